Source: an optimization exercise on an open RTL-to-GDS flow (aim: small area, a short achievable clock period and few clock cycles). Production flows keep margins and buffers that such runs may drop. RTL that was checked went through simulation tests only; none was proved equivalent to the original. Order is by start time. A run may have started before the one above it ended, and the first run may already hold edits. Not every run is shown, and edits may drop behaviour that the tests do not exercise. Only the layout flow was run in runs 2, 8 to 10 and 14 to 19; the RTL was not checked for function there.

## run.sh

```bash
#!/bin/bash
# synth_recipe.tcl (not shown) runs the flow's synth.tcl, then flattens the netlist and writes it again
# the make line also repeats each setting of config.mk as NAME=value (left out here)
make -C /OpenROAD-flow-scripts/flow DESIGN_CONFIG=/design/flow/config.mk WORK_HOME=/design/flow/orfs CLKGATE_MAP_FILE= SYNTH_SCRIPT=/design/flow/synth_recipe.tcl finish
```

## config.mk

```make
export PLATFORM = sky130hd
export DESIGN_NAME = hrlf_top
export DESIGN_NICKNAME = hrlf_top
export VERILOG_FILES = /design/flow/design.v
export SDC_FILE = /design/flow/constraint.sdc
export NUM_CORES = 4
export LEC_CHECK = 0
export CAP_MARGIN = 20
export CORE_MARGIN = 2
export CORE_UTILIZATION = 40
export SLEW_MARGIN = 20
```

## constraint.sdc

```tcl
create_clock -name core_clock -period 6.0 [get_ports {clk_i}]
set_input_delay 1.2000 -clock core_clock [delete_from_list [all_inputs] [get_ports {clk_i}]]
set_output_delay 1.2000 -clock core_clock [all_outputs]
set_load 0.01 [all_outputs]
```

## design.v

```verilog
`timescale 1ns / 1ps
`default_nettype none
package hrlf_pkg;
  localparam int LengthBits = 32;
  localparam logic [LengthBits-1:0] LenMax = {LengthBits{1'b1}};
  localparam int NameLen = 15;
  localparam int EndLen = 4;
  localparam logic [NameLen*8-1:0] FieldName = "Content-Length:";
  localparam logic [EndLen*8-1:0] BlankLine = {8'h0d, 8'h0a, 8'h0d, 8'h0a};
  localparam int NameIdxW = $clog2(NameLen + 1);
  localparam int NameSelW = $clog2(NameLen);
  localparam int EndIdxW = $clog2(EndLen + 1);
  localparam int EndSelW = $clog2(EndLen);
  localparam logic [7:0] CharCr = 8'h0d;
  localparam logic [7:0] CharSpace = 8'h20;
  localparam logic [7:0] CharZero = 8'h30;
  localparam logic [7:0] CharNine = 8'h39;
  localparam int QueueDepth = 4;
  localparam int QueuePtrW = $clog2(QueueDepth);
  localparam int QueueCntW = $clog2(QueueDepth + 1);
  localparam int OutDepth = 2;
  localparam int OutCntW = $clog2(OutDepth + 1);
  localparam int ClsBits = 8 + NameLen + EndLen;
  localparam int OutWordBits = 34;
  typedef enum logic [1:0] {
    PhHeader,
    PhSpaces,
    PhDigits,
    PhBody
  } phase_e;
  typedef struct packed {
    logic [7:0] rx_byte;
    logic       restart;
  } in_word_t;
  typedef struct packed {
    logic        message_done;
    logic        length_error;
    logic [31:0] message_length;
  } out_word_t;
  typedef struct packed {
    logic               restart;
    logic               is_cr;
    logic               is_space;
    logic               is_digit;
    logic [3:0]         digit;
    logic [NameLen-1:0] name_eq;
    logic [EndLen-1:0]  end_eq;
  } cls_t;
endpackage
`default_nettype wire
`timescale 1ns / 1ps
`default_nettype none
import hrlf_pkg::*;
module hrlf_front (
  input  hrlf_pkg::in_word_t word_i,
  output hrlf_pkg::cls_t     cls_o
);
  logic [7:0] b;
  logic [7:0] b_off;
  assign b = word_i.rx_byte;
  assign b_off = b - CharZero;
  always_comb begin
    cls_o.restart  = word_i.restart;
    cls_o.is_cr    = (b == CharCr);
    cls_o.is_space = (b == CharSpace);
    cls_o.is_digit = (b >= CharZero) && (b <= CharNine);
    cls_o.digit    = b_off[3:0];
    for (int k = 0; k < NameLen; k++) begin
      cls_o.name_eq[k] = (b == FieldName[(NameLen-1-k)*8 +: 8]);
    end
    for (int k = 0; k < EndLen; k++) begin
      cls_o.end_eq[k] = (b == BlankLine[(EndLen-1-k)*8 +: 8]);
    end
  end
endmodule
`default_nettype wire
`timescale 1ns / 1ps
`default_nettype none
import hrlf_pkg::*;
module hrlf_queue (
  input  wire            clk_i,
  input  wire            rst_ni,
  input  wire            push_i,
  input  hrlf_pkg::cls_t word_i,
  output logic           full_o,
  input  wire            pop_i,
  output hrlf_pkg::cls_t word_o,
  output logic           empty_o
);
  logic [hrlf_pkg::ClsBits-1:0] mem_q [0:QueueDepth-1];
  logic [QueuePtrW-1:0] wr_q, wr_d;
  logic [QueuePtrW-1:0] rd_q, rd_d;
  logic [QueueCntW-1:0] cnt_q, cnt_d;
  logic                 do_push;
  logic                 do_pop;
  assign full_o  = (cnt_q == QueueCntW'(QueueDepth));
  assign empty_o = (cnt_q == '0);
  assign do_push = push_i && !full_o;
  assign do_pop  = pop_i && !empty_o;
  assign word_o  = mem_q[rd_q];
  always_comb begin
    wr_d  = wr_q;
    rd_d  = rd_q;
    cnt_d = cnt_q;
    if (do_push) begin
      wr_d = (wr_q == QueuePtrW'(QueueDepth - 1)) ? '0 : wr_q + 1'b1;
    end
    if (do_pop) begin
      rd_d = (rd_q == QueuePtrW'(QueueDepth - 1)) ? '0 : rd_q + 1'b1;
    end
    if (do_push && !do_pop) begin
      cnt_d = cnt_q + 1'b1;
    end else if (do_pop && !do_push) begin
      cnt_d = cnt_q - 1'b1;
    end
  end
  always_ff @(posedge clk_i or negedge rst_ni) begin
    if (!rst_ni) begin
      wr_q  <= '0;
      rd_q  <= '0;
      cnt_q <= '0;
    end else begin
      wr_q  <= wr_d;
      rd_q  <= rd_d;
      cnt_q <= cnt_d;
    end
  end
  always_ff @(posedge clk_i) begin
    if (do_push) begin
      mem_q[wr_q] <= word_i;
    end
  end
endmodule
`default_nettype wire
`timescale 1ns / 1ps
`default_nettype none
import hrlf_pkg::*;
module hrlf_back (
  input  wire                 clk_i,
  input  wire                 rst_ni,
  input  hrlf_pkg::cls_t      cls_i,
  input  wire                 cls_empty_i,
  output logic                cls_pop_o,
  output hrlf_pkg::out_word_t out_word_o,
  output logic                empty,
  input  wire                 pop
);
  typedef struct packed {
    logic emit;
    logic err;
    logic to_body;
    logic to_spaces;
    logic to_digits;
    logic to_header;
  } step_t;
  hrlf_pkg::phase_e                phase_q, phase_d, ph;
  logic [NameIdxW-1:0]   name_idx_q, name_idx_d, nidx, nidx_next;
  logic [EndIdxW-1:0]    end_idx_q, end_idx_d, eidx, eidx_next;
  logic                  seen_q, seen_d, seen;
  logic [LengthBits-1:0] len_q, len_d, len;
  logic [LengthBits-1:0] hdr_q, hdr_d, hdr, hdr_inc;
  logic [LengthBits-1:0] body_q, body_d, body;
  logic [LengthBits-1:0] total_q, total_d;
  logic [LengthBits:0]   sum;
  logic [LengthBits+3:0] len_x10;
  logic                  take;
  step_t                 st;
  logic [LengthBits-1:0] res_len;
  logic [hrlf_pkg::OutWordBits-1:0] out_mem_q [0:OutDepth-1];
  logic                  out_wr_q, out_rd_q;
  logic [OutCntW-1:0]    out_cnt_q;
  logic                  res_push;
  logic                  out_pop;
  hrlf_pkg::out_word_t             res_word;
  assign take      = !cls_empty_i && (out_cnt_q != OutCntW'(OutDepth));
  assign cls_pop_o = take;
  always_comb begin
    if (cls_i.restart) begin
      ph   = PhHeader;
      nidx = '0;
      eidx = '0;
      seen = 1'b0;
      len  = '0;
      hdr  = '0;
      body = '0;
    end else begin
      ph   = phase_q;
      nidx = name_idx_q;
      eidx = end_idx_q;
      seen = seen_q;
      len  = len_q;
      hdr  = hdr_q;
      body = body_q;
    end
  end
  assign hdr_inc = hdr + 1'b1;
  assign sum     = {1'b0, hdr} + {1'b0, len} + 1'b1;
  assign len_x10 = ({4'b0, len} << 3) + ({4'b0, len} << 1) + (LengthBits+4)'(cls_i.digit);
  always_comb begin
    eidx_next = cls_i.end_eq[eidx[EndSelW-1:0]] ? eidx + 1'b1 : EndIdxW'(cls_i.is_cr);
    nidx_next = cls_i.name_eq[nidx[NameSelW-1:0]] ? nidx + 1'b1
                                                  : NameIdxW'(cls_i.name_eq[0]);
  end
  always_comb begin
    st         = '0;
    res_len    = '0;
    name_idx_d = name_idx_q;
    end_idx_d  = end_idx_q;
    seen_d     = seen_q;
    len_d      = len_q;
    hdr_d      = hdr_q;
    body_d     = body_q;
    total_d    = total_q;
    if (take) begin
      name_idx_d = nidx;
      end_idx_d  = eidx;
      seen_d     = seen;
      len_d      = len;
      hdr_d      = hdr;
      body_d     = body;
      if (ph == PhBody) begin
        body_d = body - 1'b1;
        if (body == LengthBits'(1)) begin
          st.emit = 1'b1;
          res_len = total_q;
        end
      end else if (hdr == LenMax) begin
        st.emit = 1'b1;
        st.err  = 1'b1;
      end else begin
        hdr_d = hdr_inc;
        if (ph == PhHeader) begin
          if (eidx_next == EndIdxW'(EndLen)) begin
            if (!seen || len == '0) begin
              st.emit = 1'b1;
              res_len = hdr_inc;
            end else if (sum[LengthBits]) begin
              st.emit = 1'b1;
              st.err  = 1'b1;
            end else begin
              st.to_body = 1'b1;
              body_d     = len;
              total_d    = sum[LengthBits-1:0];
              name_idx_d = '0;
              end_idx_d  = '0;
            end
          end else begin
            end_idx_d = eidx_next;
            if (!seen) begin
              if (nidx_next == NameIdxW'(NameLen)) begin
                name_idx_d   = '0;
                st.to_spaces = 1'b1;
              end else begin
                name_idx_d = nidx_next;
              end
            end
          end
        end else begin
          end_idx_d = '0;
          if (cls_i.is_cr) begin
            seen_d       = 1'b1;
            end_idx_d    = EndIdxW'(1);
            st.to_header = 1'b1;
          end else if (ph == PhSpaces && cls_i.is_space) begin
            st.to_header = 1'b0;
          end else if (cls_i.is_digit) begin
            st.to_digits = 1'b1;
            if (|len_x10[LengthBits+3:LengthBits]) begin
              st.emit = 1'b1;
              st.err  = 1'b1;
            end else begin
              len_d = len_x10[LengthBits-1:0];
            end
          end else begin
            st.emit = 1'b1;
            st.err  = 1'b1;
          end
        end
      end
      if (st.emit) begin
        name_idx_d = '0;
        end_idx_d  = '0;
        seen_d     = 1'b0;
        len_d      = '0;
        hdr_d      = '0;
        body_d     = '0;
      end
    end
  end
  always_comb begin
    phase_d = phase_q;
    if (take) begin
      if (st.emit) begin
        phase_d = PhHeader;
      end else if (st.to_body) begin
        phase_d = PhBody;
      end else if (st.to_spaces) begin
        phase_d = PhSpaces;
      end else if (st.to_digits) begin
        phase_d = PhDigits;
      end else if (st.to_header) begin
        phase_d = PhHeader;
      end else begin
        phase_d = ph;
      end
    end
  end
  always_comb begin
    res_push                = take && st.emit;
    res_word.message_done   = !st.err;
    res_word.length_error   = st.err;
    res_word.message_length = st.err ? 32'd0 : 32'(res_len);
  end
  always_ff @(posedge clk_i or negedge rst_ni) begin
    if (!rst_ni) begin
      phase_q    <= PhHeader;
      name_idx_q <= '0;
      end_idx_q  <= '0;
      seen_q     <= 1'b0;
      len_q      <= '0;
      hdr_q      <= '0;
      body_q     <= '0;
      total_q    <= '0;
    end else begin
      phase_q    <= phase_d;
      name_idx_q <= name_idx_d;
      end_idx_q  <= end_idx_d;
      seen_q     <= seen_d;
      len_q      <= len_d;
      hdr_q      <= hdr_d;
      body_q     <= body_d;
      total_q    <= total_d;
    end
  end
  assign empty      = (out_cnt_q == '0);
  assign out_pop    = pop && !empty;
  assign out_word_o = out_mem_q[out_rd_q];
  always_ff @(posedge clk_i or negedge rst_ni) begin
    if (!rst_ni) begin
      out_wr_q  <= 1'b0;
      out_rd_q  <= 1'b0;
      out_cnt_q <= '0;
    end else begin
      if (res_push) begin
        out_wr_q <= !out_wr_q;
      end
      if (out_pop) begin
        out_rd_q <= !out_rd_q;
      end
      if (res_push && !out_pop) begin
        out_cnt_q <= out_cnt_q + 1'b1;
      end else if (out_pop && !res_push) begin
        out_cnt_q <= out_cnt_q - 1'b1;
      end
    end
  end
  always_ff @(posedge clk_i) begin
    if (res_push) begin
      out_mem_q[out_wr_q] <= res_word;
    end
  end
endmodule
`default_nettype wire
`timescale 1ns / 1ps
`default_nettype none
import hrlf_pkg::*;
module http_response_length_framer (
  input  wire                 clk_i,
  input  wire                 rst_ni,
  input  wire                 push,
  input  hrlf_pkg::in_word_t  in_word_i,
  output logic                full,
  output logic                empty,
  input  wire                 pop,
  output hrlf_pkg::out_word_t out_word_o
);
  hrlf_pkg::cls_t cls_in;
  hrlf_pkg::cls_t cls_head;
  logic cls_empty;
  logic cls_pop;
  hrlf_front u_front (
    .word_i (in_word_i),
    .cls_o  (cls_in)
  );
  hrlf_queue u_queue (
    .clk_i   (clk_i),
    .rst_ni  (rst_ni),
    .push_i  (push),
    .word_i  (cls_in),
    .full_o  (full),
    .pop_i   (cls_pop),
    .word_o  (cls_head),
    .empty_o (cls_empty)
  );
  hrlf_back u_back (
    .clk_i       (clk_i),
    .rst_ni      (rst_ni),
    .cls_i       (cls_head),
    .cls_empty_i (cls_empty),
    .cls_pop_o   (cls_pop),
    .out_word_o  (out_word_o),
    .empty       (empty),
    .pop         (pop)
  );
endmodule
`default_nettype wire
`timescale 1ns / 1ps
`default_nettype none
module hrlf_top (
  input  wire        clk_i,
  input  wire        rst_ni,
  input  wire        push,
  input  wire [7:0]  rx_byte,
  input  wire        restart,
  output wire        full,
  output wire        empty,
  input  wire        pop,
  output wire        message_done,
  output wire        length_error,
  output wire [31:0] message_length
);
  hrlf_pkg::in_word_t  in_word;
  hrlf_pkg::out_word_t out_word;
  assign in_word.rx_byte = rx_byte;
  assign in_word.restart = restart;
  http_response_length_framer u_framer (
    .clk_i      (clk_i),
    .rst_ni     (rst_ni),
    .push       (push),
    .in_word_i  (in_word),
    .full       (full),
    .empty      (empty),
    .pop        (pop),
    .out_word_o (out_word)
  );
  assign message_done   = out_word.message_done;
  assign length_error   = out_word.length_error;
  assign message_length = out_word.message_length;
endmodule
`default_nettype wire
```

==> reports/metrics.yaml, run 1 <==
global_routing:
  grt_overflow_total: 0
  grt_pass1_wl_um: 85400
  antenna_found_initial: 1
  grt_max_degree: 93
  track_usage: 0.227
  grt_pass1_vias: 14800
clock_network:
  cts_hold_buffers: 0
  cts.clk_slew.worst_paths_ns: 0.06
  cts_setup_buffers: 0
  cts_tree: "done"
  htreeDepth: 2
  root_buffer: "clkbuf_16"
  clk_latency_ns: 0.56
  cts_buffer_depth: 3
  cts_resized: 0
  cts_buffers: 35
  cts_sinks: 293
finish:
  fillers: 4313
  layout_commonest_cell: "nand2_1"
  layout.nets: 2054
  utilization: 0.460
  mostFrequentLayoutCells: "nand2_1 (195), nor2_1 (158), dfrtp_1 (149)"
  num_antenna_cells: 0
  syn2layout_area_growth_pct: 13.6
  drive_gt1_frac: 0.112
critical_path:
  arrival_ns: 6.11
  path_buf_inv: 1
  crit_chain: "mux4_4 -> buf_12 -> nor2b_1 -> ha_1 -> ha_1 -> a21oi_1 -> o21bai_1 -> a21oi_1 -> o21bai_1 -> or4_1 -> a211o_1 -> o31a_1 -> a21oi_1 -> a21o_1 -> a22o_1"
  worstPathMaxFanout: 34
  critPathCaptureType: "flip-flop"
  crit_top_cell: "a21oi_1"
  critPathLaunchType: "flip-flop"
  crit_family: "compound AO/OA/AOI/OAI gates"
  max_stage_delay_ns: 0.74
  path_class: "reg2reg"
  required_ns: 6.48
  slowest_stage: "mux4_4"
timing:
  hold_viol_final: 0
  setup-tns-final_ns: 0
  slew_headroom: 0.270
  clock_skew_ns: 0.0260
  finalCritPeriodShare: 0.937
  slew_viol_final: 0
  rsz0062_at_grt: "false"
  worstMarginPinSlew_ns: 1.08
  finalSetupViolations: 0
  min_period_ns: 5.62
  max_freq_mhz: 178
die:
  die_height_um: 220
  fp-row-count: 79
  dieArea_um2: 48600
  initial_core_util: 0.404
  ios: 49
  fp.dieW_um: 220
  core_area_um2: 46400
detailed_routing:
  ant_nets: 0
  vias_per_cell: 5.93
  dr.pass1.iters: 7
  drc: 0
  wire_per_inst_um: 21.5
  vias: 15200
  wirelength_um: 55300
  drtIter0Drc: 1277
yosys:
  ys_types: 90
  syn_area_per_cell_um2: 9.98
  ys_warn_count: 3
  synth-seq-cells: 293
  synth_ff_type: "dfrtp_1"
  yosysSeqAreaShare: 0.430
  syn_area_um2: 18700
  async_flop_share: 0.509
  syn_nets: 2001
  netlist_instances: 1878
  synth_edf_count: 144
flow_run:
  maxCapViolations: 0
placed_design:
  dpl.hpwl_um: 39600
  gp_congestion: 1.00
  io_buffers: 48
status:
  status: "no timing/DRC/antenna violations"
min_path:
  min_path_type: "reg2reg"
## routing by layer
layer | global-route usage | routed length [um]
met1 | 0.323 | 25400
met2 | 0.354 | 24800
met3 | 0.0313 | 3370
met4 | 0.0784 | 1700
met5 | 0 | 0
## synthesized netlist by cell type, drive strengths merged (8+ instances only)
cell	instances	area, um^2
nand4	20	125
o21ai	100	516
o31a	10	87.6
a211o	8	70.1
a211oi	10	80.1
nor2	161	607
mux2	39	439
or3	10	62.6
inv	39	146
a21o	44	330
o21bai	15	113
a22o	33	289
o211ai	13	103
nand2	196	736
a21oi	118	594
a31oi	33	228
clkbuf	66	249
xor2	43	377
ha	107	1340
xnor2	66	578
mux4	20	450
dfrtp	149	3730
nor4	25	216
and3	13	81.3
o2bb2ai	10	87.6
buf	31	199
nand3	35	175
nor3	38	200
o21a	17	128
a22oi	44	330
o31ai	24	194
or4	8	60.1
edfxtp	144	4320
and2	14	87.6
nor2b	64	400
## registers in the layout, summed over array words and instances, names as in the netlist
name and cells:
u_framer.u_back.len_q 32, u_framer.u_back.total_q 32, u_framer.u_back.out_wr_q 1, u_framer.u_back.hdr_q 32
u_framer.u_queue.rd_q 2, u_framer.u_queue.mem_q 76, u_framer.u_back.out_cnt_q 2, u_framer.u_back.out_mem_q 68
u_framer.u_queue.wr_q 2, u_framer.u_back.phase_q 2, u_framer.u_queue.cnt_q 3, u_framer.u_back.body_q 32
u_framer.u_back.end_idx_q 3, u_framer.u_back.name_idx_q 4, u_framer.u_back.out_rd_q 1, u_framer.u_back.seen_q 1
## worst min-delay path, cell delays in order, from the launching register on
cell	delay (ns)
dfrtp_1	0.34
nand2_1	0.05
o21ai_0	0.06
## final cells by class
class	instances	area, um^2	area share
inverter	39	146	0.00687
multi-input combinational	1450	10100	0.476
sequential	293	8050	0.378
clock inverter	23	314	0.0147
tap	607	759	0.0356
timing repair buffer	112	975	0.0457
clock buffer	41	918	0.0431
## logic make-up after synthesis
group,count (synthesis),synth area share
adders and majority gates,110,0.0746
buffers and inverters,136,0.0317
xor gates and xnor gates,109,0.0509
and+or+nand+nor,624,0.164
muxes,66,0.0512
AOI/OAI and AO/OA,540,0.198
DFF,293,0.430
## per-stage QoR
| stage | setup WS [ns] | area, um^2 | hold slack (ns) | cells |
|---|---|---|---|---|
| after floorplan | 0.118 | 18800 | 0.439 | 1878 |
| after global placement | 0.261 | 20100 | 0.456 | 2500 |
| after detailed placement | 0.164 | 20100 | 0.466 | 2500 |
| after CTS | 0.102 | 21300 | 0.480 | 2564 |
| after global routing | 0.0619 | 21300 | 0.508 | 2565 |
| final | 0.377 | 21300 | 0.480 | 2565 |
## final timing paths
kind / from / to / slack, ns / cells after the start
max: u_framer.u_queue.mem_q[3][26] / u_framer.u_back.len_q[0] / 0.38 / 15
min: u_framer.u_back.total_q[20] / u_framer.u_back.total_q[20] / 0.48 / 2
max reg2reg: u_framer.u_queue.mem_q[3][26] / u_framer.u_back.len_q[0] / 0.38 / 15
min reg2reg: u_framer.u_back.total_q[20] / u_framer.u_back.total_q[20] / 0.48 / 2
max in group asynchronous: rst_ni / u_framer.u_back.body_q[13] / 4.15 / 2
min in group asynchronous: rst_ni / u_framer.u_queue.wr_q[1] / 0.72 / 1
Testbench counts, summed over its fixed seeds: cycles 66,163.
Power of run 1 is not shown: the default activity estimate is doubtful for this run.
==> inputs of run 2 (changes only) <==
==> design.v (replaced) <==
`timescale 1ns / 1ps
`default_nettype none
module hrlf_top (
  input  wire        clk_i,
  input  wire        rst_ni,
  input  wire        push,
  input  wire [7:0]  rx_byte,
  input  wire        restart,
  output wire        full,
  output wire        empty,
  input  wire        pop,
  output wire        message_done,
  output wire        length_error,
  output wire [31:0] message_length
);
  localparam logic [119:0] FieldName = "Content-Length:";
  logic        out_valid_q;   
  logic        out_err_q;     
  logic        fresh_q;       
  logic        body_q;        
  logic        field_q;       
  logic        dig_q;         
  logic        seen_q;        
  logic [3:0]  nidx_q;        
  logic [1:0]  eidx_q;        
  logic [31:0] cnt_q;         
  logic [31:0] len_q;         
  wire [7:0] b   = rx_byte;
  wire acc       = push && !full;
  wire nw        = fresh_q || restart;
  assign full           = out_valid_q;
  assign empty          = !out_valid_q;
  assign message_done   = !out_err_q;
  assign length_error   = out_err_q;
  assign message_length = cnt_q;
  wire       body  = body_q && !nw;
  wire       field = field_q && !nw;
  wire       seen  = seen_q && !nw;
  wire [3:0] nidx  = nw ? 4'd0 : nidx_q;
  wire [1:0] eidx  = nw ? 2'd0 : eidx_q;
  wire is_cr  = (b == 8'h0d);
  wire is_lf  = (b == 8'h0a);
  wire is_sp  = (b == 8'h20);
  wire is_dig = (b[7:4] == 4'h3) && (b[3:0] <= 4'd9);
  logic [7:0] nchar;
  always_comb begin
    nchar = FieldName[119 -: 8];
    for (int k = 0; k < 15; k++) begin
      if (nidx == 4'(k)) nchar = FieldName[(14-k)*8 +: 8];
    end
  end
  wire       name_hit  = (b == nchar);
  wire       name_done = name_hit && (nidx == 4'd14);
  wire [3:0] nidx_nx   = name_hit ? nidx + 4'd1 : {3'd0, b == FieldName[119 -: 8]};
  wire       end_hit = eidx[0] ? is_lf : is_cr;
  wire [1:0] eidx_nx = end_hit ? eidx + 2'd1 : {1'b0, is_cr};
  wire       hdr_end = !field && end_hit && (eidx == 2'd3);
  wire        hmax    = (&cnt_q) && !nw;
  wire        lnz     = |len_q;
  wire        len_is1 = (len_q[31:1] == 31'd0) && len_q[0];
  wire [32:0] hl      = {1'b0, cnt_q} + {1'b0, len_q} + 33'd1;
  wire        ovf_hl  = hl[32];
  wire        ovf10   = (len_q > 32'd429496729) || ((len_q == 32'd429496729) && (b[3:0] > 4'd5));
  wire [31:0] x10     = {len_q[28:0], 3'd0} + {len_q[30:0], 1'b0} + {28'd0, b[3:0]};
  wire [31:0] dec     = len_q - 32'd1;
  wire f_ok  = is_cr || (!dig_q && is_sp) || (is_dig && !ovf10);
  wire err   = !body && (hmax || (field && !f_ok) || (hdr_end && seen && lnz && ovf_hl));
  wire done  = body ? len_is1 : (!hmax && hdr_end && !(seen && lnz));
  wire emit  = acc && (err || done);
  wire to_body  = !body && hdr_end && seen && lnz;
  wire to_field = !body && !field && !seen && name_done;
  always_ff @(posedge clk_i or negedge rst_ni) begin
    if (!rst_ni) begin
      out_valid_q <= 1'b0;
      fresh_q     <= 1'b1;
    end else begin
      if (emit) begin
        out_valid_q <= 1'b1;
      end else if (pop) begin
        out_valid_q <= 1'b0;
      end
      if (acc) begin
        fresh_q <= emit;
      end
    end
  end
  always_ff @(posedge clk_i) begin
    if (emit) begin
      out_err_q <= err;
    end
    if (acc) begin
      body_q  <= body || to_body;
      field_q <= field ? !is_cr : to_field;
      dig_q   <= field && (dig_q || is_dig);
      seen_q  <= seen || (field && is_cr);
      nidx_q  <= nidx_nx;
      eidx_q  <= eidx_nx;
      if (err) begin
        cnt_q <= 32'd0;
      end else if (nw) begin
        cnt_q <= 32'd1;
      end else begin
        cnt_q <= cnt_q + 32'd1;
      end
      if (body) begin
        len_q <= dec;
      end else if (field && is_dig) begin
        len_q <= x10;
      end else if (to_field) begin
        len_q <= 32'd0;
      end
    end
  end
endmodule
`default_nettype wire
==> run 2 against run 1 <==
Synthesized cell count down 58%. First-iteration DRC count is 66% lower. Critical path depth shrank 3. Clock skew is 0.017 ns lower. Count of clock-buffer cells in the layout shrank 31. Global-route usage fell by 0.66 points. Worst hold slack gained 0.052 ns. Register-to-register slack better by 1.5 ns. Core utilization rose by 1.2 points.
==> reports/metrics.yaml, run 2 <==
timing:
  max_freq_mhz: 207  # +16%
  worstMarginPinSlew_ns: 0.851  # -0.234 ns
  finalCritPeriodShare: 0.806  # -0.131
  slew_headroom: 0.428  # +0.158
  setup-tns-final_ns: 0  # unchanged
  rsz0062_at_grt: "false"
  min_period_ns: 4.84  # -0.787 ns
  hold_viol_final: 0  # unchanged
  clock_skew_ns: 0.00905  # -0.0169 ns
  finalSetupViolations: 0  # unchanged
  slew_viol_final: 0  # unchanged
clock_network:
  cts_buffers: 9  # -74%
  cts_buffer_depth: 2  # -1
  cts_sinks: 77  # -74%
  cts_tree: "done"
  cts_setup_buffers: 0  # unchanged
  cts_hold_buffers: 0  # unchanged
  cts.clk_slew.worst_paths_ns: 0.07  # about the same
  cts_resized: 0  # unchanged
  clk_latency_ns: 0.36  # -0.20 ns
  root_buffer: "clkbuf_16"
  htreeDepth: 3  # +1
placed_design:
  io_buffers: 48  # unchanged
  gp_congestion: 0.923  # -7.8%
  dpl.hpwl_um: 14400  # -64%
yosys:
  ys_types: 66  # -27%
  netlist_instances: 785  # -58%
  syn_area_per_cell_um2: 9.12  # -8.6%
  synthTopCellsByCount: "ha_1 (93), nor2_1 (83), edfxtp_1 (75), nand2_1 (71), xor2_1 (53)"
  netlist.area_leader.share: 0.314  # +0.0838
  async_flop_share: 0.0260  # -0.483
  syn_area_um2: 7160  # -62%
  synth_top_cells_by_area: "edfxtp_1 (31%), ha_1 (16%), xor2_1 (6.5%)"
  syn_nets: 893  # -55%
  ys_warn_count: 1  # -2
  yosysSeqAreaShare: 0.322  # -0.108
  yosysTopAreaCell: "edfxtp_1"
  synth_ff_type: "edfxtp_1"
  yosysMostFrequentCell: "ha_1"
  synth-seq-cells: 77  # -74%
  synth_edf_count: 75  # -48%
finish:
  drive_gt1_frac: 0.0384  # -0.0740
  register_area_um2: 2300  # -71%
  layout.nets: 937  # -54%
  layout_commonest_cell: "ha_1"
  fillers: 1697  # -61%
  syn2layout_area_growth_pct: 14.7
  multiInputGateArea_um2: 4700  # -54%
  mostFrequentLayoutCells: "ha_1 (93), nor2_1 (83), edfxtp_1 (75)"
  largestRegisters: "cnt_q (32), len_q (32), nidx_q (4)"
critical_path:
  critPathLaunchType: "input pin"
  critPathCaptureType: "flip-flop"
  crit_chain: "clkdlybuf4s50_1 -> fa_1 -> inv_1 -> fa_1 -> nor2b_1 -> o31a_1 -> o21ai_0 -> o21ai_1 -> a31oi_1 -> o311ai_0 -> mux2i_1 -> nand2_1"
  arrival_ns: 4.94  # -1.17 ns
  required_ns: 6.11  # -0.37 ns
  reg2reg_from: "len_q[0]"
  r2r.worst_path.cells: 11  # -4
  worstPathMaxFanout: 7  # -79%
  max_stage_delay_ns: 0.59  # -0.15 ns
  crit_top_cell: "fa_1"
  slowest_stage: "fa_1"
  rrSetupSlack_ns: 1.88  # +1.50 ns
  r2r_end: "len_q[30]"
  path_class: "in2reg"
die:
  core_area_um2: 17400  # -62%
  ios: 49  # unchanged
  fp.dieW_um: 138  # -37%
  dieArea_um2: 19000  # -61%
  fp-row-count: 48  # -39%
  initial_core_util: 0.411  # +0.00679
  die_height_um: 138  # -37%
status:
  status: "no timing/DRC/antenna violations"
detailed_routing:
  drc: 0  # unchanged
  vias: 6255  # -59%
  wire_per_inst_um: 19.1  # -11%
  ant_nets: 0  # unchanged
  vias_per_cell: 5.90  # -0.57%
  drtIter0Drc: 436  # -66%
  dr.pass1.iters: 5  # -2
  wirelength_um: 20200  # -63%
global_routing:
  grt_max_degree: 46  # -51%
  grt_pass1_wl_um: 31800  # -63%
  track_usage: 0.220  # -0.00659
  grt_pass1_vias: 5726  # -61%
  grt_overflow_total: 0  # unchanged
  antenna_found_initial: 0  # -1
flow_run:
  maxCapViolations: 0  # unchanged
min_path:
  min_to: "fresh_q"
  hold_path_depth: 2  # unchanged
  min_path_type: "reg2reg"
  hp-start: "fresh_q"
==> run 2: worst max-delay path, delay by kind of cell <==
family,cells,cell delay [ns]
multiplexers,1,0.24
AO/OA/AOI/OAI,5,1.65
AND/OR/NAND/NOR,2,0.23
buffers and inverters,2,0.56
adder cells (fa/ha/maj),2,1.05
==> run 2: metrics by stage <==
stage               hold slack (ns)  worst slack (ns)  cell area, um^2  utilization  instances
floorplan                     0.479             0.614             7160            -        785
global placement              0.507             0.848             7880        0.453       1043
detailed placement            0.529             0.823             7880        0.453       1043
CTS                           0.542              1.17             8210        0.471       1059
global route                  0.583             0.868             8210        0.472       1059
finish                        0.532              1.16             8220        0.472       1060
==> run 2: cell type report <==
type / count / share of cell area
Inverter: 22 / 0.0101
Sequential cell: 77 / 0.280
Clock buffer: 10 / 0.0279
Multi-Input combinational cell: 666 / 0.572
Timing Repair Buffer: 53 / 0.0631
Antenna cell: 1 / 0.000305
Clock inverter: 6 / 0.0117
Tap cell: 225 / 0.0343
==> run 2: cell families (layout without fill, tap and decap cells) <==
kind of cell / Yosys count / in the layout / share of synthesized area
other cells: 0 / 1 / 0
compound gates: 165 / 165 / 0.149
xor+xnor: 95 / 95 / 0.116
flops: 77 / 77 / 0.322
buf+inv: 42 / 91 / 0.0253
fa+ha+maj: 96 / 96 / 0.169
simple gates: 308 / 308 / 0.216
mux: 2 / 2 / 0.00280
==> run 2: worst max-delay path by stage <==
stage | from | end | slack, ns | depth (start not counted)
finish | rx_byte[3] | len_q[30] | 1.16 | 12
global route | rx_byte[3] | len_q[30] | 0.87 | 12
CTS | rx_byte[3] | len_q[30] | 1.17 | 12
detailed placement | rx_byte[3] | len_q[30] | 0.82 | 12
global placement | rx_byte[3] | len_q[30] | 0.85 | 12
floorplan | push | len_q[0] | 0.61 | 3
==> run 2: metal layers <==
| metal | track usage | vias to the layer above | wire length [um] |
|---|---|---|---|
| li1 | - | 3047 | - |
| met1 | 0.304 | 3020 | 9660 |
| met2 | 0.345 | 164 | 9010 |
| met3 | 0.0368 | 24 | 1180 |
| met4 | 0.0833 | 0 | 363 |
| met5 | 0 | - | 0 |
Power of run 2 is not shown: the default activity estimate is doubtful for this run.
==> inputs of run 3 (changes only) <==
==> design.v (replaced) <==
`timescale 1ns / 1ps
`default_nettype none
module hrlf_top (
  input  wire        clk_i,
  input  wire        rst_ni,
  input  wire        push,
  input  wire [7:0]  rx_byte,
  input  wire        restart,
  output wire        full,
  output wire        empty,
  input  wire        pop,
  output wire        message_done,
  output wire        length_error,
  output wire [31:0] message_length
);
  localparam logic [119:0] FieldName = "Content-Length:";
  logic        in_v_q;        
  logic [7:0]  b_q;           
  logic        r_q;           
  logic        out_valid_q;   
  logic        out_err_q;     
  logic        fresh_q;       
  logic        body_q;        
  logic        field_q;       
  logic        dig_q;         
  logic        seen_q;        
  logic [3:0]  nidx_q;        
  logic [1:0]  eidx_q;        
  logic [31:0] cnt_q;         
  logic [31:0] len_q;         
  wire full_w = in_v_q && out_valid_q;
  wire proc   = in_v_q && !out_valid_q;
  wire [7:0] b = b_q;
  wire nw      = fresh_q || r_q;
  assign full           = full_w;
  assign empty          = !out_valid_q;
  assign message_done   = !out_err_q;
  assign length_error   = out_err_q;
  assign message_length = cnt_q;
  wire       body  = body_q && !nw;
  wire       field = field_q && !nw;
  wire       seen  = seen_q && !nw;
  wire [3:0] nidx  = nw ? 4'd0 : nidx_q;
  wire [1:0] eidx  = nw ? 2'd0 : eidx_q;
  wire is_cr  = (b == 8'h0d);
  wire is_lf  = (b == 8'h0a);
  wire is_sp  = (b == 8'h20);
  wire is_dig = (b[7:4] == 4'h3) && (b[3:0] <= 4'd9);
  logic [7:0] nchar;
  always_comb begin
    nchar = FieldName[119 -: 8];
    for (int k = 0; k < 15; k++) begin
      if (nidx == 4'(k)) nchar = FieldName[(14-k)*8 +: 8];
    end
  end
  wire       name_hit  = (b == nchar);
  wire       name_done = name_hit && (nidx == 4'd14);
  wire [3:0] nidx_nx   = name_hit ? nidx + 4'd1 : {3'd0, b == FieldName[119 -: 8]};
  wire       end_hit = eidx[0] ? is_lf : is_cr;
  wire [1:0] eidx_nx = end_hit ? eidx + 2'd1 : {1'b0, is_cr};
  wire       hdr_end = !field && end_hit && (eidx == 2'd3);
  wire ia_1_0 = cnt_q[1] & cnt_q[0];
  wire ia_3_2 = cnt_q[3] & cnt_q[2];
  wire ia_5_4 = cnt_q[5] & cnt_q[4];
  wire ia_7_6 = cnt_q[7] & cnt_q[6];
  wire ia_9_8 = cnt_q[9] & cnt_q[8];
  wire ia_11_10 = cnt_q[11] & cnt_q[10];
  wire ia_13_12 = cnt_q[13] & cnt_q[12];
  wire ia_15_14 = cnt_q[15] & cnt_q[14];
  wire ia_17_16 = cnt_q[17] & cnt_q[16];
  wire ia_19_18 = cnt_q[19] & cnt_q[18];
  wire ia_21_20 = cnt_q[21] & cnt_q[20];
  wire ia_23_22 = cnt_q[23] & cnt_q[22];
  wire ia_25_24 = cnt_q[25] & cnt_q[24];
  wire ia_27_26 = cnt_q[27] & cnt_q[26];
  wire ia_29_28 = cnt_q[29] & cnt_q[28];
  wire ia_31_30 = cnt_q[31] & cnt_q[30];
  wire ia_2_0 = cnt_q[2] & ia_1_0;
  wire ia_3_0 = ia_3_2 & ia_1_0;
  wire ia_6_4 = cnt_q[6] & ia_5_4;
  wire ia_7_4 = ia_7_6 & ia_5_4;
  wire ia_10_8 = cnt_q[10] & ia_9_8;
  wire ia_11_8 = ia_11_10 & ia_9_8;
  wire ia_14_12 = cnt_q[14] & ia_13_12;
  wire ia_15_12 = ia_15_14 & ia_13_12;
  wire ia_18_16 = cnt_q[18] & ia_17_16;
  wire ia_19_16 = ia_19_18 & ia_17_16;
  wire ia_22_20 = cnt_q[22] & ia_21_20;
  wire ia_23_20 = ia_23_22 & ia_21_20;
  wire ia_26_24 = cnt_q[26] & ia_25_24;
  wire ia_27_24 = ia_27_26 & ia_25_24;
  wire ia_30_28 = cnt_q[30] & ia_29_28;
  wire ia_31_28 = ia_31_30 & ia_29_28;
  wire ia_4_0 = cnt_q[4] & ia_3_0;
  wire ia_5_0 = ia_5_4 & ia_3_0;
  wire ia_6_0 = ia_6_4 & ia_3_0;
  wire ia_7_0 = ia_7_4 & ia_3_0;
  wire ia_12_8 = cnt_q[12] & ia_11_8;
  wire ia_13_8 = ia_13_12 & ia_11_8;
  wire ia_14_8 = ia_14_12 & ia_11_8;
  wire ia_15_8 = ia_15_12 & ia_11_8;
  wire ia_20_16 = cnt_q[20] & ia_19_16;
  wire ia_21_16 = ia_21_20 & ia_19_16;
  wire ia_22_16 = ia_22_20 & ia_19_16;
  wire ia_23_16 = ia_23_20 & ia_19_16;
  wire ia_28_24 = cnt_q[28] & ia_27_24;
  wire ia_29_24 = ia_29_28 & ia_27_24;
  wire ia_30_24 = ia_30_28 & ia_27_24;
  wire ia_31_24 = ia_31_28 & ia_27_24;
  wire ia_8_0 = cnt_q[8] & ia_7_0;
  wire ia_9_0 = ia_9_8 & ia_7_0;
  wire ia_10_0 = ia_10_8 & ia_7_0;
  wire ia_11_0 = ia_11_8 & ia_7_0;
  wire ia_12_0 = ia_12_8 & ia_7_0;
  wire ia_13_0 = ia_13_8 & ia_7_0;
  wire ia_14_0 = ia_14_8 & ia_7_0;
  wire ia_15_0 = ia_15_8 & ia_7_0;
  wire ia_24_16 = cnt_q[24] & ia_23_16;
  wire ia_25_16 = ia_25_24 & ia_23_16;
  wire ia_26_16 = ia_26_24 & ia_23_16;
  wire ia_27_16 = ia_27_24 & ia_23_16;
  wire ia_28_16 = ia_28_24 & ia_23_16;
  wire ia_29_16 = ia_29_24 & ia_23_16;
  wire ia_30_16 = ia_30_24 & ia_23_16;
  wire ia_31_16 = ia_31_24 & ia_23_16;
  wire ia_16_0 = cnt_q[16] & ia_15_0;
  wire ia_17_0 = ia_17_16 & ia_15_0;
  wire ia_18_0 = ia_18_16 & ia_15_0;
  wire ia_19_0 = ia_19_16 & ia_15_0;
  wire ia_20_0 = ia_20_16 & ia_15_0;
  wire ia_21_0 = ia_21_16 & ia_15_0;
  wire ia_22_0 = ia_22_16 & ia_15_0;
  wire ia_23_0 = ia_23_16 & ia_15_0;
  wire ia_24_0 = ia_24_16 & ia_15_0;
  wire ia_25_0 = ia_25_16 & ia_15_0;
  wire ia_26_0 = ia_26_16 & ia_15_0;
  wire ia_27_0 = ia_27_16 & ia_15_0;
  wire ia_28_0 = ia_28_16 & ia_15_0;
  wire ia_29_0 = ia_29_16 & ia_15_0;
  wire ia_30_0 = ia_30_16 & ia_15_0;
  wire ia_31_0 = ia_31_16 & ia_15_0;
  wire [31:0] inc_c;
  assign inc_c[0] = proc;
  assign inc_c[1] = proc & cnt_q[0];
  assign inc_c[2] = proc & ia_1_0;
  assign inc_c[3] = proc & ia_2_0;
  assign inc_c[4] = proc & ia_3_0;
  assign inc_c[5] = proc & ia_4_0;
  assign inc_c[6] = proc & ia_5_0;
  assign inc_c[7] = proc & ia_6_0;
  assign inc_c[8] = proc & ia_7_0;
  assign inc_c[9] = proc & ia_8_0;
  assign inc_c[10] = proc & ia_9_0;
  assign inc_c[11] = proc & ia_10_0;
  assign inc_c[12] = proc & ia_11_0;
  assign inc_c[13] = proc & ia_12_0;
  assign inc_c[14] = proc & ia_13_0;
  assign inc_c[15] = proc & ia_14_0;
  assign inc_c[16] = proc & ia_15_0;
  assign inc_c[17] = proc & ia_16_0;
  assign inc_c[18] = proc & ia_17_0;
  assign inc_c[19] = proc & ia_18_0;
  assign inc_c[20] = proc & ia_19_0;
  assign inc_c[21] = proc & ia_20_0;
  assign inc_c[22] = proc & ia_21_0;
  assign inc_c[23] = proc & ia_22_0;
  assign inc_c[24] = proc & ia_23_0;
  assign inc_c[25] = proc & ia_24_0;
  assign inc_c[26] = proc & ia_25_0;
  assign inc_c[27] = proc & ia_26_0;
  assign inc_c[28] = proc & ia_27_0;
  assign inc_c[29] = proc & ia_28_0;
  assign inc_c[30] = proc & ia_29_0;
  assign inc_c[31] = proc & ia_30_0;
  wire [31:0] cnt_inc = cnt_q ^ inc_c;
  wire hmax = ia_31_0 && !nw;
  wire [31:0] len_n = ~len_q;
  wire da_1_0 = len_n[1] & len_n[0];
  wire da_3_2 = len_n[3] & len_n[2];
  wire da_5_4 = len_n[5] & len_n[4];
  wire da_7_6 = len_n[7] & len_n[6];
  wire da_9_8 = len_n[9] & len_n[8];
  wire da_11_10 = len_n[11] & len_n[10];
  wire da_13_12 = len_n[13] & len_n[12];
  wire da_15_14 = len_n[15] & len_n[14];
  wire da_17_16 = len_n[17] & len_n[16];
  wire da_19_18 = len_n[19] & len_n[18];
  wire da_21_20 = len_n[21] & len_n[20];
  wire da_23_22 = len_n[23] & len_n[22];
  wire da_25_24 = len_n[25] & len_n[24];
  wire da_27_26 = len_n[27] & len_n[26];
  wire da_29_28 = len_n[29] & len_n[28];
  wire da_31_30 = len_n[31] & len_n[30];
  wire da_2_0 = len_n[2] & da_1_0;
  wire da_3_0 = da_3_2 & da_1_0;
  wire da_6_4 = len_n[6] & da_5_4;
  wire da_7_4 = da_7_6 & da_5_4;
  wire da_10_8 = len_n[10] & da_9_8;
  wire da_11_8 = da_11_10 & da_9_8;
  wire da_14_12 = len_n[14] & da_13_12;
  wire da_15_12 = da_15_14 & da_13_12;
  wire da_18_16 = len_n[18] & da_17_16;
  wire da_19_16 = da_19_18 & da_17_16;
  wire da_22_20 = len_n[22] & da_21_20;
  wire da_23_20 = da_23_22 & da_21_20;
  wire da_26_24 = len_n[26] & da_25_24;
  wire da_27_24 = da_27_26 & da_25_24;
  wire da_30_28 = len_n[30] & da_29_28;
  wire da_31_28 = da_31_30 & da_29_28;
  wire da_4_0 = len_n[4] & da_3_0;
  wire da_5_0 = da_5_4 & da_3_0;
  wire da_6_0 = da_6_4 & da_3_0;
  wire da_7_0 = da_7_4 & da_3_0;
  wire da_12_8 = len_n[12] & da_11_8;
  wire da_13_8 = da_13_12 & da_11_8;
  wire da_14_8 = da_14_12 & da_11_8;
  wire da_15_8 = da_15_12 & da_11_8;
  wire da_20_16 = len_n[20] & da_19_16;
  wire da_21_16 = da_21_20 & da_19_16;
  wire da_22_16 = da_22_20 & da_19_16;
  wire da_23_16 = da_23_20 & da_19_16;
  wire da_28_24 = len_n[28] & da_27_24;
  wire da_29_24 = da_29_28 & da_27_24;
  wire da_30_24 = da_30_28 & da_27_24;
  wire da_31_24 = da_31_28 & da_27_24;
  wire da_8_0 = len_n[8] & da_7_0;
  wire da_9_0 = da_9_8 & da_7_0;
  wire da_10_0 = da_10_8 & da_7_0;
  wire da_11_0 = da_11_8 & da_7_0;
  wire da_12_0 = da_12_8 & da_7_0;
  wire da_13_0 = da_13_8 & da_7_0;
  wire da_14_0 = da_14_8 & da_7_0;
  wire da_15_0 = da_15_8 & da_7_0;
  wire da_24_16 = len_n[24] & da_23_16;
  wire da_25_16 = da_25_24 & da_23_16;
  wire da_26_16 = da_26_24 & da_23_16;
  wire da_27_16 = da_27_24 & da_23_16;
  wire da_28_16 = da_28_24 & da_23_16;
  wire da_29_16 = da_29_24 & da_23_16;
  wire da_30_16 = da_30_24 & da_23_16;
  wire da_31_16 = da_31_24 & da_23_16;
  wire da_16_0 = len_n[16] & da_15_0;
  wire da_17_0 = da_17_16 & da_15_0;
  wire da_18_0 = da_18_16 & da_15_0;
  wire da_19_0 = da_19_16 & da_15_0;
  wire da_20_0 = da_20_16 & da_15_0;
  wire da_21_0 = da_21_16 & da_15_0;
  wire da_22_0 = da_22_16 & da_15_0;
  wire da_23_0 = da_23_16 & da_15_0;
  wire da_24_0 = da_24_16 & da_15_0;
  wire da_25_0 = da_25_16 & da_15_0;
  wire da_26_0 = da_26_16 & da_15_0;
  wire da_27_0 = da_27_16 & da_15_0;
  wire da_28_0 = da_28_16 & da_15_0;
  wire da_29_0 = da_29_16 & da_15_0;
  wire da_30_0 = da_30_16 & da_15_0;
  wire da_31_0 = da_31_16 & da_15_0;
  wire [31:0] dec_b;
  assign dec_b[0] = 1'b1;
  assign dec_b[1] = len_n[0];
  assign dec_b[2] = da_1_0;
  assign dec_b[3] = da_2_0;
  assign dec_b[4] = da_3_0;
  assign dec_b[5] = da_4_0;
  assign dec_b[6] = da_5_0;
  assign dec_b[7] = da_6_0;
  assign dec_b[8] = da_7_0;
  assign dec_b[9] = da_8_0;
  assign dec_b[10] = da_9_0;
  assign dec_b[11] = da_10_0;
  assign dec_b[12] = da_11_0;
  assign dec_b[13] = da_12_0;
  assign dec_b[14] = da_13_0;
  assign dec_b[15] = da_14_0;
  assign dec_b[16] = da_15_0;
  assign dec_b[17] = da_16_0;
  assign dec_b[18] = da_17_0;
  assign dec_b[19] = da_18_0;
  assign dec_b[20] = da_19_0;
  assign dec_b[21] = da_20_0;
  assign dec_b[22] = da_21_0;
  assign dec_b[23] = da_22_0;
  assign dec_b[24] = da_23_0;
  assign dec_b[25] = da_24_0;
  assign dec_b[26] = da_25_0;
  assign dec_b[27] = da_26_0;
  assign dec_b[28] = da_27_0;
  assign dec_b[29] = da_28_0;
  assign dec_b[30] = da_29_0;
  assign dec_b[31] = da_30_0;
  wire [31:0] dec = len_q ^ dec_b;
  wire lnz = !da_31_0;
  wire len_is1 = len_q[0] && (len_q[31:1] == 31'd0);
  wire [31:0] hl_g0 = cnt_q & len_q;
  wire [31:0] hl_p0 = cnt_q | len_q;
  wire hl_g_31_30 = hl_g0[31] | (hl_p0[31] & hl_g0[30]);
  wire hl_p_31_30 = hl_p0[31] & hl_p0[30];
  wire hl_g_29_28 = hl_g0[29] | (hl_p0[29] & hl_g0[28]);
  wire hl_p_29_28 = hl_p0[29] & hl_p0[28];
  wire hl_g_31_28 = hl_g_31_30 | (hl_p_31_30 & hl_g_29_28);
  wire hl_p_31_28 = hl_p_31_30 & hl_p_29_28;
  wire hl_g_27_26 = hl_g0[27] | (hl_p0[27] & hl_g0[26]);
  wire hl_p_27_26 = hl_p0[27] & hl_p0[26];
  wire hl_g_25_24 = hl_g0[25] | (hl_p0[25] & hl_g0[24]);
  wire hl_p_25_24 = hl_p0[25] & hl_p0[24];
  wire hl_g_27_24 = hl_g_27_26 | (hl_p_27_26 & hl_g_25_24);
  wire hl_p_27_24 = hl_p_27_26 & hl_p_25_24;
  wire hl_g_31_24 = hl_g_31_28 | (hl_p_31_28 & hl_g_27_24);
  wire hl_p_31_24 = hl_p_31_28 & hl_p_27_24;
  wire hl_g_23_22 = hl_g0[23] | (hl_p0[23] & hl_g0[22]);
  wire hl_p_23_22 = hl_p0[23] & hl_p0[22];
  wire hl_g_21_20 = hl_g0[21] | (hl_p0[21] & hl_g0[20]);
  wire hl_p_21_20 = hl_p0[21] & hl_p0[20];
  wire hl_g_23_20 = hl_g_23_22 | (hl_p_23_22 & hl_g_21_20);
  wire hl_p_23_20 = hl_p_23_22 & hl_p_21_20;
  wire hl_g_19_18 = hl_g0[19] | (hl_p0[19] & hl_g0[18]);
  wire hl_p_19_18 = hl_p0[19] & hl_p0[18];
  wire hl_g_17_16 = hl_g0[17] | (hl_p0[17] & hl_g0[16]);
  wire hl_p_17_16 = hl_p0[17] & hl_p0[16];
  wire hl_g_19_16 = hl_g_19_18 | (hl_p_19_18 & hl_g_17_16);
  wire hl_p_19_16 = hl_p_19_18 & hl_p_17_16;
  wire hl_g_23_16 = hl_g_23_20 | (hl_p_23_20 & hl_g_19_16);
  wire hl_p_23_16 = hl_p_23_20 & hl_p_19_16;
  wire hl_g_31_16 = hl_g_31_24 | (hl_p_31_24 & hl_g_23_16);
  wire hl_p_31_16 = hl_p_31_24 & hl_p_23_16;
  wire hl_g_15_14 = hl_g0[15] | (hl_p0[15] & hl_g0[14]);
  wire hl_p_15_14 = hl_p0[15] & hl_p0[14];
  wire hl_g_13_12 = hl_g0[13] | (hl_p0[13] & hl_g0[12]);
  wire hl_p_13_12 = hl_p0[13] & hl_p0[12];
  wire hl_g_15_12 = hl_g_15_14 | (hl_p_15_14 & hl_g_13_12);
  wire hl_p_15_12 = hl_p_15_14 & hl_p_13_12;
  wire hl_g_11_10 = hl_g0[11] | (hl_p0[11] & hl_g0[10]);
  wire hl_p_11_10 = hl_p0[11] & hl_p0[10];
  wire hl_g_9_8 = hl_g0[9] | (hl_p0[9] & hl_g0[8]);
  wire hl_p_9_8 = hl_p0[9] & hl_p0[8];
  wire hl_g_11_8 = hl_g_11_10 | (hl_p_11_10 & hl_g_9_8);
  wire hl_p_11_8 = hl_p_11_10 & hl_p_9_8;
  wire hl_g_15_8 = hl_g_15_12 | (hl_p_15_12 & hl_g_11_8);
  wire hl_p_15_8 = hl_p_15_12 & hl_p_11_8;
  wire hl_g_7_6 = hl_g0[7] | (hl_p0[7] & hl_g0[6]);
  wire hl_p_7_6 = hl_p0[7] & hl_p0[6];
  wire hl_g_5_4 = hl_g0[5] | (hl_p0[5] & hl_g0[4]);
  wire hl_p_5_4 = hl_p0[5] & hl_p0[4];
  wire hl_g_7_4 = hl_g_7_6 | (hl_p_7_6 & hl_g_5_4);
  wire hl_p_7_4 = hl_p_7_6 & hl_p_5_4;
  wire hl_g_3_2 = hl_g0[3] | (hl_p0[3] & hl_g0[2]);
  wire hl_p_3_2 = hl_p0[3] & hl_p0[2];
  wire hl_g_1_0 = hl_g0[1] | (hl_p0[1] & hl_g0[0]);
  wire hl_p_1_0 = hl_p0[1] & hl_p0[0];
  wire hl_g_3_0 = hl_g_3_2 | (hl_p_3_2 & hl_g_1_0);
  wire hl_p_3_0 = hl_p_3_2 & hl_p_1_0;
  wire hl_g_7_0 = hl_g_7_4 | (hl_p_7_4 & hl_g_3_0);
  wire hl_p_7_0 = hl_p_7_4 & hl_p_3_0;
  wire hl_g_15_0 = hl_g_15_8 | (hl_p_15_8 & hl_g_7_0);
  wire hl_p_15_0 = hl_p_15_8 & hl_p_7_0;
  wire hl_g_31_0 = hl_g_31_16 | (hl_p_31_16 & hl_g_15_0);
  wire hl_p_31_0 = hl_p_31_16 & hl_p_15_0;
  wire ovf_hl = hl_g_31_0 | hl_p_31_0;
  wire ovf10 = (len_q > 32'd429496729) || ((len_q == 32'd429496729) && (b[3:0] > 4'd5));
  wire [2:0]  x10_lo = b[3] ? 3'b111 : b[2:0];
  wire [31:0] x10_a  = {len_q[28:0], x10_lo};
  wire [31:0] x10_b  = {len_q[30:0], b[3]};
  wire        x10_ci = b[3] && b[0];
  wire [31:0] x10_g0 = x10_a & x10_b;
  wire [31:0] x10_p0 = x10_a ^ x10_b;
  wire xa_g_1_0 = x10_g0[1] | (x10_p0[1] & x10_g0[0]);
  wire xa_p_1_0 = x10_p0[1] & x10_p0[0];
  wire xa_g_3_2 = x10_g0[3] | (x10_p0[3] & x10_g0[2]);
  wire xa_p_3_2 = x10_p0[3] & x10_p0[2];
  wire xa_g_5_4 = x10_g0[5] | (x10_p0[5] & x10_g0[4]);
  wire xa_p_5_4 = x10_p0[5] & x10_p0[4];
  wire xa_g_7_6 = x10_g0[7] | (x10_p0[7] & x10_g0[6]);
  wire xa_p_7_6 = x10_p0[7] & x10_p0[6];
  wire xa_g_9_8 = x10_g0[9] | (x10_p0[9] & x10_g0[8]);
  wire xa_p_9_8 = x10_p0[9] & x10_p0[8];
  wire xa_g_11_10 = x10_g0[11] | (x10_p0[11] & x10_g0[10]);
  wire xa_p_11_10 = x10_p0[11] & x10_p0[10];
  wire xa_g_13_12 = x10_g0[13] | (x10_p0[13] & x10_g0[12]);
  wire xa_p_13_12 = x10_p0[13] & x10_p0[12];
  wire xa_g_15_14 = x10_g0[15] | (x10_p0[15] & x10_g0[14]);
  wire xa_p_15_14 = x10_p0[15] & x10_p0[14];
  wire xa_g_17_16 = x10_g0[17] | (x10_p0[17] & x10_g0[16]);
  wire xa_p_17_16 = x10_p0[17] & x10_p0[16];
  wire xa_g_19_18 = x10_g0[19] | (x10_p0[19] & x10_g0[18]);
  wire xa_p_19_18 = x10_p0[19] & x10_p0[18];
  wire xa_g_21_20 = x10_g0[21] | (x10_p0[21] & x10_g0[20]);
  wire xa_p_21_20 = x10_p0[21] & x10_p0[20];
  wire xa_g_23_22 = x10_g0[23] | (x10_p0[23] & x10_g0[22]);
  wire xa_p_23_22 = x10_p0[23] & x10_p0[22];
  wire xa_g_25_24 = x10_g0[25] | (x10_p0[25] & x10_g0[24]);
  wire xa_p_25_24 = x10_p0[25] & x10_p0[24];
  wire xa_g_27_26 = x10_g0[27] | (x10_p0[27] & x10_g0[26]);
  wire xa_p_27_26 = x10_p0[27] & x10_p0[26];
  wire xa_g_29_28 = x10_g0[29] | (x10_p0[29] & x10_g0[28]);
  wire xa_p_29_28 = x10_p0[29] & x10_p0[28];
  wire xa_g_2_0 = x10_g0[2] | (x10_p0[2] & xa_g_1_0);
  wire xa_p_2_0 = x10_p0[2] & xa_p_1_0;
  wire xa_g_3_0 = xa_g_3_2 | (xa_p_3_2 & xa_g_1_0);
  wire xa_p_3_0 = xa_p_3_2 & xa_p_1_0;
  wire xa_g_6_4 = x10_g0[6] | (x10_p0[6] & xa_g_5_4);
  wire xa_p_6_4 = x10_p0[6] & xa_p_5_4;
  wire xa_g_7_4 = xa_g_7_6 | (xa_p_7_6 & xa_g_5_4);
  wire xa_p_7_4 = xa_p_7_6 & xa_p_5_4;
  wire xa_g_10_8 = x10_g0[10] | (x10_p0[10] & xa_g_9_8);
  wire xa_p_10_8 = x10_p0[10] & xa_p_9_8;
  wire xa_g_11_8 = xa_g_11_10 | (xa_p_11_10 & xa_g_9_8);
  wire xa_p_11_8 = xa_p_11_10 & xa_p_9_8;
  wire xa_g_14_12 = x10_g0[14] | (x10_p0[14] & xa_g_13_12);
  wire xa_p_14_12 = x10_p0[14] & xa_p_13_12;
  wire xa_g_15_12 = xa_g_15_14 | (xa_p_15_14 & xa_g_13_12);
  wire xa_p_15_12 = xa_p_15_14 & xa_p_13_12;
  wire xa_g_18_16 = x10_g0[18] | (x10_p0[18] & xa_g_17_16);
  wire xa_p_18_16 = x10_p0[18] & xa_p_17_16;
  wire xa_g_19_16 = xa_g_19_18 | (xa_p_19_18 & xa_g_17_16);
  wire xa_p_19_16 = xa_p_19_18 & xa_p_17_16;
  wire xa_g_22_20 = x10_g0[22] | (x10_p0[22] & xa_g_21_20);
  wire xa_p_22_20 = x10_p0[22] & xa_p_21_20;
  wire xa_g_23_20 = xa_g_23_22 | (xa_p_23_22 & xa_g_21_20);
  wire xa_p_23_20 = xa_p_23_22 & xa_p_21_20;
  wire xa_g_26_24 = x10_g0[26] | (x10_p0[26] & xa_g_25_24);
  wire xa_p_26_24 = x10_p0[26] & xa_p_25_24;
  wire xa_g_27_24 = xa_g_27_26 | (xa_p_27_26 & xa_g_25_24);
  wire xa_p_27_24 = xa_p_27_26 & xa_p_25_24;
  wire xa_g_30_28 = x10_g0[30] | (x10_p0[30] & xa_g_29_28);
  wire xa_p_30_28 = x10_p0[30] & xa_p_29_28;
  wire xa_g_4_0 = x10_g0[4] | (x10_p0[4] & xa_g_3_0);
  wire xa_p_4_0 = x10_p0[4] & xa_p_3_0;
  wire xa_g_5_0 = xa_g_5_4 | (xa_p_5_4 & xa_g_3_0);
  wire xa_p_5_0 = xa_p_5_4 & xa_p_3_0;
  wire xa_g_6_0 = xa_g_6_4 | (xa_p_6_4 & xa_g_3_0);
  wire xa_p_6_0 = xa_p_6_4 & xa_p_3_0;
  wire xa_g_7_0 = xa_g_7_4 | (xa_p_7_4 & xa_g_3_0);
  wire xa_p_7_0 = xa_p_7_4 & xa_p_3_0;
  wire xa_g_12_8 = x10_g0[12] | (x10_p0[12] & xa_g_11_8);
  wire xa_p_12_8 = x10_p0[12] & xa_p_11_8;
  wire xa_g_13_8 = xa_g_13_12 | (xa_p_13_12 & xa_g_11_8);
  wire xa_p_13_8 = xa_p_13_12 & xa_p_11_8;
  wire xa_g_14_8 = xa_g_14_12 | (xa_p_14_12 & xa_g_11_8);
  wire xa_p_14_8 = xa_p_14_12 & xa_p_11_8;
  wire xa_g_15_8 = xa_g_15_12 | (xa_p_15_12 & xa_g_11_8);
  wire xa_p_15_8 = xa_p_15_12 & xa_p_11_8;
  wire xa_g_20_16 = x10_g0[20] | (x10_p0[20] & xa_g_19_16);
  wire xa_p_20_16 = x10_p0[20] & xa_p_19_16;
  wire xa_g_21_16 = xa_g_21_20 | (xa_p_21_20 & xa_g_19_16);
  wire xa_p_21_16 = xa_p_21_20 & xa_p_19_16;
  wire xa_g_22_16 = xa_g_22_20 | (xa_p_22_20 & xa_g_19_16);
  wire xa_p_22_16 = xa_p_22_20 & xa_p_19_16;
  wire xa_g_23_16 = xa_g_23_20 | (xa_p_23_20 & xa_g_19_16);
  wire xa_p_23_16 = xa_p_23_20 & xa_p_19_16;
  wire xa_g_28_24 = x10_g0[28] | (x10_p0[28] & xa_g_27_24);
  wire xa_p_28_24 = x10_p0[28] & xa_p_27_24;
  wire xa_g_29_24 = xa_g_29_28 | (xa_p_29_28 & xa_g_27_24);
  wire xa_p_29_24 = xa_p_29_28 & xa_p_27_24;
  wire xa_g_30_24 = xa_g_30_28 | (xa_p_30_28 & xa_g_27_24);
  wire xa_p_30_24 = xa_p_30_28 & xa_p_27_24;
  wire xa_g_8_0 = x10_g0[8] | (x10_p0[8] & xa_g_7_0);
  wire xa_p_8_0 = x10_p0[8] & xa_p_7_0;
  wire xa_g_9_0 = xa_g_9_8 | (xa_p_9_8 & xa_g_7_0);
  wire xa_p_9_0 = xa_p_9_8 & xa_p_7_0;
  wire xa_g_10_0 = xa_g_10_8 | (xa_p_10_8 & xa_g_7_0);
  wire xa_p_10_0 = xa_p_10_8 & xa_p_7_0;
  wire xa_g_11_0 = xa_g_11_8 | (xa_p_11_8 & xa_g_7_0);
  wire xa_p_11_0 = xa_p_11_8 & xa_p_7_0;
  wire xa_g_12_0 = xa_g_12_8 | (xa_p_12_8 & xa_g_7_0);
  wire xa_p_12_0 = xa_p_12_8 & xa_p_7_0;
  wire xa_g_13_0 = xa_g_13_8 | (xa_p_13_8 & xa_g_7_0);
  wire xa_p_13_0 = xa_p_13_8 & xa_p_7_0;
  wire xa_g_14_0 = xa_g_14_8 | (xa_p_14_8 & xa_g_7_0);
  wire xa_p_14_0 = xa_p_14_8 & xa_p_7_0;
  wire xa_g_15_0 = xa_g_15_8 | (xa_p_15_8 & xa_g_7_0);
  wire xa_p_15_0 = xa_p_15_8 & xa_p_7_0;
  wire xa_g_24_16 = x10_g0[24] | (x10_p0[24] & xa_g_23_16);
  wire xa_p_24_16 = x10_p0[24] & xa_p_23_16;
  wire xa_g_25_16 = xa_g_25_24 | (xa_p_25_24 & xa_g_23_16);
  wire xa_p_25_16 = xa_p_25_24 & xa_p_23_16;
  wire xa_g_26_16 = xa_g_26_24 | (xa_p_26_24 & xa_g_23_16);
  wire xa_p_26_16 = xa_p_26_24 & xa_p_23_16;
  wire xa_g_27_16 = xa_g_27_24 | (xa_p_27_24 & xa_g_23_16);
  wire xa_p_27_16 = xa_p_27_24 & xa_p_23_16;
  wire xa_g_28_16 = xa_g_28_24 | (xa_p_28_24 & xa_g_23_16);
  wire xa_p_28_16 = xa_p_28_24 & xa_p_23_16;
  wire xa_g_29_16 = xa_g_29_24 | (xa_p_29_24 & xa_g_23_16);
  wire xa_p_29_16 = xa_p_29_24 & xa_p_23_16;
  wire xa_g_30_16 = xa_g_30_24 | (xa_p_30_24 & xa_g_23_16);
  wire xa_p_30_16 = xa_p_30_24 & xa_p_23_16;
  wire xa_g_16_0 = x10_g0[16] | (x10_p0[16] & xa_g_15_0);
  wire xa_p_16_0 = x10_p0[16] & xa_p_15_0;
  wire xa_g_17_0 = xa_g_17_16 | (xa_p_17_16 & xa_g_15_0);
  wire xa_p_17_0 = xa_p_17_16 & xa_p_15_0;
  wire xa_g_18_0 = xa_g_18_16 | (xa_p_18_16 & xa_g_15_0);
  wire xa_p_18_0 = xa_p_18_16 & xa_p_15_0;
  wire xa_g_19_0 = xa_g_19_16 | (xa_p_19_16 & xa_g_15_0);
  wire xa_p_19_0 = xa_p_19_16 & xa_p_15_0;
  wire xa_g_20_0 = xa_g_20_16 | (xa_p_20_16 & xa_g_15_0);
  wire xa_p_20_0 = xa_p_20_16 & xa_p_15_0;
  wire xa_g_21_0 = xa_g_21_16 | (xa_p_21_16 & xa_g_15_0);
  wire xa_p_21_0 = xa_p_21_16 & xa_p_15_0;
  wire xa_g_22_0 = xa_g_22_16 | (xa_p_22_16 & xa_g_15_0);
  wire xa_p_22_0 = xa_p_22_16 & xa_p_15_0;
  wire xa_g_23_0 = xa_g_23_16 | (xa_p_23_16 & xa_g_15_0);
  wire xa_p_23_0 = xa_p_23_16 & xa_p_15_0;
  wire xa_g_24_0 = xa_g_24_16 | (xa_p_24_16 & xa_g_15_0);
  wire xa_p_24_0 = xa_p_24_16 & xa_p_15_0;
  wire xa_g_25_0 = xa_g_25_16 | (xa_p_25_16 & xa_g_15_0);
  wire xa_p_25_0 = xa_p_25_16 & xa_p_15_0;
  wire xa_g_26_0 = xa_g_26_16 | (xa_p_26_16 & xa_g_15_0);
  wire xa_p_26_0 = xa_p_26_16 & xa_p_15_0;
  wire xa_g_27_0 = xa_g_27_16 | (xa_p_27_16 & xa_g_15_0);
  wire xa_p_27_0 = xa_p_27_16 & xa_p_15_0;
  wire xa_g_28_0 = xa_g_28_16 | (xa_p_28_16 & xa_g_15_0);
  wire xa_p_28_0 = xa_p_28_16 & xa_p_15_0;
  wire xa_g_29_0 = xa_g_29_16 | (xa_p_29_16 & xa_g_15_0);
  wire xa_p_29_0 = xa_p_29_16 & xa_p_15_0;
  wire xa_g_30_0 = xa_g_30_16 | (xa_p_30_16 & xa_g_15_0);
  wire xa_p_30_0 = xa_p_30_16 & xa_p_15_0;
  wire [31:0] x10_c;
  assign x10_c[0] = x10_ci;
  assign x10_c[1] = x10_g0[0] | (x10_p0[0] & x10_ci);
  assign x10_c[2] = xa_g_1_0 | (xa_p_1_0 & x10_ci);
  assign x10_c[3] = xa_g_2_0 | (xa_p_2_0 & x10_ci);
  assign x10_c[4] = xa_g_3_0 | (xa_p_3_0 & x10_ci);
  assign x10_c[5] = xa_g_4_0 | (xa_p_4_0 & x10_ci);
  assign x10_c[6] = xa_g_5_0 | (xa_p_5_0 & x10_ci);
  assign x10_c[7] = xa_g_6_0 | (xa_p_6_0 & x10_ci);
  assign x10_c[8] = xa_g_7_0 | (xa_p_7_0 & x10_ci);
  assign x10_c[9] = xa_g_8_0 | (xa_p_8_0 & x10_ci);
  assign x10_c[10] = xa_g_9_0 | (xa_p_9_0 & x10_ci);
  assign x10_c[11] = xa_g_10_0 | (xa_p_10_0 & x10_ci);
  assign x10_c[12] = xa_g_11_0 | (xa_p_11_0 & x10_ci);
  assign x10_c[13] = xa_g_12_0 | (xa_p_12_0 & x10_ci);
  assign x10_c[14] = xa_g_13_0 | (xa_p_13_0 & x10_ci);
  assign x10_c[15] = xa_g_14_0 | (xa_p_14_0 & x10_ci);
  assign x10_c[16] = xa_g_15_0 | (xa_p_15_0 & x10_ci);
  assign x10_c[17] = xa_g_16_0 | (xa_p_16_0 & x10_ci);
  assign x10_c[18] = xa_g_17_0 | (xa_p_17_0 & x10_ci);
  assign x10_c[19] = xa_g_18_0 | (xa_p_18_0 & x10_ci);
  assign x10_c[20] = xa_g_19_0 | (xa_p_19_0 & x10_ci);
  assign x10_c[21] = xa_g_20_0 | (xa_p_20_0 & x10_ci);
  assign x10_c[22] = xa_g_21_0 | (xa_p_21_0 & x10_ci);
  assign x10_c[23] = xa_g_22_0 | (xa_p_22_0 & x10_ci);
  assign x10_c[24] = xa_g_23_0 | (xa_p_23_0 & x10_ci);
  assign x10_c[25] = xa_g_24_0 | (xa_p_24_0 & x10_ci);
  assign x10_c[26] = xa_g_25_0 | (xa_p_25_0 & x10_ci);
  assign x10_c[27] = xa_g_26_0 | (xa_p_26_0 & x10_ci);
  assign x10_c[28] = xa_g_27_0 | (xa_p_27_0 & x10_ci);
  assign x10_c[29] = xa_g_28_0 | (xa_p_28_0 & x10_ci);
  assign x10_c[30] = xa_g_29_0 | (xa_p_29_0 & x10_ci);
  assign x10_c[31] = xa_g_30_0 | (xa_p_30_0 & x10_ci);
  wire [31:0] x10 = x10_p0 ^ x10_c;
  wire f_ok  = is_cr || (!dig_q && is_sp) || (is_dig && !ovf10);
  wire err   = !body && (hmax || (field && !f_ok) || (hdr_end && seen && lnz && ovf_hl));
  wire done  = body ? len_is1 : (!hmax && hdr_end && !(seen && lnz));
  wire emit  = proc && (err || done);
  wire to_body  = !body && hdr_end && seen && lnz;
  wire to_field = !body && !field && !seen && name_done;
  wire clr      = proc && (err || nw);
  always_ff @(posedge clk_i or negedge rst_ni) begin
    if (!rst_ni) begin
      in_v_q      <= 1'b0;
      out_valid_q <= 1'b0;
      fresh_q     <= 1'b1;
    end else begin
      if (!full_w) begin
        in_v_q <= push;
      end
      if (emit) begin
        out_valid_q <= 1'b1;
      end else if (pop) begin
        out_valid_q <= 1'b0;
      end
      if (proc) begin
        fresh_q <= emit;
      end
    end
  end
  always_ff @(posedge clk_i) begin
    if (!full_w) begin
      b_q <= rx_byte;
      r_q <= restart;
    end
    if (emit) begin
      out_err_q <= err;
    end
    cnt_q <= clr ? {31'd0, !err} : cnt_inc;
    if (proc) begin
      body_q  <= body || to_body;
      field_q <= field ? !is_cr : to_field;
      dig_q   <= field && (dig_q || is_dig);
      seen_q  <= seen || (field && is_cr);
      nidx_q  <= nidx_nx;
      eidx_q  <= eidx_nx;
      if (body) begin
        len_q <= dec;
      end else if (field) begin
        if (is_dig) begin
          len_q <= x10;
        end
      end else if (!seen) begin
        len_q <= 32'd0;
      end
    end
  end
endmodule
`default_nettype wire
--- a/config.mk
+++ b/config.mk
@@ -9,3 +9,4 @@
 export CORE_MARGIN = 2
 export CORE_UTILIZATION = 40
+export SETUP_SLACK_MARGIN = 3
 export SLEW_MARGIN = 20
==> run 3 against run 2 <==
Critical path depth increased by 2. Sequential share of layout area decreased by 0.10 points. Non-clock buffer count increased by 50. First-iteration DRC count decreased by 5.5%. Critical endpoint is now nidx_q[1]. Largest cell class unchanged.
==> reports/metrics.yaml, run 3 <==
status:
  status: "no timing/DRC/antenna violations"
die:
  die_height_um: 132  # -4.0%
  dieArea_um2: 17500  # -7.8%
  fp-row-count: 46  # -4.2%
  ios: 49  # unchanged
  core_area_um2: 16000  # -8.1%
  initial_core_util: 0.412  # +0.000585
  fp.dieW_um: 132  # -4.0%
yosys:
  synth_ff_type: "edfxtp_1"
  syn_area_per_cell_um2: 8.75  # -4.1%
  synth_top_cells_by_area: "edfxtp_1 (24%), dfxtp_1 (9.7%), ha_1 (8.2%)"
  netlist.area_leader.share: 0.237  # -0.0775
  yosysSeqAreaShare: 0.346  # +0.0242
  synthTopCellsByCount: "nor2_1 (66), nand2_1 (60), edfxtp_1 (52), xor2_1 (46), xnor2_1 (44)"
  ys_warn_count: 1  # unchanged
  synth_edf_count: 52  # -31%
  ys_types: 70  # +6.1%
  async_flop_share: 0.0345  # +0.00851
  syn_nets: 809  # -9.4%
  yosysMostFrequentCell: "nor2_1"
  syn_area_um2: 6590  # -8.0%
  yosysTopAreaCell: "edfxtp_1"
  synth-seq-cells: 87  # +13%
  netlist_instances: 753  # -4.1%
clock_network:
  cts_buffers: 9  # unchanged
  cts.clk_slew.worst_paths_ns: 0.06  # about the same
  clk_latency_ns: 0.35  # about the same
  htreeDepth: 3  # unchanged
  root_buffer: "clkbuf_16"
  cts_hold_buffers: 0  # unchanged
  cts_tree: "done"
  cts_sinks: 87  # +13%
  cts_buffer_depth: 2  # unchanged
timing:
  finalSetupViolations: 0  # unchanged
  min_period_ns: 2.95  # -1.89 ns
  clock_skew_ns: 0.00502  # -0.00404 ns
  finalCritPeriodShare: 0.491  # -0.315
  fin_hold_ws_ns: 0.543  # +0.0107 ns
  slew_headroom: 0.527  # +0.0986
  hold_viol_final: 0  # unchanged
  max_freq_mhz: 339  # +64%
  slew_viol_final: 0  # unchanged
  worstMarginPinSlew_ns: 0.708  # -0.142 ns
  setup-tns-final_ns: 0  # unchanged
  rsz0062_at_grt: "true"
global_routing:
  antenna_found_initial: 0  # unchanged
  grt_max_degree: 33  # -28%
  grt_pass1_vias: 5705  # -0.37%
  grt_pass1_wl_um: 29800  # -6.4%
  grt_overflow_total: 0  # unchanged
  track_usage: 0.209  # -0.0113
critical_path:
  r2r_end: "nidx_q[1]"
  required_ns: 6.11  # about the same
  endpoint: "nidx_q[1]"
  critPathLaunch: "fresh_q"
  critPathCaptureType: "flip-flop"
  rrSetupSlack_ns: 3.05  # +1.17 ns
  max_stage_delay_ns: 0.57  # -0.02 ns
  path_class: "reg2reg"
  critPathLaunchType: "flip-flop"
  worstPathMaxFanout: 11  # +4
  reg2reg_from: "fresh_q"
  slowest_stage: "dfstp_2"
  crit_chain: "nor2_4 -> buf_8 -> and2_4 -> ha_4 -> o22a_1 -> o221a_4 -> a311oi_2 -> a2bb2oi_2 -> xor2_1 -> nor2_1 -> nand4_1 -> buf_4 -> buf_4 -> nor2_1"
  arrival_ns: 3.06  # -1.88 ns
  r2r.worst_path.cells: 14  # +3
min_path:
  hp-start: "fresh_q"
  min_path_type: "reg2reg"
finish:
  syn2layout_area_growth_pct: 23.8
  layout_commonest_cell: "nor2_1"
  drive_gt1_frac: 0.175  # +0.136
  num_antenna_cells: 0  # -1
  largestRegisters: "cnt_q (32), len_q (32), b_q (8)"
  fillers: 1527  # -10%
  layout.nets: 887  # -5.3%
  mostFrequentLayoutCells: "nor2_1 (65), nand2_1 (58), edfxtp_1 (52)"
detailed_routing:
  wire_per_inst_um: 17.7  # -7.2%
  vias: 6041  # -3.4%
  wirelength_um: 18600  # -7.9%
  drtIter0Drc: 412  # -5.5%
  vias_per_cell: 5.74  # -2.7%
  ant_nets: 0  # unchanged
  dr.pass1.iters: 5  # unchanged
  drc: 0  # unchanged
placed_design:
  gp_congestion: 0.880  # -4.6%
  dpl.hpwl_um: 12900  # -11%
  io_buffers: 48  # unchanged
flow_run:
  maxCapViolations: 0  # unchanged
## run 3: changes by cell type after synthesis, moves of 8 or more
| cell | previous run | this run |
|---|---|---|
| nor2_2 | 0 | 30 |
| o22ai_1 | 26 | 35 |
| nand2_1 | 71 | 60 |
| edfxtp_1 | 75 | 52 |
| o21ai_0 | 37 | 27 |
| ha_1 | 93 | 43 |
| nor2_1 | 83 | 66 |
| a22oi_1 | 1 | 12 |
| dfxtp_1 | 0 | 32 |
| nand4_1 | 23 | 15 |
| clkbuf_1 | 14 | 29 |
## run 3: layout make-up
type,instances,area [um^2],share of cell area
multi-input cells,607,4310,0.529
well taps,216,270,0.0331
clock inverters,4,20.0,0.00245
repair buffers,103,930,0.114
clock buffers,12,258,0.0316
flip-flops and latches,87,2280,0.279
inverters,23,86.3,0.0106
## run 3: per-stage QoR
stage,setup WS (ns),instance area (um^2),utilization,instances
finish,3.05,8160,0.510,1052
global route,2.92,8160,0.510,1052
CTS,3.00,7720,0.483,1022
detailed placement,2.62,7220,0.451,985
global placement,2.63,7220,0.451,985
floorplan,3.00,6590,-,753
## run 3: worst min path at each step
stage	to	slack [ns]	cells past startpoint
floorplan	fresh_q	0.52	1
finish	fresh_q	0.54	1
CTS	fresh_q	0.55	1
detailed placement	fresh_q	0.54	1
global placement	fresh_q	0.53	1
global route	fresh_q	0.56	1
## run 3: metal layers
metal  part of all wire  global-route usage  vias to the layer above
met3              0.046              0.0261                       40
met2               0.47               0.337                      183
met1               0.46               0.284                     2882
met4              0.026              0.0854                        0
met5                  0                   0                        -
li1                   -                   -                     2936
## run 3: logic make-up (layout without fill, tap and decap cells)
family | count (synthesis) | after routing | synth area share
XOR/XNOR | 90 | 90 | 0.120
adder cells (fa/ha/maj) | 44 | 44 | 0.0832
AND/OR/NAND/NOR | 287 | 287 | 0.224
flip-flops | 87 | 87 | 0.346
AO/OA/AOI/OAI | 184 | 184 | 0.186
multiplexers | 2 | 2 | 0.00323
buffers and inverters | 59 | 142 | 0.0382
## run 3: repair_timing
item	in CTS	in global routing
pin swaps	4	8
cloned	0	1
gates resized for setup	15	37
endpoints found under the setup margin	37	52
setup buffers	21	28
## run 3: critical path: cells and delay by family (launching register included)
family,cells,cell delay [ns]
buf+inv,3,0.39
flops,1,0.57
simple gates,5,0.43
xor+xnor,1,0.18
compound gates,4,0.93
fa+ha+maj,1,0.20
Testbench counts for the RTL of run 3, summed over its fixed seeds: cycles 66,475.
Power of run 3 is not shown: the default activity estimate is doubtful for this run.
==> inputs of run 4 (changes only) <==
==> flow/run.sh (new file) <==
#!/bin/bash
# layout flow: the standard flow, with plain buffers on the ports
# (the standard flow's port buffers are 0.5 ns delay cells)
set -euo pipefail
bash standard.sh synth > synth.log 2>&1
bash standard.sh BUFFER_PORTS_ARGS="-buffer_cell sky130_fd_sc_hd__buf_1" finish > layout.log 2>&1
==> standard.sh (new file) <==
#!/bin/bash
# synth_recipe.tcl (not shown) runs the flow's synth.tcl, then flattens the netlist and writes it again
# the make line also repeats each setting of config.mk as NAME=value (left out here)
make -C /OpenROAD-flow-scripts/flow DESIGN_CONFIG=/design/flow/config.mk WORK_HOME=/design/flow/orfs CLKGATE_MAP_FILE= SYNTH_SCRIPT=/design/flow/synth_recipe.tcl "${@:-finish}"
removed: run.sh
==> run 4 against run 3 <==
Sequential share of layout area increased by 1.2 points. Flip-flop and latch count unchanged. Critical path type unchanged. Design area decreased by 4.0%. Register-to-register slack improved by 0.04 ns. Fmax increased by 1.3%. Worst setup slack improved by 0.037 ns. Wire length decreased by 3.6%. Non-clock buffer count decreased by 14.
==> reports/metrics.yaml, run 4 <==
yosys:
  synth_edf_count: 52  # unchanged
  ys_warn_count: 1  # unchanged
  syn_area_um2: 6590  # unchanged
  ys_types: 70  # unchanged
  yosysMostFrequentCell: "nor2_1"
  syn_nets: 809  # unchanged
  synth-simple-area-share: 0.224  # unchanged
  synthTopCellsByCount: "nor2_1 (66), nand2_1 (60), edfxtp_1 (52), xor2_1 (46), xnor2_1 (44)"
  yosysTopAreaCell: "edfxtp_1"
  synth-seq-cells: 87  # unchanged
  yosysSeqAreaShare: 0.346  # unchanged
  synth_top_cells_by_area: "edfxtp_1 (24%), dfxtp_1 (9.7%), ha_1 (8.2%)"
  syn_area_per_cell_um2: 8.75  # unchanged
  synth-compound-area-share: 0.186  # unchanged
  synth_fa_ha_area_frac: 0.0832  # unchanged
  netlist.area_leader.share: 0.237  # unchanged
  synth_comb_area_leader: "simple AND/OR/NAND/NOR gates"
  async_flop_share: 0.0345  # unchanged
  synth_xor_area_frac: 0.120  # unchanged
  muxShareOfSynthArea: 0.00323  # unchanged
  synth_ff_type: "edfxtp_1"
  netlist_instances: 753  # unchanged
min_path:
  min_path_type: "reg2reg"
die:
  ios: 49  # unchanged
  die_height_um: 132  # unchanged
  fp.dieW_um: 132  # unchanged
  dieArea_um2: 17500  # unchanged
  initial_core_util: 0.412  # unchanged
  core_area_um2: 16000  # unchanged
  fp-row-count: 46  # unchanged
placed_design:
  gp_congestion: 0.852  # -3.2%
  io_buffers: 48  # unchanged
  dpl.hpwl_um: 12600  # -2.5%
timing:
  hold_viol_final: 0  # unchanged
  clock_skew_ns: 0.0102  # +0.00514 ns
  rsz0062_at_grt: "true"
  max_freq_mhz: 344  # +1.3%
  slew_headroom: 0.540  # +0.0136
  setup-tns-final_ns: 0  # unchanged
  finalSetupViolations: 0  # unchanged
  slew_viol_final: 0  # unchanged
  min_period_ns: 2.91  # -0.0371 ns
  finalCritPeriodShare: 0.485  # -0.00618
  worstMarginPinSlew_ns: 0.688  # -0.0203 ns
critical_path:
  worstPathMaxFanout: 17  # +6
  endpoint: "cnt_q[26]"
  r2r.worst_path.cells: 12  # -2
  rrSetupSlack_ns: 3.09  # +0.04 ns
  critPathLaunch: "len_q[1]"
  arrival_ns: 3.20  # +0.14 ns
  path_class: "reg2reg"
  critPathCaptureType: "flip-flop"
  required_ns: 6.29  # +0.18 ns
  r2r_end: "cnt_q[26]"
  critPathLaunchType: "flip-flop"
  reg2reg_from: "len_q[1]"
detailed_routing:
  route.met3.wl_um: 879  # +3.7%
  wirelength_um: 17900  # -3.6%
  dr.pass1.iters: 5  # unchanged
  wire_per_inst_um: 17.3  # -2.3%
  ant_nets: 0  # unchanged
  drtIter0Drc: 499  # +21%
  vias_per_cell: 5.72  # -0.40%
  drt-met1-wl_um: 8340  # -2.5%
  routed.top_layer: "met4"
  wl_met2_um: 8450  # -3.2%
  drc: 0  # unchanged
  vias: 5937  # -1.7%
clock_network:
  root_buffer: "clkbuf_16"
  cts.clk_slew.worst_paths_ns: 0.07  # about the same
  cts_buffers: 9  # unchanged
  cts_hold_buffers: 0  # unchanged
  htreeDepth: 3  # unchanged
  cts_sinks: 87  # unchanged
  cts_buffer_depth: 2  # unchanged
  cts_tree: "done"
  clk_latency_ns: 0.35  # about the same
global_routing:
  antenna_found_initial: 0  # unchanged
  grt_pass1_wl_um: 28300  # -4.8%
  grt_overflow_total: 0  # unchanged
  grt_max_degree: 35  # +6.1%
  track_usage: 0.199  # -0.0100
  grt_pass1_vias: 5655  # -0.88%
finish:
  layout.nets: 873  # -1.6%
  drive_gt1_frac: 0.168  # -0.00676
  utilization: 0.489  # -0.0204
  syn2layout_area_growth_pct: 18.8
  num_antenna_cells: 0  # unchanged
  fillers: 1542  # +0.98%
  largestRegisters: "cnt_q (32), len_q (32), b_q (8)"
  layout_commonest_cell: "nor2_1"
  mostFrequentLayoutCells: "nor2_1 (65), nand2_1 (59), edfxtp_1 (52)"
flow_run:
  maxCapViolations: 0  # unchanged
status:
  status: "no timing/DRC/antenna violations"
-- run 4: cell counts after synthesis --
Identical to the previous run, type by type.
-- run 4: worst max-delay path, stage by stage, from the launching register on --
cell	delay [ns]
edfxtp_1	0.43
inv_2	0.13
ha_4	0.15
or3b_1	0.34
a311o_1	0.30
a311oi_2	0.34
o21ai_1	0.12
a41o_1	0.24
a21o_1	0.18
a21oi_4	0.21
a21oi_4	0.12
buf_12	0.18
nor2_2	0.11
-- run 4: cells by family (layout without fill, tap and decap cells) --
| kind of cell | Yosys count | after routing |
|---|---|---|
| adder cells (fa/ha/maj) | 44 | 44 |
| multiplexers | 2 | 2 |
| XOR/XNOR | 90 | 90 |
| buffers and inverters | 59 | 128 |
| AND/OR/NAND/NOR | 287 | 287 |
| AO/OA/AOI/OAI | 184 | 184 |
| flip-flops | 87 | 87 |
-- run 4: worst min path at each step --
stage,startpoint,end,slack [ns],depth (start not counted)
2_1_floorplan,fresh_q,fresh_q,0.52,1
3_3_place_gp,fresh_q,fresh_q,0.53,1
3_5_place_dp,fresh_q,fresh_q,0.53,1
4_1_cts,fresh_q,fresh_q,0.55,1
5_1_grt,fresh_q,fresh_q,0.56,1
6_report,fresh_q,fresh_q,0.54,1
-- run 4: area by class of cell --
class	count	area (um^2)	area share
Timing Repair Buffer	89	518	0.0662
Sequential cell	87	2280	0.291
Multi-Input combinational cell	607	4310	0.551
Inverter	23	86.3	0.0110
Clock buffer	10	250	0.0320
Tap cell	216	270	0.0345
Clock inverter	6	115	0.0147
-- run 4: per-layer routing --
| layer | vias up | global-route usage |
|---|---|---|
| met5 | - | 0 |
| met4 | 0 | 0.0657 |
| met3 | 21 | 0.0292 |
| met2 | 164 | 0.329 |
| met1 | 2849 | 0.267 |
| li1 | 2903 | - |
-- run 4: per-stage QoR --
stage | hold slack [ns] | setup slack (ns) | area [um^2] | cells
floorplan | 0.518 | 3.00 | 6590 | 753
global placement | 0.526 | 2.66 | 6930 | 986
detailed placement | 0.533 | 2.60 | 6930 | 986
CTS | 0.548 | 3.01 | 7540 | 1025
global route | 0.557 | 2.95 | 7830 | 1038
finish | 0.539 | 3.09 | 7830 | 1038
-- run 4: timing repair --
item,CTS,global route
setup buffers,22,13
setup endpoints to repair,51,50
gates cloned,1,0
pin swaps,4,12
resized for setup,19,40
endpoints found under the hold margin,0,0
Power of run 4 is not shown: the default activity estimate is doubtful for this run.
==> inputs of run 5 (changes only) <==
==> run.sh (new file) <==
#!/bin/bash
# synth_recipe.tcl (not shown) runs the flow's synth.tcl, then flattens the netlist and writes it again
# the make line also repeats each setting of config.mk as NAME=value (left out here)
make -C /OpenROAD-flow-scripts/flow DESIGN_CONFIG=/design/flow/config.mk WORK_HOME=/design/flow/orfs CLKGATE_MAP_FILE= SYNTH_SCRIPT=/design/flow/synth_recipe.tcl finish
--- a/config.mk
+++ b/config.mk
@@ -9,4 +9,5 @@
 export CORE_MARGIN = 2
 export CORE_UTILIZATION = 40
+export CTS_BUF_LIST = sky130_fd_sc_hd__clkbuf_4 sky130_fd_sc_hd__clkbuf_8
 export SETUP_SLACK_MARGIN = 3
 export SLEW_MARGIN = 20
removed: flow/run.sh
removed: standard.sh
==> run 5 against run 4 <==
Still clean. Fmax hardly changed. Synthesized cell count stayed put. Sequential share of layout area is 0.86 points lower. Via count is 1.7% higher. Worst hold slack better by 0.0085 ns. Final cell count is 1.3% higher. Wire length is 3.6% higher. First-iteration DRC count is 35% lower. Critical path depth is 1 higher. Flip-flop and latch count stayed put. Design area is 3.1% higher. Largest cell class unchanged.
==> reports/metrics.yaml, run 5 <==
global_routing:
  grt_pass1_vias: 5710  # +0.97%
  grt_max_degree: 33  # -5.7%
  grt_overflow_total: 0  # unchanged
  antenna_found_initial: 0  # unchanged
  track_usage: 0.208  # +0.00911
  grt_pass1_wl_um: 29700  # +4.9%
critical_path:
  required_ns: 6.14  # -0.15 ns
  critPathLaunchType: "flip-flop"
  rrSetupSlack_ns: 3.09  # about the same
  path_class: "reg2reg"
  critPathCaptureType: "flip-flop"
  arrival_ns: 3.05  # -0.15 ns
  worstPathMaxFanout: 11  # -6
placed_design:
  io_buffers: 48  # unchanged
  placed_cell_area_um2: 7220  # +4.2%
  dpl.hpwl_um: 12900  # +2.5%
  dp_cells: 985  # -0.10%
  gp_congestion: 0.880  # +3.3%
clock_network:
  cts_buffer_depth: 2  # unchanged
  root_buffer: "clkbuf_8"
  htreeDepth: 3  # unchanged
  clk_latency_ns: 0.37  # +0.02 ns
  cts_hold_buffers: 0  # unchanged
  cts_tree: "done"
  cts.clk_slew.worst_paths_ns: 0.09  # +0.02 ns
  cts_sinks: 87  # unchanged
  cts_buffers: 9  # unchanged
yosys:
  synth_ff_type: "edfxtp_1"
  yosysSeqAreaShare: 0.346  # unchanged
  ys_warn_count: 1  # unchanged
  synth_top_cells_by_area: "edfxtp_1 (24%), dfxtp_1 (9.7%), ha_1 (8.2%)"
  netlist_instances: 753  # unchanged
  syn_nets: 809  # unchanged
  yosysTopAreaCell: "edfxtp_1"
  syn_area_per_cell_um2: 8.75  # unchanged
  synth-seq-cells: 87  # unchanged
  netlist.area_leader.share: 0.237  # unchanged
  yosysMostFrequentCell: "nor2_1"
  synth_edf_count: 52  # unchanged
  ys_types: 70  # unchanged
  async_flop_share: 0.0345  # unchanged
  synthTopCellsByCount: "nor2_1 (66), nand2_1 (60), edfxtp_1 (52), xor2_1 (46), xnor2_1 (44)"
  syn_area_um2: 6590  # unchanged
finish:
  layout.nets: 886  # +1.5%
  mostFrequentLayoutCells: "nor2_1 (65), nand2_1 (58), edfxtp_1 (52)"
  num_antenna_cells: 0  # unchanged
  final_cells: 1051  # +1.3%
  layout_commonest_cell: "nor2_1"
  largestRegisters: "cnt_q (32), len_q (32), b_q (8)"
  fillers: 1533  # -0.58%
  finalInstanceArea_um2: 8070  # +3.1%
  drive_gt1_frac: 0.178  # +0.0106
  syn2layout_area_growth_pct: 22.4
detailed_routing:
  wirelength_um: 18600  # +3.6%
  route.met3.wl_um: 745  # -15%
  ant_nets: 0  # unchanged
  drtIter0Drc: 322  # -35%
  dr.pass1.iters: 4  # -1
  wl_met2_um: 8880  # +5.1%
  wire_per_inst_um: 17.7  # +2.3%
  routed.top_layer: "met4"
  vias_per_cell: 5.75  # +0.44%
  drc: 0  # unchanged
  vias: 6038  # +1.7%
  drt-met1-wl_um: 8530  # +2.3%
timing:
  hold_viol_final: 0  # unchanged
  min_period_ns: 2.91  # +0.00263 ns
  rsz0062_at_grt: "false"
  slew_headroom: 0.527  # -0.0128
  setup-tns-final_ns: 0  # unchanged
  finalCritPeriodShare: 0.485  # about the same
  finalSetupViolations: 0  # unchanged
  clock_skew_ns: 0.0141  # +0.00395 ns
  slew_viol_final: 0  # unchanged
  worstMarginPinSlew_ns: 0.707  # +0.0191 ns
  max_freq_mhz: 343  # about the same
die:
  core_area_um2: 16000  # unchanged
  fp.dieW_um: 132  # unchanged
  dieArea_um2: 17500  # unchanged
  die_height_um: 132  # unchanged
  initial_core_util: 0.412  # unchanged
  ios: 49  # unchanged
  fp-row-count: 46  # unchanged
min_path:
  min_path_type: "reg2reg"
flow_run:
  maxCapViolations: 0  # unchanged
status:
  status: "no timing/DRC/antenna violations"
==> run 5: cell counts after synthesis <==
Identical to the previous run, type by type.
==> run 5: final timing paths <==
path                          from          end  cells past startpoint
min reg2reg                fresh_q      fresh_q                      1
min                        fresh_q      fresh_q                      1
max                        fresh_q    nidx_q[0]                     13
max reg2reg                fresh_q    nidx_q[0]                     13
min in group asynchronous   rst_ni  out_valid_q                      1
max in group asynchronous   rst_ni      fresh_q                      1
==> run 5: layout make-up <==
cell class | count | area (um^2) | area share
clock inverter | 5 | 50.0 | 0.00620
tap | 216 | 270 | 0.0335
timing repair buffer | 102 | 922 | 0.114
clock buffer | 11 | 139 | 0.0172
inverter | 23 | 86.3 | 0.0107
sequential | 87 | 2280 | 0.282
multi-input combinational | 607 | 4320 | 0.536
==> run 5: per-layer routing <==
layer	GRT usage	vias up
li1	-	2931
met1	0.283	2890
met2	0.337	183
met3	0.0269	34
met4	0.0795	0
met5	0	-
==> run 5: cells by family (layout without fill, tap and decap cells) <==
logic type               after synthesis  in the layout  synth area share
AND/OR/NAND/NOR                      287            287             0.224
adder cells (fa/ha/maj)               44             44            0.0832
AO/OA/AOI/OAI                        184            184             0.186
XOR/XNOR                              90             90             0.120
flip-flops                            87             87             0.346
multiplexers                           2              2           0.00323
buffers and inverters                 59            141            0.0382
==> run 5: critical path: stages, from the launching register on <==
cell and delay, ns:
dfstp_2 0.58, nor2_4 0.06, buf_8 0.13, and2_4 0.18, ha_4 0.20, o22a_1 0.21, o221a_4 0.25, a311oi_2 0.27
a2bb2oi_2 0.21, xor2_1 0.09, nor2_1 0.09, nand4_1 0.12, buf_4 0.19, mux2i_1 0.11
==> run 5: stage by stage <==
stage | setup slack [ns] | hold slack (ns) | util
4_1_cts | 3.00 | 0.550 | 0.477
3_5_place_dp | 2.62 | 0.538 | 0.451
6_report | 3.09 | 0.548 | 0.504
3_3_place_gp | 2.63 | 0.534 | 0.451
2_1_floorplan | 3.00 | 0.518 | -
5_1_grt | 2.95 | 0.561 | 0.504
==> run 5: what timing repair did <==
item | CTS | global route
endpoints found under the setup margin | 37 | 51
pin swaps | 3 | 9
setup buffers | 20 | 28
endpoints found under the hold margin | 0 | 0
cloned | 0 | 1
gates resized for setup | 16 | 38
Power of run 5 is not shown: the default activity estimate is doubtful for this run.
==> inputs of run 6 (changes only) <==
==> flow/run.sh (new file) <==
#!/bin/bash
# layout flow: the standard flow, with plain buffers on the ports
# (the standard flow's port buffers are 0.5 ns delay cells)
set -euo pipefail
bash standard.sh synth > synth.log 2>&1
bash standard.sh BUFFER_PORTS_ARGS="-buffer_cell sky130_fd_sc_hd__buf_1" finish > layout.log 2>&1
==> standard.sh (new file) <==
#!/bin/bash
# synth_recipe.tcl (not shown) runs the flow's synth.tcl, then flattens the netlist and writes it again
# the make line also repeats each setting of config.mk as NAME=value (left out here)
make -C /OpenROAD-flow-scripts/flow DESIGN_CONFIG=/design/flow/config.mk WORK_HOME=/design/flow/orfs CLKGATE_MAP_FILE= SYNTH_SCRIPT=/design/flow/synth_recipe.tcl "${@:-finish}"
removed: run.sh
==> run 6 against run 5 <==
Die area unchanged. Register-to-register slack got worse by 0.02 ns. Worst setup slack got worse by 0.019 ns. Non-clock buffer count decreased by 6. Via count decreased by 0.33%. Global-route usage decreased by 0.81 points. Worst hold slack improved by 0.038 ns. Critical endpoint is now len_q[26]. Largest cell class unchanged.
==> reports/metrics.yaml, run 6 <==
global_routing:
  grt_pass1_wl_um: 28400  # -4.4%
  grt_pass1_vias: 5642  # -1.2%
  antenna_found_initial: 0  # unchanged
  track_usage: 0.200  # -0.00806
  grt_overflow_total: 0  # unchanged
  grt_max_degree: 35  # +6.1%
yosys:
  synth_edf_count: 52  # unchanged
  yosysMostFrequentCell: "nor2_1"
  synthTopCellsByCount: "nor2_1 (66), nand2_1 (60), edfxtp_1 (52), xor2_1 (46), xnor2_1 (44)"
  synth_ff_type: "edfxtp_1"
  netlist.area_leader.share: 0.237  # unchanged
  ys_types: 70  # unchanged
  syn_area_per_cell_um2: 8.75  # unchanged
  synth_top_cells_by_area: "edfxtp_1 (24%), dfxtp_1 (9.7%), ha_1 (8.2%)"
  ys_warn_count: 1  # unchanged
  yosysTopAreaCell: "edfxtp_1"
  async_flop_share: 0.0345  # unchanged
  yosysSeqAreaShare: 0.346  # unchanged
  syn_nets: 809  # unchanged
  netlist_instances: 753  # unchanged
  synth-seq-cells: 87  # unchanged
  syn_area_um2: 6590  # unchanged
placed_design:
  io_buffers: 48  # unchanged
  dpl.hpwl_um: 12600  # -2.5%
  gp_congestion: 0.852  # -3.2%
clock_network:
  htreeDepth: 3  # unchanged
  cts_buffer_depth: 2  # unchanged
  cts.clk_slew.worst_paths_ns: 0.10  # about the same
  clk_latency_ns: 0.39  # +0.02 ns
  root_buffer: "clkbuf_8"
  cts_hold_buffers: 0  # unchanged
  cts_sinks: 87  # unchanged
  cts_buffers: 9  # unchanged
  cts_tree: "done"
flow_run:
  maxCapViolations: 0  # unchanged
die:
  die_height_um: 132  # unchanged
  ios: 49  # unchanged
  dieArea_um2: 17500  # unchanged
  initial_core_util: 0.412  # unchanged
  fp.dieW_um: 132  # unchanged
  fp-row-count: 46  # unchanged
  core_area_um2: 16000  # unchanged
critical_path:
  worstPathMaxFanout: 4  # -7
  max_stage_delay_ns: 0.52  # -0.06 ns
  crit_chain: "ha_4 -> a21oi_1 -> o21ai_2 -> or4_4 -> o211ai_1 -> buf_4 -> nand3b_1 -> a21oi_1 -> xor2_1 -> o22ai_1"
  arrival_ns: 3.04  # about the same
  critPathCaptureType: "flip-flop"
  path_class: "reg2reg"
  slowest_stage: "edfxtp_1"
  crit_top_cell: "a21oi_1"
  critPathLaunchType: "flip-flop"
  required_ns: 6.11  # -0.03 ns
min_path:
  min_path_type: "reg2reg"
detailed_routing:
  dr.pass1.iters: 5  # +1
  wirelength_um: 18100  # -2.4%
  vias_per_cell: 5.76  # +0.24%
  drtIter0Drc: 540  # +68%
  ant_nets: 0  # unchanged
  drc: 0  # unchanged
  wire_per_inst_um: 17.4  # -1.8%
  vias: 6018  # -0.33%
timing:
  clock_skew_ns: 0.0107  # -0.00345 ns
  rsz0062_at_grt: "true"
  slew_viol_final: 0  # unchanged
  min_period_ns: 2.93  # +0.0192 ns
  worstMarginPinSlew_ns: 0.705  # -0.00209 ns
  max_freq_mhz: 341  # -0.65%
  slew_headroom: 0.529  # +0.00140
  setup-tns-final_ns: 0  # unchanged
  hold_viol_final: 0  # unchanged
  finalCritPeriodShare: 0.489  # +0.00320
  finalSetupViolations: 0  # unchanged
finish:
  syn2layout_area_growth_pct: 18.4
  layout.nets: 880  # -0.68%
  num_antenna_cells: 0  # unchanged
  layout_commonest_cell: "nor2_1"
  largestRegisters: "cnt_q (32), len_q (32), b_q (8)"
  mostFrequentLayoutCells: "nor2_1 (65), nand2_1 (58), edfxtp_1 (52)"
  drive_gt1_frac: 0.176  # -0.00233
status:
  status: "no timing/DRC/antenna violations"
run 6: metal layers:
layer	vias up	track usage	part of all wire
li1	2917	-	-
met1	2901	0.269	0.46
met2	177	0.333	0.48
met3	23	0.0308	0.052
met4	0	0.0591	0.015
met5	-	0	0
run 6: cell families after synthesis:
| family | share of synthesized area |
|---|---|
| and+or+nand+nor | 0.224 |
| AOI/OAI and AO/OA | 0.186 |
| xor gates and xnor gates | 0.120 |
| DFF | 0.346 |
| buffers and inverters | 0.0382 |
| adders and majority gates | 0.0832 |
| muxes | 0.00323 |
run 6: area by class of cell:
class,count,area (um^2)
clock inverters,7,145
inverters,23,86.3
flip-flops and latches,87,2280
repair buffers,96,571
clock buffers,9,124
well taps,216,270
multi-input cells,607,4320
fillers,1558,8200
run 6: stage by stage:
stage               instances  hold slack (ns)   util  setup WS (ns)  instance area, um^2
global route             1045            0.607  0.487           2.93                 7800
floorplan                 753            0.518      -           3.00                 6590
detailed placement        986            0.533  0.433           2.60                 6930
global placement          986            0.526  0.433           2.66                 6930
CTS                      1024            0.591  0.465           3.02                 7440
finish                   1045            0.586  0.487           3.07                 7800
run 6: critical path: cells and delay by family (launching register included):
kind	cells	cell delay [ns]
buffers and inverters	1	0.18
adders and majority gates	1	0.30
DFF	1	0.52
xor gates and xnor gates	1	0.15
AOI/OAI and AO/OA	5	0.91
and+or+nand+nor	2	0.60
run 6: path summary, 6_finish.rpt:
| kind | depth (start not counted) | slack, ns | to | startpoint |
|---|---|---|---|---|
| worst max-delay path | 10 | 3.07 | len_q[26] | len_q[8] |
| worst min-delay path | 2 | 0.59 | out_valid_q | out_valid_q |
| worst max register to register | 10 | 3.07 | len_q[26] | len_q[8] |
| worst min register to register | 2 | 0.59 | out_valid_q | out_valid_q |
| max in group asynchronous | 1 | 5.15 | fresh_q | rst_ni |
| min in group asynchronous | 1 | 0.61 | out_valid_q | rst_ni |
run 6: timing repair:
| action | CTS | global route |
|---|---|---|
| setup buffers | 21 | 21 |
| setup endpoints to repair | 51 | 49 |
| pin swaps | 5 | 10 |
| resized for setup | 20 | 39 |
| gates cloned | 1 | 0 |
Power of run 6 is not shown: the default activity estimate is doubtful for this run.
==> inputs of run 7 (changes only) <==
--- a/config.mk
+++ b/config.mk
@@ -10,4 +10,4 @@
 export CORE_UTILIZATION = 40
 export CTS_BUF_LIST = sky130_fd_sc_hd__clkbuf_4 sky130_fd_sc_hd__clkbuf_8
-export SETUP_SLACK_MARGIN = 3
+export SETUP_SLACK_MARGIN = 3.4
 export SLEW_MARGIN = 20
==> run 7 against run 6 <==
Via count increased by 1.4%. Area after synthesis unchanged. Worst hold slack improved by 0.0076 ns. Critical path depth increased by 1. Fmax increased by 0.61%. Design area increased by 2.4%. Wire length increased by 1.4%. Final cell count increased by 1.1%. First-iteration DRC count decreased by 14%. Worst setup slack improved by 0.018 ns. Flip-flop and latch count unchanged. Global-route usage increased by 0.81 points. Highest routed layer unchanged.
==> reports/metrics.yaml, run 7 <==
status:
  status: "no timing/DRC/antenna violations"
detailed_routing:
  drc: 0  # unchanged
  vias_per_cell: 5.77  # +0.24%
  ant_nets: 0  # unchanged
  wirelength_um: 18400  # +1.4%
  drtIter0Drc: 462  # -14%
  vias: 6102  # +1.4%
  dr.pass1.iters: 6  # +1
  wire_per_inst_um: 17.4  # +0.27%
critical_path:
  arrival_ns: 3.25  # +0.21 ns
  r2r.worst_path.cells: 11  # +1
  path_buf_inv: 2  # +1
  critPathLaunchType: "flip-flop"
  critPathCaptureType: "flip-flop"
  crit_family: "simple AND/OR/NAND/NOR gates"
  path_class: "reg2reg"
  r2r_end: "cnt_q[8]"
  reg2reg_from: "len_q[1]"
  crit_chain: "inv_1 -> ha_2 -> nor3b_4 -> nand2_2 -> or3_1 -> o211ai_1 -> nor4b_1 -> a21oi_4 -> a21oi_4 -> clkbuf_16 -> nor2_2"
  rrSetupSlack_ns: 3.09  # +0.02 ns
  worstPathMaxFanout: 15  # +11
  crit_top_cell: "a21oi_4"
  required_ns: 6.34  # +0.23 ns
  slowest_stage: "or3_1"
  max_stage_delay_ns: 0.49  # -0.03 ns
timing:
  max_freq_mhz: 343  # +0.61%
  clock_skew_ns: 0.0112  # +0.000583 ns
  slew_headroom: 0.545  # +0.0157
  hold_viol_final: 0  # unchanged
  min_period_ns: 2.91  # -0.0177 ns
  finalSetupViolations: 0  # unchanged
  finalCritPeriodShare: 0.486  # -0.00294
  rsz0062_at_grt: "true"
  setup-tns-final_ns: 0  # unchanged
  worstMarginPinSlew_ns: 0.682  # -0.0234 ns
  slew_viol_final: 0  # unchanged
yosys:
  async_flop_share: 0.0345  # unchanged
  synth-seq-cells: 87  # unchanged
  yosysSeqAreaShare: 0.346  # unchanged
  syn_area_per_cell_um2: 8.75  # unchanged
  synth_ff_type: "edfxtp_1"
  synth_top_cells_by_area: "edfxtp_1 (24%), dfxtp_1 (9.7%), ha_1 (8.2%)"
  netlist.area_leader.share: 0.237  # unchanged
  ys_warn_count: 1  # unchanged
  netlist_instances: 753  # unchanged
  yosysMostFrequentCell: "nor2_1"
  synth_edf_count: 52  # unchanged
  yosysTopAreaCell: "edfxtp_1"
  syn_nets: 809  # unchanged
  synthTopCellsByCount: "nor2_1 (66), nand2_1 (60), edfxtp_1 (52), xor2_1 (46), xnor2_1 (44)"
  ys_types: 70  # unchanged
  syn_area_um2: 6590  # unchanged
die:
  ios: 49  # unchanged
  fp.dieW_um: 132  # unchanged
  core_area_um2: 16000  # unchanged
  dieArea_um2: 17500  # unchanged
  die_height_um: 132  # unchanged
  initial_core_util: 0.412  # unchanged
  fp-row-count: 46  # unchanged
min_path:
  hold_path_depth: 2  # unchanged
  min_path_type: "reg2reg"
  hp-start: "out_valid_q"
  min_to: "out_valid_q"
finish:
  finalInstanceArea_um2: 7980  # +2.4%
  largestRegisters: "cnt_q (32), len_q (32), b_q (8)"
  syn2layout_area_growth_pct: 21.2
  mostFrequentLayoutCells: "nor2_1 (61), nand2_1 (54), edfxtp_1 (52)"
  layout.nets: 892  # +1.4%
  num_antenna_cells: 0  # unchanged
  layout_commonest_cell: "nor2_1"
  drive_gt1_frac: 0.205  # +0.0284
  fillers: 1539  # -1.2%
clock_network:
  root_buffer: "clkbuf_8"
  cts_buffer_depth: 2  # unchanged
  cts_tree: "done"
  clk_latency_ns: 0.39  # about the same
  htreeDepth: 3  # unchanged
  cts.clk_slew.worst_paths_ns: 0.10  # about the same
  cts_buffers: 9  # unchanged
  cts_sinks: 87  # unchanged
placed_design:
  dpl.hpwl_um: 12500  # -0.26%
  io_buffers: 48  # unchanged
  gp_congestion: 0.853  # about the same
  placed_cell_area_um2: 7020  # +1.3%
flow_run:
  maxCapViolations: 0  # unchanged
global_routing:
  track_usage: 0.208  # +0.00810
  grt_pass1_vias: 5911  # +4.8%
  grt_pass1_wl_um: 29700  # +4.6%
  grt_overflow_total: 0  # unchanged
  grt_max_degree: 35  # unchanged
  antenna_found_initial: 0  # unchanged
==> run 7: worst reg2reg max path, delay by kind of cell (launching register included) <==
kind	cells	cell delay (ns)
compound gates	3	0.67
fa+ha+maj	1	0.20
buf+inv	2	0.35
flops	1	0.42
simple gates	5	1.23
==> run 7: worst max-delay path by stage <==
| stage | start | endpoint | slack, ns | cells after the start |
|---|---|---|---|---|
| after floorplan | fresh_q | field_q | 3.24 | 13 |
| after global routing | len_q[0] | cnt_q[7] | 2.91 | 12 |
| after global placement | r_q | field_q | 2.55 | 13 |
| after detailed placement | r_q | field_q | 2.42 | 13 |
| after CTS | len_q[0] | cnt_q[22] | 3.08 | 12 |
| final | len_q[1] | cnt_q[8] | 3.09 | 11 |
==> run 7: cells by family (layout without fill, tap and decap cells) <==
| family | Yosys count | in the layout | share of synthesized area |
|---|---|---|---|
| and+or+nand+nor | 287 | 288 | 0.224 |
| adders and majority gates | 44 | 44 | 0.0832 |
| AOI/OAI and AO/OA | 184 | 184 | 0.186 |
| xor gates and xnor gates | 90 | 90 | 0.120 |
| muxes | 2 | 2 | 0.00323 |
| buffers and inverters | 59 | 146 | 0.0382 |
| DFF | 87 | 87 | 0.346 |
==> run 7: through the flow <==
stage	util	setup WS [ns]	hold WS, ns	instances
after detailed placement	0.439	2.42	0.540	985
after global placement	0.437	2.55	0.533	984
after CTS	0.481	3.08	0.579	1039
after floorplan	-	3.24	0.524	753
after global routing	0.499	2.91	0.587	1057
final	0.499	3.09	0.593	1057
==> run 7: repair_timing <==
item,in CTS,in global routing
hold buffers,0,0
pin swaps,11,2
cloned,1,1
setup buffers,37,17
gates resized for setup,34,32
setup endpoints to repair,65,72
==> run 7: cell type report <==
cell class                 count  area [um^2]  share of cell area
multi-input combinational    608         4430               0.555
sequential                    87         2280               0.285
timing repair buffer         107          686              0.0859
tap                          216          270              0.0339
clock buffer                   9          124              0.0155
clock inverter                 7          103              0.0129
inverter                      23         88.8              0.0111
==> run 7: metal layers <==
layer / global-route usage / part of all wire
met1: 0.274 / 0.45
met2: 0.348 / 0.48
met3: 0.0427 / 0.057
met4: 0.0538 / 0.014
met5: 0 / 0
Power of run 7 is not shown: the default activity estimate is doubtful for this run.
==> inputs of run 8 (changes only) <==
--- a/design.v
+++ b/design.v
@@ -37,5 +37,5 @@
   assign message_done   = !out_err_q;
   assign length_error   = out_err_q;
-  assign message_length = cnt_q;
+  assign message_length = out_err_q ? 32'd0 : cnt_q;
   wire       body  = body_q && !nw;
   wire       field = field_q && !nw;
@@ -357,5 +357,4 @@
   wire hl_p_31_0 = hl_p_31_16 & hl_p_15_0;
   wire ovf_hl = hl_g_31_0 | hl_p_31_0;
-  wire ovf10 = (len_q > 32'd429496729) || ((len_q == 32'd429496729) && (b[3:0] > 4'd5));
   wire [2:0]  x10_lo = b[3] ? 3'b111 : b[2:0];
   wire [31:0] x10_a  = {len_q[28:0], x10_lo};
@@ -394,4 +393,6 @@
   wire xa_g_29_28 = x10_g0[29] | (x10_p0[29] & x10_g0[28]);
   wire xa_p_29_28 = x10_p0[29] & x10_p0[28];
+  wire xa_g_31_30 = x10_g0[31] | (x10_p0[31] & x10_g0[30]);
+  wire xa_p_31_30 = x10_p0[31] & x10_p0[30];
   wire xa_g_2_0 = x10_g0[2] | (x10_p0[2] & xa_g_1_0);
   wire xa_p_2_0 = x10_p0[2] & xa_p_1_0;
@@ -424,4 +425,6 @@
   wire xa_g_30_28 = x10_g0[30] | (x10_p0[30] & xa_g_29_28);
   wire xa_p_30_28 = x10_p0[30] & xa_p_29_28;
+  wire xa_g_31_28 = xa_g_31_30 | (xa_p_31_30 & xa_g_29_28);
+  wire xa_p_31_28 = xa_p_31_30 & xa_p_29_28;
   wire xa_g_4_0 = x10_g0[4] | (x10_p0[4] & xa_g_3_0);
   wire xa_p_4_0 = x10_p0[4] & xa_p_3_0;
@@ -454,4 +457,6 @@
   wire xa_g_30_24 = xa_g_30_28 | (xa_p_30_28 & xa_g_27_24);
   wire xa_p_30_24 = xa_p_30_28 & xa_p_27_24;
+  wire xa_g_31_24 = xa_g_31_28 | (xa_p_31_28 & xa_g_27_24);
+  wire xa_p_31_24 = xa_p_31_28 & xa_p_27_24;
   wire xa_g_8_0 = x10_g0[8] | (x10_p0[8] & xa_g_7_0);
   wire xa_p_8_0 = x10_p0[8] & xa_p_7_0;
@@ -484,4 +489,6 @@
   wire xa_g_30_16 = xa_g_30_24 | (xa_p_30_24 & xa_g_23_16);
   wire xa_p_30_16 = xa_p_30_24 & xa_p_23_16;
+  wire xa_g_31_16 = xa_g_31_24 | (xa_p_31_24 & xa_g_23_16);
+  wire xa_p_31_16 = xa_p_31_24 & xa_p_23_16;
   wire xa_g_16_0 = x10_g0[16] | (x10_p0[16] & xa_g_15_0);
   wire xa_p_16_0 = x10_p0[16] & xa_p_15_0;
@@ -514,4 +521,6 @@
   wire xa_g_30_0 = xa_g_30_16 | (xa_p_30_16 & xa_g_15_0);
   wire xa_p_30_0 = xa_p_30_16 & xa_p_15_0;
+  wire xa_g_31_0 = xa_g_31_16 | (xa_p_31_16 & xa_g_15_0);
+  wire xa_p_31_0 = xa_p_31_16 & xa_p_15_0;
   wire [31:0] x10_c;
   assign x10_c[0] = x10_ci;
@@ -548,4 +557,5 @@
   assign x10_c[31] = xa_g_30_0 | (xa_p_30_0 & x10_ci);
   wire [31:0] x10 = x10_p0 ^ x10_c;
+  wire ovf10 = (|len_q[31:29]) || xa_g_31_0 || (xa_p_31_0 && x10_ci);
   wire f_ok  = is_cr || (!dig_q && is_sp) || (is_dig && !ovf10);
   wire err   = !body && (hmax || (field && !f_ok) || (hdr_end && seen && lnz && ovf_hl));
@@ -554,5 +564,4 @@
   wire to_body  = !body && hdr_end && seen && lnz;
   wire to_field = !body && !field && !seen && name_done;
-  wire clr      = proc && (err || nw);
   always_ff @(posedge clk_i or negedge rst_ni) begin
     if (!rst_ni) begin
@@ -582,5 +591,5 @@
       out_err_q <= err;
     end
-    cnt_q <= clr ? {31'd0, !err} : cnt_inc;
+    cnt_q <= (proc && nw) ? 32'd1 : cnt_inc;
     if (proc) begin
       body_q  <= body || to_body;
--- a/config.mk
+++ b/config.mk
@@ -10,4 +10,4 @@
 export CORE_UTILIZATION = 40
 export CTS_BUF_LIST = sky130_fd_sc_hd__clkbuf_4 sky130_fd_sc_hd__clkbuf_8
-export SETUP_SLACK_MARGIN = 3.4
+export SETUP_SLACK_MARGIN = 3.5
 export SLEW_MARGIN = 20
==> run 8 against run 7 <==
Non-clock buffer count grew 80. Clock skew is 0.0043 ns higher. Still clean on timing, DRC and antenna. Area after synthesis up 2.8%. Via count is 12% higher. Count of clock-buffer cells in the layout up 1. Worst setup slack got worse by 0.14 ns. Final cell count up 12%. Register-to-register slack lost 0.14 ns. Core utilization increased by 6.9 points. Largest cell class unchanged. First-iteration DRC count up 5.6%. Die area grew 2.7%. Worst hold slack worse by 0.044 ns.
==> reports/metrics.yaml, run 8 <==
status:
  status: "no timing/DRC/antenna violations"
yosys:
  syn_area_um2: 6770  # +2.8%
  yosysSeqAreaShare: 0.336  # -0.00945
  yosysTopAreaCell: "edfxtp_1"
  syn_area_per_cell_um2: 8.53  # -2.5%
  syn_nets: 850  # +5.1%
  yosysMostFrequentCell: "nor2_1"
  ys_types: 73  # +4.3%
  synth_top_cells_by_area: "edfxtp_1 (23%), dfxtp_1 (9.5%), ha_1 (7.9%)"
  async_flop_share: 0.0345  # unchanged
  synth_ff_type: "edfxtp_1"
  synth_edf_count: 52  # unchanged
  netlist_instances: 794  # +5.4%
  synthTopCellsByCount: "nor2_1 (91), edfxtp_1 (52), nand2_1 (50), xnor2_1 (45), ha_1 (43)"
  synth-seq-cells: 87  # unchanged
  ys_warn_count: 1  # unchanged
  netlist.area_leader.share: 0.231  # -0.00648
detailed_routing:
  wirelength_um: 21700  # +18%
  wire_per_inst_um: 18.4  # +6.0%
  ant_nets: 0  # unchanged
  drtIter0Drc: 488  # +5.6%
  vias: 6839  # +12%
  dr.pass1.iters: 6  # unchanged
  drc: 0  # unchanged
  vias_per_cell: 5.80  # +0.48%
timing:
  setup-tns-final_ns: 0  # unchanged
  hold_viol_final: 0  # unchanged
  slew_headroom: 0.514  # -0.0309
  max_freq_mhz: 327  # -4.6%
  clock_skew_ns: 0.0155  # +0.00425 ns
  min_period_ns: 3.06  # +0.142 ns
  finalCritPeriodShare: 0.509  # +0.0237
  worstMarginPinSlew_ns: 0.728  # +0.0462 ns
  rsz0062_at_grt: "true"
  slew_viol_final: 0  # unchanged
  finalSetupViolations: 0  # unchanged
die:
  fp-row-count: 47  # +2.2%
  dieArea_um2: 18000  # +2.7%
  initial_core_util: 0.408  # -0.00331
  fp.dieW_um: 134  # +1.4%
  ios: 49  # unchanged
  core_area_um2: 16600  # +3.6%
  die_height_um: 134  # +1.4%
global_routing:
  antenna_found_initial: 0  # unchanged
  grt_pass1_vias: 6540  # +11%
  grt_max_degree: 30  # -14%
  track_usage: 0.235  # +0.0266
  grt_overflow_total: 0  # unchanged
  grt_pass1_wl_um: 33800  # +13%
clock_network:
  cts_hold_buffers: 0  # unchanged
  clk_latency_ns: 0.39  # about the same
  cts_buffers: 9  # unchanged
  cts_sinks: 87  # unchanged
  root_buffer: "clkbuf_8"
  htreeDepth: 3  # unchanged
  cts_tree: "done"
  cts_buffer_depth: 2  # unchanged
  cts.clk_slew.worst_paths_ns: 0.09  # about the same
critical_path:
  arrival_ns: 3.20  # -0.05 ns
  path_buf_inv: 1  # -1
  worstPathMaxFanout: 6  # -9
  max_stage_delay_ns: 0.53  # +0.04 ns
  slowest_stage: "or4_1"
  crit_chain: "nor2_4 -> and2_4 -> inv_4 -> ha_4 -> or2_4 -> a21o_1 -> a21oi_2 -> o211ai_1 -> or4_1 -> a311o_2 -> mux2i_1"
  crit_family: "simple AND/OR/NAND/NOR gates"
  critPathLaunchType: "flip-flop"
  required_ns: 6.14  # -0.20 ns
  path_class: "reg2reg"
  critPathCaptureType: "flip-flop"
finish:
  largestRegisters: "cnt_q (32), len_q (32), b_q (8)"
  fillers: 1463  # -4.9%
  num_antenna_cells: 0  # unchanged
  mostFrequentLayoutCells: "buf_4 (105), nor2_1 (84), edfxtp_1 (52)"
  syn2layout_area_growth_pct: 39.0
  layout.nets: 1010  # +13%
  layout_commonest_cell: "buf_4"
  drive_gt1_frac: 0.330  # +0.125
min_path:
  min_path_type: "reg2reg"
placed_design:
  dpl.hpwl_um: 13300  # +6.2%
  io_buffers: 48  # unchanged
  gp_congestion: 0.895  # +4.9%
flow_run:
  maxCapViolations: 0  # unchanged
## run 8: cells by family (layout without fill, tap and decap cells)
| logic type | count (synthesis) | in the layout | synth area share |
|---|---|---|---|
| fa+ha+maj | 44 | 44 | 0.0809 |
| buf+inv | 64 | 228 | 0.0364 |
| xor+xnor | 83 | 83 | 0.107 |
| compound gates | 194 | 194 | 0.187 |
| mux | 4 | 4 | 0.00610 |
| simple gates | 318 | 319 | 0.246 |
| flops | 87 | 87 | 0.336 |
## run 8: worst paths after layout
path / start / to / slack, ns / cells after the start
max: r_q / nidx_q[0] / 2.94 / 11
min: cnt_q[12] / cnt_q[12] / 0.55 / 2
max reg2reg: r_q / nidx_q[0] / 2.94 / 11
min reg2reg: cnt_q[12] / cnt_q[12] / 0.55 / 2
max in group asynchronous: rst_ni / fresh_q / 5.14 / 1
min in group asynchronous: rst_ni / out_valid_q / 0.62 / 1
## run 8: routing by layer
| metal | vias to the layer above | share of wire | track usage |
|---|---|---|---|
| met2 | 194 | 0.49 | 0.403 |
| met5 | - | 0 | 0 |
| met3 | 41 | 0.040 | 0.0215 |
| li1 | 3253 | - | - |
| met4 | 0 | 0.030 | 0.0977 |
| met1 | 3351 | 0.44 | 0.304 |
## run 8: layout make-up
type / count / area (um^2) / area share
Multi-Input combinational cell: 644 / 5080 / 0.539
Sequential cell: 87 / 2290 / 0.243
Timing Repair Buffer: 187 / 1460 / 0.155
Tap cell: 220 / 275 / 0.0292
Clock buffer: 10 / 131 / 0.0139
Inverter: 25 / 101 / 0.0108
Clock inverter: 6 / 85.1 / 0.00903
## run 8: timing repair
item,CTS,global route
endpoints found under the setup margin,102,105
gates resized for setup,102,70
endpoints found under the hold margin,0,0
pin swaps,44,50
gates cloned,1,1
setup buffers,86,49
## run 8: tightest hold or removal path, cell delays in order, from the launching register on
cell     delay (ns)
dfxtp_2        0.37
xor2_1         0.07
nor2_1         0.07
## run 8: metrics by stage
stage	instance area (um^2)	util	cells	hold WS [ns]	worst slack (ns)
finish	9420	0.568	1179	0.549	2.94
global route	9420	0.568	1179	0.611	2.84
CTS	8710	0.525	1129	0.583	2.91
detailed placement	7460	0.450	1026	0.503	2.32
global placement	7450	0.449	1026	0.513	2.48
floorplan	7160	-	794	0.482	2.87
Power of run 8 is not shown: the default activity estimate is doubtful for this run.
==> inputs of run 9 (changes only) <==
--- a/config.mk
+++ b/config.mk
@@ -10,4 +10,4 @@
 export CORE_UTILIZATION = 40
 export CTS_BUF_LIST = sky130_fd_sc_hd__clkbuf_4 sky130_fd_sc_hd__clkbuf_8
-export SETUP_SLACK_MARGIN = 3.5
+export SETUP_SLACK_MARGIN = 3
 export SLEW_MARGIN = 20
==> run 9 against run 8 <==
Sequential share of layout area up 4.1 points. Design area down 15%. Synthesized cell count unchanged. Critical path type unchanged. Die area unchanged. Clock skew down 0.00059 ns.
==> reports/metrics.yaml, run 9 <==
detailed_routing:
  vias: 6183  # -9.6%
  drc: 0  # unchanged
  vias_per_cell: 5.67  # -2.2%
  dr.pass1.iters: 5  # -1
  drtIter0Drc: 415  # -15%
  wirelength_um: 18600  # -14%
  wire_per_inst_um: 17.1  # -7.4%
  ant_nets: 0  # unchanged
clock_network:
  cts_sinks: 87  # unchanged
  clk_latency_ns: 0.39  # about the same
  htreeDepth: 3  # unchanged
  cts_buffers: 9  # unchanged
  cts.clk_slew.worst_paths_ns: 0.10  # about the same
  cts_hold_buffers: 0  # unchanged
  root_buffer: "clkbuf_8"
  cts_tree: "done"
  cts_buffer_depth: 2  # unchanged
yosys:
  synth_ff_type: "edfxtp_1"
  synth-seq-cells: 87  # unchanged
  yosysMostFrequentCell: "nor2_1"
  ys_types: 73  # unchanged
  synth_edf_count: 52  # unchanged
  ys_warn_count: 1  # unchanged
  syn_area_per_cell_um2: 8.53  # unchanged
  syn_area_um2: 6770  # unchanged
  async_flop_share: 0.0345  # unchanged
  syn_nets: 850  # unchanged
  synth_top_cells_by_area: "edfxtp_1 (23%), dfxtp_1 (9.5%), ha_1 (7.9%)"
  netlist.area_leader.share: 0.231  # unchanged
  yosysTopAreaCell: "edfxtp_1"
  netlist_instances: 794  # unchanged
  yosysSeqAreaShare: 0.336  # unchanged
  synthTopCellsByCount: "nor2_1 (91), edfxtp_1 (52), nand2_1 (50), xnor2_1 (45), ha_1 (43)"
critical_path:
  slowest_stage: "nor4b_1"
  r2r_end: "out_err_q"
  critPathLaunchType: "flip-flop"
  critPathLaunch: "b_q[1]"
  reg2reg_from: "b_q[1]"
  arrival_ns: 3.21  # about the same
  endpoint: "out_err_q"
  r2r.worst_path.cells: 9  # -2
  worstPathMaxFanout: 8  # +2
  rrSetupSlack_ns: 2.95  # about the same
  path_class: "reg2reg"
  required_ns: 6.16  # +0.02 ns
  critPathCaptureType: "flip-flop"
  max_stage_delay_ns: 0.74  # +0.21 ns
  crit_chain: "buf_4 -> o21ai_1 -> nor4b_1 -> nor4b_1 -> o211ai_1 -> a311oi_1 -> o21ai_1 -> o21ai_2 -> inv_1"
timing:
  finalCritPeriodShare: 0.509  # -0.000727
  worstMarginPinSlew_ns: 0.904  # +0.176 ns
  hold_viol_final: 0  # unchanged
  min_period_ns: 3.05  # -0.00436 ns
  setup-tns-final_ns: 0  # unchanged
  slew_viol_final: 0  # unchanged
  max_freq_mhz: 328  # +0.14%
  clock_skew_ns: 0.0149  # -0.000585 ns
  finalSetupViolations: 0  # unchanged
  slew_headroom: 0.389  # -0.125
  rsz0062_at_grt: "true"
die:
  initial_core_util: 0.408  # unchanged
  dieArea_um2: 18000  # unchanged
  ios: 49  # unchanged
  core_area_um2: 16600  # unchanged
  fp-row-count: 47  # unchanged
  die_height_um: 134  # unchanged
  fp.dieW_um: 134  # unchanged
finish:
  final_cells: 1090  # -7.5%
  mostFrequentLayoutCells: "nor2_1 (87), edfxtp_1 (52), nand2_1 (49)"
  fillers: 1622  # +11%
  layout.nets: 921  # -8.8%
  drive_gt1_frac: 0.144  # -0.186
  largestRegisters: "cnt_q (32), len_q (32), b_q (8)"
  syn2layout_area_growth_pct: 18.2
  layout_commonest_cell: "nor2_1"
  num_antenna_cells: 0  # unchanged
global_routing:
  grt_pass1_vias: 5657  # -14%
  grt_max_degree: 34  # +13%
  track_usage: 0.208  # -0.0270
  antenna_found_initial: 0  # unchanged
  grt_pass1_wl_um: 29800  # -12%
  grt_overflow_total: 0  # unchanged
placed_design:
  gp_congestion: 0.897  # +0.22%
  io_buffers: 48  # unchanged
  dp_cells: 1027  # +0.097%
  dpl.hpwl_um: 12700  # -4.6%
flow_run:
  maxCapViolations: 0  # unchanged
min_path:
  min_path_type: "reg2reg"
status:
  status: "no timing/DRC/antenna violations"
[run 9: changes by cell type in the layout (fill, tap and decap cells not counted), moves of 6 or more]
cell	previous run	this run
ha_1	25	38
a21oi_1	19	31
ha_4	17	4
buf_2	27	0
a21oi_2	13	3
buf_1	16	48
dfxtp_2	6	0
buf_6	35	2
dfxtp_1	25	32
buf_4	105	47
[run 9: final cells by class]
cell class | count | area (um^2) | share of cell area
clock buffers | 9 | 124 | 0.0155
clock inverters | 7 | 144 | 0.0180
inverters | 25 | 108 | 0.0134
multi-input cells | 644 | 4520 | 0.564
flip-flops and latches | 87 | 2280 | 0.285
well taps | 220 | 275 | 0.0344
repair buffers | 98 | 561 | 0.0700
[run 9: worst min-delay path by stage]
| stage | from | endpoint | cells after the start |
|---|---|---|---|
| 3_5_place_dp | fresh_q | fresh_q | 2 |
| 4_1_cts | cnt_q[0] | cnt_q[2] | 2 |
| 6_report | out_valid_q | out_valid_q | 2 |
| 3_3_place_gp | fresh_q | fresh_q | 2 |
| 5_1_grt | rst_ni | in_v_q | 1 |
| 2_1_floorplan | fresh_q | fresh_q | 2 |
[run 9: timing repair]
action,in CTS,in global routing
endpoints found under the hold margin,0,0
setup buffers,14,32
gates resized for setup,9,33
pin swaps,14,13
endpoints found under the setup margin,15,28
gates cloned,1,0
[run 9: per-layer routing]
| metal | share of wire | vias to the layer above | GRT usage | wire, um |
|---|---|---|---|---|
| met5 | 0 | - | 0 | 0 |
| met1 | 0.47 | 2928 | 0.282 | 8760 |
| met3 | 0.047 | 26 | 0.0427 | 873 |
| met2 | 0.46 | 159 | 0.336 | 8640 |
| met4 | 0.019 | 0 | 0.0585 | 348 |
| li1 | - | 3070 | - | - |
[run 9: kinds of logic (layout without fill, tap and decap cells)]
logic type,after synthesis,count (layout),synth area share
AOI/OAI and AO/OA,194,194,0.187
xor gates and xnor gates,83,83,0.107
adders and majority gates,44,44,0.0809
buffers and inverters,64,139,0.0364
DFF,87,87,0.336
muxes,4,4,0.00610
and+or+nand+nor,318,319,0.246
[run 9: metrics by stage]
stage           util  hold slack [ns]  worst slack (ns)  cell area [um^2]
2_1_floorplan      -            0.482              2.86              6880
3_3_place_gp   0.434            0.500              2.42              7190
3_5_place_dp   0.434            0.504              2.36              7190
4_1_cts        0.459            0.557              2.93              7620
5_1_grt        0.483            0.590              2.87              8010
6_report       0.483            0.556              2.95              8010
[run 9: worst max-delay path, delay by kind of cell (launching register included)]
family / cells / cell delay (ns)
flops: 1 / 0.55
buf+inv: 2 / 0.28
compound gates: 5 / 0.94
simple gates: 2 / 1.05
Power of run 9 is not shown: the default activity estimate is doubtful for this run.
==> inputs of run 10 (changes only) <==
--- a/design.v
+++ b/design.v
@@ -37,27 +37,31 @@
   assign message_done   = !out_err_q;
   assign length_error   = out_err_q;
-  assign message_length = out_err_q ? 32'd0 : cnt_q;
+  assign message_length = cnt_q;
   wire       body  = body_q && !nw;
   wire       field = field_q && !nw;
   wire       seen  = seen_q && !nw;
-  wire [3:0] nidx  = nw ? 4'd0 : nidx_q;
-  wire [1:0] eidx  = nw ? 2'd0 : eidx_q;
   wire is_cr  = (b == 8'h0d);
   wire is_lf  = (b == 8'h0a);
   wire is_sp  = (b == 8'h20);
   wire is_dig = (b[7:4] == 4'h3) && (b[3:0] <= 4'd9);
-  logic [7:0] nchar;
+  logic [14:0] name_eq;    
+  logic [14:0] name_at;    
+  logic [14:0] name_hit;   
+  logic [3:0]  nidx_nx;
   always_comb begin
-    nchar = FieldName[119 -: 8];
     for (int k = 0; k < 15; k++) begin
-      if (nidx == 4'(k)) nchar = FieldName[(14-k)*8 +: 8];
+      name_eq[k]  = (b == FieldName[(14-k)*8 +: 8]);
+      name_at[k]  = (nidx_q == 4'(k));
+      name_hit[k] = name_eq[k] && name_at[k] && !nw;
+    end
+    nidx_nx = {3'd0, name_eq[0]};
+    for (int k = 1; k < 14; k++) begin
+      nidx_nx = nidx_nx | ({4{name_hit[k]}} & 4'(k + 1));
     end
   end
-  wire       name_hit  = (b == nchar);
-  wire       name_done = name_hit && (nidx == 4'd14);
-  wire [3:0] nidx_nx   = name_hit ? nidx + 4'd1 : {3'd0, b == FieldName[119 -: 8]};
-  wire       end_hit = eidx[0] ? is_lf : is_cr;
-  wire [1:0] eidx_nx = end_hit ? eidx + 2'd1 : {1'b0, is_cr};
-  wire       hdr_end = !field && end_hit && (eidx == 2'd3);
+  wire       name_done = name_hit[14];
+  wire       end_hit = eidx_q[0] ? is_lf : is_cr;
+  wire [1:0] eidx_nx = (end_hit && !nw) ? eidx_q + 2'd1 : {1'b0, is_cr};
+  wire       hdr_end = !nw && !field_q && is_lf && (eidx_q == 2'd3);
   wire ia_1_0 = cnt_q[1] & cnt_q[0];
   wire ia_3_2 = cnt_q[3] & cnt_q[2];
@@ -564,4 +568,5 @@
   wire to_body  = !body && hdr_end && seen && lnz;
   wire to_field = !body && !field && !seen && name_done;
+  wire clr      = proc && (err || nw);
   always_ff @(posedge clk_i or negedge rst_ni) begin
     if (!rst_ni) begin
@@ -591,5 +596,5 @@
       out_err_q <= err;
     end
-    cnt_q <= (proc && nw) ? 32'd1 : cnt_inc;
+    cnt_q <= clr ? {31'd0, !err} : cnt_inc;
     if (proc) begin
       body_q  <= body || to_body;
==> run 10 against run 9 <==
Worst setup slack better by 0.073 ns. Non-clock buffer count is 19 higher. Core utilization is 1.4 points higher. Via count is 0.89% higher. Flip-flop and latch count stayed put. Critical path depth is 1 higher. Wire length is 1.8% higher. Critical endpoint is now len_q[21].
==> reports/metrics.yaml, run 10 <==
status:
  status: "no timing/DRC/antenna violations"
clock_network:
  cts_hold_buffers: 0  # unchanged
  cts.clk_slew.worst_paths_ns: 0.10  # about the same
  cts_sinks: 87  # unchanged
  cts_tree: "done"
  cts_buffer_depth: 2  # unchanged
  root_buffer: "clkbuf_8"
  htreeDepth: 3  # unchanged
  clk_latency_ns: 0.39  # about the same
  cts_buffers: 9  # unchanged
yosys:
  ys_warn_count: 1  # unchanged
  yosysTopAreaCell: "edfxtp_1"
  netlist.area_leader.share: 0.244  # +0.0135
  netlist_instances: 741  # -6.7%
  synth_top_cells_by_area: "edfxtp_1 (24%), dfxtp_1 (10%), ha_1 (7.6%)"
  synth_edf_count: 52  # unchanged
  synth_ff_type: "edfxtp_1"
  syn_area_per_cell_um2: 8.64  # +1.2%
  yosysSeqAreaShare: 0.356  # +0.0197
  syn_nets: 793  # -6.7%
  synthTopCellsByCount: "nor2_1 (72), nand2_1 (57), edfxtp_1 (52), a21oi_1 (41), ha_1 (39)"
  async_flop_share: 0.0345  # unchanged
  syn_area_um2: 6400  # -5.5%
  ys_types: 69  # -5.5%
  yosysMostFrequentCell: "nor2_1"
  synth-seq-cells: 87  # unchanged
detailed_routing:
  drc: 0  # unchanged
  wirelength_um: 19000  # +1.8%
  drtIter0Drc: 495  # +19%
  wire_per_inst_um: 17.9  # +4.8%
  dr.pass1.iters: 7  # +2
  vias_per_cell: 5.89  # +3.8%
  ant_nets: 0  # unchanged
  vias: 6238  # +0.89%
critical_path:
  worstPathMaxFanout: 4  # -4
  reg2reg_from: "len_q[4]"
  r2r_end: "len_q[21]"
  rrSetupSlack_ns: 3.02  # +0.07 ns
  critPathCaptureType: "flip-flop"
  endpoint: "len_q[21]"
  critPathLaunchType: "flip-flop"
  path_class: "reg2reg"
  r2r.worst_path.cells: 10  # +1
  critPathLaunch: "len_q[4]"
  arrival_ns: 3.11  # -0.10 ns
  required_ns: 6.13  # -0.03 ns
die:
  dieArea_um2: 17000  # -5.4%
  ios: 49  # unchanged
  initial_core_util: 0.406  # -0.00274
  die_height_um: 130  # -2.7%
  fp.dieW_um: 130  # -2.7%
  fp-row-count: 46  # -2.1%
  core_area_um2: 15800  # -4.9%
global_routing:
  grt_max_degree: 32  # -5.9%
  grt_pass1_wl_um: 28900  # -3.1%
  grt_pass1_vias: 5704  # +0.83%
  track_usage: 0.216  # +0.00796
  grt_overflow_total: 0  # unchanged
  antenna_found_initial: 0  # unchanged
timing:
  worstMarginPinSlew_ns: 0.883  # -0.0201 ns
  hold_viol_final: 0  # unchanged
  rsz0062_at_grt: "true"
  slew_viol_final: 0  # unchanged
  slew_headroom: 0.409  # +0.0197
  finalCritPeriodShare: 0.496  # -0.0122
  clock_skew_ns: 0.0134  # -0.00148 ns
  finalSetupViolations: 0  # unchanged
  setup-tns-final_ns: 0  # unchanged
  min_period_ns: 2.98  # -0.0731 ns
  max_freq_mhz: 336  # +2.5%
finish:
  largestRegisters: "cnt_q (32), len_q (32), b_q (8)"
  finalInstanceArea_um2: 7840  # -2.1%
  layout.nets: 890  # -3.4%
  fillers: 1507  # -7.1%
  layout_commonest_cell: "nor2_1"
  mostFrequentLayoutCells: "nor2_1 (67), buf_4 (61), nand2_1 (56)"
  syn2layout_area_growth_pct: 22.5
  drive_gt1_frac: 0.174  # +0.0307
  num_antenna_cells: 0  # unchanged
placed_design:
  gp_congestion: 0.835  # -6.9%
  placed_cell_area_um2: 6770  # -5.8%
  io_buffers: 48  # unchanged
  dpl.hpwl_um: 12800  # +0.58%
min_path:
  min_path_type: "reg2reg"
flow_run:
  maxCapViolations: 0  # unchanged
run 10: worst max-delay path, cell delays in order (launching register included):
cell and delay [ns]:
edfxtp_1 0.47, ha_1 0.37, a21oi_1 0.18, nor2_1 0.08, a211oi_2 0.29, a21oi_1 0.20, o211a_1 0.29, or3_1 0.41
a21oi_2 0.17, xor2_1 0.16, o22ai_1 0.10
run 10: layout make-up:
type                    instances  area [um^2]  area share
multi-input cells             590         4190       0.534
flip-flops and latches         87         2280       0.291
repair buffers                117          781      0.0996
well taps                     216          270      0.0345
clock buffers                  10          131      0.0168
inverters                      33          124      0.0158
clock inverters                 6         66.3     0.00846
run 10: logic make-up (layout without fill, tap and decap cells):
kind of cell / after synthesis / in the layout / synth area share
buffers and inverters: 64 / 166 / 0.0415
muxes: 13 / 13 / 0.0203
adders and majority gates: 39 / 39 / 0.0763
AOI/OAI and AO/OA: 187 / 187 / 0.194
DFF: 87 / 87 / 0.356
and+or+nand+nor: 293 / 293 / 0.232
xor gates and xnor gates: 58 / 58 / 0.0794
run 10: worst min-delay path by stage:
stage / startpoint / to / slack, ns / depth (start not counted)
final: fresh_q / fresh_q / 0.52 / 1
after global routing: fresh_q / fresh_q / 0.54 / 1
after CTS: fresh_q / fresh_q / 0.53 / 1
after detailed placement: fresh_q / fresh_q / 0.51 / 1
after global placement: fresh_q / fresh_q / 0.51 / 1
after floorplan: fresh_q / fresh_q / 0.50 / 1
run 10: through the flow:
| stage | utilization | setup slack, ns | hold slack (ns) | instances |
|---|---|---|---|---|
| floorplan | - | 3.00 | 0.498 | 741 |
| global placement | 0.429 | 2.59 | 0.507 | 981 |
| detailed placement | 0.429 | 2.46 | 0.513 | 981 |
| CTS | 0.463 | 2.97 | 0.527 | 1029 |
| global route | 0.497 | 2.94 | 0.544 | 1059 |
| finish | 0.497 | 3.02 | 0.523 | 1059 |
run 10: routing by layer:
layer / vias to the layer above / wire (um) / share of wire / GRT usage
li1: 2975 / - / - / -
met5: - / 0 / 0 / 0
met4: 0 / 677 / 0.036 / 0.0926
met1: 3009 / 8460 / 0.45 / 0.288
met2: 209 / 8920 / 0.47 / 0.347
met3: 45 / 894 / 0.047 / 0.0354
run 10: repair_timing:
action                                  4_1_cts  5_1_grt
pin swaps                                     5       18
endpoints found under the hold margin         0        0
endpoints found under the setup margin       46       46
setup buffers                                31       28
gates resized for setup                      17       50
cloned                                        1        2
Power of run 10 is not shown: the default activity estimate is doubtful for this run.
==> inputs of run 11 (changes only) <==
--- a/design.v
+++ b/design.v
@@ -37,5 +37,5 @@
   assign message_done   = !out_err_q;
   assign length_error   = out_err_q;
-  assign message_length = cnt_q;
+  assign message_length = out_err_q ? 32'd0 : cnt_q;
   wire       body  = body_q && !nw;
   wire       field = field_q && !nw;
@@ -568,5 +568,4 @@
   wire to_body  = !body && hdr_end && seen && lnz;
   wire to_field = !body && !field && !seen && name_done;
-  wire clr      = proc && (err || nw);
   always_ff @(posedge clk_i or negedge rst_ni) begin
     if (!rst_ni) begin
@@ -596,5 +595,5 @@
       out_err_q <= err;
     end
-    cnt_q <= clr ? {31'd0, !err} : cnt_inc;
+    cnt_q <= (proc && nw) ? 32'd1 : cnt_inc;
     if (proc) begin
       body_q  <= body || to_body;
--- a/config.mk
+++ b/config.mk
@@ -10,4 +10,4 @@
 export CORE_UTILIZATION = 40
 export CTS_BUF_LIST = sky130_fd_sc_hd__clkbuf_4 sky130_fd_sc_hd__clkbuf_8
-export SETUP_SLACK_MARGIN = 3
+export SETUP_SLACK_MARGIN = 2.6
 export SLEW_MARGIN = 20
==> run 11 against run 10 <==
Still clean. Register-to-register slack got worse by 0.20 ns. Via count fell by 7.9%. Fmax down 6.2%. Core utilization shrank 5.5 points. Non-clock buffer count down 64. Critical endpoint is now len_q[26]. Largest cell class unchanged.
==> reports/metrics.yaml, run 11 <==
status:
  status: "no timing/DRC/antenna violations"
timing:
  max_freq_mhz: 315  # -6.2%
  setup-tns-final_ns: 0  # unchanged
  slew_headroom: 0.281  # -0.128
  min_period_ns: 3.18  # +0.198 ns
  clock_skew_ns: 0.0128  # -0.000667 ns
  slew_viol_final: 0  # unchanged
  hold_viol_final: 0  # unchanged
  finalCritPeriodShare: 0.529  # +0.0330
  worstMarginPinSlew_ns: 1.07  # +0.191 ns
  rsz0062_at_grt: "false"
  finalSetupViolations: 0  # unchanged
yosys:
  synthTopCellsByCount: "nor2_1 (95), nand2_1 (63), edfxtp_1 (52), ha_1 (39), xnor2_1 (39)"
  synth_edf_count: 52  # unchanged
  synth_comb_area_leader: "simple AND/OR/NAND/NOR gates"
  async_flop_share: 0.0345  # unchanged
  syn_area_per_cell_um2: 8.51  # -1.4%
  netlist.area_leader.share: 0.240  # -0.00362
  synth_xor_area_frac: 0.0930  # +0.0137
  synth_fa_ha_area_frac: 0.0767  # +0.000410
  ys_warn_count: 1  # unchanged
  yosysTopAreaCell: "edfxtp_1"
  syn_nets: 815  # +2.8%
  synth_top_cells_by_area: "edfxtp_1 (24%), dfxtp_1 (9.9%), ha_1 (7.5%)"
  synth-simple-area-share: 0.266  # +0.0333
  netlist_instances: 763  # +3.0%
  yosysSeqAreaShare: 0.351  # -0.00528
  muxShareOfSynthArea: 0.00154  # -0.0188
  ys_types: 69  # unchanged
  synth-compound-area-share: 0.174  # -0.0200
  synth_ff_type: "edfxtp_1"
  syn_area_um2: 6490  # +1.5%
  synth-seq-cells: 87  # unchanged
  yosysMostFrequentCell: "nor2_1"
detailed_routing:
  wire_per_inst_um: 16.5  # -8.0%
  wirelength_um: 16600  # -12%
  vias: 5747  # -7.9%
  vias_per_cell: 5.70  # -3.2%
  drtIter0Drc: 364  # -26%
  dr.pass1.iters: 6  # -1
  drc: 0  # unchanged
  ant_nets: 0  # unchanged
critical_path:
  crit_chain: "or2_2 -> ha_1 -> o2111ai_2 -> a21oi_1 -> o21a_1 -> a21bo_2 -> a31oi_2 -> a21boi_0 -> or3_1 -> a31o_2"
  critPathLaunch: "b_q[3]"
  critPathCaptureType: "flip-flop"
  crit_family: "compound AO/OA/AOI/OAI gates"
  path_buf_inv: 0  # unchanged
  max_stage_delay_ns: 0.51  # +0.04 ns
  reg2reg_from: "b_q[3]"
  worstPathMaxFanout: 10  # +6
  path_class: "reg2reg"
  required_ns: 6.14  # about the same
  critPathLaunchType: "flip-flop"
  slowest_stage: "edfxtp_1"
  arrival_ns: 3.32  # +0.21 ns
die:
  initial_core_util: 0.409  # +0.00312
  die_height_um: 131  # +0.73%
  ios: 49  # unchanged
  core_area_um2: 15900  # +0.73%
  fp-row-count: 46  # unchanged
  fp.dieW_um: 131  # +0.73%
  dieArea_um2: 17300  # +1.5%
finish:
  num_antenna_cells: 0  # unchanged
  layout_commonest_cell: "nor2_1"
  utilization: 0.442  # -0.0550
  syn2layout_area_growth_pct: 8.09
  largestRegisters: "cnt_q (32), len_q (32), b_q (8)"
  drive_gt1_frac: 0.0606  # -0.114
  mostFrequentLayoutCells: "nor2_1 (93), nand2_1 (63), edfxtp_1 (52)"
  layout.nets: 839  # -5.7%
clock_network:
  root_buffer: "clkbuf_8"
  htreeDepth: 3  # unchanged
  cts_tree: "done"
  cts_resized: 0  # -17
  cts_buffer_depth: 2  # unchanged
  clk_latency_ns: 0.38  # about the same
  cts_buffers: 9  # unchanged
  cts_setup_buffers: 0  # -100%
  cts_sinks: 87  # unchanged
  cts_hold_buffers: 0  # unchanged
  cts.clk_slew.worst_paths_ns: 0.09  # about the same
global_routing:
  grt_pass1_wl_um: 27300  # -5.7%
  grt_pass1_vias: 5517  # -3.3%
  track_usage: 0.194  # -0.0220
  grt_max_degree: 33  # +3.1%
  antenna_found_initial: 0  # unchanged
  grt_overflow_total: 0  # unchanged
placed_design:
  dpl.hpwl_um: 12100  # -5.6%
  gp_congestion: 0.881  # +5.5%
  io_buffers: 48  # unchanged
min_path:
  hp-start: "fresh_q"
  min_path_type: "reg2reg"
flow_run:
  maxCapViolations: 0  # unchanged
-- run 11: changes by cell type after synthesis, moves of 12 or more --
| cell | delta |
|---|---|
| nor2b_1 | +30 |
| nor2_1 | +23 |
| a21oi_1 | -12 |
| mux2i_1 | -12 |
| nand3_1 | -12 |
-- run 11: cell type report --
class	count	area [um^2]
Clock inverter	3	15.0
Clock buffer	13	179
Multi-Input combinational cell	613	3970
Sequential cell	87	2280
Fill cell	1603	8860
Tap cell	216	270
Inverter	23	86.3
Timing Repair Buffer	53	218
-- run 11: final timing paths --
check / endpoint / slack [ns] / depth (start not counted)
worst max-delay path: len_q[26] / 2.82 / 10
worst min-delay path: fresh_q / 0.53 / 1
worst max register to register: len_q[26] / 2.82 / 10
worst min register to register: fresh_q / 0.53 / 1
max in group asynchronous: fresh_q / 5.17 / 1
min in group asynchronous: out_valid_q / 0.61 / 1
-- run 11: per-stage QoR --
step,instance area (um^2),hold WS [ns],std cells,worst slack (ns)
floorplan,6490,0.490,763,3.13
global placement,6830,0.508,992,2.97
detailed placement,6830,0.519,992,2.86
CTS,7020,0.531,1008,2.85
global route,7020,0.544,1008,2.61
finish,7020,0.528,1008,2.82
-- run 11: logic make-up (layout without fill, tap and decap cells) --
kind of cell	Yosys count	after routing
xor gates and xnor gates	69	69
and+or+nand+nor	336	336
buffers and inverters	63	92
muxes	1	1
adders and majority gates	40	40
AOI/OAI and AO/OA	167	167
DFF	87	87
-- run 11: metal layers --
layer	up-vias	track usage	part of all wire
met5	-	0	0
met4	0	0.0670	0.017
met3	22	0.0235	0.040
met2	148	0.316	0.46
met1	2750	0.265	0.49
li1	2827	-	-
Testbench counts for the RTL of run 11, summed over its fixed seeds: cycles 66,475.
Power of run 11 is not shown: the default activity estimate is doubtful for this run.
==> inputs of run 12 (changes only) <==
--- a/config.mk
+++ b/config.mk
@@ -10,4 +10,4 @@
 export CORE_UTILIZATION = 40
 export CTS_BUF_LIST = sky130_fd_sc_hd__clkbuf_4 sky130_fd_sc_hd__clkbuf_8
-export SETUP_SLACK_MARGIN = 2.6
+export SETUP_SLACK_MARGIN = 3.4
 export SLEW_MARGIN = 20
==> run 12 against run 11 <==
Via count is 11% higher. Worst hold slack improved by 0.0060 ns. Still clean. Flip-flop and latch count did not move. Global-route usage is 1.5 points higher. Critical path depth unchanged. Area after synthesis unchanged. Critical path type unchanged. Critical endpoint unchanged. Synthesized cell count is the same. Largest cell class unchanged.
==> reports/metrics.yaml, run 12 <==
yosys:
  netlist.area_leader.share: 0.240  # unchanged
  synth_top_cells_by_area: "edfxtp_1 (24%), dfxtp_1 (9.9%), ha_1 (7.5%)"
  yosysTopAreaCell: "edfxtp_1"
  async_flop_share: 0.0345  # unchanged
  ys_warn_count: 1  # unchanged
  netlist_instances: 763  # unchanged
  synth_ff_type: "edfxtp_1"
  syn_area_um2: 6490  # unchanged
  syn_area_per_cell_um2: 8.51  # unchanged
  synth-seq-cells: 87  # unchanged
  yosysSeqAreaShare: 0.351  # unchanged
  synthTopCellsByCount: "nor2_1 (95), nand2_1 (63), edfxtp_1 (52), ha_1 (39), xnor2_1 (39)"
  syn_nets: 815  # unchanged
  ys_types: 69  # unchanged
  yosysMostFrequentCell: "nor2_1"
  synth_edf_count: 52  # unchanged
detailed_routing:
  ant_nets: 0  # unchanged
  wire_per_inst_um: 17.1  # +3.6%
  dr.pass1.iters: 5  # -1
  vias: 6355  # +11%
  drtIter0Drc: 468  # +29%
  drc: 0  # unchanged
  wirelength_um: 19000  # +14%
  vias_per_cell: 5.72  # +0.33%
timing:
  slew_viol_final: 0  # unchanged
  hold_viol_final: 0  # unchanged
  slew_headroom: 0.474  # +0.193
  clock_skew_ns: 0.00947  # -0.00329 ns
  setup-tns-final_ns: 0  # unchanged
  min_period_ns: 2.79  # -0.386 ns
  worstMarginPinSlew_ns: 0.787  # -0.288 ns
  max_freq_mhz: 358  # +14%
  finalCritPeriodShare: 0.465  # -0.0643
  rsz0062_at_grt: "true"
  finalSetupViolations: 0  # unchanged
placed_design:
  dp_cells: 991  # -0.10%
  dpl.hpwl_um: 12200  # +1.3%
  io_buffers: 48  # unchanged
  gp_congestion: 0.935  # +6.2%
  placed_cell_area_um2: 6850  # +0.40%
clock_network:
  cts_buffer_depth: 2  # unchanged
  cts_buffers: 9  # unchanged
  cts.clk_slew.worst_paths_ns: 0.10  # about the same
  cts_sinks: 87  # unchanged
  htreeDepth: 3  # unchanged
  clk_latency_ns: 0.39  # about the same
  cts_tree: "done"
  root_buffer: "clkbuf_8"
critical_path:
  worstPathMaxFanout: 5  # -5
  arrival_ns: 2.95  # -0.37 ns
  critPathLaunchType: "flip-flop"
  path_class: "reg2reg"
  critPathCaptureType: "flip-flop"
  required_ns: 6.16  # +0.02 ns
status:
  status: "no timing/DRC/antenna violations"
die:
  fp-row-count: 46  # unchanged
  die_height_um: 131  # unchanged
  dieArea_um2: 17300  # unchanged
  initial_core_util: 0.409  # unchanged
  core_area_um2: 15900  # unchanged
  ios: 49  # unchanged
  fp.dieW_um: 131  # unchanged
finish:
  num_antenna_cells: 0  # unchanged
  syn2layout_area_growth_pct: 31.7
  utilization: 0.538  # +0.0964
  drive_gt1_frac: 0.273  # +0.212
  layout_commonest_cell: "buf_4"
  mostFrequentLayoutCells: "buf_4 (93), nor2_1 (85), nand2_1 (56)"
  largestRegisters: "cnt_q (32), len_q (32), b_q (8)"
  layout.nets: 942  # +12%
  final_cells: 1111  # +10%
  finalInstanceArea_um2: 8550  # +22%
global_routing:
  antenna_found_initial: 0  # unchanged
  grt_max_degree: 33  # unchanged
  grt_pass1_wl_um: 29400  # +7.9%
  grt_overflow_total: 0  # unchanged
  track_usage: 0.208  # +0.0146
  grt_pass1_vias: 5874  # +6.5%
flow_run:
  maxCapViolations: 0  # unchanged
min_path:
  min_path_type: "reg2reg"
[run 12: cell counts after synthesis]
No cell type changed its count.
[run 12: cell families (layout without fill, tap and decap cells)]
family,count (synthesis),count (layout),synth area share
AOI/OAI and AO/OA,167,167,0.174
xor gates and xnor gates,69,69,0.0930
adders and majority gates,40,40,0.0767
buffers and inverters,63,195,0.0381
DFF,87,87,0.351
muxes,1,1,0.00154
and+or+nand+nor,336,336,0.266
[run 12: path summary, 6_finish.rpt]
check / slack (ns) / from / cells past startpoint / endpoint
min reg2reg: 0.53 / fresh_q / 1 / fresh_q
max: 3.21 / b_q[3] / 10 / len_q[26]
min: 0.53 / fresh_q / 1 / fresh_q
max in group asynchronous: 5.13 / rst_ni / 1 / fresh_q
max reg2reg: 3.21 / b_q[3] / 10 / len_q[26]
min in group asynchronous: 0.62 / rst_ni / 1 / in_v_q
[run 12: what timing repair did]
action,in CTS,in global routing
hold endpoints to repair,0,0
setup buffers,63,39
cloned,0,2
endpoints found under the setup margin,63,49
gates resized for setup,45,95
pin swaps,20,36
hold buffers,0,0
[run 12: critical path: stages (launching register included)]
cell and delay (ns):
edfxtp_1 0.44, or2_4 0.29, ha_4 0.18, o2111ai_4 0.19, a21oi_2 0.10, o21a_4 0.26, a21bo_4 0.23, a31oi_4 0.21
a21boi_2 0.09, or3_1 0.32, a31o_2 0.23
[run 12: per-stage QoR]
step	hold WS [ns]	setup slack, ns
CTS	0.535	3.17
detailed placement	0.515	2.94
finish	0.534	3.21
global route	0.550	3.15
global placement	0.506	2.92
floorplan	0.490	3.32
[run 12: final cells by class]
class | instances | area, um^2
fillers | 1442 | 7330
inverters | 23 | 86.3
flip-flops and latches | 87 | 2280
repair buffers | 156 | 1090
clock buffers | 9 | 124
multi-input cells | 613 | 4620
clock inverters | 7 | 77.6
well taps | 216 | 270
[run 12: routing by layer]
metal | global-route usage | wire length (um)
met1 | 0.275 | 8540
met2 | 0.347 | 9100
met3 | 0.0285 | 893
met4 | 0.0773 | 412
met5 | 0 | 0
Power of run 12 is not shown: the default activity estimate is doubtful for this run.
==> inputs of run 13 (changes only) <==
--- a/config.mk
+++ b/config.mk
@@ -10,4 +10,4 @@
 export CORE_UTILIZATION = 40
 export CTS_BUF_LIST = sky130_fd_sc_hd__clkbuf_4 sky130_fd_sc_hd__clkbuf_8
-export SETUP_SLACK_MARGIN = 3.4
+export SETUP_SLACK_MARGIN = 3
 export SLEW_MARGIN = 20
==> run 13 against run 12 <==
First-iteration DRC count fell by 5.1%. Area after synthesis is the same. Via count fell by 6.7%. Register-to-register slack worse by 0.11 ns. Final cell count decreased by 6.1%. Critical endpoint unchanged. Largest cell class unchanged. Highest routed layer unchanged.
==> reports/metrics.yaml, run 13 <==
yosys:
  yosysSeqAreaShare: 0.351  # unchanged
  syn_area_per_cell_um2: 8.51  # unchanged
  netlist_instances: 763  # unchanged
  ys_warn_count: 1  # unchanged
  async_flop_share: 0.0345  # unchanged
  yosysMostFrequentCell: "nor2_1"
  synthTopCellsByCount: "nor2_1 (95), nand2_1 (63), edfxtp_1 (52), ha_1 (39), xnor2_1 (39)"
  syn_nets: 815  # unchanged
  synth_top_cells_by_area: "edfxtp_1 (24%), dfxtp_1 (9.9%), ha_1 (7.5%)"
  synth_ff_type: "edfxtp_1"
  yosysTopAreaCell: "edfxtp_1"
  synth-seq-cells: 87  # unchanged
  synth_edf_count: 52  # unchanged
  netlist.area_leader.share: 0.240  # unchanged
  ys_types: 69  # unchanged
  syn_area_um2: 6490  # unchanged
clock_network:
  cts_buffer_depth: 2  # unchanged
  htreeDepth: 3  # unchanged
  cts_tree: "done"
  cts_sinks: 87  # unchanged
  cts.clk_slew.worst_paths_ns: 0.10  # about the same
  clk_latency_ns: 0.38  # about the same
  cts_buffers: 9  # unchanged
  root_buffer: "clkbuf_8"
placed_design:
  io_buffers: 48  # unchanged
  dpl.hpwl_um: 12100  # -1.3%
  gp_congestion: 0.881  # -5.8%
critical_path:
  critPathCaptureType: "flip-flop"
  reg2reg_from: "b_q[3]"
  critPathLaunch: "b_q[3]"
  rrSetupSlack_ns: 3.10  # -0.11 ns
  crit_chain: "or2_4 -> ha_1 -> o2111ai_2 -> a21oi_2 -> o21a_4 -> a21bo_2 -> a31oi_4 -> a21boi_2 -> or3_1 -> a31o_2"
  required_ns: 6.15  # about the same
  r2r.worst_path.cells: 10  # unchanged
  max_stage_delay_ns: 0.51  # +0.07 ns
  critPathLaunchType: "flip-flop"
  endpoint: "len_q[26]"
  r2r_end: "len_q[26]"
  slowest_stage: "edfxtp_1"
  arrival_ns: 3.05  # +0.10 ns
  path_class: "reg2reg"
  worstPathMaxFanout: 8  # +3
min_path:
  hp-start: "fresh_q"
  min_path_type: "reg2reg"
timing:
  slew_viol_final: 0  # unchanged
  finalSetupViolations: 0  # unchanged
  setup-tns-final_ns: 0  # unchanged
  rsz0062_at_grt: "true"
  clock_skew_ns: 0.0193  # +0.00981 ns
  hold_viol_final: 0  # unchanged
  finalCritPeriodShare: 0.483  # +0.0180
  worstMarginPinSlew_ns: 1.07  # +0.286 ns
  min_period_ns: 2.90  # +0.108 ns
  slew_headroom: 0.282  # -0.191
  max_freq_mhz: 345  # -3.7%
finish:
  mostFrequentLayoutCells: "nor2_1 (89), nand2_1 (62), edfxtp_1 (52)"
  utilization: 0.466  # -0.0723
  multiInputGateArea_um2: 4090  # -11%
  register_area_um2: 2280  # -0.11%
  layout_commonest_cell: "nor2_1"
  fillers: 1575  # +9.2%
  num_antenna_cells: 0  # unchanged
  layout.nets: 874  # -7.2%
  largestRegisters: "cnt_q (32), len_q (32), b_q (8)"
  drive_gt1_frac: 0.119  # -0.154
  syn2layout_area_growth_pct: 14.0
die:
  core_area_um2: 15900  # unchanged
  dieArea_um2: 17300  # unchanged
  fp-row-count: 46  # unchanged
  fp.dieW_um: 131  # unchanged
  initial_core_util: 0.409  # unchanged
  die_height_um: 131  # unchanged
  ios: 49  # unchanged
flow_run:
  maxCapViolations: 0  # unchanged
detailed_routing:
  drc: 0  # unchanged
  wire_per_inst_um: 16.4  # -3.6%
  vias_per_cell: 5.69  # -0.60%
  vias: 5930  # -6.7%
  dr.pass1.iters: 7  # +2
  wirelength_um: 17100  # -9.5%
  drtIter0Drc: 444  # -5.1%
  ant_nets: 0  # unchanged
global_routing:
  antenna_found_initial: 0  # unchanged
  grt_pass1_wl_um: 27400  # -6.9%
  grt_max_degree: 33  # unchanged
  grt_pass1_vias: 5560  # -5.3%
  track_usage: 0.194  # -0.0138
  grt_overflow_total: 0  # unchanged
status:
  status: "no timing/DRC/antenna violations"
-- run 13: cell counts after synthesis --
No cell type changed its count.
-- run 13: stage by stage --
step	area [um^2]	hold slack, ns	worst slack, ns	cells
finish	7400	0.528	3.10	1043
global route	7400	0.544	2.99	1043
CTS	7090	0.531	2.96	1015
detailed placement	6830	0.519	2.86	992
global placement	6830	0.508	2.97	992
floorplan	6490	0.490	3.13	763
-- run 13: cell families (layout without fill, tap and decap cells) --
logic type,Yosys count,count (layout),synth area share
flops,87,87,0.351
fa+ha+maj,40,40,0.0767
buf+inv,63,127,0.0381
mux,1,1,0.00154
compound gates,167,167,0.174
xor+xnor,69,69,0.0930
simple gates,336,336,0.266
-- run 13: worst min-delay path by stage --
| stage | cells past startpoint | slack [ns] | to |
|---|---|---|---|
| 6_report | 1 | 0.53 | fresh_q |
| 5_1_grt | 1 | 0.54 | fresh_q |
| 4_1_cts | 1 | 0.53 | fresh_q |
| 3_5_place_dp | 1 | 0.52 | fresh_q |
| 3_3_place_gp | 1 | 0.51 | fresh_q |
| 2_1_floorplan | 2 | 0.49 | cnt_q[31] |
-- run 13: metal layers --
layer	vias up	GRT usage	part of all wire
met5	-	0	0
met4	0	0.0670	0.019
met3	29	0.0235	0.043
met2	166	0.319	0.46
met1	2828	0.265	0.48
li1	2907	-	-
-- run 13: critical path, delay by kind of cell (launching register included) --
kind	cells	cell delay [ns]
DFF	1	0.51
and+or+nand+nor	2	0.60
AOI/OAI and AO/OA	7	1.36
adders and majority gates	1	0.21
-- run 13: what timing repair did --
item | in CTS | in global routing
endpoints found under the setup margin | 9 | 32
setup buffers | 7 | 28
hold buffers | 0 | 0
resized for setup | 5 | 24
pin swaps | 1 | 2
-- run 13: final cells by class --
type,instances,share of cell area
repair buffers,88,0.0649
multi-input cells,613,0.553
well taps,216,0.0365
flip-flops and latches,87,0.308
inverters,23,0.0117
clock buffers,13,0.0242
clock inverters,3,0.00203
Power of run 13 is not shown: the default activity estimate is doubtful for this run.
==> inputs of run 14 (changes only) <==
--- a/design.v
+++ b/design.v
@@ -45,20 +45,15 @@
   wire is_sp  = (b == 8'h20);
   wire is_dig = (b[7:4] == 4'h3) && (b[3:0] <= 4'd9);
-  logic [14:0] name_eq;    
-  logic [14:0] name_at;    
-  logic [14:0] name_hit;   
-  logic [3:0]  nidx_nx;
+  logic [7:0] nchar;
   always_comb begin
+    nchar = FieldName[119 -: 8];
     for (int k = 0; k < 15; k++) begin
-      name_eq[k]  = (b == FieldName[(14-k)*8 +: 8]);
-      name_at[k]  = (nidx_q == 4'(k));
-      name_hit[k] = name_eq[k] && name_at[k] && !nw;
-    end
-    nidx_nx = {3'd0, name_eq[0]};
-    for (int k = 1; k < 14; k++) begin
-      nidx_nx = nidx_nx | ({4{name_hit[k]}} & 4'(k + 1));
+      if (nidx_q == 4'(k)) nchar = FieldName[(14-k)*8 +: 8];
     end
   end
-  wire       name_done = name_hit[14];
+  wire       is_c      = (b == FieldName[119 -: 8]);
+  wire       name_hit  = (b == nchar) && !nw;
+  wire       name_done = name_hit && (nidx_q == 4'd14);
+  wire [3:0] nidx_nx   = (name_hit && !name_done) ? nidx_q + 4'd1 : {3'd0, is_c};
   wire       end_hit = eidx_q[0] ? is_lf : is_cr;
   wire [1:0] eidx_nx = (end_hit && !nw) ? eidx_q + 2'd1 : {1'b0, is_cr};
@@ -362,7 +357,8 @@
   wire ovf_hl = hl_g_31_0 | hl_p_31_0;
   wire [2:0]  x10_lo = b[3] ? 3'b111 : b[2:0];
-  wire [31:0] x10_a  = {len_q[28:0], x10_lo};
-  wire [31:0] x10_b  = {len_q[30:0], b[3]};
+  wire        x10_slot = b[3];
   wire        x10_ci = b[3] && b[0];
+  wire [31:0] x10_a  = {len_q[28:0], x10_lo};
+  wire [31:0] x10_b  = {len_q[30:0], x10_slot};
   wire [31:0] x10_g0 = x10_a & x10_b;
   wire [31:0] x10_p0 = x10_a ^ x10_b;
==> run 14 against run 13 <==
Core utilization increased by 0.56 points. Critical path depth decreased by 2. Die area decreased by 0.52%. Count of clock-buffer cells in the layout decreased by 4. Fmax decreased by 5.4%. First-iteration DRC count increased by 34%.
==> reports/metrics.yaml, run 14 <==
clock_network:
  cts.clk_slew.worst_paths_ns: 0.10  # about the same
  cts_tree: "done"
  cts_sinks: 87  # unchanged
  cts_buffer_depth: 2  # unchanged
  cts_buffers: 9  # unchanged
  clk_latency_ns: 0.39  # about the same
  root_buffer: "clkbuf_8"
  htreeDepth: 3  # unchanged
critical_path:
  worstPathMaxFanout: 3  # -5
  critPathLaunchType: "flip-flop"
  slowest_stage: "or4_4"
  critPathCaptureType: "flip-flop"
  crit_chain: "or4_4 -> or3_4 -> or2_4 -> or3_4 -> or3_4 -> nor3_4 -> xnor2_1 -> o22ai_1"
  crit_top_cell: "or3_4"
  max_stage_delay_ns: 0.54  # +0.03 ns
  path_buf_inv: 0  # unchanged
  crit_family: "simple AND/OR/NAND/NOR gates"
  path_class: "reg2reg"
  required_ns: 6.11  # -0.04 ns
  arrival_ns: 3.17  # +0.12 ns
yosys:
  synth_edf_count: 52  # unchanged
  ys_types: 68  # -1.4%
  async_flop_share: 0.0345  # unchanged
  synth-seq-cells: 87  # unchanged
  netlist.area_leader.share: 0.242  # +0.00130
  yosysSeqAreaShare: 0.353  # +0.00190
  synth_ff_type: "edfxtp_1"
  syn_nets: 795  # -2.5%
  yosysMostFrequentCell: "nor2_1"
  netlist_instances: 739  # -3.1%
  syn_area_per_cell_um2: 8.74  # +2.7%
  syn_area_um2: 6460  # -0.54%
  ys_warn_count: 1  # unchanged
  synthTopCellsByCount: "nor2_1 (86), edfxtp_1 (52), ha_1 (43), nand2_1 (42)"
  synth_top_cells_by_area: "edfxtp_1 (24%), dfxtp_1 (9.9%), ha_1 (8.3%)"
  yosysTopAreaCell: "edfxtp_1"
finish:
  syn2layout_area_growth_pct: 15.6
  largestRegisters: "cnt_q (32), len_q (32), b_q (8)"
  drive_gt1_frac: 0.116  # -0.00254
  fillers: 1501  # -4.7%
  mostFrequentLayoutCells: "nor2_1 (84), edfxtp_1 (52), buf_1 (48)"
  utilization: 0.472  # +0.00565
  layout_commonest_cell: "nor2_1"
  layout.nets: 853  # -2.4%
  num_antenna_cells: 0  # unchanged
die:
  dieArea_um2: 17200  # -0.52%
  initial_core_util: 0.408  # -0.000727
  ios: 49  # unchanged
  die_height_um: 131  # -0.26%
  fp.dieW_um: 131  # -0.26%
  fp-row-count: 46  # unchanged
  core_area_um2: 15800  # -0.36%
status:
  status: "no timing/DRC/antenna violations"
timing:
  fin_hold_ws_ns: 0.501  # -0.0266 ns
  worstMarginPinSlew_ns: 0.867  # -0.205 ns
  slew_headroom: 0.420  # +0.137
  min_period_ns: 3.06  # +0.164 ns
  rsz0062_at_grt: "true"
  hold_viol_final: 0  # unchanged
  finalSetupViolations: 0  # unchanged
  max_freq_mhz: 326  # -5.4%
  clock_skew_ns: 0.0174  # -0.00192 ns
  finalCritPeriodShare: 0.510  # +0.0274
  slew_viol_final: 0  # unchanged
  setup-tns-final_ns: 0  # unchanged
detailed_routing:
  wl_met2_um: 8200  # +3.4%
  drt-met1-wl_um: 8140  # about the same
  drtIter0Drc: 593  # +34%
  routed.top_layer: "met4"
  route.met3.wl_um: 1050  # +44%
  wire_per_inst_um: 17.4  # +5.6%
  vias_per_cell: 5.78  # +1.7%
  wirelength_um: 17700  # +3.1%
  ant_nets: 0  # unchanged
  drc: 0  # unchanged
  vias: 5889  # -0.69%
  dr.pass1.iters: 5  # -2
global_routing:
  grt_overflow_total: 0  # unchanged
  grt_pass1_wl_um: 27600  # +0.96%
  grt_max_degree: 33  # unchanged
  antenna_found_initial: 0  # unchanged
  grt_pass1_vias: 5508  # -0.94%
  track_usage: 0.207  # +0.0121
placed_design:
  dpl.hpwl_um: 12000  # -0.68%
  io_buffers: 48  # unchanged
  gp_congestion: 0.887  # +0.68%
min_path:
  min_path_type: "reg2reg"
flow_run:
  maxCapViolations: 0  # unchanged
run 14: metrics by stage:
step                std cells  setup slack, ns  cell area [um^2]
floorplan                 739             2.88              6490
global placement          969             2.67              6810
detailed placement        969             2.58              6810
CTS                      1011             2.95              7300
global route             1018             2.87              7470
finish                   1018             2.94              7470
run 14: area by class of cell:
class                           count  area, um^2  area share
Clock buffer                        9         124      0.0166
Clock inverter                      7        92.6      0.0124
Inverter                           25        93.8      0.0126
Multi-Input combinational cell    590        4150       0.556
Sequential cell                    87        2280       0.305
Tap cell                          216         270      0.0362
Timing Repair Buffer               84         454      0.0608
run 14: path summary, 6_finish.rpt:
path | startpoint | endpoint | cells past startpoint | slack, ns
setup reg to reg | len_q[9] | len_q[27] | 8 | 2.94
min in group asynchronous | rst_ni | out_valid_q | 1 | 0.63
hold reg to reg | fresh_q | fresh_q | 2 | 0.50
setup / recovery | len_q[9] | len_q[27] | 8 | 2.94
hold / removal | fresh_q | fresh_q | 2 | 0.50
max in group asynchronous | rst_ni | fresh_q | 1 | 5.14
run 14: timing repair:
| item | in CTS | in global routing |
|---|---|---|
| setup endpoints to repair | 24 | 22 |
| hold buffers | 0 | 0 |
| setup buffers | 26 | 7 |
| resized for setup | 18 | 18 |
| pin swaps | 8 | 5 |
| gates cloned | 0 | 0 |
run 14: cell families after synthesis:
family,count (synthesis),share of synthesized area
AND/OR/NAND/NOR,282,0.225
AO/OA/AOI/OAI,182,0.187
flip-flops,87,0.353
XOR/XNOR,79,0.107
buffers and inverters,62,0.0387
adder cells (fa/ha/maj),44,0.0848
multiplexers,3,0.00465
run 14: per-layer routing:
metal,up-vias,GRT usage
met5,-,0
met4,0,0.0807
met3,24,0.0333
met2,210,0.322
met1,2821,0.288
li1,2834,-
run 14: tightest hold or removal path, delay by kind of cell, from the launching register on:
kind             cells  cell delay [ns]
flip-flops           1             0.38
AND/OR/NAND/NOR      1             0.04
AO/OA/AOI/OAI        1             0.07
Power of run 14 is not shown: the default activity estimate is doubtful for this run.
==> inputs of run 15 (changes only) <==
--- a/design.v
+++ b/design.v
@@ -20,4 +20,5 @@
   logic        out_valid_q;   
   logic        out_err_q;     
+  logic        err_pend_q;    
   logic        fresh_q;       
   logic        body_q;        
@@ -29,6 +30,7 @@
   logic [31:0] cnt_q;         
   logic [31:0] len_q;         
-  wire full_w = in_v_q && out_valid_q;
-  wire proc   = in_v_q && !out_valid_q;
+  wire busy   = out_valid_q || err_pend_q;
+  wire full_w = in_v_q && busy;
+  wire proc   = in_v_q && !busy;
   wire [7:0] b = b_q;
   wire nw      = fresh_q || r_q;
@@ -37,5 +39,5 @@
   assign message_done   = !out_err_q;
   assign length_error   = out_err_q;
-  assign message_length = out_err_q ? 32'd0 : cnt_q;
+  assign message_length = cnt_q;
   wire       body  = body_q && !nw;
   wire       field = field_q && !nw;
@@ -562,4 +564,5 @@
   wire done  = body ? len_is1 : (!hmax && hdr_end && !(seen && lnz));
   wire emit  = proc && (err || done);
+  wire emit_done = proc && done;
   wire to_body  = !body && hdr_end && seen && lnz;
   wire to_field = !body && !field && !seen && name_done;
@@ -568,4 +571,5 @@
       in_v_q      <= 1'b0;
       out_valid_q <= 1'b0;
+      err_pend_q  <= 1'b0;
       fresh_q     <= 1'b1;
     end else begin
@@ -573,5 +577,6 @@
         in_v_q <= push;
       end
-      if (emit) begin
+      err_pend_q <= proc && err;
+      if (emit_done || err_pend_q) begin
         out_valid_q <= 1'b1;
       end else if (pop) begin
@@ -588,8 +593,14 @@
       r_q <= restart;
     end
-    if (emit) begin
-      out_err_q <= err;
+    if (emit_done || err_pend_q) begin
+      out_err_q <= err_pend_q;
+    end
+    if (err_pend_q) begin
+      cnt_q <= 32'd0;
+    end else if (proc && nw) begin
+      cnt_q <= 32'd1;
+    end else begin
+      cnt_q <= cnt_inc;
     end
-    cnt_q <= (proc && nw) ? 32'd1 : cnt_inc;
     if (proc) begin
       body_q  <= body || to_body;
==> flow/run.sh (replaced) <==
#!/bin/bash
# layout flow: the standard flow, with plain buffers on the ports
# (the standard flow's port buffers are 0.5 ns delay cells)
set -euo pipefail
bash standard.sh synth > synth.log 2>&1
bash standard.sh BUFFER_PORTS_ARGS="-buffer_cell sky130_fd_sc_hd__buf_1" RECOVER_POWER=100 finish > layout.log 2>&1
==> run 15 against run 14 <==
Now fails the layout checks on capacitance limit, slew limit. Flip-flop and latch count increased by 1. Sequential share of layout area is 2.4 points higher. Clock skew is 0.0040 ns lower. Via count decreased by 7.4%. Non-clock buffer count is 20 lower. Core utilization is 1.5 points lower. Fmax is 3.4% lower. Critical path type unchanged.
==> reports/metrics.yaml, run 15 <==
clock_network:
  cts.clk_slew.worst_paths_ns: 0.09  # about the same
  cts_tree: "done"
  cts_buffers: 9  # unchanged
  root_buffer: "clkbuf_8"
  clk_latency_ns: 0.38  # about the same
  cts_sinks: 88  # +1.1%
  cts_buffer_depth: 2  # unchanged
  htreeDepth: 3  # unchanged
  cts_hold_buffers: 0  # unchanged
timing:
  min_period_ns: 3.17  # +0.107 ns
  max_freq_mhz: 315  # -3.4%
  rsz0062_at_grt: "false"
  worstMarginPinSlew_ns: 1.99  # +1.12 ns
  clock_skew_ns: 0.0133  # -0.00402 ns
  hold_viol_final: 0  # unchanged
  finalCritPeriodShare: 0.528  # +0.0178
  slew_headroom: -0.327  # -0.747
  setup-tns-final_ns: 0  # unchanged
  slew_viol_final: 66  # +66
  fin_ws_ns: 2.83  # -0.107 ns
  finalSetupViolations: 0  # unchanged
  fin_hold_ws_ns: 0.568  # +0.0666 ns
critical_path:
  critPathCaptureType: "flip-flop"
  slowest_stage: "clkbuf_1"
  r2r_end: "len_q[11]"
  path_class: "reg2reg"
  required_ns: 5.97  # -0.14 ns
  arrival_ns: 3.14  # -0.03 ns
  worstPathMaxFanout: 32  # +29
  rrSetupSlack_ns: 2.83  # -0.11 ns
  max_stage_delay_ns: 1.43  # +0.89 ns
  crit_chain: "nor3b_1 -> and3_1 -> a2111oi_0 -> nor2_2 -> clkbuf_1"
  reg2reg_from: "b_q[6]"
  r2r.worst_path.cells: 5  # -3
  endpoint: "len_q[11]"
  critPathLaunchType: "flip-flop"
  critPathLaunch: "b_q[6]"
placed_design:
  gp_congestion: 0.887  # about the same
  place_worst_setup_slack_ns: 3.02  # +0.437 ns
  io_buffers: 48  # unchanged
  dpl.hpwl_um: 11100  # -7.1%
  placed_cell_area_um2: 6640  # -2.6%
status:
  status: "finished with violations"
  so_faults: "capacitance limit, slew limit"
die:
  ios: 49  # unchanged
  core_area_um2: 15300  # -3.2%
  initial_core_util: 0.411  # +0.00289
  fp-row-count: 45  # -2.2%
  dieArea_um2: 16800  # -2.5%
  fp.dieW_um: 129  # -1.2%
  die_height_um: 129  # -1.2%
finish:
  largestRegisters: "cnt_q (32), len_q (32), b_q (8)"
  finalInstanceArea_um2: 7000  # -6.3%
  layout_commonest_cell: "nor2_1"
  layout.nets: 812  # -4.8%
  syn2layout_area_growth_pct: 11.2
  num_antenna_cells: 0  # unchanged
  drive_gt1_frac: 0.0723  # -0.0437
  mostFrequentLayoutCells: "nor2_1 (88), nand2_1 (52), xnor2_1 (52), edfxtp_1 (52), buf_1 (47)"
global_routing:
  grt_pass1_wl_um: 24900  # -9.8%
  grt_max_degree: 33  # unchanged
  grt_overflow_total: 0  # unchanged
  track_usage: 0.187  # -0.0197
  grt_pass1_vias: 5074  # -7.9%
  antenna_found_initial: 0  # unchanged
detailed_routing:
  vias_per_cell: 5.61  # -3.1%
  dr.pass1.iters: 5  # unchanged
  wire_per_inst_um: 15.8  # -9.1%
  drtIter0Drc: 370  # -38%
  drc: 0  # unchanged
  vias: 5451  # -7.4%
  ant_nets: 0  # unchanged
  wirelength_um: 15300  # -13%
yosys:
  synth_top_cells_by_area: "edfxtp_1 (25%), dfxtp_1 (10%), ha_1 (8.5%)"
  yosysSeqAreaShare: 0.366  # +0.0132
  synth-seq-cells: 88  # +1.1%
  netlist.area_leader.share: 0.248  # +0.00634
  netlist_instances: 708  # -4.2%
  ys_types: 69  # +1.5%
  synth_edf_count: 52  # unchanged
  ys_warn_count: 1  # unchanged
  syn_area_um2: 6290  # -2.6%
  async_flop_share: 0.0455  # +0.0110
  yosysMostFrequentCell: "nor2_1"
  synth_ff_type: "edfxtp_1"
  syn_area_per_cell_um2: 8.89  # +1.7%
  syn_nets: 764  # -3.9%
  synthTopCellsByCount: "nor2_1 (90), nand2_1 (53), edfxtp_1 (52), xnor2_1 (52), ha_1 (43)"
  yosysTopAreaCell: "edfxtp_1"
min_path:
  min_path_type: "reg2reg"
flow_run:
  maxCapViolations: 2  # +2
-- run 15: logic make-up (layout without fill, tap and decap cells) --
kind of cell | Yosys count | count (layout) | synth area share
simple gates | 255 | 255 | 0.199
flops | 88 | 88 | 0.366
compound gates | 179 | 179 | 0.189
fa+ha+maj | 44 | 44 | 0.0871
xor+xnor | 85 | 85 | 0.118
buf+inv | 54 | 107 | 0.0354
mux | 3 | 3 | 0.00477
-- run 15: cell type report --
type                    count  area, um^2
fillers                  1517        8320
multi-input cells         566        3790
flip-flops and latches     88        2300
repair buffers             64         289
well taps                 211         264
clock buffers              10         131
clock inverters             6         114
inverters                  27         101
-- run 15: worst min path at each step --
stage,startpoint,to,slack [ns],depth (start not counted)
2_1_floorplan,err_pend_q,cnt_q[0],0.48,1
3_3_place_gp,cnt_q[20],cnt_q[20],0.52,2
3_5_place_dp,cnt_q[19],cnt_q[19],0.55,2
4_1_cts,cnt_q[19],cnt_q[19],0.57,2
5_1_grt,cnt_q[20],cnt_q[20],0.60,2
6_report,cnt_q[20],cnt_q[20],0.57,2
-- run 15: critical path, delay by kind of cell (launching register included) --
kind	cells	cell delay [ns]
flops	1	0.49
simple gates	3	0.70
compound gates	1	0.15
buf+inv	1	1.43
-- run 15: timing repair --
| action | 4_1_cts | 5_1_grt |
|---|---|---|
| pin swaps | 0 | 1 |
| resized for setup | 1 | 11 |
| endpoints found under the setup margin | 1 | 17 |
| setup buffers | 0 | 14 |
-- run 15: per-layer routing --
layer | global-route usage | wire length [um] | vias up
li1 | - | - | 2724
met1 | 0.243 | 7130 | 2586
met2 | 0.318 | 7420 | 123
met3 | 0.0306 | 554 | 18
met4 | 0.0620 | 248 | 0
met5 | 0 | 0 | -
-- run 15: metrics by stage --
| stage | cells | util |
|---|---|---|
| after floorplan | 708 | - |
| after global placement | 942 | 0.433 |
| after detailed placement | 942 | 0.433 |
| after CTS | 958 | 0.449 |
| after global routing | 972 | 0.457 |
| final | 972 | 0.457 |
Power of run 15 is not shown: the default activity estimate is doubtful for this run.
==> inputs of run 16 (changes only) <==
--- a/design.v
+++ b/design.v
@@ -21,4 +21,5 @@
   logic        out_err_q;     
   logic        err_pend_q;    
+  logic        one_q;         
   logic        fresh_q;       
   logic        body_q;        
@@ -30,7 +31,10 @@
   logic [31:0] cnt_q;         
   logic [31:0] len_q;         
-  wire busy   = out_valid_q || err_pend_q;
-  wire full_w = in_v_q && busy;
-  wire proc   = in_v_q && !busy;
+  wire busy    = out_valid_q || err_pend_q;
+  wire full_w  = in_v_q && busy && !fresh_q;
+  wire proc    = in_v_q && (!busy || fresh_q);
+  wire pop_now = out_valid_q && pop;
+  wire cnt_one = (pop_now && (one_q || proc)) || (proc && !busy && nw);
+  wire cnt_ci  = proc && !nw;
   wire [7:0] b = b_q;
   wire nw      = fresh_q || r_q;
@@ -142,36 +146,36 @@
   wire ia_31_0 = ia_31_16 & ia_15_0;
   wire [31:0] inc_c;
-  assign inc_c[0] = proc;
-  assign inc_c[1] = proc & cnt_q[0];
-  assign inc_c[2] = proc & ia_1_0;
-  assign inc_c[3] = proc & ia_2_0;
-  assign inc_c[4] = proc & ia_3_0;
-  assign inc_c[5] = proc & ia_4_0;
-  assign inc_c[6] = proc & ia_5_0;
-  assign inc_c[7] = proc & ia_6_0;
-  assign inc_c[8] = proc & ia_7_0;
-  assign inc_c[9] = proc & ia_8_0;
-  assign inc_c[10] = proc & ia_9_0;
-  assign inc_c[11] = proc & ia_10_0;
-  assign inc_c[12] = proc & ia_11_0;
-  assign inc_c[13] = proc & ia_12_0;
-  assign inc_c[14] = proc & ia_13_0;
-  assign inc_c[15] = proc & ia_14_0;
-  assign inc_c[16] = proc & ia_15_0;
-  assign inc_c[17] = proc & ia_16_0;
-  assign inc_c[18] = proc & ia_17_0;
-  assign inc_c[19] = proc & ia_18_0;
-  assign inc_c[20] = proc & ia_19_0;
-  assign inc_c[21] = proc & ia_20_0;
-  assign inc_c[22] = proc & ia_21_0;
-  assign inc_c[23] = proc & ia_22_0;
-  assign inc_c[24] = proc & ia_23_0;
-  assign inc_c[25] = proc & ia_24_0;
-  assign inc_c[26] = proc & ia_25_0;
-  assign inc_c[27] = proc & ia_26_0;
-  assign inc_c[28] = proc & ia_27_0;
-  assign inc_c[29] = proc & ia_28_0;
-  assign inc_c[30] = proc & ia_29_0;
-  assign inc_c[31] = proc & ia_30_0;
+  assign inc_c[0] = cnt_ci;
+  assign inc_c[1] = cnt_ci & cnt_q[0];
+  assign inc_c[2] = cnt_ci & ia_1_0;
+  assign inc_c[3] = cnt_ci & ia_2_0;
+  assign inc_c[4] = cnt_ci & ia_3_0;
+  assign inc_c[5] = cnt_ci & ia_4_0;
+  assign inc_c[6] = cnt_ci & ia_5_0;
+  assign inc_c[7] = cnt_ci & ia_6_0;
+  assign inc_c[8] = cnt_ci & ia_7_0;
+  assign inc_c[9] = cnt_ci & ia_8_0;
+  assign inc_c[10] = cnt_ci & ia_9_0;
+  assign inc_c[11] = cnt_ci & ia_10_0;
+  assign inc_c[12] = cnt_ci & ia_11_0;
+  assign inc_c[13] = cnt_ci & ia_12_0;
+  assign inc_c[14] = cnt_ci & ia_13_0;
+  assign inc_c[15] = cnt_ci & ia_14_0;
+  assign inc_c[16] = cnt_ci & ia_15_0;
+  assign inc_c[17] = cnt_ci & ia_16_0;
+  assign inc_c[18] = cnt_ci & ia_17_0;
+  assign inc_c[19] = cnt_ci & ia_18_0;
+  assign inc_c[20] = cnt_ci & ia_19_0;
+  assign inc_c[21] = cnt_ci & ia_20_0;
+  assign inc_c[22] = cnt_ci & ia_21_0;
+  assign inc_c[23] = cnt_ci & ia_22_0;
+  assign inc_c[24] = cnt_ci & ia_23_0;
+  assign inc_c[25] = cnt_ci & ia_24_0;
+  assign inc_c[26] = cnt_ci & ia_25_0;
+  assign inc_c[27] = cnt_ci & ia_26_0;
+  assign inc_c[28] = cnt_ci & ia_27_0;
+  assign inc_c[29] = cnt_ci & ia_28_0;
+  assign inc_c[30] = cnt_ci & ia_29_0;
+  assign inc_c[31] = cnt_ci & ia_30_0;
   wire [31:0] cnt_inc = cnt_q ^ inc_c;
   wire hmax = ia_31_0 && !nw;
@@ -572,4 +576,5 @@
       out_valid_q <= 1'b0;
       err_pend_q  <= 1'b0;
+      one_q       <= 1'b0;
       fresh_q     <= 1'b1;
     end else begin
@@ -578,4 +583,9 @@
       end
       err_pend_q <= proc && err;
+      if (pop_now) begin
+        one_q <= 1'b0;
+      end else if (proc && busy) begin
+        one_q <= 1'b1;
+      end
       if (emit_done || err_pend_q) begin
         out_valid_q <= 1'b1;
@@ -598,5 +608,5 @@
     if (err_pend_q) begin
       cnt_q <= 32'd0;
-    end else if (proc && nw) begin
+    end else if (cnt_one) begin
       cnt_q <= 32'd1;
     end else begin
==> flow/run.sh (replaced) <==
#!/bin/bash
# layout flow: the standard flow, with plain buffers on the ports
# (the standard flow's port buffers are 0.5 ns delay cells)
set -euo pipefail
bash standard.sh synth > synth.log 2>&1
bash standard.sh BUFFER_PORTS_ARGS="-buffer_cell sky130_fd_sc_hd__buf_1" finish > layout.log 2>&1
--- a/config.mk
+++ b/config.mk
@@ -8,5 +8,5 @@
 export CAP_MARGIN = 20
 export CORE_MARGIN = 2
-export CORE_UTILIZATION = 40
+export CORE_UTILIZATION = 60
 export CTS_BUF_LIST = sky130_fd_sc_hd__clkbuf_4 sky130_fd_sc_hd__clkbuf_8
 export SETUP_SLACK_MARGIN = 3
==> run 16 against run 15 <==
Now clean on timing, DRC and antenna. Count of clock-buffer cells in the layout stayed put. Fmax up 11%. Sequential share of layout area increased by 0.24 points.
==> reports/metrics.yaml, run 16 <==
status:
  status: "no timing/DRC/antenna violations"
yosys:
  yosysTopAreaCell: "edfxtp_1"
  syn_nets: 764  # unchanged
  synth_ff_type: "edfxtp_1"
  ys_warn_count: 1  # unchanged
  netlist_instances: 708  # unchanged
  synth-seq-cells: 89  # +1.1%
  async_flop_share: 0.0562  # +0.0107
  yosysMostFrequentCell: "nor2_1"
  syn_area_per_cell_um2: 8.99  # +1.1%
  synth_top_cells_by_area: "edfxtp_1 (25%), dfxtp_1 (10%), ha_1 (8.5%)"
  synthTopCellsByCount: "nor2_1 (83), edfxtp_1 (52), xnor2_1 (51), nand2_1 (48), ha_1 (43)"
  netlist.area_leader.share: 0.245  # -0.00278
  synth_edf_count: 52  # unchanged
  ys_types: 67  # -2.9%
  syn_area_um2: 6370  # +1.1%
  yosysSeqAreaShare: 0.366  # about the same
critical_path:
  crit_chain: "ha_1 -> and3_1 -> a221oi_1 -> o2111a_1 -> nand3_2 -> a31oi_4 -> buf_4 -> o21bai_1 -> xnor2_1 -> o22ai_1"
  worstPathMaxFanout: 8  # -75%
  reg2reg_from: "len_q[18]"
  crit_family: "compound AO/OA/AOI/OAI gates"
  r2r.worst_path.cells: 10  # +5
  critPathCaptureType: "flip-flop"
  slowest_stage: "edfxtp_1"
  required_ns: 6.11  # +0.14 ns
  arrival_ns: 2.98  # -0.16 ns
  path_buf_inv: 1  # unchanged
  endpoint: "len_q[26]"
  critPathLaunch: "len_q[18]"
  rrSetupSlack_ns: 3.14  # +0.31 ns
  max_stage_delay_ns: 0.54  # -0.89 ns
  r2r_end: "len_q[26]"
  critPathLaunchType: "flip-flop"
  path_depth: 10  # +5
  path_class: "reg2reg"
detailed_routing:
  vias_per_cell: 6.27  # +12%
  wirelength_um: 16200  # +5.3%
  drc: 0  # unchanged
  drtIter0Drc: 443  # +20%
  ant_nets: 0  # unchanged
  wire_per_inst_um: 17.8  # +13%
  vias: 5698  # +4.5%
  dr.pass1.iters: 5  # unchanged
timing:
  max_freq_mhz: 349  # +11%
  min_period_ns: 2.86  # -0.308 ns
  finalSetupViolations: 0  # unchanged
  hold_viol_final: 0  # unchanged
  finalCritPeriodShare: 0.477  # -0.0514
  slew_headroom: 0.451  # +0.778
  setup-tns-final_ns: 0  # unchanged
  clock_skew_ns: 0.0164  # +0.00304 ns
  rsz0062_at_grt: "true"
  slew_viol_final: 0  # -100%
  worstMarginPinSlew_ns: 0.824  # -1.17 ns
global_routing:
  use_met2: 0.447  # +0.130
  grt_pass1_wl_um: 25900  # +3.8%
  grt_overflow_total: 0  # unchanged
  use_met3: 0.0492  # +0.0187
  grt_pass1_vias: 5286  # +4.2%
  track_usage: 0.287  # +0.100
  grt_busiest_layer: "met2"
  grt_max_degree: 32  # -3.0%
  grtUsageMet1: 0.393  # +0.150
  antenna_found_initial: 0  # unchanged
finish:
  multiInputGateArea_um2: 3880  # +2.3%
  utilization: 0.680  # +0.223
  fillers: 873  # -42%
  num_antenna_cells: 0  # unchanged
  mostFrequentLayoutCells: "nor2_1 (83), edfxtp_1 (52), xnor2_1 (51)"
  final_cells: 909  # -6.5%
  syn2layout_area_growth_pct: 10.3
  register_area_um2: 2330  # +1.1%
  largestRegisters: "cnt_q (32), len_q (32), b_q (8)"
  finalInstanceArea_um2: 7020  # +0.36%
  drive_gt1_frac: 0.0906  # +0.0183
  layout.nets: 824  # +1.5%
  layout_commonest_cell: "nor2_1"
clock_network:
  htreeDepth: 3  # unchanged
  cts_buffer_depth: 2  # unchanged
  clk_latency_ns: 0.39  # about the same
  cts_tree: "done"
  root_buffer: "clkbuf_8"
  cts_sinks: 89  # +1.1%
  cts_buffers: 9  # unchanged
  cts.clk_slew.worst_paths_ns: 0.09  # about the same
die:
  fp.dieW_um: 107  # -17%
  core_area_um2: 10300  # -33%
  fp-row-count: 37  # -18%
  dieArea_um2: 11500  # -32%
  initial_core_util: 0.617  # +0.206
  die_height_um: 107  # -17%
  ios: 49  # unchanged
placed_design:
  dpl.hpwl_um: 11600  # +4.5%
  placed_cell_area_um2: 6650  # +0.25%
  dp_cells: 875  # -7.1%
  io_buffers: 48  # unchanged
  gp_congestion: 0.945  # +6.6%
min_path:
  min_path_type: "reg2reg"
  hp-start: "out_valid_q"
flow_run:
  maxCapViolations: 0  # -2
==> run 16: worst min path at each step <==
stage	cells after the start	end	slack, ns
global route	1	one_q	0.54
floorplan	1	cnt_q[0]	0.45
detailed placement	1	one_q	0.50
finish	1	one_q	0.51
CTS	1	one_q	0.51
global placement	1	one_q	0.48
==> run 16: final cells by class <==
cell class / instances / area share
multi-input cells: 570 / 0.553
clock buffers: 10 / 0.0196
inverters: 30 / 0.0160
repair buffers: 68 / 0.0470
well taps: 136 / 0.0242
clock inverters: 6 / 0.00891
flip-flops and latches: 89 / 0.332
==> run 16: logic make-up (layout without fill, tap and decap cells) <==
kind of cell             count (synthesis)  after routing  share of synthesized area
AND/OR/NAND/NOR                        257            257                      0.206
buffers and inverters                   49            114                     0.0303
AO/OA/AOI/OAI                          187            187                      0.199
XOR/XNOR                                81             81                      0.111
adder cells (fa/ha/maj)                 44             44                     0.0861
multiplexers                             1              1                    0.00157
flip-flops                              89             89                      0.366
==> run 16: metal layers <==
| metal | vias up | wire [um] |
|---|---|---|
| met3 | 39 | 932 |
| met2 | 190 | 7520 |
| met5 | - | 0 |
| met4 | 0 | 496 |
| li1 | 2751 | - |
| met1 | 2718 | 7210 |
==> run 16: timing repair <==
action | 4_1_cts | 5_1_grt
resized for setup | 2 | 6
hold buffers | 0 | 0
setup endpoints to repair | 3 | 9
setup buffers | 1 | 17
pin swaps | 0 | 5
endpoints found under the hold margin | 0 | 0
==> run 16: metrics by stage <==
stage	hold WS (ns)	setup WS [ns]
3_3_place_gp	0.482	3.10
6_report	0.514	3.14
3_5_place_dp	0.502	3.01
5_1_grt	0.544	2.96
4_1_cts	0.511	3.02
2_1_floorplan	0.453	3.32
Power of run 16 is not shown: the default activity estimate is doubtful for this run.
==> inputs of run 17 (changes only) <==
--- a/design.v
+++ b/design.v
@@ -21,5 +21,4 @@
   logic        out_err_q;     
   logic        err_pend_q;    
-  logic        one_q;         
   logic        fresh_q;       
   logic        body_q;        
@@ -31,10 +30,7 @@
   logic [31:0] cnt_q;         
   logic [31:0] len_q;         
-  wire busy    = out_valid_q || err_pend_q;
-  wire full_w  = in_v_q && busy && !fresh_q;
-  wire proc    = in_v_q && (!busy || fresh_q);
-  wire pop_now = out_valid_q && pop;
-  wire cnt_one = (pop_now && (one_q || proc)) || (proc && !busy && nw);
-  wire cnt_ci  = proc && !nw;
+  wire busy   = out_valid_q || err_pend_q;
+  wire full_w = in_v_q && busy;
+  wire proc   = in_v_q && !busy;
   wire [7:0] b = b_q;
   wire nw      = fresh_q || r_q;
@@ -146,36 +142,36 @@
   wire ia_31_0 = ia_31_16 & ia_15_0;
   wire [31:0] inc_c;
-  assign inc_c[0] = cnt_ci;
-  assign inc_c[1] = cnt_ci & cnt_q[0];
-  assign inc_c[2] = cnt_ci & ia_1_0;
-  assign inc_c[3] = cnt_ci & ia_2_0;
-  assign inc_c[4] = cnt_ci & ia_3_0;
-  assign inc_c[5] = cnt_ci & ia_4_0;
-  assign inc_c[6] = cnt_ci & ia_5_0;
-  assign inc_c[7] = cnt_ci & ia_6_0;
-  assign inc_c[8] = cnt_ci & ia_7_0;
-  assign inc_c[9] = cnt_ci & ia_8_0;
-  assign inc_c[10] = cnt_ci & ia_9_0;
-  assign inc_c[11] = cnt_ci & ia_10_0;
-  assign inc_c[12] = cnt_ci & ia_11_0;
-  assign inc_c[13] = cnt_ci & ia_12_0;
-  assign inc_c[14] = cnt_ci & ia_13_0;
-  assign inc_c[15] = cnt_ci & ia_14_0;
-  assign inc_c[16] = cnt_ci & ia_15_0;
-  assign inc_c[17] = cnt_ci & ia_16_0;
-  assign inc_c[18] = cnt_ci & ia_17_0;
-  assign inc_c[19] = cnt_ci & ia_18_0;
-  assign inc_c[20] = cnt_ci & ia_19_0;
-  assign inc_c[21] = cnt_ci & ia_20_0;
-  assign inc_c[22] = cnt_ci & ia_21_0;
-  assign inc_c[23] = cnt_ci & ia_22_0;
-  assign inc_c[24] = cnt_ci & ia_23_0;
-  assign inc_c[25] = cnt_ci & ia_24_0;
-  assign inc_c[26] = cnt_ci & ia_25_0;
-  assign inc_c[27] = cnt_ci & ia_26_0;
-  assign inc_c[28] = cnt_ci & ia_27_0;
-  assign inc_c[29] = cnt_ci & ia_28_0;
-  assign inc_c[30] = cnt_ci & ia_29_0;
-  assign inc_c[31] = cnt_ci & ia_30_0;
+  assign inc_c[0] = proc;
+  assign inc_c[1] = proc & cnt_q[0];
+  assign inc_c[2] = proc & ia_1_0;
+  assign inc_c[3] = proc & ia_2_0;
+  assign inc_c[4] = proc & ia_3_0;
+  assign inc_c[5] = proc & ia_4_0;
+  assign inc_c[6] = proc & ia_5_0;
+  assign inc_c[7] = proc & ia_6_0;
+  assign inc_c[8] = proc & ia_7_0;
+  assign inc_c[9] = proc & ia_8_0;
+  assign inc_c[10] = proc & ia_9_0;
+  assign inc_c[11] = proc & ia_10_0;
+  assign inc_c[12] = proc & ia_11_0;
+  assign inc_c[13] = proc & ia_12_0;
+  assign inc_c[14] = proc & ia_13_0;
+  assign inc_c[15] = proc & ia_14_0;
+  assign inc_c[16] = proc & ia_15_0;
+  assign inc_c[17] = proc & ia_16_0;
+  assign inc_c[18] = proc & ia_17_0;
+  assign inc_c[19] = proc & ia_18_0;
+  assign inc_c[20] = proc & ia_19_0;
+  assign inc_c[21] = proc & ia_20_0;
+  assign inc_c[22] = proc & ia_21_0;
+  assign inc_c[23] = proc & ia_22_0;
+  assign inc_c[24] = proc & ia_23_0;
+  assign inc_c[25] = proc & ia_24_0;
+  assign inc_c[26] = proc & ia_25_0;
+  assign inc_c[27] = proc & ia_26_0;
+  assign inc_c[28] = proc & ia_27_0;
+  assign inc_c[29] = proc & ia_28_0;
+  assign inc_c[30] = proc & ia_29_0;
+  assign inc_c[31] = proc & ia_30_0;
   wire [31:0] cnt_inc = cnt_q ^ inc_c;
   wire hmax = ia_31_0 && !nw;
@@ -371,160 +367,258 @@
   wire xa_g_1_0 = x10_g0[1] | (x10_p0[1] & x10_g0[0]);
   wire xa_p_1_0 = x10_p0[1] & x10_p0[0];
+  wire xa_g_2_1 = x10_g0[2] | (x10_p0[2] & x10_g0[1]);
+  wire xa_p_2_1 = x10_p0[2] & x10_p0[1];
   wire xa_g_3_2 = x10_g0[3] | (x10_p0[3] & x10_g0[2]);
   wire xa_p_3_2 = x10_p0[3] & x10_p0[2];
+  wire xa_g_4_3 = x10_g0[4] | (x10_p0[4] & x10_g0[3]);
+  wire xa_p_4_3 = x10_p0[4] & x10_p0[3];
   wire xa_g_5_4 = x10_g0[5] | (x10_p0[5] & x10_g0[4]);
   wire xa_p_5_4 = x10_p0[5] & x10_p0[4];
+  wire xa_g_6_5 = x10_g0[6] | (x10_p0[6] & x10_g0[5]);
+  wire xa_p_6_5 = x10_p0[6] & x10_p0[5];
   wire xa_g_7_6 = x10_g0[7] | (x10_p0[7] & x10_g0[6]);
   wire xa_p_7_6 = x10_p0[7] & x10_p0[6];
+  wire xa_g_8_7 = x10_g0[8] | (x10_p0[8] & x10_g0[7]);
+  wire xa_p_8_7 = x10_p0[8] & x10_p0[7];
   wire xa_g_9_8 = x10_g0[9] | (x10_p0[9] & x10_g0[8]);
   wire xa_p_9_8 = x10_p0[9] & x10_p0[8];
+  wire xa_g_10_9 = x10_g0[10] | (x10_p0[10] & x10_g0[9]);
+  wire xa_p_10_9 = x10_p0[10] & x10_p0[9];
   wire xa_g_11_10 = x10_g0[11] | (x10_p0[11] & x10_g0[10]);
   wire xa_p_11_10 = x10_p0[11] & x10_p0[10];
+  wire xa_g_12_11 = x10_g0[12] | (x10_p0[12] & x10_g0[11]);
+  wire xa_p_12_11 = x10_p0[12] & x10_p0[11];
   wire xa_g_13_12 = x10_g0[13] | (x10_p0[13] & x10_g0[12]);
   wire xa_p_13_12 = x10_p0[13] & x10_p0[12];
+  wire xa_g_14_13 = x10_g0[14] | (x10_p0[14] & x10_g0[13]);
+  wire xa_p_14_13 = x10_p0[14] & x10_p0[13];
   wire xa_g_15_14 = x10_g0[15] | (x10_p0[15] & x10_g0[14]);
   wire xa_p_15_14 = x10_p0[15] & x10_p0[14];
+  wire xa_g_16_15 = x10_g0[16] | (x10_p0[16] & x10_g0[15]);
+  wire xa_p_16_15 = x10_p0[16] & x10_p0[15];
   wire xa_g_17_16 = x10_g0[17] | (x10_p0[17] & x10_g0[16]);
   wire xa_p_17_16 = x10_p0[17] & x10_p0[16];
+  wire xa_g_18_17 = x10_g0[18] | (x10_p0[18] & x10_g0[17]);
+  wire xa_p_18_17 = x10_p0[18] & x10_p0[17];
   wire xa_g_19_18 = x10_g0[19] | (x10_p0[19] & x10_g0[18]);
   wire xa_p_19_18 = x10_p0[19] & x10_p0[18];
+  wire xa_g_20_19 = x10_g0[20] | (x10_p0[20] & x10_g0[19]);
+  wire xa_p_20_19 = x10_p0[20] & x10_p0[19];
   wire xa_g_21_20 = x10_g0[21] | (x10_p0[21] & x10_g0[20]);
   wire xa_p_21_20 = x10_p0[21] & x10_p0[20];
+  wire xa_g_22_21 = x10_g0[22] | (x10_p0[22] & x10_g0[21]);
+  wire xa_p_22_21 = x10_p0[22] & x10_p0[21];
   wire xa_g_23_22 = x10_g0[23] | (x10_p0[23] & x10_g0[22]);
   wire xa_p_23_22 = x10_p0[23] & x10_p0[22];
+  wire xa_g_24_23 = x10_g0[24] | (x10_p0[24] & x10_g0[23]);
+  wire xa_p_24_23 = x10_p0[24] & x10_p0[23];
   wire xa_g_25_24 = x10_g0[25] | (x10_p0[25] & x10_g0[24]);
   wire xa_p_25_24 = x10_p0[25] & x10_p0[24];
+  wire xa_g_26_25 = x10_g0[26] | (x10_p0[26] & x10_g0[25]);
+  wire xa_p_26_25 = x10_p0[26] & x10_p0[25];
   wire xa_g_27_26 = x10_g0[27] | (x10_p0[27] & x10_g0[26]);
   wire xa_p_27_26 = x10_p0[27] & x10_p0[26];
+  wire xa_g_28_27 = x10_g0[28] | (x10_p0[28] & x10_g0[27]);
+  wire xa_p_28_27 = x10_p0[28] & x10_p0[27];
   wire xa_g_29_28 = x10_g0[29] | (x10_p0[29] & x10_g0[28]);
   wire xa_p_29_28 = x10_p0[29] & x10_p0[28];
+  wire xa_g_30_29 = x10_g0[30] | (x10_p0[30] & x10_g0[29]);
+  wire xa_p_30_29 = x10_p0[30] & x10_p0[29];
   wire xa_g_31_30 = x10_g0[31] | (x10_p0[31] & x10_g0[30]);
   wire xa_p_31_30 = x10_p0[31] & x10_p0[30];
-  wire xa_g_2_0 = x10_g0[2] | (x10_p0[2] & xa_g_1_0);
-  wire xa_p_2_0 = x10_p0[2] & xa_p_1_0;
+  wire xa_g_2_0 = xa_g_2_1 | (xa_p_2_1 & x10_g0[0]);
+  wire xa_p_2_0 = xa_p_2_1 & x10_p0[0];
   wire xa_g_3_0 = xa_g_3_2 | (xa_p_3_2 & xa_g_1_0);
   wire xa_p_3_0 = xa_p_3_2 & xa_p_1_0;
-  wire xa_g_6_4 = x10_g0[6] | (x10_p0[6] & xa_g_5_4);
-  wire xa_p_6_4 = x10_p0[6] & xa_p_5_4;
+  wire xa_g_4_1 = xa_g_4_3 | (xa_p_4_3 & xa_g_2_1);
+  wire xa_p_4_1 = xa_p_4_3 & xa_p_2_1;
+  wire xa_g_5_2 = xa_g_5_4 | (xa_p_5_4 & xa_g_3_2);
+  wire xa_p_5_2 = xa_p_5_4 & xa_p_3_2;
+  wire xa_g_6_3 = xa_g_6_5 | (xa_p_6_5 & xa_g_4_3);
+  wire xa_p_6_3 = xa_p_6_5 & xa_p_4_3;
   wire xa_g_7_4 = xa_g_7_6 | (xa_p_7_6 & xa_g_5_4);
   wire xa_p_7_4 = xa_p_7_6 & xa_p_5_4;
-  wire xa_g_10_8 = x10_g0[10] | (x10_p0[10] & xa_g_9_8);
-  wire xa_p_10_8 = x10_p0[10] & xa_p_9_8;
+  wire xa_g_8_5 = xa_g_8_7 | (xa_p_8_7 & xa_g_6_5);
+  wire xa_p_8_5 = xa_p_8_7 & xa_p_6_5;
+  wire xa_g_9_6 = xa_g_9_8 | (xa_p_9_8 & xa_g_7_6);
+  wire xa_p_9_6 = xa_p_9_8 & xa_p_7_6;
+  wire xa_g_10_7 = xa_g_10_9 | (xa_p_10_9 & xa_g_8_7);
+  wire xa_p_10_7 = xa_p_10_9 & xa_p_8_7;
   wire xa_g_11_8 = xa_g_11_10 | (xa_p_11_10 & xa_g_9_8);
   wire xa_p_11_8 = xa_p_11_10 & xa_p_9_8;
-  wire xa_g_14_12 = x10_g0[14] | (x10_p0[14] & xa_g_13_12);
-  wire xa_p_14_12 = x10_p0[14] & xa_p_13_12;
+  wire xa_g_12_9 = xa_g_12_11 | (xa_p_12_11 & xa_g_10_9);
+  wire xa_p_12_9 = xa_p_12_11 & xa_p_10_9;
+  wire xa_g_13_10 = xa_g_13_12 | (xa_p_13_12 & xa_g_11_10);
+  wire xa_p_13_10 = xa_p_13_12 & xa_p_11_10;
+  wire xa_g_14_11 = xa_g_14_13 | (xa_p_14_13 & xa_g_12_11);
+  wire xa_p_14_11 = xa_p_14_13 & xa_p_12_11;
   wire xa_g_15_12 = xa_g_15_14 | (xa_p_15_14 & xa_g_13_12);
   wire xa_p_15_12 = xa_p_15_14 & xa_p_13_12;
-  wire xa_g_18_16 = x10_g0[18] | (x10_p0[18] & xa_g_17_16);
-  wire xa_p_18_16 = x10_p0[18] & xa_p_17_16;
+  wire xa_g_16_13 = xa_g_16_15 | (xa_p_16_15 & xa_g_14_13);
+  wire xa_p_16_13 = xa_p_16_15 & xa_p_14_13;
+  wire xa_g_17_14 = xa_g_17_16 | (xa_p_17_16 & xa_g_15_14);
+  wire xa_p_17_14 = xa_p_17_16 & xa_p_15_14;
+  wire xa_g_18_15 = xa_g_18_17 | (xa_p_18_17 & xa_g_16_15);
+  wire xa_p_18_15 = xa_p_18_17 & xa_p_16_15;
   wire xa_g_19_16 = xa_g_19_18 | (xa_p_19_18 & xa_g_17_16);
   wire xa_p_19_16 = xa_p_19_18 & xa_p_17_16;
-  wire xa_g_22_20 = x10_g0[22] | (x10_p0[22] & xa_g_21_20);
-  wire xa_p_22_20 = x10_p0[22] & xa_p_21_20;
+  wire xa_g_20_17 = xa_g_20_19 | (xa_p_20_19 & xa_g_18_17);
+  wire xa_p_20_17 = xa_p_20_19 & xa_p_18_17;
+  wire xa_g_21_18 = xa_g_21_20 | (xa_p_21_20 & xa_g_19_18);
+  wire xa_p_21_18 = xa_p_21_20 & xa_p_19_18;
+  wire xa_g_22_19 = xa_g_22_21 | (xa_p_22_21 & xa_g_20_19);
+  wire xa_p_22_19 = xa_p_22_21 & xa_p_20_19;
   wire xa_g_23_20 = xa_g_23_22 | (xa_p_23_22 & xa_g_21_20);
   wire xa_p_23_20 = xa_p_23_22 & xa_p_21_20;
-  wire xa_g_26_24 = x10_g0[26] | (x10_p0[26] & xa_g_25_24);
-  wire xa_p_26_24 = x10_p0[26] & xa_p_25_24;
+  wire xa_g_24_21 = xa_g_24_23 | (xa_p_24_23 & xa_g_22_21);
+  wire xa_p_24_21 = xa_p_24_23 & xa_p_22_21;
+  wire xa_g_25_22 = xa_g_25_24 | (xa_p_25_24 & xa_g_23_22);
+  wire xa_p_25_22 = xa_p_25_24 & xa_p_23_22;
+  wire xa_g_26_23 = xa_g_26_25 | (xa_p_26_25 & xa_g_24_23);
+  wire xa_p_26_23 = xa_p_26_25 & xa_p_24_23;
   wire xa_g_27_24 = xa_g_27_26 | (xa_p_27_26 & xa_g_25_24);
   wire xa_p_27_24 = xa_p_27_26 & xa_p_25_24;
-  wire xa_g_30_28 = x10_g0[30] | (x10_p0[30] & xa_g_29_28);
-  wire xa_p_30_28 = x10_p0[30] & xa_p_29_28;
+  wire xa_g_28_25 = xa_g_28_27 | (xa_p_28_27 & xa_g_26_25);
+  wire xa_p_28_25 = xa_p_28_27 & xa_p_26_25;
+  wire xa_g_29_26 = xa_g_29_28 | (xa_p_29_28 & xa_g_27_26);
+  wire xa_p_29_26 = xa_p_29_28 & xa_p_27_26;
+  wire xa_g_30_27 = xa_g_30_29 | (xa_p_30_29 & xa_g_28_27);
+  wire xa_p_30_27 = xa_p_30_29 & xa_p_28_27;
   wire xa_g_31_28 = xa_g_31_30 | (xa_p_31_30 & xa_g_29_28);
   wire xa_p_31_28 = xa_p_31_30 & xa_p_29_28;
-  wire xa_g_4_0 = x10_g0[4] | (x10_p0[4] & xa_g_3_0);
-  wire xa_p_4_0 = x10_p0[4] & xa_p_3_0;
-  wire xa_g_5_0 = xa_g_5_4 | (xa_p_5_4 & xa_g_3_0);
-  wire xa_p_5_0 = xa_p_5_4 & xa_p_3_0;
-  wire xa_g_6_0 = xa_g_6_4 | (xa_p_6_4 & xa_g_3_0);
-  wire xa_p_6_0 = xa_p_6_4 & xa_p_3_0;
+  wire xa_g_4_0 = xa_g_4_1 | (xa_p_4_1 & x10_g0[0]);
+  wire xa_p_4_0 = xa_p_4_1 & x10_p0[0];
+  wire xa_g_5_0 = xa_g_5_2 | (xa_p_5_2 & xa_g_1_0);
+  wire xa_p_5_0 = xa_p_5_2 & xa_p_1_0;
+  wire xa_g_6_0 = xa_g_6_3 | (xa_p_6_3 & xa_g_2_0);
+  wire xa_p_6_0 = xa_p_6_3 & xa_p_2_0;
   wire xa_g_7_0 = xa_g_7_4 | (xa_p_7_4 & xa_g_3_0);
   wire xa_p_7_0 = xa_p_7_4 & xa_p_3_0;
-  wire xa_g_12_8 = x10_g0[12] | (x10_p0[12] & xa_g_11_8);
-  wire xa_p_12_8 = x10_p0[12] & xa_p_11_8;
-  wire xa_g_13_8 = xa_g_13_12 | (xa_p_13_12 & xa_g_11_8);
-  wire xa_p_13_8 = xa_p_13_12 & xa_p_11_8;
-  wire xa_g_14_8 = xa_g_14_12 | (xa_p_14_12 & xa_g_11_8);
-  wire xa_p_14_8 = xa_p_14_12 & xa_p_11_8;
+  wire xa_g_8_1 = xa_g_8_5 | (xa_p_8_5 & xa_g_4_1);
+  wire xa_p_8_1 = xa_p_8_5 & xa_p_4_1;
+  wire xa_g_9_2 = xa_g_9_6 | (xa_p_9_6 & xa_g_5_2);
+  wire xa_p_9_2 = xa_p_9_6 & xa_p_5_2;
+  wire xa_g_10_3 = xa_g_10_7 | (xa_p_10_7 & xa_g_6_3);
+  wire xa_p_10_3 = xa_p_10_7 & xa_p_6_3;
+  wire xa_g_11_4 = xa_g_11_8 | (xa_p_11_8 & xa_g_7_4);
+  wire xa_p_11_4 = xa_p_11_8 & xa_p_7_4;
+  wire xa_g_12_5 = xa_g_12_9 | (xa_p_12_9 & xa_g_8_5);
+  wire xa_p_12_5 = xa_p_12_9 & xa_p_8_5;
+  wire xa_g_13_6 = xa_g_13_10 | (xa_p_13_10 & xa_g_9_6);
+  wire xa_p_13_6 = xa_p_13_10 & xa_p_9_6;
+  wire xa_g_14_7 = xa_g_14_11 | (xa_p_14_11 & xa_g_10_7);
+  wire xa_p_14_7 = xa_p_14_11 & xa_p_10_7;
   wire xa_g_15_8 = xa_g_15_12 | (xa_p_15_12 & xa_g_11_8);
   wire xa_p_15_8 = xa_p_15_12 & xa_p_11_8;
-  wire xa_g_20_16 = x10_g0[20] | (x10_p0[20] & xa_g_19_16);
-  wire xa_p_20_16 = x10_p0[20] & xa_p_19_16;
-  wire xa_g_21_16 = xa_g_21_20 | (xa_p_21_20 & xa_g_19_16);
-  wire xa_p_21_16 = xa_p_21_20 & xa_p_19_16;
-  wire xa_g_22_16 = xa_g_22_20 | (xa_p_22_20 & xa_g_19_16);
-  wire xa_p_22_16 = xa_p_22_20 & xa_p_19_16;
+  wire xa_g_16_9 = xa_g_16_13 | (xa_p_16_13 & xa_g_12_9);
+  wire xa_p_16_9 = xa_p_16_13 & xa_p_12_9;
+  wire xa_g_17_10 = xa_g_17_14 | (xa_p_17_14 & xa_g_13_10);
+  wire xa_p_17_10 = xa_p_17_14 & xa_p_13_10;
+  wire xa_g_18_11 = xa_g_18_15 | (xa_p_18_15 & xa_g_14_11);
+  wire xa_p_18_11 = xa_p_18_15 & xa_p_14_11;
+  wire xa_g_19_12 = xa_g_19_16 | (xa_p_19_16 & xa_g_15_12);
+  wire xa_p_19_12 = xa_p_19_16 & xa_p_15_12;
+  wire xa_g_20_13 = xa_g_20_17 | (xa_p_20_17 & xa_g_16_13);
+  wire xa_p_20_13 = xa_p_20_17 & xa_p_16_13;
+  wire xa_g_21_14 = xa_g_21_18 | (xa_p_21_18 & xa_g_17_14);
+  wire xa_p_21_14 = xa_p_21_18 & xa_p_17_14;
+  wire xa_g_22_15 = xa_g_22_19 | (xa_p_22_19 & xa_g_18_15);
+  wire xa_p_22_15 = xa_p_22_19 & xa_p_18_15;
   wire xa_g_23_16 = xa_g_23_20 | (xa_p_23_20 & xa_g_19_16);
   wire xa_p_23_16 = xa_p_23_20 & xa_p_19_16;
-  wire xa_g_28_24 = x10_g0[28] | (x10_p0[28] & xa_g_27_24);
-  wire xa_p_28_24 = x10_p0[28] & xa_p_27_24;
-  wire xa_g_29_24 = xa_g_29_28 | (xa_p_29_28 & xa_g_27_24);
-  wire xa_p_29_24 = xa_p_29_28 & xa_p_27_24;
-  wire xa_g_30_24 = xa_g_30_28 | (xa_p_30_28 & xa_g_27_24);
-  wire xa_p_30_24 = xa_p_30_28 & xa_p_27_24;
+  wire xa_g_24_17 = xa_g_24_21 | (xa_p_24_21 & xa_g_20_17);
+  wire xa_p_24_17 = xa_p_24_21 & xa_p_20_17;
+  wire xa_g_25_18 = xa_g_25_22 | (xa_p_25_22 & xa_g_21_18);
+  wire xa_p_25_18 = xa_p_25_22 & xa_p_21_18;
+  wire xa_g_26_19 = xa_g_26_23 | (xa_p_26_23 & xa_g_22_19);
+  wire xa_p_26_19 = xa_p_26_23 & xa_p_22_19;
+  wire xa_g_27_20 = xa_g_27_24 | (xa_p_27_24 & xa_g_23_20);
+  wire xa_p_27_20 = xa_p_27_24 & xa_p_23_20;
+  wire xa_g_28_21 = xa_g_28_25 | (xa_p_28_25 & xa_g_24_21);
+  wire xa_p_28_21 = xa_p_28_25 & xa_p_24_21;
+  wire xa_g_29_22 = xa_g_29_26 | (xa_p_29_26 & xa_g_25_22);
+  wire xa_p_29_22 = xa_p_29_26 & xa_p_25_22;
+  wire xa_g_30_23 = xa_g_30_27 | (xa_p_30_27 & xa_g_26_23);
+  wire xa_p_30_23 = xa_p_30_27 & xa_p_26_23;
   wire xa_g_31_24 = xa_g_31_28 | (xa_p_31_28 & xa_g_27_24);
   wire xa_p_31_24 = xa_p_31_28 & xa_p_27_24;
-  wire xa_g_8_0 = x10_g0[8] | (x10_p0[8] & xa_g_7_0);
-  wire xa_p_8_0 = x10_p0[8] & xa_p_7_0;
-  wire xa_g_9_0 = xa_g_9_8 | (xa_p_9_8 & xa_g_7_0);
-  wire xa_p_9_0 = xa_p_9_8 & xa_p_7_0;
-  wire xa_g_10_0 = xa_g_10_8 | (xa_p_10_8 & xa_g_7_0);
-  wire xa_p_10_0 = xa_p_10_8 & xa_p_7_0;
-  wire xa_g_11_0 = xa_g_11_8 | (xa_p_11_8 & xa_g_7_0);
-  wire xa_p_11_0 = xa_p_11_8 & xa_p_7_0;
-  wire xa_g_12_0 = xa_g_12_8 | (xa_p_12_8 & xa_g_7_0);
-  wire xa_p_12_0 = xa_p_12_8 & xa_p_7_0;
-  wire xa_g_13_0 = xa_g_13_8 | (xa_p_13_8 & xa_g_7_0);
-  wire xa_p_13_0 = xa_p_13_8 & xa_p_7_0;
-  wire xa_g_14_0 = xa_g_14_8 | (xa_p_14_8 & xa_g_7_0);
-  wire xa_p_14_0 = xa_p_14_8 & xa_p_7_0;
+  wire xa_g_8_0 = xa_g_8_1 | (xa_p_8_1 & x10_g0[0]);
+  wire xa_p_8_0 = xa_p_8_1 & x10_p0[0];
+  wire xa_g_9_0 = xa_g_9_2 | (xa_p_9_2 & xa_g_1_0);
+  wire xa_p_9_0 = xa_p_9_2 & xa_p_1_0;
+  wire xa_g_10_0 = xa_g_10_3 | (xa_p_10_3 & xa_g_2_0);
+  wire xa_p_10_0 = xa_p_10_3 & xa_p_2_0;
+  wire xa_g_11_0 = xa_g_11_4 | (xa_p_11_4 & xa_g_3_0);
+  wire xa_p_11_0 = xa_p_11_4 & xa_p_3_0;
+  wire xa_g_12_0 = xa_g_12_5 | (xa_p_12_5 & xa_g_4_0);
+  wire xa_p_12_0 = xa_p_12_5 & xa_p_4_0;
+  wire xa_g_13_0 = xa_g_13_6 | (xa_p_13_6 & xa_g_5_0);
+  wire xa_p_13_0 = xa_p_13_6 & xa_p_5_0;
+  wire xa_g_14_0 = xa_g_14_7 | (xa_p_14_7 & xa_g_6_0);
+  wire xa_p_14_0 = xa_p_14_7 & xa_p_6_0;
   wire xa_g_15_0 = xa_g_15_8 | (xa_p_15_8 & xa_g_7_0);
   wire xa_p_15_0 = xa_p_15_8 & xa_p_7_0;
-  wire xa_g_24_16 = x10_g0[24] | (x10_p0[24] & xa_g_23_16);
-  wire xa_p_24_16 = x10_p0[24] & xa_p_23_16;
-  wire xa_g_25_16 = xa_g_25_24 | (xa_p_25_24 & xa_g_23_16);
-  wire xa_p_25_16 = xa_p_25_24 & xa_p_23_16;
-  wire xa_g_26_16 = xa_g_26_24 | (xa_p_26_24 & xa_g_23_16);
-  wire xa_p_26_16 = xa_p_26_24 & xa_p_23_16;
-  wire xa_g_27_16 = xa_g_27_24 | (xa_p_27_24 & xa_g_23_16);
-  wire xa_p_27_16 = xa_p_27_24 & xa_p_23_16;
-  wire xa_g_28_16 = xa_g_28_24 | (xa_p_28_24 & xa_g_23_16);
-  wire xa_p_28_16 = xa_p_28_24 & xa_p_23_16;
-  wire xa_g_29_16 = xa_g_29_24 | (xa_p_29_24 & xa_g_23_16);
-  wire xa_p_29_16 = xa_p_29_24 & xa_p_23_16;
-  wire xa_g_30_16 = xa_g_30_24 | (xa_p_30_24 & xa_g_23_16);
-  wire xa_p_30_16 = xa_p_30_24 & xa_p_23_16;
+  wire xa_g_16_1 = xa_g_16_9 | (xa_p_16_9 & xa_g_8_1);
+  wire xa_p_16_1 = xa_p_16_9 & xa_p_8_1;
+  wire xa_g_17_2 = xa_g_17_10 | (xa_p_17_10 & xa_g_9_2);
+  wire xa_p_17_2 = xa_p_17_10 & xa_p_9_2;
+  wire xa_g_18_3 = xa_g_18_11 | (xa_p_18_11 & xa_g_10_3);
+  wire xa_p_18_3 = xa_p_18_11 & xa_p_10_3;
+  wire xa_g_19_4 = xa_g_19_12 | (xa_p_19_12 & xa_g_11_4);
+  wire xa_p_19_4 = xa_p_19_12 & xa_p_11_4;
+  wire xa_g_20_5 = xa_g_20_13 | (xa_p_20_13 & xa_g_12_5);
+  wire xa_p_20_5 = xa_p_20_13 & xa_p_12_5;
+  wire xa_g_21_6 = xa_g_21_14 | (xa_p_21_14 & xa_g_13_6);
+  wire xa_p_21_6 = xa_p_21_14 & xa_p_13_6;
+  wire xa_g_22_7 = xa_g_22_15 | (xa_p_22_15 & xa_g_14_7);
+  wire xa_p_22_7 = xa_p_22_15 & xa_p_14_7;
+  wire xa_g_23_8 = xa_g_23_16 | (xa_p_23_16 & xa_g_15_8);
+  wire xa_p_23_8 = xa_p_23_16 & xa_p_15_8;
+  wire xa_g_24_9 = xa_g_24_17 | (xa_p_24_17 & xa_g_16_9);
+  wire xa_p_24_9 = xa_p_24_17 & xa_p_16_9;
+  wire xa_g_25_10 = xa_g_25_18 | (xa_p_25_18 & xa_g_17_10);
+  wire xa_p_25_10 = xa_p_25_18 & xa_p_17_10;
+  wire xa_g_26_11 = xa_g_26_19 | (xa_p_26_19 & xa_g_18_11);
+  wire xa_p_26_11 = xa_p_26_19 & xa_p_18_11;
+  wire xa_g_27_12 = xa_g_27_20 | (xa_p_27_20 & xa_g_19_12);
+  wire xa_p_27_12 = xa_p_27_20 & xa_p_19_12;
+  wire xa_g_28_13 = xa_g_28_21 | (xa_p_28_21 & xa_g_20_13);
+  wire xa_p_28_13 = xa_p_28_21 & xa_p_20_13;
+  wire xa_g_29_14 = xa_g_29_22 | (xa_p_29_22 & xa_g_21_14);
+  wire xa_p_29_14 = xa_p_29_22 & xa_p_21_14;
+  wire xa_g_30_15 = xa_g_30_23 | (xa_p_30_23 & xa_g_22_15);
+  wire xa_p_30_15 = xa_p_30_23 & xa_p_22_15;
   wire xa_g_31_16 = xa_g_31_24 | (xa_p_31_24 & xa_g_23_16);
   wire xa_p_31_16 = xa_p_31_24 & xa_p_23_16;
-  wire xa_g_16_0 = x10_g0[16] | (x10_p0[16] & xa_g_15_0);
-  wire xa_p_16_0 = x10_p0[16] & xa_p_15_0;
-  wire xa_g_17_0 = xa_g_17_16 | (xa_p_17_16 & xa_g_15_0);
-  wire xa_p_17_0 = xa_p_17_16 & xa_p_15_0;
-  wire xa_g_18_0 = xa_g_18_16 | (xa_p_18_16 & xa_g_15_0);
-  wire xa_p_18_0 = xa_p_18_16 & xa_p_15_0;
-  wire xa_g_19_0 = xa_g_19_16 | (xa_p_19_16 & xa_g_15_0);
-  wire xa_p_19_0 = xa_p_19_16 & xa_p_15_0;
-  wire xa_g_20_0 = xa_g_20_16 | (xa_p_20_16 & xa_g_15_0);
-  wire xa_p_20_0 = xa_p_20_16 & xa_p_15_0;
-  wire xa_g_21_0 = xa_g_21_16 | (xa_p_21_16 & xa_g_15_0);
-  wire xa_p_21_0 = xa_p_21_16 & xa_p_15_0;
-  wire xa_g_22_0 = xa_g_22_16 | (xa_p_22_16 & xa_g_15_0);
-  wire xa_p_22_0 = xa_p_22_16 & xa_p_15_0;
-  wire xa_g_23_0 = xa_g_23_16 | (xa_p_23_16 & xa_g_15_0);
-  wire xa_p_23_0 = xa_p_23_16 & xa_p_15_0;
-  wire xa_g_24_0 = xa_g_24_16 | (xa_p_24_16 & xa_g_15_0);
-  wire xa_p_24_0 = xa_p_24_16 & xa_p_15_0;
-  wire xa_g_25_0 = xa_g_25_16 | (xa_p_25_16 & xa_g_15_0);
-  wire xa_p_25_0 = xa_p_25_16 & xa_p_15_0;
-  wire xa_g_26_0 = xa_g_26_16 | (xa_p_26_16 & xa_g_15_0);
-  wire xa_p_26_0 = xa_p_26_16 & xa_p_15_0;
-  wire xa_g_27_0 = xa_g_27_16 | (xa_p_27_16 & xa_g_15_0);
-  wire xa_p_27_0 = xa_p_27_16 & xa_p_15_0;
-  wire xa_g_28_0 = xa_g_28_16 | (xa_p_28_16 & xa_g_15_0);
-  wire xa_p_28_0 = xa_p_28_16 & xa_p_15_0;
-  wire xa_g_29_0 = xa_g_29_16 | (xa_p_29_16 & xa_g_15_0);
-  wire xa_p_29_0 = xa_p_29_16 & xa_p_15_0;
-  wire xa_g_30_0 = xa_g_30_16 | (xa_p_30_16 & xa_g_15_0);
-  wire xa_p_30_0 = xa_p_30_16 & xa_p_15_0;
+  wire xa_g_16_0 = xa_g_16_1 | (xa_p_16_1 & x10_g0[0]);
+  wire xa_p_16_0 = xa_p_16_1 & x10_p0[0];
+  wire xa_g_17_0 = xa_g_17_2 | (xa_p_17_2 & xa_g_1_0);
+  wire xa_p_17_0 = xa_p_17_2 & xa_p_1_0;
+  wire xa_g_18_0 = xa_g_18_3 | (xa_p_18_3 & xa_g_2_0);
+  wire xa_p_18_0 = xa_p_18_3 & xa_p_2_0;
+  wire xa_g_19_0 = xa_g_19_4 | (xa_p_19_4 & xa_g_3_0);
+  wire xa_p_19_0 = xa_p_19_4 & xa_p_3_0;
+  wire xa_g_20_0 = xa_g_20_5 | (xa_p_20_5 & xa_g_4_0);
+  wire xa_p_20_0 = xa_p_20_5 & xa_p_4_0;
+  wire xa_g_21_0 = xa_g_21_6 | (xa_p_21_6 & xa_g_5_0);
+  wire xa_p_21_0 = xa_p_21_6 & xa_p_5_0;
+  wire xa_g_22_0 = xa_g_22_7 | (xa_p_22_7 & xa_g_6_0);
+  wire xa_p_22_0 = xa_p_22_7 & xa_p_6_0;
+  wire xa_g_23_0 = xa_g_23_8 | (xa_p_23_8 & xa_g_7_0);
+  wire xa_p_23_0 = xa_p_23_8 & xa_p_7_0;
+  wire xa_g_24_0 = xa_g_24_9 | (xa_p_24_9 & xa_g_8_0);
+  wire xa_p_24_0 = xa_p_24_9 & xa_p_8_0;
+  wire xa_g_25_0 = xa_g_25_10 | (xa_p_25_10 & xa_g_9_0);
+  wire xa_p_25_0 = xa_p_25_10 & xa_p_9_0;
+  wire xa_g_26_0 = xa_g_26_11 | (xa_p_26_11 & xa_g_10_0);
+  wire xa_p_26_0 = xa_p_26_11 & xa_p_10_0;
+  wire xa_g_27_0 = xa_g_27_12 | (xa_p_27_12 & xa_g_11_0);
+  wire xa_p_27_0 = xa_p_27_12 & xa_p_11_0;
+  wire xa_g_28_0 = xa_g_28_13 | (xa_p_28_13 & xa_g_12_0);
+  wire xa_p_28_0 = xa_p_28_13 & xa_p_12_0;
+  wire xa_g_29_0 = xa_g_29_14 | (xa_p_29_14 & xa_g_13_0);
+  wire xa_p_29_0 = xa_p_29_14 & xa_p_13_0;
+  wire xa_g_30_0 = xa_g_30_15 | (xa_p_30_15 & xa_g_14_0);
+  wire xa_p_30_0 = xa_p_30_15 & xa_p_14_0;
   wire xa_g_31_0 = xa_g_31_16 | (xa_p_31_16 & xa_g_15_0);
   wire xa_p_31_0 = xa_p_31_16 & xa_p_15_0;
@@ -576,5 +670,4 @@
       out_valid_q <= 1'b0;
       err_pend_q  <= 1'b0;
-      one_q       <= 1'b0;
       fresh_q     <= 1'b1;
     end else begin
@@ -583,9 +676,4 @@
       end
       err_pend_q <= proc && err;
-      if (pop_now) begin
-        one_q <= 1'b0;
-      end else if (proc && busy) begin
-        one_q <= 1'b1;
-      end
       if (emit_done || err_pend_q) begin
         out_valid_q <= 1'b1;
@@ -608,5 +696,5 @@
     if (err_pend_q) begin
       cnt_q <= 32'd0;
-    end else if (cnt_one) begin
+    end else if (proc && nw) begin
       cnt_q <= 32'd1;
     end else begin
--- a/config.mk
+++ b/config.mk
@@ -10,4 +10,4 @@
 export CORE_UTILIZATION = 60
 export CTS_BUF_LIST = sky130_fd_sc_hd__clkbuf_4 sky130_fd_sc_hd__clkbuf_8
-export SETUP_SLACK_MARGIN = 3
+export SETUP_SLACK_MARGIN = 3.2
 export SLEW_MARGIN = 20
==> run 17 against run 16 <==
Die area grew 3.1%. Area after synthesis grew 3.2%. Synthesized cell count grew 5.1%. Sequential share of layout area shrank 3.5 points. Register-to-register slack lost 0.07 ns. Critical endpoint is now len_q[27]. Highest routed layer unchanged.
==> reports/metrics.yaml, run 17 <==
status:
  status: "no timing/DRC/antenna violations"
die:
  initial_core_util: 0.611  # -0.00533
  ios: 49  # unchanged
  die_height_um: 109  # +1.5%
  core_area_um2: 10700  # +4.1%
  fp.dieW_um: 109  # +1.5%
  fp-row-count: 38  # +2.7%
  dieArea_um2: 11800  # +3.1%
finish:
  finalInstanceArea_um2: 7780  # +11%
  largestRegisters: "cnt_q (32), len_q (32), b_q (8)"
  syn2layout_area_growth_pct: 18.5
  num_antenna_cells: 0  # unchanged
  utilization: 0.724  # +0.0441
  mostFrequentLayoutCells: "nor2_1 (90), buf_4 (57), nand2_1 (54)"
  layout_commonest_cell: "nor2_1"
  layout.nets: 896  # +8.7%
  drive_gt1_frac: 0.160  # +0.0692
global_routing:
  grt_max_degree: 36  # +13%
  track_usage: 0.307  # +0.0199
  grt_pass1_vias: 5625  # +6.4%
  antenna_found_initial: 0  # unchanged
  grt_pass1_wl_um: 28200  # +8.9%
  grt_overflow_total: 0  # unchanged
clock_network:
  cts_buffers: 9  # unchanged
  cts_buffer_depth: 2  # unchanged
  htreeDepth: 3  # unchanged
  root_buffer: "clkbuf_8"
  clk_latency_ns: 0.39  # about the same
  cts_sinks: 88  # -1.1%
  cts_hold_buffers: 0  # unchanged
  cts_tree: "done"
  cts.clk_slew.worst_paths_ns: 0.09  # about the same
timing:
  hold_viol_final: 0  # unchanged
  setup-tns-final_ns: 0  # unchanged
  slew_headroom: 0.557  # +0.106
  finalCritPeriodShare: 0.489  # +0.0125
  slew_viol_final: 0  # unchanged
  rsz0062_at_grt: "true"
  finalSetupViolations: 0  # unchanged
  worstMarginPinSlew_ns: 0.663  # -0.161 ns
  clock_skew_ns: 0.00795  # -0.00842 ns
  min_period_ns: 2.94  # +0.0748 ns
  max_freq_mhz: 341  # -2.5%
detailed_routing:
  wire_per_inst_um: 18.5  # +4.1%
  vias_per_cell: 6.34  # +1.1%
  drtIter0Drc: 574  # +30%
  ant_nets: 0  # unchanged
  vias: 6245  # +9.6%
  dr.pass1.iters: 6  # +1
  wirelength_um: 18200  # +13%
  drc: 0  # unchanged
placed_design:
  io_buffers: 48  # unchanged
  gp_congestion: 0.909  # -3.8%
  placed_cell_area_um2: 6940  # +4.3%
  dpl.hpwl_um: 12600  # +8.7%
min_path:
  min_path_type: "reg2reg"
yosys:
  syn_area_per_cell_um2: 8.83  # -1.8%
  synth_edf_count: 52  # unchanged
  syn_nets: 800  # +4.7%
  netlist.area_leader.share: 0.238  # -0.00757
  async_flop_share: 0.0455  # -0.0107
  netlist_instances: 744  # +5.1%
  yosysMostFrequentCell: "nor2_1"
  yosysSeqAreaShare: 0.351  # -0.0151
  synth-seq-cells: 88  # -1.1%
  yosysTopAreaCell: "edfxtp_1"
  synth_top_cells_by_area: "edfxtp_1 (24%), dfxtp_1 (9.8%), ha_1 (8.2%)"
  synth_ff_type: "edfxtp_1"
  syn_area_um2: 6570  # +3.2%
  synthTopCellsByCount: "nor2_1 (91), nand2_1 (54), edfxtp_1 (52), xor2_1 (51)"
  ys_warn_count: 1  # unchanged
  ys_types: 74  # +10%
critical_path:
  critPathLaunch: "len_q[2]"
  arrival_ns: 3.07  # +0.09 ns
  critPathCaptureType: "flip-flop"
  rrSetupSlack_ns: 3.06  # -0.07 ns
  required_ns: 6.14  # +0.03 ns
  reg2reg_from: "len_q[2]"
  endpoint: "len_q[27]"
  worstPathMaxFanout: 4  # -4
  path_class: "reg2reg"
  r2r.worst_path.cells: 9  # -1
  critPathLaunchType: "flip-flop"
  r2r_end: "len_q[27]"
flow_run:
  maxCapViolations: 0  # unchanged
## run 17: changes by cell type after synthesis, sizes merged, moves of 5 or more
cell	delta
a21oi	+7
and2	-5
xnor2	-8
xor2	+21
nand2	+5
or3	-6
o22ai	+10
o32ai	-6
or2	-7
nor2	+7
o21ai	-5
nand4	+9
## run 17: what timing repair did
| item | CTS | global route |
|---|---|---|
| setup buffers | 30 | 24 |
| pin swaps | 8 | 11 |
| gates resized for setup | 12 | 36 |
| endpoints found under the setup margin | 32 | 43 |
| hold endpoints to repair | 0 | 0 |
## run 17: per-stage QoR
step | hold WS, ns | cells | worst slack [ns]
3_5_place_dp | 0.519 | 914 | 2.77
2_1_floorplan | 0.480 | 744 | 3.00
6_report | 0.529 | 985 | 3.06
3_3_place_gp | 0.524 | 914 | 2.86
5_1_grt | 0.567 | 985 | 2.94
4_1_cts | 0.532 | 960 | 3.11
## run 17: final cells by class
type                            count  area, um^2
Clock buffer                        9         124
Clock inverter                      7        53.8
Fill cell                         841        2960
Inverter                           26         101
Multi-Input combinational cell    608        4380
Sequential cell                    88        2300
Tap cell                          140         175
Timing Repair Buffer              107         647
## run 17: worst max-delay path: stages (launching register included)
cell and delay (ns):
edfxtp_1 0.47, ha_1 0.38, a21o_1 0.24, a221oi_4 0.35, a2111oi_4 0.12, o31a_2 0.39, a221o_1 0.32, a21oi_2 0.16
xor2_1 0.17, o22ai_1 0.09
## run 17: worst min-delay path by stage
stage,from,depth (start not counted),endpoint
floorplan,err_pend_q,1,cnt_q[0]
global placement,err_pend_q,1,cnt_q[0]
detailed placement,err_pend_q,1,cnt_q[0]
CTS,err_pend_q,1,cnt_q[0]
global route,fresh_q,2,fresh_q
finish,err_pend_q,1,cnt_q[0]
## run 17: routing by layer
metal  part of all wire  vias to the layer above  GRT usage  wire [um]
met5                  0                        -          0          0
met1               0.43                     3010      0.416       7860
li1                   -                     2967          -          -
met4              0.023                        0      0.126        419
met2               0.49                      235      0.497       8840
met3              0.060                       33     0.0400       1100
## run 17: cell families (layout without fill, tap and decap cells)
group / Yosys count / after routing / share of synthesized area
multiplexers: 3 / 3 / 0.00457
buffers and inverters: 48 / 149 / 0.0282
AND/OR/NAND/NOR: 262 / 262 / 0.196
XOR/XNOR: 94 / 94 / 0.125
flip-flops: 88 / 88 / 0.351
adder cells (fa/ha/maj): 46 / 46 / 0.0865
AO/OA/AOI/OAI: 203 / 203 / 0.208
Power of run 17 is not shown: the default activity estimate is doubtful for this run.
==> inputs of run 18 (changes only) <==
--- a/design.v
+++ b/design.v
@@ -193,68 +193,45 @@
   wire da_29_28 = len_n[29] & len_n[28];
   wire da_31_30 = len_n[31] & len_n[30];
-  wire da_2_0 = len_n[2] & da_1_0;
   wire da_3_0 = da_3_2 & da_1_0;
-  wire da_6_4 = len_n[6] & da_5_4;
   wire da_7_4 = da_7_6 & da_5_4;
-  wire da_10_8 = len_n[10] & da_9_8;
   wire da_11_8 = da_11_10 & da_9_8;
-  wire da_14_12 = len_n[14] & da_13_12;
   wire da_15_12 = da_15_14 & da_13_12;
-  wire da_18_16 = len_n[18] & da_17_16;
   wire da_19_16 = da_19_18 & da_17_16;
-  wire da_22_20 = len_n[22] & da_21_20;
   wire da_23_20 = da_23_22 & da_21_20;
-  wire da_26_24 = len_n[26] & da_25_24;
   wire da_27_24 = da_27_26 & da_25_24;
-  wire da_30_28 = len_n[30] & da_29_28;
   wire da_31_28 = da_31_30 & da_29_28;
-  wire da_4_0 = len_n[4] & da_3_0;
-  wire da_5_0 = da_5_4 & da_3_0;
-  wire da_6_0 = da_6_4 & da_3_0;
   wire da_7_0 = da_7_4 & da_3_0;
-  wire da_12_8 = len_n[12] & da_11_8;
-  wire da_13_8 = da_13_12 & da_11_8;
-  wire da_14_8 = da_14_12 & da_11_8;
   wire da_15_8 = da_15_12 & da_11_8;
-  wire da_20_16 = len_n[20] & da_19_16;
-  wire da_21_16 = da_21_20 & da_19_16;
-  wire da_22_16 = da_22_20 & da_19_16;
   wire da_23_16 = da_23_20 & da_19_16;
-  wire da_28_24 = len_n[28] & da_27_24;
-  wire da_29_24 = da_29_28 & da_27_24;
-  wire da_30_24 = da_30_28 & da_27_24;
   wire da_31_24 = da_31_28 & da_27_24;
-  wire da_8_0 = len_n[8] & da_7_0;
-  wire da_9_0 = da_9_8 & da_7_0;
-  wire da_10_0 = da_10_8 & da_7_0;
-  wire da_11_0 = da_11_8 & da_7_0;
-  wire da_12_0 = da_12_8 & da_7_0;
-  wire da_13_0 = da_13_8 & da_7_0;
-  wire da_14_0 = da_14_8 & da_7_0;
   wire da_15_0 = da_15_8 & da_7_0;
-  wire da_24_16 = len_n[24] & da_23_16;
-  wire da_25_16 = da_25_24 & da_23_16;
-  wire da_26_16 = da_26_24 & da_23_16;
-  wire da_27_16 = da_27_24 & da_23_16;
-  wire da_28_16 = da_28_24 & da_23_16;
-  wire da_29_16 = da_29_24 & da_23_16;
-  wire da_30_16 = da_30_24 & da_23_16;
   wire da_31_16 = da_31_24 & da_23_16;
-  wire da_16_0 = len_n[16] & da_15_0;
-  wire da_17_0 = da_17_16 & da_15_0;
-  wire da_18_0 = da_18_16 & da_15_0;
-  wire da_19_0 = da_19_16 & da_15_0;
-  wire da_20_0 = da_20_16 & da_15_0;
-  wire da_21_0 = da_21_16 & da_15_0;
-  wire da_22_0 = da_22_16 & da_15_0;
-  wire da_23_0 = da_23_16 & da_15_0;
-  wire da_24_0 = da_24_16 & da_15_0;
-  wire da_25_0 = da_25_16 & da_15_0;
-  wire da_26_0 = da_26_16 & da_15_0;
-  wire da_27_0 = da_27_16 & da_15_0;
-  wire da_28_0 = da_28_16 & da_15_0;
-  wire da_29_0 = da_29_16 & da_15_0;
-  wire da_30_0 = da_30_16 & da_15_0;
   wire da_31_0 = da_31_16 & da_15_0;
+  wire da_23_0 = da_23_16 & da_15_0;
+  wire da_11_0 = da_11_8 & da_7_0;
+  wire da_19_0 = da_19_16 & da_15_0;
+  wire da_27_0 = da_27_24 & da_23_0;
+  wire da_5_0 = da_5_4 & da_3_0;
+  wire da_9_0 = da_9_8 & da_7_0;
+  wire da_13_0 = da_13_12 & da_11_0;
+  wire da_17_0 = da_17_16 & da_15_0;
+  wire da_21_0 = da_21_20 & da_19_0;
+  wire da_25_0 = da_25_24 & da_23_0;
+  wire da_29_0 = da_29_28 & da_27_0;
+  wire da_2_0 = len_n[2] & da_1_0;
+  wire da_4_0 = len_n[4] & da_3_0;
+  wire da_6_0 = len_n[6] & da_5_0;
+  wire da_8_0 = len_n[8] & da_7_0;
+  wire da_10_0 = len_n[10] & da_9_0;
+  wire da_12_0 = len_n[12] & da_11_0;
+  wire da_14_0 = len_n[14] & da_13_0;
+  wire da_16_0 = len_n[16] & da_15_0;
+  wire da_18_0 = len_n[18] & da_17_0;
+  wire da_20_0 = len_n[20] & da_19_0;
+  wire da_22_0 = len_n[22] & da_21_0;
+  wire da_24_0 = len_n[24] & da_23_0;
+  wire da_26_0 = len_n[26] & da_25_0;
+  wire da_28_0 = len_n[28] & da_27_0;
+  wire da_30_0 = len_n[30] & da_29_0;
   wire [31:0] dec_b;
   assign dec_b[0] = 1'b1;
@@ -367,258 +344,160 @@
   wire xa_g_1_0 = x10_g0[1] | (x10_p0[1] & x10_g0[0]);
   wire xa_p_1_0 = x10_p0[1] & x10_p0[0];
-  wire xa_g_2_1 = x10_g0[2] | (x10_p0[2] & x10_g0[1]);
-  wire xa_p_2_1 = x10_p0[2] & x10_p0[1];
   wire xa_g_3_2 = x10_g0[3] | (x10_p0[3] & x10_g0[2]);
   wire xa_p_3_2 = x10_p0[3] & x10_p0[2];
-  wire xa_g_4_3 = x10_g0[4] | (x10_p0[4] & x10_g0[3]);
-  wire xa_p_4_3 = x10_p0[4] & x10_p0[3];
   wire xa_g_5_4 = x10_g0[5] | (x10_p0[5] & x10_g0[4]);
   wire xa_p_5_4 = x10_p0[5] & x10_p0[4];
-  wire xa_g_6_5 = x10_g0[6] | (x10_p0[6] & x10_g0[5]);
-  wire xa_p_6_5 = x10_p0[6] & x10_p0[5];
   wire xa_g_7_6 = x10_g0[7] | (x10_p0[7] & x10_g0[6]);
   wire xa_p_7_6 = x10_p0[7] & x10_p0[6];
-  wire xa_g_8_7 = x10_g0[8] | (x10_p0[8] & x10_g0[7]);
-  wire xa_p_8_7 = x10_p0[8] & x10_p0[7];
   wire xa_g_9_8 = x10_g0[9] | (x10_p0[9] & x10_g0[8]);
   wire xa_p_9_8 = x10_p0[9] & x10_p0[8];
-  wire xa_g_10_9 = x10_g0[10] | (x10_p0[10] & x10_g0[9]);
-  wire xa_p_10_9 = x10_p0[10] & x10_p0[9];
   wire xa_g_11_10 = x10_g0[11] | (x10_p0[11] & x10_g0[10]);
   wire xa_p_11_10 = x10_p0[11] & x10_p0[10];
-  wire xa_g_12_11 = x10_g0[12] | (x10_p0[12] & x10_g0[11]);
-  wire xa_p_12_11 = x10_p0[12] & x10_p0[11];
   wire xa_g_13_12 = x10_g0[13] | (x10_p0[13] & x10_g0[12]);
   wire xa_p_13_12 = x10_p0[13] & x10_p0[12];
-  wire xa_g_14_13 = x10_g0[14] | (x10_p0[14] & x10_g0[13]);
-  wire xa_p_14_13 = x10_p0[14] & x10_p0[13];
   wire xa_g_15_14 = x10_g0[15] | (x10_p0[15] & x10_g0[14]);
   wire xa_p_15_14 = x10_p0[15] & x10_p0[14];
-  wire xa_g_16_15 = x10_g0[16] | (x10_p0[16] & x10_g0[15]);
-  wire xa_p_16_15 = x10_p0[16] & x10_p0[15];
   wire xa_g_17_16 = x10_g0[17] | (x10_p0[17] & x10_g0[16]);
   wire xa_p_17_16 = x10_p0[17] & x10_p0[16];
-  wire xa_g_18_17 = x10_g0[18] | (x10_p0[18] & x10_g0[17]);
-  wire xa_p_18_17 = x10_p0[18] & x10_p0[17];
   wire xa_g_19_18 = x10_g0[19] | (x10_p0[19] & x10_g0[18]);
   wire xa_p_19_18 = x10_p0[19] & x10_p0[18];
-  wire xa_g_20_19 = x10_g0[20] | (x10_p0[20] & x10_g0[19]);
-  wire xa_p_20_19 = x10_p0[20] & x10_p0[19];
   wire xa_g_21_20 = x10_g0[21] | (x10_p0[21] & x10_g0[20]);
   wire xa_p_21_20 = x10_p0[21] & x10_p0[20];
-  wire xa_g_22_21 = x10_g0[22] | (x10_p0[22] & x10_g0[21]);
-  wire xa_p_22_21 = x10_p0[22] & x10_p0[21];
   wire xa_g_23_22 = x10_g0[23] | (x10_p0[23] & x10_g0[22]);
   wire xa_p_23_22 = x10_p0[23] & x10_p0[22];
-  wire xa_g_24_23 = x10_g0[24] | (x10_p0[24] & x10_g0[23]);
-  wire xa_p_24_23 = x10_p0[24] & x10_p0[23];
   wire xa_g_25_24 = x10_g0[25] | (x10_p0[25] & x10_g0[24]);
   wire xa_p_25_24 = x10_p0[25] & x10_p0[24];
-  wire xa_g_26_25 = x10_g0[26] | (x10_p0[26] & x10_g0[25]);
-  wire xa_p_26_25 = x10_p0[26] & x10_p0[25];
   wire xa_g_27_26 = x10_g0[27] | (x10_p0[27] & x10_g0[26]);
   wire xa_p_27_26 = x10_p0[27] & x10_p0[26];
-  wire xa_g_28_27 = x10_g0[28] | (x10_p0[28] & x10_g0[27]);
-  wire xa_p_28_27 = x10_p0[28] & x10_p0[27];
   wire xa_g_29_28 = x10_g0[29] | (x10_p0[29] & x10_g0[28]);
   wire xa_p_29_28 = x10_p0[29] & x10_p0[28];
-  wire xa_g_30_29 = x10_g0[30] | (x10_p0[30] & x10_g0[29]);
-  wire xa_p_30_29 = x10_p0[30] & x10_p0[29];
   wire xa_g_31_30 = x10_g0[31] | (x10_p0[31] & x10_g0[30]);
   wire xa_p_31_30 = x10_p0[31] & x10_p0[30];
-  wire xa_g_2_0 = xa_g_2_1 | (xa_p_2_1 & x10_g0[0]);
-  wire xa_p_2_0 = xa_p_2_1 & x10_p0[0];
+  wire xa_g_2_0 = x10_g0[2] | (x10_p0[2] & xa_g_1_0);
+  wire xa_p_2_0 = x10_p0[2] & xa_p_1_0;
   wire xa_g_3_0 = xa_g_3_2 | (xa_p_3_2 & xa_g_1_0);
   wire xa_p_3_0 = xa_p_3_2 & xa_p_1_0;
-  wire xa_g_4_1 = xa_g_4_3 | (xa_p_4_3 & xa_g_2_1);
-  wire xa_p_4_1 = xa_p_4_3 & xa_p_2_1;
-  wire xa_g_5_2 = xa_g_5_4 | (xa_p_5_4 & xa_g_3_2);
-  wire xa_p_5_2 = xa_p_5_4 & xa_p_3_2;
-  wire xa_g_6_3 = xa_g_6_5 | (xa_p_6_5 & xa_g_4_3);
-  wire xa_p_6_3 = xa_p_6_5 & xa_p_4_3;
+  wire xa_g_6_4 = x10_g0[6] | (x10_p0[6] & xa_g_5_4);
+  wire xa_p_6_4 = x10_p0[6] & xa_p_5_4;
   wire xa_g_7_4 = xa_g_7_6 | (xa_p_7_6 & xa_g_5_4);
   wire xa_p_7_4 = xa_p_7_6 & xa_p_5_4;
-  wire xa_g_8_5 = xa_g_8_7 | (xa_p_8_7 & xa_g_6_5);
-  wire xa_p_8_5 = xa_p_8_7 & xa_p_6_5;
-  wire xa_g_9_6 = xa_g_9_8 | (xa_p_9_8 & xa_g_7_6);
-  wire xa_p_9_6 = xa_p_9_8 & xa_p_7_6;
-  wire xa_g_10_7 = xa_g_10_9 | (xa_p_10_9 & xa_g_8_7);
-  wire xa_p_10_7 = xa_p_10_9 & xa_p_8_7;
+  wire xa_g_10_8 = x10_g0[10] | (x10_p0[10] & xa_g_9_8);
+  wire xa_p_10_8 = x10_p0[10] & xa_p_9_8;
   wire xa_g_11_8 = xa_g_11_10 | (xa_p_11_10 & xa_g_9_8);
   wire xa_p_11_8 = xa_p_11_10 & xa_p_9_8;
-  wire xa_g_12_9 = xa_g_12_11 | (xa_p_12_11 & xa_g_10_9);
-  wire xa_p_12_9 = xa_p_12_11 & xa_p_10_9;
-  wire xa_g_13_10 = xa_g_13_12 | (xa_p_13_12 & xa_g_11_10);
-  wire xa_p_13_10 = xa_p_13_12 & xa_p_11_10;
-  wire xa_g_14_11 = xa_g_14_13 | (xa_p_14_13 & xa_g_12_11);
-  wire xa_p_14_11 = xa_p_14_13 & xa_p_12_11;
+  wire xa_g_14_12 = x10_g0[14] | (x10_p0[14] & xa_g_13_12);
+  wire xa_p_14_12 = x10_p0[14] & xa_p_13_12;
   wire xa_g_15_12 = xa_g_15_14 | (xa_p_15_14 & xa_g_13_12);
   wire xa_p_15_12 = xa_p_15_14 & xa_p_13_12;
-  wire xa_g_16_13 = xa_g_16_15 | (xa_p_16_15 & xa_g_14_13);
-  wire xa_p_16_13 = xa_p_16_15 & xa_p_14_13;
-  wire xa_g_17_14 = xa_g_17_16 | (xa_p_17_16 & xa_g_15_14);
-  wire xa_p_17_14 = xa_p_17_16 & xa_p_15_14;
-  wire xa_g_18_15 = xa_g_18_17 | (xa_p_18_17 & xa_g_16_15);
-  wire xa_p_18_15 = xa_p_18_17 & xa_p_16_15;
+  wire xa_g_18_16 = x10_g0[18] | (x10_p0[18] & xa_g_17_16);
+  wire xa_p_18_16 = x10_p0[18] & xa_p_17_16;
   wire xa_g_19_16 = xa_g_19_18 | (xa_p_19_18 & xa_g_17_16);
   wire xa_p_19_16 = xa_p_19_18 & xa_p_17_16;
-  wire xa_g_20_17 = xa_g_20_19 | (xa_p_20_19 & xa_g_18_17);
-  wire xa_p_20_17 = xa_p_20_19 & xa_p_18_17;
-  wire xa_g_21_18 = xa_g_21_20 | (xa_p_21_20 & xa_g_19_18);
-  wire xa_p_21_18 = xa_p_21_20 & xa_p_19_18;
-  wire xa_g_22_19 = xa_g_22_21 | (xa_p_22_21 & xa_g_20_19);
-  wire xa_p_22_19 = xa_p_22_21 & xa_p_20_19;
+  wire xa_g_22_20 = x10_g0[22] | (x10_p0[22] & xa_g_21_20);
+  wire xa_p_22_20 = x10_p0[22] & xa_p_21_20;
   wire xa_g_23_20 = xa_g_23_22 | (xa_p_23_22 & xa_g_21_20);
   wire xa_p_23_20 = xa_p_23_22 & xa_p_21_20;
-  wire xa_g_24_21 = xa_g_24_23 | (xa_p_24_23 & xa_g_22_21);
-  wire xa_p_24_21 = xa_p_24_23 & xa_p_22_21;
-  wire xa_g_25_22 = xa_g_25_24 | (xa_p_25_24 & xa_g_23_22);
-  wire xa_p_25_22 = xa_p_25_24 & xa_p_23_22;
-  wire xa_g_26_23 = xa_g_26_25 | (xa_p_26_25 & xa_g_24_23);
-  wire xa_p_26_23 = xa_p_26_25 & xa_p_24_23;
+  wire xa_g_26_24 = x10_g0[26] | (x10_p0[26] & xa_g_25_24);
+  wire xa_p_26_24 = x10_p0[26] & xa_p_25_24;
   wire xa_g_27_24 = xa_g_27_26 | (xa_p_27_26 & xa_g_25_24);
   wire xa_p_27_24 = xa_p_27_26 & xa_p_25_24;
-  wire xa_g_28_25 = xa_g_28_27 | (xa_p_28_27 & xa_g_26_25);
-  wire xa_p_28_25 = xa_p_28_27 & xa_p_26_25;
-  wire xa_g_29_26 = xa_g_29_28 | (xa_p_29_28 & xa_g_27_26);
-  wire xa_p_29_26 = xa_p_29_28 & xa_p_27_26;
-  wire xa_g_30_27 = xa_g_30_29 | (xa_p_30_29 & xa_g_28_27);
-  wire xa_p_30_27 = xa_p_30_29 & xa_p_28_27;
+  wire xa_g_30_28 = x10_g0[30] | (x10_p0[30] & xa_g_29_28);
+  wire xa_p_30_28 = x10_p0[30] & xa_p_29_28;
   wire xa_g_31_28 = xa_g_31_30 | (xa_p_31_30 & xa_g_29_28);
   wire xa_p_31_28 = xa_p_31_30 & xa_p_29_28;
-  wire xa_g_4_0 = xa_g_4_1 | (xa_p_4_1 & x10_g0[0]);
-  wire xa_p_4_0 = xa_p_4_1 & x10_p0[0];
-  wire xa_g_5_0 = xa_g_5_2 | (xa_p_5_2 & xa_g_1_0);
-  wire xa_p_5_0 = xa_p_5_2 & xa_p_1_0;
-  wire xa_g_6_0 = xa_g_6_3 | (xa_p_6_3 & xa_g_2_0);
-  wire xa_p_6_0 = xa_p_6_3 & xa_p_2_0;
+  wire xa_g_4_0 = x10_g0[4] | (x10_p0[4] & xa_g_3_0);
+  wire xa_p_4_0 = x10_p0[4] & xa_p_3_0;
+  wire xa_g_5_0 = xa_g_5_4 | (xa_p_5_4 & xa_g_3_0);
+  wire xa_p_5_0 = xa_p_5_4 & xa_p_3_0;
+  wire xa_g_6_0 = xa_g_6_4 | (xa_p_6_4 & xa_g_3_0);
+  wire xa_p_6_0 = xa_p_6_4 & xa_p_3_0;
   wire xa_g_7_0 = xa_g_7_4 | (xa_p_7_4 & xa_g_3_0);
   wire xa_p_7_0 = xa_p_7_4 & xa_p_3_0;
-  wire xa_g_8_1 = xa_g_8_5 | (xa_p_8_5 & xa_g_4_1);
-  wire xa_p_8_1 = xa_p_8_5 & xa_p_4_1;
-  wire xa_g_9_2 = xa_g_9_6 | (xa_p_9_6 & xa_g_5_2);
-  wire xa_p_9_2 = xa_p_9_6 & xa_p_5_2;
-  wire xa_g_10_3 = xa_g_10_7 | (xa_p_10_7 & xa_g_6_3);
-  wire xa_p_10_3 = xa_p_10_7 & xa_p_6_3;
-  wire xa_g_11_4 = xa_g_11_8 | (xa_p_11_8 & xa_g_7_4);
-  wire xa_p_11_4 = xa_p_11_8 & xa_p_7_4;
-  wire xa_g_12_5 = xa_g_12_9 | (xa_p_12_9 & xa_g_8_5);
-  wire xa_p_12_5 = xa_p_12_9 & xa_p_8_5;
-  wire xa_g_13_6 = xa_g_13_10 | (xa_p_13_10 & xa_g_9_6);
-  wire xa_p_13_6 = xa_p_13_10 & xa_p_9_6;
-  wire xa_g_14_7 = xa_g_14_11 | (xa_p_14_11 & xa_g_10_7);
-  wire xa_p_14_7 = xa_p_14_11 & xa_p_10_7;
+  wire xa_g_12_8 = x10_g0[12] | (x10_p0[12] & xa_g_11_8);
+  wire xa_p_12_8 = x10_p0[12] & xa_p_11_8;
+  wire xa_g_13_8 = xa_g_13_12 | (xa_p_13_12 & xa_g_11_8);
+  wire xa_p_13_8 = xa_p_13_12 & xa_p_11_8;
+  wire xa_g_14_8 = xa_g_14_12 | (xa_p_14_12 & xa_g_11_8);
+  wire xa_p_14_8 = xa_p_14_12 & xa_p_11_8;
   wire xa_g_15_8 = xa_g_15_12 | (xa_p_15_12 & xa_g_11_8);
   wire xa_p_15_8 = xa_p_15_12 & xa_p_11_8;
-  wire xa_g_16_9 = xa_g_16_13 | (xa_p_16_13 & xa_g_12_9);
-  wire xa_p_16_9 = xa_p_16_13 & xa_p_12_9;
-  wire xa_g_17_10 = xa_g_17_14 | (xa_p_17_14 & xa_g_13_10);
-  wire xa_p_17_10 = xa_p_17_14 & xa_p_13_10;
-  wire xa_g_18_11 = xa_g_18_15 | (xa_p_18_15 & xa_g_14_11);
-  wire xa_p_18_11 = xa_p_18_15 & xa_p_14_11;
-  wire xa_g_19_12 = xa_g_19_16 | (xa_p_19_16 & xa_g_15_12);
-  wire xa_p_19_12 = xa_p_19_16 & xa_p_15_12;
-  wire xa_g_20_13 = xa_g_20_17 | (xa_p_20_17 & xa_g_16_13);
-  wire xa_p_20_13 = xa_p_20_17 & xa_p_16_13;
-  wire xa_g_21_14 = xa_g_21_18 | (xa_p_21_18 & xa_g_17_14);
-  wire xa_p_21_14 = xa_p_21_18 & xa_p_17_14;
-  wire xa_g_22_15 = xa_g_22_19 | (xa_p_22_19 & xa_g_18_15);
-  wire xa_p_22_15 = xa_p_22_19 & xa_p_18_15;
+  wire xa_g_20_16 = x10_g0[20] | (x10_p0[20] & xa_g_19_16);
+  wire xa_p_20_16 = x10_p0[20] & xa_p_19_16;
+  wire xa_g_21_16 = xa_g_21_20 | (xa_p_21_20 & xa_g_19_16);
+  wire xa_p_21_16 = xa_p_21_20 & xa_p_19_16;
+  wire xa_g_22_16 = xa_g_22_20 | (xa_p_22_20 & xa_g_19_16);
+  wire xa_p_22_16 = xa_p_22_20 & xa_p_19_16;
   wire xa_g_23_16 = xa_g_23_20 | (xa_p_23_20 & xa_g_19_16);
   wire xa_p_23_16 = xa_p_23_20 & xa_p_19_16;
-  wire xa_g_24_17 = xa_g_24_21 | (xa_p_24_21 & xa_g_20_17);
-  wire xa_p_24_17 = xa_p_24_21 & xa_p_20_17;
-  wire xa_g_25_18 = xa_g_25_22 | (xa_p_25_22 & xa_g_21_18);
-  wire xa_p_25_18 = xa_p_25_22 & xa_p_21_18;
-  wire xa_g_26_19 = xa_g_26_23 | (xa_p_26_23 & xa_g_22_19);
-  wire xa_p_26_19 = xa_p_26_23 & xa_p_22_19;
-  wire xa_g_27_20 = xa_g_27_24 | (xa_p_27_24 & xa_g_23_20);
-  wire xa_p_27_20 = xa_p_27_24 & xa_p_23_20;
-  wire xa_g_28_21 = xa_g_28_25 | (xa_p_28_25 & xa_g_24_21);
-  wire xa_p_28_21 = xa_p_28_25 & xa_p_24_21;
-  wire xa_g_29_22 = xa_g_29_26 | (xa_p_29_26 & xa_g_25_22);
-  wire xa_p_29_22 = xa_p_29_26 & xa_p_25_22;
-  wire xa_g_30_23 = xa_g_30_27 | (xa_p_30_27 & xa_g_26_23);
-  wire xa_p_30_23 = xa_p_30_27 & xa_p_26_23;
+  wire xa_g_28_24 = x10_g0[28] | (x10_p0[28] & xa_g_27_24);
+  wire xa_p_28_24 = x10_p0[28] & xa_p_27_24;
+  wire xa_g_29_24 = xa_g_29_28 | (xa_p_29_28 & xa_g_27_24);
+  wire xa_p_29_24 = xa_p_29_28 & xa_p_27_24;
+  wire xa_g_30_24 = xa_g_30_28 | (xa_p_30_28 & xa_g_27_24);
+  wire xa_p_30_24 = xa_p_30_28 & xa_p_27_24;
   wire xa_g_31_24 = xa_g_31_28 | (xa_p_31_28 & xa_g_27_24);
   wire xa_p_31_24 = xa_p_31_28 & xa_p_27_24;
-  wire xa_g_8_0 = xa_g_8_1 | (xa_p_8_1 & x10_g0[0]);
-  wire xa_p_8_0 = xa_p_8_1 & x10_p0[0];
-  wire xa_g_9_0 = xa_g_9_2 | (xa_p_9_2 & xa_g_1_0);
-  wire xa_p_9_0 = xa_p_9_2 & xa_p_1_0;
-  wire xa_g_10_0 = xa_g_10_3 | (xa_p_10_3 & xa_g_2_0);
-  wire xa_p_10_0 = xa_p_10_3 & xa_p_2_0;
-  wire xa_g_11_0 = xa_g_11_4 | (xa_p_11_4 & xa_g_3_0);
-  wire xa_p_11_0 = xa_p_11_4 & xa_p_3_0;
-  wire xa_g_12_0 = xa_g_12_5 | (xa_p_12_5 & xa_g_4_0);
-  wire xa_p_12_0 = xa_p_12_5 & xa_p_4_0;
-  wire xa_g_13_0 = xa_g_13_6 | (xa_p_13_6 & xa_g_5_0);
-  wire xa_p_13_0 = xa_p_13_6 & xa_p_5_0;
-  wire xa_g_14_0 = xa_g_14_7 | (xa_p_14_7 & xa_g_6_0);
-  wire xa_p_14_0 = xa_p_14_7 & xa_p_6_0;
+  wire xa_g_8_0 = x10_g0[8] | (x10_p0[8] & xa_g_7_0);
+  wire xa_p_8_0 = x10_p0[8] & xa_p_7_0;
+  wire xa_g_9_0 = xa_g_9_8 | (xa_p_9_8 & xa_g_7_0);
+  wire xa_p_9_0 = xa_p_9_8 & xa_p_7_0;
+  wire xa_g_10_0 = xa_g_10_8 | (xa_p_10_8 & xa_g_7_0);
+  wire xa_p_10_0 = xa_p_10_8 & xa_p_7_0;
+  wire xa_g_11_0 = xa_g_11_8 | (xa_p_11_8 & xa_g_7_0);
+  wire xa_p_11_0 = xa_p_11_8 & xa_p_7_0;
+  wire xa_g_12_0 = xa_g_12_8 | (xa_p_12_8 & xa_g_7_0);
+  wire xa_p_12_0 = xa_p_12_8 & xa_p_7_0;
+  wire xa_g_13_0 = xa_g_13_8 | (xa_p_13_8 & xa_g_7_0);
+  wire xa_p_13_0 = xa_p_13_8 & xa_p_7_0;
+  wire xa_g_14_0 = xa_g_14_8 | (xa_p_14_8 & xa_g_7_0);
+  wire xa_p_14_0 = xa_p_14_8 & xa_p_7_0;
   wire xa_g_15_0 = xa_g_15_8 | (xa_p_15_8 & xa_g_7_0);
   wire xa_p_15_0 = xa_p_15_8 & xa_p_7_0;
-  wire xa_g_16_1 = xa_g_16_9 | (xa_p_16_9 & xa_g_8_1);
-  wire xa_p_16_1 = xa_p_16_9 & xa_p_8_1;
-  wire xa_g_17_2 = xa_g_17_10 | (xa_p_17_10 & xa_g_9_2);
-  wire xa_p_17_2 = xa_p_17_10 & xa_p_9_2;
-  wire xa_g_18_3 = xa_g_18_11 | (xa_p_18_11 & xa_g_10_3);
-  wire xa_p_18_3 = xa_p_18_11 & xa_p_10_3;
-  wire xa_g_19_4 = xa_g_19_12 | (xa_p_19_12 & xa_g_11_4);
-  wire xa_p_19_4 = xa_p_19_12 & xa_p_11_4;
-  wire xa_g_20_5 = xa_g_20_13 | (xa_p_20_13 & xa_g_12_5);
-  wire xa_p_20_5 = xa_p_20_13 & xa_p_12_5;
-  wire xa_g_21_6 = xa_g_21_14 | (xa_p_21_14 & xa_g_13_6);
-  wire xa_p_21_6 = xa_p_21_14 & xa_p_13_6;
-  wire xa_g_22_7 = xa_g_22_15 | (xa_p_22_15 & xa_g_14_7);
-  wire xa_p_22_7 = xa_p_22_15 & xa_p_14_7;
-  wire xa_g_23_8 = xa_g_23_16 | (xa_p_23_16 & xa_g_15_8);
-  wire xa_p_23_8 = xa_p_23_16 & xa_p_15_8;
-  wire xa_g_24_9 = xa_g_24_17 | (xa_p_24_17 & xa_g_16_9);
-  wire xa_p_24_9 = xa_p_24_17 & xa_p_16_9;
-  wire xa_g_25_10 = xa_g_25_18 | (xa_p_25_18 & xa_g_17_10);
-  wire xa_p_25_10 = xa_p_25_18 & xa_p_17_10;
-  wire xa_g_26_11 = xa_g_26_19 | (xa_p_26_19 & xa_g_18_11);
-  wire xa_p_26_11 = xa_p_26_19 & xa_p_18_11;
-  wire xa_g_27_12 = xa_g_27_20 | (xa_p_27_20 & xa_g_19_12);
-  wire xa_p_27_12 = xa_p_27_20 & xa_p_19_12;
-  wire xa_g_28_13 = xa_g_28_21 | (xa_p_28_21 & xa_g_20_13);
-  wire xa_p_28_13 = xa_p_28_21 & xa_p_20_13;
-  wire xa_g_29_14 = xa_g_29_22 | (xa_p_29_22 & xa_g_21_14);
-  wire xa_p_29_14 = xa_p_29_22 & xa_p_21_14;
-  wire xa_g_30_15 = xa_g_30_23 | (xa_p_30_23 & xa_g_22_15);
-  wire xa_p_30_15 = xa_p_30_23 & xa_p_22_15;
+  wire xa_g_24_16 = x10_g0[24] | (x10_p0[24] & xa_g_23_16);
+  wire xa_p_24_16 = x10_p0[24] & xa_p_23_16;
+  wire xa_g_25_16 = xa_g_25_24 | (xa_p_25_24 & xa_g_23_16);
+  wire xa_p_25_16 = xa_p_25_24 & xa_p_23_16;
+  wire xa_g_26_16 = xa_g_26_24 | (xa_p_26_24 & xa_g_23_16);
+  wire xa_p_26_16 = xa_p_26_24 & xa_p_23_16;
+  wire xa_g_27_16 = xa_g_27_24 | (xa_p_27_24 & xa_g_23_16);
+  wire xa_p_27_16 = xa_p_27_24 & xa_p_23_16;
+  wire xa_g_28_16 = xa_g_28_24 | (xa_p_28_24 & xa_g_23_16);
+  wire xa_p_28_16 = xa_p_28_24 & xa_p_23_16;
+  wire xa_g_29_16 = xa_g_29_24 | (xa_p_29_24 & xa_g_23_16);
+  wire xa_p_29_16 = xa_p_29_24 & xa_p_23_16;
+  wire xa_g_30_16 = xa_g_30_24 | (xa_p_30_24 & xa_g_23_16);
+  wire xa_p_30_16 = xa_p_30_24 & xa_p_23_16;
   wire xa_g_31_16 = xa_g_31_24 | (xa_p_31_24 & xa_g_23_16);
   wire xa_p_31_16 = xa_p_31_24 & xa_p_23_16;
-  wire xa_g_16_0 = xa_g_16_1 | (xa_p_16_1 & x10_g0[0]);
-  wire xa_p_16_0 = xa_p_16_1 & x10_p0[0];
-  wire xa_g_17_0 = xa_g_17_2 | (xa_p_17_2 & xa_g_1_0);
-  wire xa_p_17_0 = xa_p_17_2 & xa_p_1_0;
-  wire xa_g_18_0 = xa_g_18_3 | (xa_p_18_3 & xa_g_2_0);
-  wire xa_p_18_0 = xa_p_18_3 & xa_p_2_0;
-  wire xa_g_19_0 = xa_g_19_4 | (xa_p_19_4 & xa_g_3_0);
-  wire xa_p_19_0 = xa_p_19_4 & xa_p_3_0;
-  wire xa_g_20_0 = xa_g_20_5 | (xa_p_20_5 & xa_g_4_0);
-  wire xa_p_20_0 = xa_p_20_5 & xa_p_4_0;
-  wire xa_g_21_0 = xa_g_21_6 | (xa_p_21_6 & xa_g_5_0);
-  wire xa_p_21_0 = xa_p_21_6 & xa_p_5_0;
-  wire xa_g_22_0 = xa_g_22_7 | (xa_p_22_7 & xa_g_6_0);
-  wire xa_p_22_0 = xa_p_22_7 & xa_p_6_0;
-  wire xa_g_23_0 = xa_g_23_8 | (xa_p_23_8 & xa_g_7_0);
-  wire xa_p_23_0 = xa_p_23_8 & xa_p_7_0;
-  wire xa_g_24_0 = xa_g_24_9 | (xa_p_24_9 & xa_g_8_0);
-  wire xa_p_24_0 = xa_p_24_9 & xa_p_8_0;
-  wire xa_g_25_0 = xa_g_25_10 | (xa_p_25_10 & xa_g_9_0);
-  wire xa_p_25_0 = xa_p_25_10 & xa_p_9_0;
-  wire xa_g_26_0 = xa_g_26_11 | (xa_p_26_11 & xa_g_10_0);
-  wire xa_p_26_0 = xa_p_26_11 & xa_p_10_0;
-  wire xa_g_27_0 = xa_g_27_12 | (xa_p_27_12 & xa_g_11_0);
-  wire xa_p_27_0 = xa_p_27_12 & xa_p_11_0;
-  wire xa_g_28_0 = xa_g_28_13 | (xa_p_28_13 & xa_g_12_0);
-  wire xa_p_28_0 = xa_p_28_13 & xa_p_12_0;
-  wire xa_g_29_0 = xa_g_29_14 | (xa_p_29_14 & xa_g_13_0);
-  wire xa_p_29_0 = xa_p_29_14 & xa_p_13_0;
-  wire xa_g_30_0 = xa_g_30_15 | (xa_p_30_15 & xa_g_14_0);
-  wire xa_p_30_0 = xa_p_30_15 & xa_p_14_0;
+  wire xa_g_16_0 = x10_g0[16] | (x10_p0[16] & xa_g_15_0);
+  wire xa_p_16_0 = x10_p0[16] & xa_p_15_0;
+  wire xa_g_17_0 = xa_g_17_16 | (xa_p_17_16 & xa_g_15_0);
+  wire xa_p_17_0 = xa_p_17_16 & xa_p_15_0;
+  wire xa_g_18_0 = xa_g_18_16 | (xa_p_18_16 & xa_g_15_0);
+  wire xa_p_18_0 = xa_p_18_16 & xa_p_15_0;
+  wire xa_g_19_0 = xa_g_19_16 | (xa_p_19_16 & xa_g_15_0);
+  wire xa_p_19_0 = xa_p_19_16 & xa_p_15_0;
+  wire xa_g_20_0 = xa_g_20_16 | (xa_p_20_16 & xa_g_15_0);
+  wire xa_p_20_0 = xa_p_20_16 & xa_p_15_0;
+  wire xa_g_21_0 = xa_g_21_16 | (xa_p_21_16 & xa_g_15_0);
+  wire xa_p_21_0 = xa_p_21_16 & xa_p_15_0;
+  wire xa_g_22_0 = xa_g_22_16 | (xa_p_22_16 & xa_g_15_0);
+  wire xa_p_22_0 = xa_p_22_16 & xa_p_15_0;
+  wire xa_g_23_0 = xa_g_23_16 | (xa_p_23_16 & xa_g_15_0);
+  wire xa_p_23_0 = xa_p_23_16 & xa_p_15_0;
+  wire xa_g_24_0 = xa_g_24_16 | (xa_p_24_16 & xa_g_15_0);
+  wire xa_p_24_0 = xa_p_24_16 & xa_p_15_0;
+  wire xa_g_25_0 = xa_g_25_16 | (xa_p_25_16 & xa_g_15_0);
+  wire xa_p_25_0 = xa_p_25_16 & xa_p_15_0;
+  wire xa_g_26_0 = xa_g_26_16 | (xa_p_26_16 & xa_g_15_0);
+  wire xa_p_26_0 = xa_p_26_16 & xa_p_15_0;
+  wire xa_g_27_0 = xa_g_27_16 | (xa_p_27_16 & xa_g_15_0);
+  wire xa_p_27_0 = xa_p_27_16 & xa_p_15_0;
+  wire xa_g_28_0 = xa_g_28_16 | (xa_p_28_16 & xa_g_15_0);
+  wire xa_p_28_0 = xa_p_28_16 & xa_p_15_0;
+  wire xa_g_29_0 = xa_g_29_16 | (xa_p_29_16 & xa_g_15_0);
+  wire xa_p_29_0 = xa_p_29_16 & xa_p_15_0;
+  wire xa_g_30_0 = xa_g_30_16 | (xa_p_30_16 & xa_g_15_0);
+  wire xa_p_30_0 = xa_p_30_16 & xa_p_15_0;
   wire xa_g_31_0 = xa_g_31_16 | (xa_p_31_16 & xa_g_15_0);
   wire xa_p_31_0 = xa_p_31_16 & xa_p_15_0;
--- a/config.mk
+++ b/config.mk
@@ -10,4 +10,4 @@
 export CORE_UTILIZATION = 60
 export CTS_BUF_LIST = sky130_fd_sc_hd__clkbuf_4 sky130_fd_sc_hd__clkbuf_8
-export SETUP_SLACK_MARGIN = 3.2
+export SETUP_SLACK_MARGIN = 3
 export SLEW_MARGIN = 20
==> run 18 against run 17 <==
Still clean on timing, DRC and antenna. Via count fell by 13%. Worst hold slack lost 0.032 ns. Die area down 5.0%. Wire length is 16% lower. Worst setup slack gained 0.029 ns. Non-clock buffer count fell by 43. Largest cell class unchanged.
==> reports/metrics.yaml, run 18 <==
status:
  status: "no timing/DRC/antenna violations"
timing:
  fin_ws_ns: 3.09  # +0.0290 ns
  max_freq_mhz: 344  # +1.0%
  finalCritPeriodShare: 0.485  # -0.00483
  min_period_ns: 2.91  # -0.0290 ns
  fin_hold_ws_ns: 0.496  # -0.0324 ns
  setup-tns-final_ns: 0  # unchanged
  rsz0062_at_grt: "false"
  hold_viol_final: 0  # unchanged
  clock_skew_ns: 0.0101  # +0.00210 ns
  slew_headroom: 0.478  # -0.0792
  worstMarginPinSlew_ns: 0.780  # +0.117 ns
  slew_viol_final: 0  # unchanged
  finalSetupViolations: 0  # unchanged
placed_design:
  dpl.hpwl_um: 11300  # -11%
  place_worst_setup_slack_ns: 3.04  # +0.278 ns
  io_buffers: 48  # unchanged
  gp_congestion: 0.903  # -0.75%
finish:
  layout_commonest_cell: "nor2_1"
  drive_gt1_frac: 0.0817  # -0.0781
  fillers: 876  # +4.2%
  mostFrequentLayoutCells: "nor2_1 (80), edfxtp_1 (52), ha_1 (51)"
  layout.nets: 809  # -9.7%
  syn2layout_area_growth_pct: 11.0
  largestRegisters: "cnt_q (32), len_q (32), b_q (8)"
  num_antenna_cells: 0  # unchanged
yosys:
  synth-seq-cells: 88  # unchanged
  synth_top_cells_by_area: "edfxtp_1 (25%), ha_1 (11%), dfxtp_1 (10%)"
  netlist_instances: 687  # -7.7%
  ys_warn_count: 1  # unchanged
  yosysMostFrequentCell: "nor2_1"
  yosysTopAreaCell: "edfxtp_1"
  yosysSeqAreaShare: 0.370  # +0.0193
  async_flop_share: 0.0455  # unchanged
  syn_area_um2: 6230  # -5.2%
  syn_nets: 754  # -5.8%
  syn_area_per_cell_um2: 9.06  # +2.6%
  ys_types: 70  # -5.4%
  synthTopCellsByCount: "nor2_1 (81), ha_1 (54), edfxtp_1 (52), nand2_1 (47), xnor2_1 (47)"
  synth_edf_count: 52  # unchanged
  synth_ff_type: "edfxtp_1"
  netlist.area_leader.share: 0.251  # +0.0131
critical_path:
  worstPathMaxFanout: 6  # +2
  critPathLaunchType: "flip-flop"
  arrival_ns: 3.00  # -0.07 ns
  path_class: "reg2reg"
  critPathCaptureType: "flip-flop"
  required_ns: 6.10  # -0.04 ns
clock_network:
  htreeDepth: 3  # unchanged
  cts.clk_slew.worst_paths_ns: 0.09  # about the same
  clk_latency_ns: 0.38  # about the same
  cts_buffer_depth: 2  # unchanged
  cts_hold_buffers: 0  # unchanged
  root_buffer: "clkbuf_8"
  cts_buffers: 9  # unchanged
  cts_tree: "done"
  cts_sinks: 88  # unchanged
detailed_routing:
  ant_nets: 0  # unchanged
  drtIter0Drc: 462  # -20%
  drc: 0  # unchanged
  dr.pass1.iters: 5  # -1
  wirelength_um: 15300  # -16%
  vias_per_cell: 6.17  # -2.7%
  wire_per_inst_um: 17.3  # -6.5%
  vias: 5446  # -13%
global_routing:
  grt_pass1_vias: 4974  # -12%
  track_usage: 0.285  # -0.0222
  grt_overflow_total: 0  # unchanged
  antenna_found_initial: 0  # unchanged
  grt_pass1_wl_um: 25300  # -10%
  grt_max_degree: 35  # -2.8%
flow_run:
  maxCapViolations: 0  # unchanged
die:
  die_height_um: 106  # -2.5%
  core_area_um2: 10200  # -5.2%
  ios: 49  # unchanged
  initial_core_util: 0.611  # about the same
  fp-row-count: 37  # -2.6%
  fp.dieW_um: 106  # -2.5%
  dieArea_um2: 11200  # -5.0%
min_path:
  min_path_type: "reg2reg"
-- run 18: cell count changes after synthesis, moves of 7 or more --
cell     delta
xor2_1     -22
o21ai_0     -9
nor4_1      +7
nor2_1     -10
nand2_1     -7
ha_1       +11
a21oi_1     -8
inv_1      +15
-- run 18: final cells by class --
| type | count | area, um^2 | share of cell area |
|---|---|---|---|
| clock buffers | 11 | 145 | 0.0210 |
| inverters | 42 | 158 | 0.0228 |
| flip-flops and latches | 88 | 2300 | 0.333 |
| clock inverters | 5 | 80.1 | 0.0116 |
| multi-input cells | 537 | 3750 | 0.543 |
| well taps | 136 | 170 | 0.0246 |
| repair buffers | 64 | 300 | 0.0435 |
-- run 18: timing repair --
item | in CTS | in global routing
gates resized for setup | 0 | 10
endpoints found under the setup margin | 0 | 10
setup buffers | 0 | 13
-- run 18: worst paths after layout --
| check | from | endpoint | slack (ns) | cells after the start |
|---|---|---|---|---|
| max reg2reg | len_q[17] | len_q[29] | 3.09 | 10 |
| min | fresh_q | fresh_q | 0.50 | 2 |
| min in group asynchronous | rst_ni | out_valid_q | 0.63 | 1 |
| max | len_q[17] | len_q[29] | 3.09 | 10 |
| max in group asynchronous | rst_ni | fresh_q | 5.12 | 1 |
| min reg2reg | fresh_q | fresh_q | 0.50 | 2 |
-- run 18: worst max-delay path, stage by stage, from the launching register on --
cell	delay (ns)
edfxtp_1	0.54
ha_1	0.38
and4_1	0.22
and4_1	0.22
and3_1	0.15
o211ai_1	0.13
a21oi_1	0.12
or3_4	0.39
a21oi_1	0.19
xor2_1	0.18
o22ai_1	0.09
-- run 18: metrics by stage --
| step | utilization | std cells | cell area, um^2 |
|---|---|---|---|
| 2_1_floorplan | - | 687 | 6230 |
| 3_3_place_gp | 0.641 | 854 | 6520 |
| 3_5_place_dp | 0.641 | 854 | 6530 |
| 4_1_cts | 0.663 | 870 | 6750 |
| 5_1_grt | 0.678 | 883 | 6910 |
| 6_report | 0.678 | 883 | 6910 |
-- run 18: kinds of logic after synthesis --
kind of cell,synth area share
compound gates,0.174
xor+xnor,0.107
buf+inv,0.0378
simple gates,0.199
mux,0.00161
flops,0.370
fa+ha+maj,0.110
-- run 18: layer usage --
layer,global-route usage,share of wire
met1,0.425,0.47
met2,0.426,0.45
met3,0.0476,0.067
met4,0.0808,0.013
met5,0,0
Power of run 18 is not shown: the default activity estimate is doubtful for this run.
==> inputs of run 19 (changes only) <==
==> design.v: back to that of run 16 <==
--- a/config.mk
+++ b/config.mk
@@ -9,5 +9,7 @@
 export CORE_MARGIN = 2
 export CORE_UTILIZATION = 60
-export CTS_BUF_LIST = sky130_fd_sc_hd__clkbuf_4 sky130_fd_sc_hd__clkbuf_8
+export CTS_BUF_LIST = sky130_fd_sc_hd__clkbuf_8 sky130_fd_sc_hd__clkbuf_16
+export CTS_CLUSTER_DIAMETER = 150
+export CTS_CLUSTER_SIZE = 50
 export SETUP_SLACK_MARGIN = 3
 export SLEW_MARGIN = 20
==> run 19 against run 18 <==
Still clean. Non-clock buffer count is 4 higher. Global-route usage is 0.24 points higher. Via count is 4.7% higher. Worst hold slack better by 0.018 ns. Fmax is 1.6% higher. Critical path depth stayed put. Flip-flop and latch count is 1 higher. Wire length is 5.8% higher.
==> reports/metrics.yaml, run 19 <==
yosys:
  syn_nets: 764  # +1.3%
  yosysMostFrequentCell: "nor2_1"
  synth_fa_ha_area_frac: 0.0861  # -0.0242
  synth_comb_area_leader: "simple AND/OR/NAND/NOR gates"
  synth_xor_area_frac: 0.111  # +0.00453
  syn_area_per_cell_um2: 8.99  # -0.78%
  synth_top_cells_by_area: "edfxtp_1 (25%), dfxtp_1 (10%), ha_1 (8.5%)"
  netlist.area_leader.share: 0.245  # -0.00552
  muxShareOfSynthArea: 0.00157  # -0.0000354
  synth-compound-area-share: 0.199  # +0.0253
  synth_edf_count: 52  # unchanged
  synthTopCellsByCount: "nor2_1 (83), edfxtp_1 (52), xnor2_1 (51), nand2_1 (48), ha_1 (43)"
  syn_area_um2: 6370  # +2.3%
  yosysSeqAreaShare: 0.366  # -0.00421
  netlist_instances: 708  # +3.1%
  synth-simple-area-share: 0.206  # +0.00622
  ys_warn_count: 1  # unchanged
  yosysTopAreaCell: "edfxtp_1"
  synth_ff_type: "edfxtp_1"
  ys_types: 67  # -4.3%
  synth-seq-cells: 89  # +1.1%
  async_flop_share: 0.0562  # +0.0107
die:
  fp-row-count: 37  # unchanged
  core_area_um2: 10300  # +1.4%
  die_height_um: 107  # +1.1%
  ios: 49  # unchanged
  dieArea_um2: 11500  # +2.2%
  initial_core_util: 0.617  # +0.00535
  fp.dieW_um: 107  # +1.1%
clock_network:
  cts_buffer_depth: 2  # unchanged
  clk_latency_ns: 0.39  # about the same
  cts_tree: "done"
  cts_hold_buffers: 0  # unchanged
  cts_sinks: 89  # +1.1%
  root_buffer: "clkbuf_8"
  cts.clk_slew.worst_paths_ns: 0.09  # about the same
  cts_buffers: 9  # unchanged
  htreeDepth: 3  # unchanged
finish:
  final_cells: 909  # +2.9%
  finalInstanceArea_um2: 7020  # +1.6%
  drive_gt1_frac: 0.0906  # +0.00890
  syn2layout_area_growth_pct: 10.2
  num_antenna_cells: 0  # unchanged
  utilization: 0.680  # +0.00130
  layout.nets: 824  # +1.9%
  largestRegisters: "cnt_q (32), len_q (32), b_q (8)"
  fillers: 874  # -0.23%
  mostFrequentLayoutCells: "nor2_1 (83), edfxtp_1 (52), xnor2_1 (51)"
  layout_commonest_cell: "nor2_1"
timing:
  finalCritPeriodShare: 0.477  # -0.00785
  clock_skew_ns: 0.0179  # +0.00784 ns
  max_freq_mhz: 350  # +1.6%
  finalSetupViolations: 0  # unchanged
  min_period_ns: 2.86  # -0.0471 ns
  worstMarginPinSlew_ns: 0.824  # +0.0435 ns
  rsz0062_at_grt: "true"
  slew_headroom: 0.451  # -0.0271
  slew_viol_final: 0  # unchanged
  setup-tns-final_ns: 0  # unchanged
  hold_viol_final: 0  # unchanged
global_routing:
  grt_max_degree: 32  # -8.6%
  antenna_found_initial: 0  # unchanged
  track_usage: 0.287  # +0.00239
  grt_pass1_vias: 5286  # +6.3%
  grt_pass1_wl_um: 25900  # +2.2%
  grt_overflow_total: 0  # unchanged
critical_path:
  worstPathMaxFanout: 8  # +2
  path_class: "reg2reg"
  rrSetupSlack_ns: 3.14  # +0.05 ns
  critPathCaptureType: "flip-flop"
  r2r_end: "len_q[26]"
  arrival_ns: 2.97  # -0.03 ns
  r2r.worst_path.cells: 10  # unchanged
  reg2reg_from: "len_q[18]"
  critPathLaunchType: "flip-flop"
  required_ns: 6.11  # about the same
detailed_routing:
  vias: 5702  # +4.7%
  wirelength_um: 16200  # +5.8%
  vias_per_cell: 6.27  # +1.7%
  wire_per_inst_um: 17.8  # +2.8%
  ant_nets: 0  # unchanged
  drtIter0Drc: 443  # -4.1%
  drc: 0  # unchanged
  dr.pass1.iters: 5  # unchanged
min_path:
  hold_path_depth: 1  # -1
  min_path_type: "reg2reg"
  min_to: "one_q"
  hp-start: "out_valid_q"
placed_design:
  placed_cell_area_um2: 6650  # +1.9%
  gp_congestion: 0.945  # +4.7%
  io_buffers: 48  # unchanged
  dp_cells: 875  # +2.5%
  dpl.hpwl_um: 11600  # +3.1%
flow_run:
  maxCapViolations: 0  # unchanged
status:
  status: "no timing/DRC/antenna violations"
-- run 19: timing repair --
item,in CTS,in global routing
endpoints found under the setup margin,3,9
pin swaps,0,5
setup buffers,1,17
resized for setup,2,6
-- run 19: per-layer routing --
metal,part of all wire,global-route usage,vias up,routed length (um)
met5,0,0,-,0
met3,0.057,0.0492,39,926
met2,0.47,0.447,194,7520
li1,-,-,2751,-
met4,0.031,0.128,0,496
met1,0.45,0.393,2718,7210
-- run 19: area by class of cell --
cell class / instances / area [um^2] / area share
multi-input cells: 570 / 3880 / 0.553
clock inverters: 5 / 32.5 / 0.00464
well taps: 136 / 170 / 0.0243
repair buffers: 68 / 330 / 0.0471
clock buffers: 11 / 163 / 0.0232
flip-flops and latches: 89 / 2330 / 0.332
inverters: 30 / 113 / 0.0160
-- run 19: worst max-delay path, cell delays in order (launching register included) --
cell and delay, ns:
edfxtp_1 0.54, ha_1 0.39, and3_1 0.22, a221oi_1 0.28, o2111a_1 0.24, nand3_2 0.11
a31oi_4 0.30, buf_4 0.15, o21bai_1 0.08, xnor2_1 0.17, o22ai_1 0.10
-- run 19: cell families after synthesis --
group | Yosys count
adders and majority gates | 44
muxes | 1
xor gates and xnor gates | 81
DFF | 89
AOI/OAI and AO/OA | 187
buffers and inverters | 49
and+or+nand+nor | 257
-- run 19: metrics by stage --
step                      setup slack, ns  hold WS [ns]
after detailed placement             3.01         0.502
after global placement               3.10         0.482
final                                3.14         0.514
after global routing                 2.96         0.544
after floorplan                      3.32         0.453
after CTS                            3.02         0.511
-- run 19: how the worst max path moves through the flow --
stage | cells past startpoint | slack [ns] | end | from
4_1_cts | 9 | 3.02 | len_q[29] | len_q[3]
2_1_floorplan | 9 | 3.32 | len_q[29] | len_q[6]
3_3_place_gp | 9 | 3.10 | len_q[29] | len_q[6]
3_5_place_dp | 9 | 3.01 | len_q[29] | len_q[6]
5_1_grt | 9 | 2.96 | len_q[29] | len_q[4]
6_report | 10 | 3.14 | len_q[26] | len_q[18]
Power of run 19 is not shown: the default activity estimate is doubtful for this run.

## port drivers added, routing unchanged
The flow's constraints put no driver on any port. The routed layouts listed below were extracted and timed again, unchanged, in two steps.
Step 1, drivers: a clkbuf_16 drives clk_i and a buf_2 each remaining input, both assumed.
Step 2 times the ports against the registers' clock, not the clock port: input delays grow and output delays shrink by t, the midpoint of the rising clock arrivals with the driver on.
Slacks: ideal / step 1 / step 2; pairs: ideal / step 1.
| run | shift t [ns] | setup slack, ns | worst setup path after step 2 | worst data-port slew with drivers (ns) | pins driven straight from the clock port |
|---|---|---|---|---|---|
| run 1 | 0.607 | 0.377 / 0.377 / 0.377 | register to register | 0.05 | 1 |
| run 2 | 0.394 | 1.164 / 1.183 / 0.789 | input to register | 0.04 | 1 |
| run 3 | 0.388 | 3.053 / 3.053 / 3.053 | register to register | 0.04 | 1 |
| run 4 | 0.390 | 3.091 / 3.091 / 3.091 | register to register | 0.03 | 1 |
| run 5 | 0.407 | 3.088 / 3.088 / 3.088 | register to register | 0.04 | 1 |
| run 6 | 0.418 | 3.069 / 3.069 / 3.069 | register to register | 0.03 | 1 |
| run 7 | 0.425 | 3.086 / 3.086 / 3.086 | register to register | 0.03 | 1 |
| run 8 | 0.420 | 2.944 / 2.944 / 2.944 | register to register | 0.04 | 1 |
| run 9 | 0.418 | 2.949 / 2.949 / 2.949 | register to register | 0.03 | 1 |
| run 10 | 0.417 | 3.022 / 3.022 / 3.022 | register to register | 0.03 | 1 |
| run 11 | 0.408 | 2.824 / 2.824 / 2.824 | register to register | 0.03 | 1 |
| run 12 | 0.428 | 3.209 / 3.209 / 3.209 | register to register | 0.03 | 1 |
| run 13 | 0.408 | 3.101 / 3.101 / 3.101 | register to register | 0.03 | 1 |
| run 14 | 0.420 | 2.937 / 2.937 / 2.937 | register to register | 0.04 | 1 |
| run 15 | 0.414 | 2.830 / 2.830 / 2.830 | register to register | 0.03 | 1 |
| run 16 | 0.415 | 3.139 / 3.139 / 3.139 | register to register | 0.03 | 1 |
| run 17 | 0.426 | 3.064 / 3.064 / 3.064 | register to register | 0.04 | 1 |
| run 18 | 0.413 | 3.093 / 3.093 / 3.093 | register to register | 0.04 | 1 |
| run 19 | 0.416 | 3.140 / 3.140 / 3.140 | register to register | 0.03 | 1 |
For run 2, which loses most, drivers alone change the setup slack by +0.019 ns; drivers and shift together by -0.375 ns.
